From an optimization exercise on the open Yosys and OpenROAD flow, aimed at small area and few clock cycles per item; shortcuts taken in it are not production practice.
At most, simulation tests tie the RTL to the original design; equivalence was not proved.
Runs are listed by start time; runs that overlapped did not see each other's results, and the first one shown may already differ from the original design.
The series may have gaps, and a smaller design here may also do less where the tests do not look.
No functional check of the RTL was part of runs 4, 6, 8 and 10.
No activity file was given, so power comes from the tool's default toggle rates.

--- design/flow/run.sh ---
#!/bin/bash
# synth_recipe.tcl (not shown) runs the flow's synth.tcl, then flattens the netlist and writes it again
# the make line also repeats each setting of config.mk as NAME=value (left out here)
make -C /OpenROAD-flow-scripts/flow DESIGN_CONFIG=/design/flow/config.mk WORK_HOME=/design/flow/orfs CLKGATE_MAP_FILE= SYNTH_SCRIPT=/design/flow/synth_recipe.tcl finish
--- design/flow/config.mk ---
export PLATFORM = sky130hd
export DESIGN_NAME = lidar_frame_decoder_top
export DESIGN_NICKNAME = lidar_frame_decoder_top
export VERILOG_FILES = /design/flow/design.v
export SDC_FILE = /design/flow/constraint.sdc
export NUM_CORES = 4
export LEC_CHECK = 0
export CAP_MARGIN = 20
export CORE_MARGIN = 2
export CORE_UTILIZATION = 40
export SLEW_MARGIN = 20
--- design/flow/constraint.sdc ---
create_clock -name core_clock -period 8.0 [get_ports {clk}]
set_input_delay 1.6000 -clock core_clock [delete_from_list [all_inputs] [get_ports {clk}]]
set_output_delay 1.6000 -clock core_clock [all_outputs]
set_load 0.01 [all_outputs]
--- design/flow/design.v ---
`timescale 1ns / 1ps
package lfd_pkg;
    localparam int SENSOR_COUNT = 3;
    localparam int SENSOR_W     = 2;
    localparam int FRAME_BYTES  = 9;
    localparam int POS_W        = 4;
    localparam int SLOT_W       = 3;
    localparam int SENS_W       = 143;
    localparam logic [1:0] OP_BYTE = 2'd0;
    localparam logic [1:0] OP_READ = 2'd1;
    localparam logic [1:0] OP_INFO = 2'd2;
    localparam logic [1:0] EV_NONE = 2'd0;
    localparam logic [1:0] EV_DATA = 2'd1;
    localparam logic [1:0] EV_RESP = 2'd2;
    localparam logic [1:0] EV_REJ  = 2'd3;
    localparam logic [7:0]  HDR_DATA   = 8'h59;
    localparam logic [7:0]  HDR_RESP   = 8'h5A;
    localparam logic [15:0] STR_SAT    = 16'hFFFF;
    localparam logic [31:0] BAUD_DEF   = 32'd115200;
    localparam logic [15:0] RATE_DEF   = 16'd100;
    localparam logic [15:0] THRESH_DEF = 16'd100;
    localparam logic [16:0] DIST_WEAK  = 17'h1FFFF;
    localparam logic [16:0] DIST_NONE  = 17'h1FFFE;
    typedef struct packed {
        logic [1:0] opcode;
        logic [1:0] sensor;
        logic [7:0] data_byte;
    } req_t;
    typedef struct packed {
        logic        error;
        logic [1:0]  frame_event;
        logic [16:0] distance;
        logic [15:0] strength;
        logic [15:0] temperature;
        logic [23:0] version;
        logic [15:0] frame_rate;
        logic [31:0] baud_rate;
        logic [1:0]  output_format;
        logic [7:0]  response_count;
    } rsp_t;
    typedef struct packed {
        logic [POS_W-1:0] pos;
        logic [7:0]       sum;
        logic [15:0]      range_cm;
        logic             stale;
        logic [15:0]      str;
        logic [15:0]      temp;
        logic [23:0]      ver;
        logic [15:0]      rate;
        logic [31:0]      baud;
        logic [1:0]       fmt;
        logic [7:0]       cnt;
    } sens_t;
    typedef logic [FRAME_BYTES-2:0][7:0] frame_t;
endpackage
`timescale 1ns / 1ps
module lfd_classify (
    input  lfd_pkg::sens_t  cur,
    input  logic [lfd_pkg::FRAME_BYTES-2:0][7:0] fb,
    input  logic [7:0]      last_byte,
    output lfd_pkg::sens_t  upd,
    output logic [1:0]      ev
);
    logic [7:0] s5, s6, s7, s8;
    function automatic logic pat(input logic [lfd_pkg::FRAME_BYTES-2:0][7:0] b, input logic [7:0] p1, input logic [7:0] p2,
                                 input logic [7:0] p3, input logic [7:0] p4);
        pat = b[1] == p1 && b[2] == p2 && b[3] == p3 && b[4] == p4;
    endfunction
    always_comb
    begin
        s5 = fb[0] + fb[1] + fb[2] + fb[3] + fb[4];
        s6 = s5 + fb[5];
        s7 = s6 + fb[6];
        s8 = cur.sum;
        upd = cur;
        ev = lfd_pkg::EV_REJ;
        if (fb[0] == lfd_pkg::HDR_DATA)
        begin
            if (fb[1] == lfd_pkg::HDR_DATA && s8 == last_byte)
            begin
                upd.range_cm = {fb[3], fb[2]};
                upd.str = {fb[5], fb[4]};
                upd.temp = {fb[7], fb[6]};
                upd.stale = 1'b0;
                ev = lfd_pkg::EV_DATA;
            end
        end
        else if (fb[0] == lfd_pkg::HDR_RESP)
        begin
            ev = lfd_pkg::EV_RESP;
            if (fb[1] == 8'h07 && fb[2] == 8'h01)
            begin
                if (s6 != fb[6]) ev = lfd_pkg::EV_REJ;
                else upd.ver = {fb[5], fb[4], fb[3]};
            end
            else if (fb[1] == 8'h06 && fb[2] == 8'h03)
            begin
                if (s5 != fb[5]) ev = lfd_pkg::EV_REJ;
                else upd.rate = {fb[4], fb[3]};
            end
            else if (fb[1] == 8'h08 && fb[2] == 8'h06)
            begin
                if (s7 != fb[7]) ev = lfd_pkg::EV_REJ;
                else upd.baud = {fb[6], fb[5], fb[4], fb[3]};
            end
            else if (pat(fb, 8'h05, 8'h05, 8'h01, 8'h65)) upd.fmt = 2'd1;
            else if (pat(fb, 8'h05, 8'h05, 8'h02, 8'h66)) upd.fmt = 2'd2;
            else if (pat(fb, 8'h05, 8'h05, 8'h03, 8'h67)) upd.fmt = 2'd3;
            else if (pat(fb, 8'h05, 8'h10, 8'h00, 8'h6E))
            begin
                upd.baud = lfd_pkg::BAUD_DEF;
                upd.rate = lfd_pkg::RATE_DEF;
                upd.fmt = 2'd1;
            end
            else if (pat(fb, 8'h05, 8'h02, 8'h00, 8'h60) || pat(fb, 8'h05, 8'h02, 8'h01, 8'h61) ||
                     pat(fb, 8'h05, 8'h07, 8'h00, 8'h66) || pat(fb, 8'h05, 8'h07, 8'h01, 8'h67) ||
                     pat(fb, 8'h05, 8'h10, 8'h01, 8'h6F) || pat(fb, 8'h05, 8'h22, 8'h00, 8'h6F) ||
                     pat(fb, 8'h05, 8'h22, 8'h01, 8'h70))
            begin
                upd.ver = cur.ver;
            end
            else ev = lfd_pkg::EV_REJ;
            if (ev == lfd_pkg::EV_RESP) upd.cnt = cur.cnt + 8'd1;
        end
    end
endmodule
`timescale 1ns / 1ps
module lidar_frame_decoder_top (
    input  logic clk,
    input  logic rst_n,
    input  logic cfg_we,
    input  logic [15:0] cfg_wdata,
    input  logic        in_valid,
    output logic        in_ready,
    input  logic [1:0]  in_opcode,
    input  logic [1:0]  in_sensor,
    input  logic [7:0]  in_data,
    output logic        out_valid,
    input  logic        out_ready,
    output logic        out_error,
    output logic [1:0]  out_frame_event,
    output logic [16:0] out_distance,
    output logic [15:0] out_strength,
    output logic [15:0] out_temperature,
    output logic [23:0] out_version,
    output logic [15:0] out_frame_rate,
    output logic [31:0] out_baud_rate,
    output logic [1:0]  out_output_format,
    output logic [7:0]  out_response_count
);
    lfd_pkg::req_t in_payload;
    assign in_payload = {in_opcode, in_sensor, in_data};
    localparam int SLOTS = lfd_pkg::SENSOR_COUNT * (lfd_pkg::FRAME_BYTES - 1);
    logic [lfd_pkg::SENS_W-1:0] sens_mem [lfd_pkg::SENSOR_COUNT];
    logic [lfd_pkg::SENSOR_COUNT-1:0] init_reg;
    logic [7:0] fb_mem [SLOTS];
    logic [15:0] thresh_reg;
    logic s1_valid_reg, s1_ok_reg;
    lfd_pkg::req_t s1_req_reg;
    lfd_pkg::sens_t rd_reg, cur, upd, nxt;
    logic [lfd_pkg::FRAME_BYTES-2:0][7:0] fb_reg;
    logic [1:0] ev;
    lfd_pkg::rsp_t res, out_reg;
    logic out_valid_reg;
    logic stall, accept, in_ok;
    logic s1_adv, sens_we, fb_we, same_sensor;
    logic [lfd_pkg::POS_W-1:0] pos;
    lfd_pkg::sens_t dflt;
    always_comb
    begin
        dflt = '0;
        dflt.stale = 1'b1;
        dflt.rate = lfd_pkg::RATE_DEF;
        dflt.baud = lfd_pkg::BAUD_DEF;
    end
    assign stall = out_valid_reg && !out_ready && s1_valid_reg;
    assign in_ready = !stall;
    assign accept = in_valid && in_ready;
    assign in_ok = {30'd0, in_payload.sensor} < lfd_pkg::SENSOR_COUNT;
    assign s1_adv = s1_valid_reg && !stall;
    assign sens_we = s1_adv && s1_ok_reg;
    assign fb_we = sens_we && s1_req_reg.opcode == lfd_pkg::OP_BYTE && pos < lfd_pkg::POS_W'(lfd_pkg::FRAME_BYTES - 1);
    assign same_sensor = s1_req_reg.sensor == in_payload.sensor;
    always_ff @(posedge clk or negedge rst_n)
    begin
        if (!rst_n)
            thresh_reg <= lfd_pkg::THRESH_DEF;
        else if (cfg_we)
            thresh_reg <= cfg_wdata;
    end
    always_ff @(posedge clk)
    begin
        if (accept && in_ok)
        begin
            if (sens_we && same_sensor)
                rd_reg <= nxt;
            else
                rd_reg <= sens_mem[in_payload.sensor];
            for (int i = 0; i < lfd_pkg::FRAME_BYTES - 1; i++)
            begin
                if (fb_we && same_sensor && pos[lfd_pkg::SLOT_W-1:0] == lfd_pkg::SLOT_W'(i))
                    fb_reg[i] <= s1_req_reg.data_byte;
                else
                    fb_reg[i] <= fb_mem[{in_payload.sensor, lfd_pkg::SLOT_W'(i)}];
            end
        end
        if (sens_we)
            sens_mem[s1_req_reg.sensor] <= nxt;
        if (fb_we)
            fb_mem[{s1_req_reg.sensor, pos[lfd_pkg::SLOT_W-1:0]}] <= s1_req_reg.data_byte;
        if (accept)
            s1_req_reg <= in_payload;
    end
    always_ff @(posedge clk or negedge rst_n)
    begin
        if (!rst_n)
        begin
            s1_valid_reg <= 1'b0;
            s1_ok_reg <= 1'b0;
            init_reg <= '0;
            out_valid_reg <= 1'b0;
        end
        else
        begin
            if (!stall)
            begin
                s1_valid_reg <= accept;
                s1_ok_reg <= in_ok;
            end
            if (sens_we)
                init_reg[s1_req_reg.sensor] <= 1'b1;
            if (s1_adv)
                out_valid_reg <= 1'b1;
            else if (out_ready)
                out_valid_reg <= 1'b0;
        end
    end
    always_comb
    begin
        if (!init_reg[s1_req_reg.sensor])
            cur = dflt;
        else
            cur = rd_reg;
        pos = (cur.pos >= lfd_pkg::POS_W'(lfd_pkg::FRAME_BYTES)) ? '0 : cur.pos;
    end
    always_ff @(posedge clk)
    begin
        if (s1_adv)
            out_reg <= res;
    end
    lfd_classify u_classify (
        .cur(cur), .fb(fb_reg), .last_byte(s1_req_reg.data_byte), .upd(upd), .ev(ev)
    );
    always_comb
    begin
        nxt = cur;
        res = '0;
        if (!s1_ok_reg)
            res.error = 1'b1;
        else
        begin
            unique case (s1_req_reg.opcode)
                lfd_pkg::OP_BYTE:
                begin
                    if (pos == lfd_pkg::POS_W'(lfd_pkg::FRAME_BYTES - 1))
                    begin
                        nxt = upd;
                        nxt.pos = '0;
                        res.frame_event = ev;
                    end
                    else
                    begin
                        nxt.pos = pos + lfd_pkg::POS_W'(1);
                        nxt.sum = (pos == '0) ? s1_req_reg.data_byte
                                              : cur.sum + s1_req_reg.data_byte;
                    end
                end
                lfd_pkg::OP_READ:
                begin
                    if (cur.stale)
                        res.distance = lfd_pkg::DIST_NONE;
                    else if (cur.str >= thresh_reg && cur.str != lfd_pkg::STR_SAT)
                    begin
                        res.distance = {1'b0, cur.range_cm};
                        res.strength = cur.str;
                        res.temperature = cur.temp;
                    end
                    else
                        res.distance = lfd_pkg::DIST_WEAK;
                    nxt.stale = 1'b1;
                end
                lfd_pkg::OP_INFO:
                begin
                    res.version = cur.ver;
                    res.frame_rate = cur.rate;
                    res.baud_rate = cur.baud;
                    res.output_format = cur.fmt;
                    res.response_count = cur.cnt;
                    nxt.cnt = '0;
                end
                default: nxt = cur;
            endcase
        end
    end
    assign out_valid = out_valid_reg;
    assign out_error = out_reg.error;
    assign out_frame_event = out_reg.frame_event;
    assign out_distance = out_reg.distance;
    assign out_strength = out_reg.strength;
    assign out_temperature = out_reg.temperature;
    assign out_version = out_reg.version;
    assign out_frame_rate = out_reg.frame_rate;
    assign out_baud_rate = out_reg.baud_rate;
    assign out_output_format = out_reg.output_format;
    assign out_response_count = out_reg.response_count;
endmodule
==> results.cfg, run 1 <==
[drt]
viasPerCell = 5.322
dr.pass1.iters = 5
wl_per_cell_um = 22.26
postRouteAntennaNets = 0
wirelength_um = 106100
drc = 0
vias = 25381
drt_iter0_drc = 2591

[yosys]
yosysTopAreaCellShare_pct = 68.44
ys_seq_area_share_pct = 69.73
yosys-top-cells-area = edfxtp_1 (68%), mux2i_1 (5.6%), nand2_1 (3.4%)
yosys.area.top_type = edfxtp_1
synth_nets = 3233
async_reset_ff_share_pct = 2.209
synth.cell_area_mm2 = 0.04274
synth_cells = 3127
synth_ff_type = edfxtp_1
syn_area_per_cell_um2 = 13.67
ys_ff_latch = 996
ys_types = 71
yosysWarnings = 2
synth-edff-count = 974

[final_layout]
antenna_cells = 0
nNetsFinal = 3395
drive_gt1_share_pct = 9.473
fillers = 9171
largest_register_ffs = 429
final_area_mm2 = 0.04951
final_util_pct = 46.90
syn_to_final_growth_pct = 15.84

[placed_design]
place.gp.congestion = 0.8650
port_buffers = 168
place_area_mm2 = 0.04603
hpwl_um = 64920

[flow_run]
drv_cap = 0

[floorplan]
core_area_mm2 = 0.1056
die_h_um = 330.9
rows = 119
io_pins = 169
initial_core_util_pct = 40.48
dieArea_mm2 = 0.1095
die_x_um = 330.9

[worst_setup_path]
critPathCaptureType = flop
crit_path_start_kind = flop
crit_type = reg2reg
crit_path_max_fanout = 28
arrival_ns = 7.14
worst-endpoint-required_ns = 8.44

[cts]
cts.sinks = 996
holdBufCountCts = 0
cts_tree = done
cts_made_buffers = 106
cts_resized = 0
cts_root_buf = clkbuf_16
clock_latency_ns = 0.69
clkTransAtPathRegs_ns = 0.06
cts_setup_buffers = 0
clock_path_buffers = 3
h-tree-depth = 3

[timing]
worstMarginPinSlew_ns = 1.186
min_period_ns = 6.705
maxSlewViolCount = 0
relSlewSlack_pct = 20.97
timing.final.crit_share_pct = 83.82
fmax_mhz = 149.1
setup_viol = 0
rsz0062_at_grt = no
finalHoldViolations = 0
tns_ns = 0
skew_ns = 0.02990

[global_route]
grt_use_met2_pct = 30.55
grt_overflow_total = 0
grt_pass1_vias = 24543
grt_pass1_wl_um = 157100
use_met3_pct = 3.306
grt_start_max_net_pins = 220
grt_util_all_layers_pct = 19.22
antenna_found_initial = 2
grt.busiest_layer = met2
met1_usage_pct = 26.64

[hold_path]
hold_path.class = reg2reg

[status]
status = finished clean

[power_and_ir_drop]
p_leak_uw = 0.01803
power.density_mw_per_mm2 = 262.2
peakVddDrop_uv = 173.2
worst paths after layout:
| check | to | startpoint | slack [ns] | depth (start not counted) |
|---|---|---|---|---|
| setup / recovery | rd_reg[35]$_DFFE_PP_ | fb_reg[17]$_DFFE_PP_ | 1.29 | 24 |
| hold / removal | init_reg[0]$_DFFE_PN0P_ | init_reg[0]$_DFFE_PN0P_ | 0.48 | 1 |
| setup reg to reg | rd_reg[35]$_DFFE_PP_ | fb_reg[17]$_DFFE_PP_ | 1.29 | 24 |
| hold reg to reg | init_reg[0]$_DFFE_PN0P_ | init_reg[0]$_DFFE_PN0P_ | 0.48 | 1 |
| max in group asynchronous | thresh_reg[2]$_DFFE_PN1P_ | rst_n | 6.34 | 2 |
| min in group asynchronous | thresh_reg[10]$_DFFE_PN0P_ | rst_n | 1.33 | 2 |
Yosys cell counts, types with 19 or more instances:
library cell,instances
inv_1,90
a22o_1,42
nor2_1,263
buf_1,24
edfxtp_1,974
a21oi_1,144
mux2_2,78
a21o_1,42
o21a_1,20
o21ai_0,263
clkbuf_1,131
mux2i_1,239
dfrtp_1,19
and3_1,81
nand3_1,24
nor3_1,31
fa_1,23
ha_1,50
nand2_1,385
xnor2_1,33
through the flow:
stage	hold WS (ns)	std cells	setup slack [ns]	total power, uW
floorplan	0.4389	3127	0.8080	7662
global route	0.4841	4769	0.9655	13510
finish	0.4816	4769	1.295	12980
global placement	0.4573	4572	1.348	8224
detailed placement	0.4618	4572	1.304	8247
CTS	0.4766	4769	1.314	13090
power by group:
part	internal [uW]	switching, uW	total, uW	leakage [uW]
sequential	6050	124	6170	0.00936
clock	2800	2050	4850	0.00167
combinational	821	1140	1960	0.00700
total	9670	3310	13000	0.0180
layout make-up:
cell class | instances | area [um^2] | area share [%]
Multi-Input combinational cell | 1872 | 12000 | 24.24
Clock inverter | 56 | 585.6 | 1.183
Inverter | 90 | 337.8 | 0.6824
Sequential cell | 996 | 29800 | 60.20
Clock buffer | 141 | 2875 | 5.808
Timing Repair Buffer | 223 | 2167 | 4.377
Tap cell | 1391 | 1740 | 3.515
placed cells by master (no fill, tap or decap), types with 8 or more instances in the layout:
master           count
edfxtp_1           974
a22o_1              42
o22ai_1              8
nand2b_1             9
nand4_1             15
nand2_1            385
clkbuf_1            27
bufinv_16            8
clkdlybuf4s50_1    166
clkbuf_16          107
a21o_1              42
o21a_1              20
nor2_1             260
and3_1              80
dfrtp_1             19
nor3_1              27
nand3_1             24
a21oi_1            143
inv_1               90
mux2i_1            239
clkinv_2            17
buf_4               50
nor4_1              13
and2_1              12
xnor2_1             33
ha_1                50
mux2_2              78
xor2_1              12
clkinv_1            15
fa_1                23
o21ai_0            263
kinds of logic (layout without fill, tap and decap cells):
logic type | Yosys count | after routing | synth area share [%]
mux | 318 | 318 | 7.679
buf+inv | 259 | 510 | 2.415
flops | 996 | 996 | 69.73
simple gates | 875 | 875 | 8.997
fa+ha+maj | 73 | 73 | 2.541
compound gates | 558 | 558 | 7.568
xor+xnor | 48 | 48 | 1.066
worst max-delay path: stages (launching register included):
cell and delay (ns):
edfxtp_1 0.48, fa_1 0.49, fa_1 0.52, inv_1 0.05, fa_1 0.44, inv_1 0.06
ha_1 0.15, inv_1 0.05, fa_1 0.47, inv_1 0.04, ha_1 0.33, a21o_1 0.19
a21oi_1 0.22, o21bai_1 0.09, a21oi_1 0.17, xnor2_1 0.14, ha_1 0.28, xor2_1 0.18
xnor2_1 0.13, nor4_1 0.59, nand3_2 0.33, a22o_1 0.28, buf_4 0.25, a22o_1 0.31
a21o_1 0.19
routing by layer:
metal / routed length, um / vias up
met3: 6452 / 171
met2: 49870 / 798
li1: - / 11859
met5: 13 / -
met4: 3352 / 2
met1: 46450 / 12551
Testbench counts, summed over its fixed seeds: cycles 19,248, items 19,232.
==> inputs of run 2 (changes only) <==
==> design/flow/design.v (replaced) <==
`timescale 1ns / 1ps
package lfd_pkg;
    localparam int SENSOR_COUNT = 3;
    localparam logic [1:0] OP_BYTE = 2'd0;
    localparam logic [1:0] OP_READ = 2'd1;
    localparam logic [1:0] OP_INFO = 2'd2;
    localparam logic [1:0] EV_NONE = 2'd0;
    localparam logic [1:0] EV_DATA = 2'd1;
    localparam logic [1:0] EV_RESP = 2'd2;
    localparam logic [1:0] EV_REJ  = 2'd3;
    localparam logic [7:0]  HDR_DATA   = 8'h59;
    localparam logic [7:0]  HDR_RESP   = 8'h5A;
    localparam logic [15:0] STR_SAT    = 16'hFFFF;
    localparam logic [31:0] BAUD_DEF   = 32'd115200;
    localparam logic [15:0] RATE_DEF   = 16'd100;
    localparam logic [15:0] THRESH_DEF = 16'd100;
    localparam logic [16:0] DIST_WEAK  = 17'h1FFFF;
    localparam logic [16:0] DIST_NONE  = 17'h1FFFE;
    localparam logic [3:0] K_REJ  = 4'd0;
    localparam logic [3:0] K_DATA = 4'd1;   
    localparam logic [3:0] K_VER  = 4'd2;   
    localparam logic [3:0] K_RATE = 4'd3;   
    localparam logic [3:0] K_BAUD = 4'd4;   
    localparam logic [3:0] K_H59  = 4'd5;
    localparam logic [3:0] K_H5A  = 4'd6;
    localparam logic [3:0] K_A07  = 4'd5;
    localparam logic [3:0] K_A06  = 4'd6;
    localparam logic [3:0] K_A08  = 4'd7;
    localparam logic [3:0] K_A05  = 4'd8;
    localparam logic [3:0] K_C05  = 4'd5;
    localparam logic [3:0] K_C10  = 4'd6;
    localparam logic [3:0] K_C02  = 4'd7;
    localparam logic [3:0] K_C07  = 4'd8;
    localparam logic [3:0] K_C22  = 4'd9;
    localparam logic [3:0] K_E65F1 = 4'd5;
    localparam logic [3:0] K_E66F2 = 4'd6;
    localparam logic [3:0] K_E67F3 = 4'd7;
    localparam logic [3:0] K_E6ED  = 4'd8;
    localparam logic [3:0] K_E6FN  = 4'd9;
    localparam logic [3:0] K_E60N  = 4'd10;
    localparam logic [3:0] K_E61N  = 4'd11;
    localparam logic [3:0] K_E66N  = 4'd12;
    localparam logic [3:0] K_E67N  = 4'd13;
    localparam logic [3:0] K_E70N  = 4'd14;
    localparam logic [3:0] K_F1   = 4'd5;
    localparam logic [3:0] K_F2   = 4'd6;
    localparam logic [3:0] K_F3   = 4'd7;
    localparam logic [3:0] K_DFLT = 4'd8;
    localparam logic [3:0] K_NOP  = 4'd9;
endpackage
`timescale 1ns / 1ps
module lfd_classify (
    input  logic [3:0]  pos,
    input  logic [3:0]  kind,
    input  logic [7:0]  sum,
    input  logic [7:0]  d,
    output logic [3:0]  kind_nxt,
    output logic [1:0]  ev,
    output logic        set_meas,
    output logic        set_ver,
    output logic        set_rate,
    output logic        set_baud,
    output logic        set_dflt,
    output logic        set_fmt,
    output logic [1:0]  fmt
);
    logic ck;
    assign ck = sum == d;
    always_comb
    begin
        kind_nxt = lfd_pkg::K_REJ;
        case (pos)
            4'd0:
                if (d == lfd_pkg::HDR_DATA) kind_nxt = lfd_pkg::K_H59;
                else if (d == lfd_pkg::HDR_RESP) kind_nxt = lfd_pkg::K_H5A;
            4'd1:
                if (kind == lfd_pkg::K_H59)
                begin
                    if (d == lfd_pkg::HDR_DATA) kind_nxt = lfd_pkg::K_DATA;
                end
                else if (kind == lfd_pkg::K_H5A)
                begin
                    case (d)
                        8'h07: kind_nxt = lfd_pkg::K_A07;
                        8'h06: kind_nxt = lfd_pkg::K_A06;
                        8'h08: kind_nxt = lfd_pkg::K_A08;
                        8'h05: kind_nxt = lfd_pkg::K_A05;
                        default: ;
                    endcase
                end
            4'd2:
                case (kind)
                    lfd_pkg::K_DATA: kind_nxt = lfd_pkg::K_DATA;
                    lfd_pkg::K_A07: if (d == 8'h01) kind_nxt = lfd_pkg::K_VER;
                    lfd_pkg::K_A06: if (d == 8'h03) kind_nxt = lfd_pkg::K_RATE;
                    lfd_pkg::K_A08: if (d == 8'h06) kind_nxt = lfd_pkg::K_BAUD;
                    lfd_pkg::K_A05:
                        case (d)
                            8'h05: kind_nxt = lfd_pkg::K_C05;
                            8'h10: kind_nxt = lfd_pkg::K_C10;
                            8'h02: kind_nxt = lfd_pkg::K_C02;
                            8'h07: kind_nxt = lfd_pkg::K_C07;
                            8'h22: kind_nxt = lfd_pkg::K_C22;
                            default: ;
                        endcase
                    default: ;
                endcase
            4'd3:
                case (kind)
                    lfd_pkg::K_DATA, lfd_pkg::K_VER, lfd_pkg::K_RATE, lfd_pkg::K_BAUD: kind_nxt = kind;
                    lfd_pkg::K_C05:
                        if (d == 8'h01) kind_nxt = lfd_pkg::K_E65F1;
                        else if (d == 8'h02) kind_nxt = lfd_pkg::K_E66F2;
                        else if (d == 8'h03) kind_nxt = lfd_pkg::K_E67F3;
                    lfd_pkg::K_C10:
                        if (d == 8'h00) kind_nxt = lfd_pkg::K_E6ED;
                        else if (d == 8'h01) kind_nxt = lfd_pkg::K_E6FN;
                    lfd_pkg::K_C02:
                        if (d == 8'h00) kind_nxt = lfd_pkg::K_E60N;
                        else if (d == 8'h01) kind_nxt = lfd_pkg::K_E61N;
                    lfd_pkg::K_C07:
                        if (d == 8'h00) kind_nxt = lfd_pkg::K_E66N;
                        else if (d == 8'h01) kind_nxt = lfd_pkg::K_E67N;
                    lfd_pkg::K_C22:
                        if (d == 8'h00) kind_nxt = lfd_pkg::K_E6FN;
                        else if (d == 8'h01) kind_nxt = lfd_pkg::K_E70N;
                    default: ;
                endcase
            4'd4:
                case (kind)
                    lfd_pkg::K_DATA, lfd_pkg::K_VER, lfd_pkg::K_RATE, lfd_pkg::K_BAUD: kind_nxt = kind;
                    lfd_pkg::K_E65F1: if (d == 8'h65) kind_nxt = lfd_pkg::K_F1;
                    lfd_pkg::K_E66F2: if (d == 8'h66) kind_nxt = lfd_pkg::K_F2;
                    lfd_pkg::K_E67F3: if (d == 8'h67) kind_nxt = lfd_pkg::K_F3;
                    lfd_pkg::K_E6ED:  if (d == 8'h6E) kind_nxt = lfd_pkg::K_DFLT;
                    lfd_pkg::K_E6FN:  if (d == 8'h6F) kind_nxt = lfd_pkg::K_NOP;
                    lfd_pkg::K_E60N:  if (d == 8'h60) kind_nxt = lfd_pkg::K_NOP;
                    lfd_pkg::K_E61N:  if (d == 8'h61) kind_nxt = lfd_pkg::K_NOP;
                    lfd_pkg::K_E66N:  if (d == 8'h66) kind_nxt = lfd_pkg::K_NOP;
                    lfd_pkg::K_E67N:  if (d == 8'h67) kind_nxt = lfd_pkg::K_NOP;
                    lfd_pkg::K_E70N:  if (d == 8'h70) kind_nxt = lfd_pkg::K_NOP;
                    default: ;
                endcase
            default:
                if ((kind == lfd_pkg::K_RATE && pos == 4'd5 || kind == lfd_pkg::K_VER && pos == 4'd6 ||
                     kind == lfd_pkg::K_BAUD && pos == 4'd7) && !ck)
                    kind_nxt = lfd_pkg::K_REJ;
                else
                    kind_nxt = kind;
        endcase
    end
    always_comb
    begin
        set_meas = kind == lfd_pkg::K_DATA && ck;
        set_ver  = kind == lfd_pkg::K_VER;
        set_rate = kind == lfd_pkg::K_RATE;
        set_baud = kind == lfd_pkg::K_BAUD;
        set_dflt = kind == lfd_pkg::K_DFLT;
        set_fmt  = kind == lfd_pkg::K_F1 || kind == lfd_pkg::K_F2 || kind == lfd_pkg::K_F3 || kind == lfd_pkg::K_DFLT;
        fmt      = {kind == lfd_pkg::K_F2 || kind == lfd_pkg::K_F3,
                    kind == lfd_pkg::K_F1 || kind == lfd_pkg::K_F3 || kind == lfd_pkg::K_DFLT};
        if (set_meas)
            ev = lfd_pkg::EV_DATA;
        else if (kind == lfd_pkg::K_REJ || kind == lfd_pkg::K_DATA)
            ev = lfd_pkg::EV_REJ;
        else
            ev = lfd_pkg::EV_RESP;
    end
endmodule
`timescale 1ns / 1ps
module lidar_frame_decoder_top (
    input  logic clk,
    input  logic rst_n,
    input  logic cfg_we,
    input  logic [15:0] cfg_wdata,
    input  logic        in_valid,
    output logic        in_ready,
    input  logic [1:0]  in_opcode,
    input  logic [1:0]  in_sensor,
    input  logic [7:0]  in_data,
    output logic        out_valid,
    input  logic        out_ready,
    output logic        out_error,
    output logic [1:0]  out_frame_event,
    output logic [16:0] out_distance,
    output logic [15:0] out_strength,
    output logic [15:0] out_temperature,
    output logic [23:0] out_version,
    output logic [15:0] out_frame_rate,
    output logic [31:0] out_baud_rate,
    output logic [1:0]  out_output_format,
    output logic [7:0]  out_response_count
);
    localparam int NS = lfd_pkg::SENSOR_COUNT;
    logic [15:0] thresh_reg;
    logic        req_valid;
    logic [1:0]  req_op, req_sens;
    logic [7:0]  req_data;
    logic [3:0]  pos_r   [NS];
    logic [3:0]  kind_r  [NS];
    logic [7:0]  sum_r   [NS];
    logic [47:0] fb_r    [NS];
    logic [15:0] rng_r   [NS];
    logic [15:0] str_r   [NS];
    logic [15:0] temp_r  [NS];
    logic        stale_r [NS];
    logic [23:0] ver_r   [NS];
    logic        ver_v   [NS];
    logic [15:0] rate_r  [NS];
    logic        rate_v  [NS];
    logic [31:0] baud_r  [NS];
    logic        baud_v  [NS];
    logic [1:0]  fmt_r   [NS];
    logic [7:0]  cnt_r   [NS];
    logic        cnt_v   [NS];
    logic fire;
    logic [NS-1:0] sel;
    logic is_byte, is_read, is_info, last;
    logic [3:0]  pos;
    logic [3:0]  kind, kind_nxt;
    logic [7:0]  sum;
    logic [15:0] rng, str, temp;
    logic        stale;
    logic [23:0] ver;
    logic [15:0] rate;
    logic [31:0] baud;
    logic [1:0]  fmt;
    logic [7:0]  cnt;
    logic [1:0] ev;
    logic set_meas, set_ver, set_rate, set_baud, set_dflt, set_fmt;
    logic [1:0] new_fmt;
    logic resp;
    assign in_ready = !req_valid || out_ready;
    assign fire = req_valid && out_ready;
    assign out_valid = req_valid;
    always_ff @(posedge clk or negedge rst_n)
    begin
        if (!rst_n)
            thresh_reg <= lfd_pkg::THRESH_DEF;
        else if (cfg_we)
            thresh_reg <= cfg_wdata;
    end
    always_ff @(posedge clk or negedge rst_n)
    begin
        if (!rst_n)
            req_valid <= 1'b0;
        else if (in_ready)
            req_valid <= in_valid;
    end
    always_ff @(posedge clk)
    begin
        if (in_ready && in_valid)
            {req_op, req_sens, req_data} <= {in_opcode, in_sensor, in_data};
    end
    always_comb
    begin
        for (int s = 0; s < NS; s++)
            sel[s] = req_sens == 2'(s);
        pos = '0; kind = '0; sum = '0; rng = '0; str = '0; temp = '0; stale = 1'b0;
        ver = '0; rate = '0; baud = '0; fmt = '0; cnt = '0;
        for (int s = 0; s < NS; s++)
        begin
            if (sel[s])
            begin
                pos = pos_r[s];
                kind = kind_r[s];
                sum = sum_r[s];
                rng = rng_r[s];
                str = str_r[s];
                temp = temp_r[s];
                stale = stale_r[s];
                ver = ver_v[s] ? ver_r[s] : 24'd0;
                rate = rate_v[s] ? rate_r[s] : lfd_pkg::RATE_DEF;
                baud = baud_v[s] ? baud_r[s] : lfd_pkg::BAUD_DEF;
                fmt = fmt_r[s];
                cnt = cnt_v[s] ? cnt_r[s] : 8'd0;
            end
        end
    end
    assign is_byte = req_op == lfd_pkg::OP_BYTE;
    assign is_read = req_op == lfd_pkg::OP_READ;
    assign is_info = req_op == lfd_pkg::OP_INFO;
    assign last = pos[3];
    lfd_classify u_classify (
        .pos(pos), .kind(kind), .sum(sum), .d(req_data), .kind_nxt(kind_nxt), .ev(ev),
        .set_meas(set_meas), .set_ver(set_ver), .set_rate(set_rate), .set_baud(set_baud),
        .set_dflt(set_dflt), .set_fmt(set_fmt), .fmt(new_fmt)
    );
    assign resp = ev == lfd_pkg::EV_RESP;
    logic good;
    assign good = str >= thresh_reg && str != lfd_pkg::STR_SAT;
    always_comb
    begin
        out_error = !sel[0] && !sel[1] && !sel[2];
        out_frame_event = (!out_error && is_byte && last) ? ev : lfd_pkg::EV_NONE;
        out_distance = '0;
        out_strength = '0;
        out_temperature = '0;
        if (!out_error && is_read)
        begin
            if (stale)
                out_distance = lfd_pkg::DIST_NONE;
            else if (good)
            begin
                out_distance = {1'b0, rng};
                out_strength = str;
                out_temperature = temp;
            end
            else
                out_distance = lfd_pkg::DIST_WEAK;
        end
        out_version = '0;
        out_frame_rate = '0;
        out_baud_rate = '0;
        out_output_format = '0;
        out_response_count = '0;
        if (!out_error && is_info)
        begin
            out_version = ver;
            out_frame_rate = rate;
            out_baud_rate = baud;
            out_output_format = fmt;
            out_response_count = cnt;
        end
    end
    logic [NS-1:0] wr, wr_byte, wr_last;
    always_comb
    begin
        for (int s = 0; s < NS; s++)
        begin
            wr[s] = fire && sel[s];
            wr_byte[s] = wr[s] && is_byte;
            wr_last[s] = wr_byte[s] && last;
        end
    end
    genvar g;
    generate
        for (g = 0; g < NS; g++)
        begin : g_sens
            always_ff @(posedge clk or negedge rst_n)
            begin
                if (!rst_n)
                begin
                    pos_r[g] <= '0;
                    stale_r[g] <= 1'b1;
                    ver_v[g] <= 1'b0;
                    rate_v[g] <= 1'b0;
                    baud_v[g] <= 1'b0;
                    fmt_r[g] <= '0;
                    cnt_v[g] <= 1'b0;
                end
                else
                begin
                    if (wr_byte[g])
                        pos_r[g] <= last ? 4'd0 : pos + 4'd1;
                    if (wr[g] && is_read)
                        stale_r[g] <= 1'b1;
                    else if (wr_last[g] && set_meas)
                        stale_r[g] <= 1'b0;
                    if (wr_last[g] && set_ver)
                        ver_v[g] <= 1'b1;
                    if (wr_last[g] && set_rate)
                        rate_v[g] <= 1'b1;
                    else if (wr_last[g] && set_dflt)
                        rate_v[g] <= 1'b0;
                    if (wr_last[g] && set_baud)
                        baud_v[g] <= 1'b1;
                    else if (wr_last[g] && set_dflt)
                        baud_v[g] <= 1'b0;
                    if (wr_last[g] && set_fmt)
                        fmt_r[g] <= new_fmt;
                    if (wr[g] && is_info)
                        cnt_v[g] <= 1'b0;
                    else if (wr_last[g] && resp)
                        cnt_v[g] <= 1'b1;
                end
            end
            always_ff @(posedge clk)
            begin
                if (wr_byte[g])
                begin
                    fb_r[g] <= {fb_r[g][39:0], req_data};
                    kind_r[g] <= kind_nxt;
                    sum_r[g] <= (pos == 4'd0 ? 8'd0 : sum) + req_data;
                end
                if (wr_last[g] && set_meas)
                    {rng_r[g], str_r[g], temp_r[g]} <= {fb_r[g][39:32], fb_r[g][47:40],
                                                        fb_r[g][23:16], fb_r[g][31:24],
                                                        fb_r[g][7:0],   fb_r[g][15:8]};
                if (wr_last[g] && set_ver)
                    ver_r[g] <= {fb_r[g][23:16], fb_r[g][31:24], fb_r[g][39:32]};
                if (wr_last[g] && set_rate)
                    rate_r[g] <= {fb_r[g][31:24], fb_r[g][39:32]};
                if (wr_last[g] && set_baud)
                    baud_r[g] <= {fb_r[g][15:8], fb_r[g][23:16], fb_r[g][31:24], fb_r[g][39:32]};
                if (wr_last[g] && resp)
                    cnt_r[g] <= cnt + 8'd1;
            end
        end
    endgenerate
endmodule
==> results.cfg, run 2 <==
[status]
status = finished clean

[placed_design]
place.gp.congestion = 0.8531
port_buffers = 168
hpwl_um = 43190

[floorplan]
io_pins = 169
dieArea_mm2 = 0.06556
rows = 92
core_area_mm2 = 0.06297
die_x_um = 256.0
initial_core_util_pct = 40.36
die_h_um = 256.0

[timing]
worstMarginPinSlew_ns = 1.089
relSlewSlack_pct = 27.39
rsz0062_at_grt = no
timing.final.crit_share_pct = 84.19
maxSlewViolCount = 0
skew_ns = 0.02009
setup_viol = 0
tns_ns = 0
holdWs_ns = 0.4125
finalHoldViolations = 0
fmax_mhz = 148.5
min_period_ns = 6.735

[cts]
holdBufCountCts = 0
clock_latency_ns = 0.61
clock_path_buffers = 3
cts_tree = done
cts_made_buffers = 68
clkTransAtPathRegs_ns = 0.06
cts.sinks = 626
h-tree-depth = 3
cts_resized = 0
cts_setup_buffers = 0
cts_root_buf = clkbuf_16

[yosys]
yosys.area.top_type = edfxtp_1
ys_ff_latch = 626
yosysMostFrequentCell = edfxtp_1
yosysWarnings = 19
ys_seq_area_share_pct = 73.02
synth_common_cells = edfxtp_1 (576), nor2_1 (160), nand2_1 (110)
synth_ff_type = edfxtp_1
synth-edff-count = 576
synth_cells = 1737
ys_types = 83
yosysTopAreaCellShare_pct = 68.07
synth_nets = 1799
syn_area_per_cell_um2 = 14.63
synth.cell_area_mm2 = 0.02541
async_reset_ff_share_pct = 7.987
yosys-top-cells-area = edfxtp_1 (68%), dfrtp_1 (4.3%), mux2i_1 (2.4%)

[worst_setup_path]
r2r-start = req_sens[0]$_DFFE_PP_
crit_path_max_fanout = 71
timing.rr.end = sum_r[1][7]$_DFFE_PP_
critPathCaptureType = output port
reg2reg_depth = 16
crit_path_start_kind = flop
crit_type = reg2out
reg2reg_slack_ns = 2.96
arrival_ns = 5.13
worst-endpoint-required_ns = 6.40

[final_layout]
nNetsFinal = 1976
largest_register_ffs = 144
drive_gt1_share_pct = 10.63
fillers = 5412
layout_common_cells = edfxtp_1 (576), clkdlybuf4s50_1 (167), nor2_1 (154)
syn_to_final_growth_pct = 19.10
final_common_cell = edfxtp_1
final_util_pct = 48.06
top_register = fb_r
antenna_cells = 0

[drt]
postRouteAntennaNets = 0
met2_length_um = 33190
wirelength_um = 69230
viasPerCell = 5.563
dr.pass1.iters = 5
vias = 15649
drt-met1-wl_um = 29330
wl_per_cell_um = 24.61
wl_met3_um = 5285
drc = 0
highest_layer = met4
drt_iter0_drc = 1617

[hold_path]
hp-start = fb_r[1][43]$_DFFE_PP_
holdPathStages = 0
worstHoldEndpoint = rng_r[1][3]$_DFFE_PP_
hold_path.class = reg2reg

[global_route]
grt_util_all_layers_pct = 20.98
grt_pass1_vias = 15810
antenna_found_initial = 1
grt_overflow_total = 0
grt_pass1_wl_um = 103200
grt_start_max_net_pins = 110

[power_and_ir_drop]
power.density_mw_per_mm2 = 235.3
p_leak_uw = 0.009925
peakVddDrop_uv = 186.3

[flow_run]
drv_cap = 0
## run 2: metrics by stage
stage	power (uW)	area (um^2)	std cells	setup WS (ns)
final	7120	30260	2813	1.265
after global routing	7341	30260	2813	0.8720
after CTS	7176	30260	2813	1.288
after detailed placement	4073	28040	2690	1.954
after global placement	4064	28020	2689	2.041
after floorplan	3931	25410	1737	2.131
## run 2: where the power goes
part	switching [uW]	internal, uW
Clock	1280	1830
Combinational	248	142
Sequential	27.1	3590
## run 2: layer usage
| metal | vias up | track usage [%] |
|---|---|---|
| met1 | 7885 | 28.85 |
| met4 | 0 | 5.718 |
| met3 | 88 | 4.080 |
| met5 | - | 0 |
| met2 | 677 | 34.15 |
| li1 | 6999 | - |
## run 2: cell type report
| type | instances | area (um^2) | share of cell area, % |
|---|---|---|---|
| inverters | 41 | 153.9 | 0.5085 |
| flip-flops and latches | 626 | 18560 | 61.32 |
| clock buffers | 86 | 1789 | 5.912 |
| clock inverters | 37 | 434.2 | 1.435 |
| repair buffers | 205 | 1987 | 6.566 |
| multi-input cells | 972 | 6284 | 20.76 |
| well taps | 846 | 1059 | 3.498 |
## run 2: kinds of logic after synthesis
| group | share of synthesized area (%) |
|---|---|
| AOI/OAI and AO/OA | 10.25 |
| adders and majority gates | 1.458 |
| and+or+nand+nor | 8.957 |
| xor gates and xnor gates | 0.6894 |
| muxes | 3.082 |
| DFF | 73.02 |
| buffers and inverters | 2.541 |
## run 2: worst max path at each step
stage,depth (start not counted),startpoint,to,slack [ns]
6_report,10,req_sens[0]$_DFFE_PP_,out_baud_rate[30],1.27
5_1_grt,10,req_sens[0]$_DFFE_PP_,out_baud_rate[30],0.87
4_1_cts,10,req_sens[0]$_DFFE_PP_,out_baud_rate[30],1.29
3_5_place_dp,10,req_sens[0]$_DFFE_PP_,out_baud_rate[30],1.95
3_3_place_gp,10,req_sens[0]$_DFFE_PP_,out_baud_rate[30],2.04
2_1_floorplan,5,out_ready,rng_r[1][0]$_DFFE_PP_,2.13
## run 2: critical path, cell delays in order, from the launching register on
cell	delay, ns
edfxtp_1	0.33
buf_4	0.69
buf_4	0.75
clkinv_1	0.63
nor3_4	0.58
buf_4	0.34
a22oi_1	0.11
nor2_1	0.13
a31oi_1	0.15
nor2_1	0.19
clkdlybuf4s50_1	0.56
Testbench counts for the RTL of run 2, summed over its fixed seeds: cycles 19,240, items 19,232.
==> inputs of run 3 (changes only) <==
--- a/design/flow/config.mk
+++ b/design/flow/config.mk
@@ -5,7 +5,9 @@
 export SDC_FILE = /design/flow/constraint.sdc
 export NUM_CORES = 4
 export LEC_CHECK = 0
-export CAP_MARGIN = 20
+export ABC_AREA = 1
+export CAP_MARGIN = 0
 export CORE_MARGIN = 2
 export CORE_UTILIZATION = 40
-export SLEW_MARGIN = 20
+export CTS_BUF_LIST = sky130_fd_sc_hd__clkbuf_4
+export SLEW_MARGIN = 0
==> results.cfg, run 3 <==
[final_layout]
finalNonFillerCells = 3255
final_common_cell = edfxtp_1
drive_gt1_share_pct = 15.15
top_register = fb_r
largest_register_ffs = 144
nNetsFinal = 2357
syn_to_final_growth_pct = 19.55
layout_common_cells = edfxtp_1 (576), nand2_1 (476), clkbuf_4 (248)

[placed_design]
hpwl_um = 48670
place_ws_ns = 1.333
port_buffers = 168
place.gp.congestion = 1.004
dpl.cell_count = 2978

[worst_setup_path]
crit_chain = inv_2, nand2_2, o211ai_1, inv_1, ha_1, nand2_1, inv_1, nand3_1, nor3_1, nand3_1, nand3_1, nand2_1, buf_4, nor3_1, clkdlybuf4s50_1
reg2reg_depth = 10
crit_path_max_fanout = 33
crit_path_start_kind = flop
reg2reg_slack_ns = 3.20
timing.rr.end = str_r[2][0]$_DFFE_PP_
r2r-start = req_sens[0]$_DFFE_PP_
critical-path-slowest-cell = o211ai_1
arrival_ns = 6.11
crit_type = reg2out
cpMostUsedCell = nand3_1
worst-endpoint-required_ns = 6.40
critPathCaptureType = output port
cp_slowest_stage_delay_ns = 0.91

[cts]
cts_root_buf = clkbuf_4
holdBufCountCts = 0
cts.sinks = 626
clock_latency_ns = 1.04
clock_path_buffers = 3
h-tree-depth = 4
clkTransAtPathRegs_ns = 0.06
cts_setup_buffers = 0
cts_resized = 0
cts_tree = done
cts_made_buffers = 161

[timing]
skew_ns = 0.07256
setup_viol = 0
fmax_mhz = 129.7
finalHoldViolations = 0
timing.final.crit_share_pct = 96.37
fin_ws_ns = 0.2903
min_period_ns = 7.710
relSlewSlack_pct = 20.64
rsz0062_at_grt = no
holdWs_ns = 0.4139
worstMarginPinSlew_ns = 1.189
tns_ns = 0
maxSlewViolCount = 0

[floorplan]
initial_core_util_pct = 40.24
core_area_mm2 = 0.06262
rows = 92
dieArea_mm2 = 0.06501
die_h_um = 255.0
die_x_um = 255.0
io_pins = 169

[drt]
wl_per_cell_um = 23.11
wirelength_um = 75220
postRouteAntennaNets = 0
dr.pass1.iters = 5
viasPerCell = 5.290
drt_iter0_drc = 1549
drc = 0
vias = 17218

[flow_run]
drv_cap = 0

[global_route]
grt_start_max_net_pins = 65
grt_pass1_wl_um = 109200
grt_overflow_total = 0
grt_util_all_layers_pct = 23.43
grt_pass1_vias = 17298
antenna_found_initial = 4

[hold_path]
hold_path.class = reg2reg
hp-start = fb_r[0][44]$_DFFE_PP_
holdPathStages = 0
worstHoldEndpoint = rng_r[0][4]$_DFFE_PP_

[yosys]
yosys.area.top_type = edfxtp_1
yosysTopAreaCellShare_pct = 68.65
yosysWarnings = 19
ys_seq_area_share_pct = 73.64
ys_types = 50
syn_area_per_cell_um2 = 12.59
yosysMostFrequentCell = edfxtp_1
synth_common_cells = edfxtp_1 (576), nand2_1 (476), inv_1 (188)
synth_ff_type = edfxtp_1
ys_ff_latch = 626
async_reset_ff_share_pct = 7.987
yosys-top-cells-area = edfxtp_1 (69%), nand2_1 (7.1%), dfrtp_1 (4.4%)
synth.cell_area_mm2 = 0.02520
synth-edff-count = 576
synth_nets = 2063
synth_cells = 2001

[power_and_ir_drop]
power_uw = 6995
power.density_mw_per_mm2 = 232.2
p_leak_uw = 0.01137
peakVddDrop_uv = 137.5

[status]
status = finished clean
==> run 3: cell types whose count changed after synthesis, moves of 26 or more <==
cell / before / now
nor3_1: 16 / 57
a31oi_1: 28 / 2
nand3_1: 23 / 113
a22oi_1: 59 / 4
and2_1: 38 / 0
a21oi_1: 99 / 60
nor2_1: 160 / 121
nand2_1: 110 / 476
mux2i_1: 60 / 0
inv_1: 37 / 188
==> run 3: cell type report <==
class,count,area [um^2]
well taps,846,1059
multi-input cells,1104,5637
flip-flops and latches,626,18560
diodes,6,15.01
clock inverters,23,294.0
repair buffers,206,1962
clock buffers,248,1862
fillers,5675,32500
inverters,196,738.2
==> run 3: cells by family after synthesis <==
family | after synthesis | synth area share (%)
and+or+nand+nor | 812 | 13.48
AOI/OAI and AO/OA | 243 | 6.465
adders and majority gates | 29 | 1.470
muxes | 1 | 0.04469
buffers and inverters | 271 | 4.236
DFF | 626 | 73.64
xor gates and xnor gates | 19 | 0.6604
==> run 3: where the power goes <==
group | switching [uW] | leakage, uW | internal, uW | total [uW]
registers | 28.4 | 0.00574 | 3590 | 3620
logic | 316 | 0.00436 | 157 | 473
clock network | 1280 | 0.00127 | 1620 | 2900
total | 1630 | 0.0114 | 5370 | 6990
==> run 3: per-stage QoR <==
step / area (um^2) / utilization (%)
after CTS: 30110 / 48.08
after global placement: 27950 / 44.64
after floorplan: 25200 / -
final: 30120 / 48.10
after detailed placement: 27950 / 44.64
after global routing: 30110 / 48.09
==> run 3: metal layers <==
metal | vias to the layer above | GRT usage, % | wire (um) | part of all wire (%)
met5 | - | 0 | 0 | 0
met4 | 0 | 11.85 | 3215 | 4.3
met3 | 139 | 5.075 | 5036 | 6.7
met2 | 782 | 38.70 | 36820 | 49
met1 | 8525 | 29.16 | 30140 | 40
li1 | 7772 | - | - | -
==> run 3: worst max path at each step <==
stage / end / startpoint / slack [ns]
after detailed placement: out_strength[3] / req_sens[0]$_DFFE_PP_ / 1.33
after floorplan: baud_r[0][0]$_DFFE_PP_ / out_ready / 0.80
after global routing: out_strength[3] / req_sens[0]$_DFFE_PP_ / 0.03
after CTS: out_strength[3] / req_sens[0]$_DFFE_PP_ / 0.28
after global placement: out_strength[2] / req_sens[0]$_DFFE_PP_ / 1.41
final: out_strength[3] / req_sens[0]$_DFFE_PP_ / 0.29
==> run 3: critical path: cells and delay by family, from the launching register on <==
| kind | cells | cell delay [ns] |
|---|---|---|
| AND/OR/NAND/NOR | 8 | 1.78 |
| buffers and inverters | 5 | 1.44 |
| AO/OA/AOI/OAI | 1 | 0.91 |
| flip-flops | 1 | 0.65 |
| adder cells (fa/ha/maj) | 1 | 0.35 |
==> inputs of run 4 (changes only) <==
==> design/flow/design.v (replaced) <==
`timescale 1ns / 1ps
package lfd_pkg;
    localparam int SENSOR_COUNT = 3;
    localparam logic [1:0] OP_BYTE = 2'd0;
    localparam logic [1:0] OP_READ = 2'd1;
    localparam logic [1:0] OP_INFO = 2'd2;
    localparam logic [1:0] EV_NONE = 2'd0;
    localparam logic [1:0] EV_DATA = 2'd1;
    localparam logic [1:0] EV_RESP = 2'd2;
    localparam logic [1:0] EV_REJ  = 2'd3;
    localparam logic [7:0]  HDR_DATA   = 8'h59;
    localparam logic [7:0]  HDR_RESP   = 8'h5A;
    localparam logic [15:0] STR_SAT    = 16'hFFFF;
    localparam logic [31:0] BAUD_DEF   = 32'd115200;
    localparam logic [15:0] RATE_DEF   = 16'd100;
    localparam logic [15:0] THRESH_DEF = 16'd100;
    localparam logic [16:0] DIST_WEAK  = 17'h1FFFF;
    localparam logic [16:0] DIST_NONE  = 17'h1FFFE;
    localparam logic [2:0] K_REJ  = 3'd0;   
    localparam logic [2:0] K_DATA = 3'd1;   
    localparam logic [2:0] K_VER  = 3'd2;   
    localparam logic [2:0] K_RATE = 3'd3;   
    localparam logic [2:0] K_BAUD = 3'd4;   
    localparam logic [2:0] K_H5A  = 3'd5;   
    localparam logic [2:0] K_A05  = 3'd5;   
    localparam logic [2:0] K_C05  = 3'd5;   
    localparam logic [2:0] K_C10  = 3'd6;   
    localparam logic [2:0] K_CN   = 3'd7;   
    localparam logic [2:0] K_FMT  = 3'd5;   
    localparam logic [2:0] K_DFLT = 3'd6;   
    localparam logic [2:0] K_NOP  = 3'd7;   
endpackage
`timescale 1ns / 1ps
module lfd_classify (
    input  logic [3:0]  pos,
    input  logic [2:0]  kind,
    input  logic [7:0]  d,
    input  logic        ck,
    output logic [2:0]  kind_nxt,
    output logic        adj0,
    output logic        adj14,
    output logic [1:0]  ev,
    output logic        set_meas,
    output logic        set_ver,
    output logic        set_rate,
    output logic        set_baud,
    output logic        set_dflt,
    output logic        set_fmt
);
    logic [2:0] keep_ck;
    assign adj0 = pos == 4'd2 && kind == lfd_pkg::K_A05 && !d[0] && !d[5];
    assign adj14 = pos == 4'd2 && kind == lfd_pkg::K_A05 && d[5];
    always_comb
    begin
        keep_ck = ck ? kind : lfd_pkg::K_REJ;
        kind_nxt = lfd_pkg::K_REJ;
        case (pos)
            4'd0:
                if (d == lfd_pkg::HDR_DATA) kind_nxt = lfd_pkg::K_DATA;
                else if (d == lfd_pkg::HDR_RESP) kind_nxt = lfd_pkg::K_H5A;
            4'd1:
                case (kind)
                    lfd_pkg::K_DATA: kind_nxt = keep_ck;
                    lfd_pkg::K_H5A:
                        case (d)
                            8'h07: kind_nxt = lfd_pkg::K_VER;
                            8'h06: kind_nxt = lfd_pkg::K_RATE;
                            8'h08: kind_nxt = lfd_pkg::K_BAUD;
                            8'h05: kind_nxt = lfd_pkg::K_A05;
                            default: ;
                        endcase
                    default: ;
                endcase
            4'd2:
                case (kind)
                    lfd_pkg::K_DATA: kind_nxt = lfd_pkg::K_DATA;
                    lfd_pkg::K_VER:  if (d == 8'h01) kind_nxt = lfd_pkg::K_VER;
                    lfd_pkg::K_RATE: if (d == 8'h03) kind_nxt = lfd_pkg::K_RATE;
                    lfd_pkg::K_BAUD: if (d == 8'h06) kind_nxt = lfd_pkg::K_BAUD;
                    lfd_pkg::K_A05:
                        case (d)
                            8'h05: kind_nxt = lfd_pkg::K_C05;
                            8'h10: kind_nxt = lfd_pkg::K_C10;
                            8'h02, 8'h07, 8'h22: kind_nxt = lfd_pkg::K_CN;
                            default: ;
                        endcase
                    default: ;
                endcase
            4'd3:
                case (kind)
                    lfd_pkg::K_C05: if (d == 8'h01 || d == 8'h02 || d == 8'h03) kind_nxt = lfd_pkg::K_FMT;
                    lfd_pkg::K_C10:
                        if (d == 8'h00) kind_nxt = lfd_pkg::K_DFLT;
                        else if (d == 8'h01) kind_nxt = lfd_pkg::K_NOP;
                    lfd_pkg::K_CN: if (d == 8'h00 || d == 8'h01) kind_nxt = lfd_pkg::K_NOP;
                    default: kind_nxt = kind;
                endcase
            4'd4:
                if (kind == lfd_pkg::K_FMT || kind == lfd_pkg::K_DFLT || kind == lfd_pkg::K_NOP)
                    kind_nxt = keep_ck;
                else
                    kind_nxt = kind;
            4'd5: kind_nxt = kind == lfd_pkg::K_RATE ? keep_ck : kind;
            4'd6: kind_nxt = kind == lfd_pkg::K_VER ? keep_ck : kind;
            4'd7: kind_nxt = kind == lfd_pkg::K_BAUD ? keep_ck : kind;
            default: kind_nxt = kind;
        endcase
    end
    always_comb
    begin
        set_meas = kind == lfd_pkg::K_DATA && ck;
        set_ver  = kind == lfd_pkg::K_VER;
        set_rate = kind == lfd_pkg::K_RATE;
        set_baud = kind == lfd_pkg::K_BAUD;
        set_dflt = kind == lfd_pkg::K_DFLT;
        set_fmt  = kind == lfd_pkg::K_FMT || kind == lfd_pkg::K_DFLT;
        if (set_meas)
            ev = lfd_pkg::EV_DATA;
        else if (kind == lfd_pkg::K_REJ || kind == lfd_pkg::K_DATA)
            ev = lfd_pkg::EV_REJ;
        else
            ev = lfd_pkg::EV_RESP;
    end
endmodule
`timescale 1ns / 1ps
module lidar_frame_decoder_top (
    input  logic clk,
    input  logic rst_n,
    input  logic cfg_we,
    input  logic [15:0] cfg_wdata,
    input  logic        in_valid,
    output logic        in_ready,
    input  logic [1:0]  in_opcode,
    input  logic [1:0]  in_sensor,
    input  logic [7:0]  in_data,
    output logic        out_valid,
    input  logic        out_ready,
    output logic        out_error,
    output logic [1:0]  out_frame_event,
    output logic [16:0] out_distance,
    output logic [15:0] out_strength,
    output logic [15:0] out_temperature,
    output logic [23:0] out_version,
    output logic [15:0] out_frame_rate,
    output logic [31:0] out_baud_rate,
    output logic [1:0]  out_output_format,
    output logic [7:0]  out_response_count
);
    localparam int NS = lfd_pkg::SENSOR_COUNT;
    logic [15:0] thresh_reg;
    logic        req_valid;
    logic [1:0]  req_op, req_sens;
    logic [7:0]  req_data;
    logic [3:0]  pos_r   [NS];
    logic [2:0]  kind_r  [NS];
    logic [7:0]  sum_r   [NS];
    logic [47:0] fb_r    [NS];
    logic [15:0] rng_r   [NS];
    logic [15:0] str_r   [NS];
    logic [15:0] temp_r  [NS];
    logic        stale_r [NS];
    logic [23:0] ver_r   [NS];
    logic        ver_v   [NS];
    logic [15:0] rate_r  [NS];
    logic        rate_v  [NS];
    logic [31:0] baud_r  [NS];
    logic        baud_v  [NS];
    logic [1:0]  fmt_r   [NS];
    logic [7:0]  cnt_r   [NS];
    logic        cnt_v   [NS];
    logic fire, ok;
    logic [NS-1:0] sel, sel_info, sel_read;
    logic is_byte, is_read, is_info, last;
    logic [3:0]  pos;
    logic [2:0]  kind, kind_nxt;
    logic [7:0]  sum, cnt;
    logic [15:0] str;
    logic        stale, good, show;
    logic [1:0] ev;
    logic set_meas, set_ver, set_rate, set_baud, set_dflt, set_fmt;
    logic ck, adj0, adj14, resp;
    logic [7:0] addend;
    assign in_ready = !req_valid || out_ready;
    assign fire = req_valid && out_ready;
    assign out_valid = req_valid;
    always_ff @(posedge clk or negedge rst_n)
    begin
        if (!rst_n)
            thresh_reg <= lfd_pkg::THRESH_DEF;
        else if (cfg_we)
            thresh_reg <= cfg_wdata;
    end
    always_ff @(posedge clk or negedge rst_n)
    begin
        if (!rst_n)
            req_valid <= 1'b0;
        else if (in_ready)
            req_valid <= in_valid;
    end
    always_ff @(posedge clk)
    begin
        if (in_ready && in_valid)
            {req_op, req_sens, req_data} <= {in_opcode, in_sensor, in_data};
    end
    assign is_byte = req_op == lfd_pkg::OP_BYTE;
    assign is_read = req_op == lfd_pkg::OP_READ;
    assign is_info = req_op == lfd_pkg::OP_INFO;
    always_comb
    begin
        for (int s = 0; s < NS; s++)
        begin
            sel[s] = req_sens == 2'(s);
            sel_info[s] = sel[s] && is_info;
            sel_read[s] = sel[s] && is_read;
        end
        ok = |sel;
        pos = '0; kind = '0; sum = '0; cnt = '0; str = '0; stale = 1'b0;
        for (int s = 0; s < NS; s++)
        begin
            pos   = pos   | ({4{sel[s]}} & pos_r[s]);
            kind  = kind  | ({3{sel[s]}} & kind_r[s]);
            sum   = sum   | ({8{sel[s]}} & sum_r[s]);
            cnt   = cnt   | ({8{sel[s] && cnt_v[s]}} & cnt_r[s]);
            str   = str   | ({16{sel[s]}} & str_r[s]);
            stale = stale | (sel_read[s] && stale_r[s]);
        end
    end
    assign last = pos[3];
    assign ck = sum == req_data;
    lfd_classify u_classify (
        .pos(pos), .kind(kind), .d(req_data), .ck(ck), .kind_nxt(kind_nxt), .adj0(adj0), .adj14(adj14),
        .ev(ev), .set_meas(set_meas), .set_ver(set_ver), .set_rate(set_rate), .set_baud(set_baud),
        .set_dflt(set_dflt), .set_fmt(set_fmt)
    );
    assign resp = ev == lfd_pkg::EV_RESP;
    always_comb
    begin
        addend = pos == 4'd0 ? 8'd0 : sum;
        addend[0] = addend[0] && !adj0;
        addend[1] = addend[1] && !adj14;
        addend[4] = addend[4] && !adj14;
    end
    assign good = str >= thresh_reg && str != lfd_pkg::STR_SAT;
    assign show = is_read && ok && !stale && good;
    always_comb
    begin
        out_error = !ok;
        out_frame_event = (ok && is_byte && last) ? ev : lfd_pkg::EV_NONE;
        out_strength = {16{show}} & str;
        out_temperature = '0;
        out_distance = '0;
        out_version = '0;
        out_frame_rate = '0;
        out_baud_rate = '0;
        out_output_format = '0;
        for (int s = 0; s < NS; s++)
        begin
            out_temperature = out_temperature | ({16{sel[s] && show}} & temp_r[s]);
            out_distance[15:0] = out_distance[15:0] | ({16{sel[s] && show}} & rng_r[s]);
            out_version = out_version | ({24{sel_info[s] && ver_v[s]}} & ver_r[s]);
            out_frame_rate = out_frame_rate | ({16{sel_info[s] && rate_v[s]}} & rate_r[s])
                                            | ({16{sel_info[s] && !rate_v[s]}} & lfd_pkg::RATE_DEF);
            out_baud_rate = out_baud_rate | ({32{sel_info[s] && baud_v[s]}} & baud_r[s])
                                          | ({32{sel_info[s] && !baud_v[s]}} & lfd_pkg::BAUD_DEF);
            out_output_format = out_output_format | ({2{sel_info[s]}} & fmt_r[s]);
        end
        if (is_read && ok && !show)
            out_distance = {16'hFFFF, !stale};
        out_response_count = {8{is_info}} & cnt;
    end
    logic [NS-1:0] wr, wr_byte, wr_last;
    always_comb
    begin
        for (int s = 0; s < NS; s++)
        begin
            wr[s] = fire && sel[s];
            wr_byte[s] = wr[s] && is_byte;
            wr_last[s] = wr_byte[s] && last;
        end
    end
    genvar g;
    generate
        for (g = 0; g < NS; g++)
        begin : g_sens
            always_ff @(posedge clk or negedge rst_n)
            begin
                if (!rst_n)
                begin
                    pos_r[g] <= '0;
                    stale_r[g] <= 1'b1;
                    ver_v[g] <= 1'b0;
                    rate_v[g] <= 1'b0;
                    baud_v[g] <= 1'b0;
                    fmt_r[g] <= '0;
                    cnt_v[g] <= 1'b0;
                end
                else
                begin
                    if (wr_byte[g])
                        pos_r[g] <= last ? 4'd0 : pos + 4'd1;
                    if (wr[g] && is_read)
                        stale_r[g] <= 1'b1;
                    else if (wr_last[g] && set_meas)
                        stale_r[g] <= 1'b0;
                    if (wr_last[g] && set_ver)
                        ver_v[g] <= 1'b1;
                    if (wr_last[g] && set_rate)
                        rate_v[g] <= 1'b1;
                    else if (wr_last[g] && set_dflt)
                        rate_v[g] <= 1'b0;
                    if (wr_last[g] && set_baud)
                        baud_v[g] <= 1'b1;
                    else if (wr_last[g] && set_dflt)
                        baud_v[g] <= 1'b0;
                    if (wr_last[g] && set_fmt)
                        fmt_r[g] <= {fb_r[g][33] && !set_dflt, fb_r[g][32] || set_dflt};
                    if (wr[g] && is_info)
                        cnt_v[g] <= 1'b0;
                    else if (wr_last[g] && resp)
                        cnt_v[g] <= 1'b1;
                end
            end
            always_ff @(posedge clk)
            begin
                if (wr_byte[g])
                begin
                    fb_r[g] <= {fb_r[g][39:0], req_data};
                    kind_r[g] <= kind_nxt;
                    sum_r[g] <= addend + req_data;
                end
                if (wr_last[g] && set_meas)
                    {rng_r[g], str_r[g], temp_r[g]} <= {fb_r[g][39:32], fb_r[g][47:40],
                                                        fb_r[g][23:16], fb_r[g][31:24],
                                                        fb_r[g][7:0],   fb_r[g][15:8]};
                if (wr_last[g] && set_ver)
                    ver_r[g] <= {fb_r[g][23:16], fb_r[g][31:24], fb_r[g][39:32]};
                if (wr_last[g] && set_rate)
                    rate_r[g] <= {fb_r[g][31:24], fb_r[g][39:32]};
                if (wr_last[g] && set_baud)
                    baud_r[g] <= {fb_r[g][15:8], fb_r[g][23:16], fb_r[g][31:24], fb_r[g][39:32]};
                if (wr_last[g] && resp)
                    cnt_r[g] <= cnt + 8'd1;
            end
        end
    endgenerate
endmodule
==> design/flow/flow/run.sh (new file) <==
#!/bin/bash
# standard layout with two changes: port buffers are buf_1 cells and CTS inserts no dummy loads
set -e
cp standard.sh standard.sh.log
export BUFFER_PORTS_ARGS="-buffer_cell sky130_fd_sc_hd__buf_1"
export CTS_ARGS="-sink_clustering_enable -repair_clock_nets -dont_use_dummy_load"
bash standard.sh > flow_standard.log 2>&1
==> design/flow/standard.sh (new file) <==
#!/bin/bash
# synth_recipe.tcl (not shown) runs the flow's synth.tcl, then flattens the netlist and writes it again
# the make line also repeats each setting of config.mk as NAME=value (left out here)
make -C /OpenROAD-flow-scripts/flow DESIGN_CONFIG=/design/flow/config.mk WORK_HOME=/design/flow/orfs CLKGATE_MAP_FILE= SYNTH_SCRIPT=/design/flow/synth_recipe.tcl "${@:-finish}"
==> design/flow/config.mk (replaced) <==
export PLATFORM = sky130hd
export DESIGN_NAME = lidar_frame_decoder_top
export DESIGN_NICKNAME = lidar_frame_decoder_top
export VERILOG_FILES = /design/flow/design.v
export SDC_FILE = /design/flow/constraint.sdc
export NUM_CORES = 4
export LEC_CHECK = 0
export CAP_MARGIN = 20
export CORE_MARGIN = 2
export CORE_UTILIZATION = 40
export SLEW_MARGIN = 20
removed: design/flow/run.sh
==> results.cfg, run 4 <==
[cts]
h-tree-depth = 2
clkTransAtPathRegs_ns = 0.06
cts_setup_buffers = 0
cts_tree = done
cts.sinks = 623
cts_made_buffers = 61
cts_root_buf = clkbuf_16
holdBufCountCts = 0
clock_latency_ns = 0.66
clock_path_buffers = 3
cts_resized = 0

[timing]
skew_ns = 0.1004
worstMarginPinSlew_ns = 0.9691
fin_ws_ns = 1.515
fmax_mhz = 154.2
setup_viol = 0
maxSlewViolCount = 0
min_period_ns = 6.485
timing.final.crit_share_pct = 81.06
finalHoldViolations = 0
rsz0062_at_grt = no
tns_ns = 0
relSlewSlack_pct = 35.39

[final_layout]
largest_register_ffs = 144
nNetsFinal = 1819
top_register = fb_r
syn_to_final_growth_pct = 12.78
drive_gt1_share_pct = 7.863
final_common_cell = edfxtp_1
layout_common_cells = edfxtp_1 (573), buf_1 (166), nor2_1 (94)
fillers = 5228
antenna_cells = 0

[yosys]
synth-compound-area-share_pct = 8.882
yosysMostFrequentCell = edfxtp_1
synth_comb_area_leader = compound AO/OA/AOI/OAI gates
synth_ff_type = edfxtp_1
syn_area_per_cell_um2 = 15.46
ys_ff_latch = 623
synth.cell_area_mm2 = 0.02431
synth_mux_area_share_pct = 2.908
synth_xor_area_share_pct = 0.5403
ys_types = 67
synth-edff-count = 573
synth_nets = 1635
async_reset_ff_share_pct = 8.026
yosys.area_share.simple_pct = 7.184
synth_cells = 1573
yosys.area.top_type = edfxtp_1
synthAdderAreaFrac_pct = 1.523
yosysTopAreaCellShare_pct = 70.77
yosysWarnings = 19
yosys-top-cells-area = edfxtp_1 (71%), dfrtp_1 (4.5%), a222oi_1 (3.0%)
synth_common_cells = edfxtp_1 (573), nor2_1 (103), inv_1 (95)
ys_seq_area_share_pct = 75.95

[worst_setup_path]
arrival_ns = 4.88
crit_type = reg2out
crit_path_start_kind = flop
reg2reg_slack_ns = 2.62
crit_path_max_fanout = 33
critPathCaptureType = output port
reg2reg_depth = 16
worst-endpoint-required_ns = 6.40
timing.rr.end = sum_r[2][7]$_DFFE_PP_
r2r-start = req_sens[1]$_DFFE_PP_

[floorplan]
initial_core_util_pct = 40.36
die_h_um = 250.5
io_pins = 169
dieArea_mm2 = 0.06277
core_area_mm2 = 0.06025
die_x_um = 250.5
rows = 90

[power_and_ir_drop]
power_uw = 6312
peakVddDrop_uv = 189.2
p_leak_uw = 0.009619
power.density_mw_per_mm2 = 230.2

[drt]
vias = 14299
wirelength_um = 63770
drt_iter0_drc = 1560
postRouteAntennaNets = 0
dr.pass1.iters = 6
drc = 0
wl_per_cell_um = 25.14
viasPerCell = 5.636

[hold_path]
worstHoldEndpoint = temp_r[2][8]$_DFFE_PP_
holdPathStages = 0
hp-start = fb_r[2][0]$_DFFE_PP_
hold_path.class = reg2reg

[placed_design]
hpwl_um = 40050
place_ws_ns = 2.133
place.gp.congestion = 0.8346
port_buffers = 168

[global_route]
use_met3_pct = 2.879
antenna_found_initial = 2
met1_usage_pct = 26.92
grt_pass1_wl_um = 92910
grt_pass1_vias = 14167
grt_overflow_total = 0
grt_util_all_layers_pct = 20.07
grt_start_max_net_pins = 63
grt.busiest_layer = met2
grt_use_met2_pct = 33.42

[status]
status = finished clean

[flow_run]
drv_cap = 0
-- run 4: cell types whose count changed after synthesis, moves of 45 or more --
cell and delta:
nand2_1 -385, nand3_1 -100, inv_1 -93, a222oi_1 +72, mux2i_1 +60, nor3_1 -45
-- run 4: where the power goes --
group,internal (uW),switching [uW]
registers,3570,28.1
clock network,1320,1090
logic,105,200
total,5000,1320
-- run 4: critical path, stage by stage, from the launching register on --
cell and delay, ns:
edfxtp_1 0.38, buf_4 0.25, nor2b_4 0.71, a21o_1 0.24, inv_1 0.06, ha_1 0.26, nand2b_1 0.10, a21o_1 0.11
a21oi_1 0.06, o21ai_0 0.26, a311oi_2 0.15, buf_4 0.24, nor3_2 0.72, buf_4 0.40, a21oi_1 0.12, buf_1 0.17
-- run 4: worst max-delay path by stage --
stage	slack (ns)	startpoint	cells after the start	end
after global placement	2.17	req_sens[1]$_DFFE_PP_	15	out_distance[8]
after CTS	1.43	req_sens[1]$_DFFE_PP_	15	out_distance[2]
after global routing	1.21	req_sens[1]$_DFFE_PP_	15	out_distance[8]
after detailed placement	2.13	req_sens[1]$_DFFE_PP_	15	out_distance[2]
final	1.52	req_sens[1]$_DFFE_PP_	15	out_distance[2]
after floorplan	1.94	out_ready	4	rng_r[1][0]$_DFFE_PP_
-- run 4: metrics by stage --
stage                     cell area [um^2]  utilization (%)  hold WS [ns]  cells
after floorplan                      24310                -        0.4003   1573
after global placement               25890            42.97        0.4022   2476
after detailed placement             25890            42.97        0.4045   2476
after CTS                            27420            45.51        0.3734   2537
after global routing                 27420            45.51        0.3847   2537
final                                27420            45.51        0.3877   2537
-- run 4: cell families (layout without fill, tap and decap cells) --
kind of cell	count (synthesis)	count (layout)
fa+ha+maj	29	29
flops	623	623
buf+inv	178	360
mux	69	69
xor+xnor	15	15
compound gates	310	310
simple gates	349	349
-- run 4: layer usage --
layer | up-vias | share of wire [%]
met4 | 2 | 2.9
met2 | 555 | 49
met1 | 7242 | 41
li1 | 6394 | -
met5 | - | 0.022
met3 | 106 | 6.9
-- run 4: cell type report --
class | instances | area (um^2) | area share, %
Sequential cell | 623 | 18470 | 67.34
Multi-Input combinational cell | 772 | 5186 | 18.91
Clock buffer | 61 | 1526 | 5.567
Tap cell | 782 | 978.4 | 3.568
Timing Repair Buffer | 204 | 907.1 | 3.308
Inverter | 95 | 356.6 | 1.300
==> inputs of run 5 (changes only) <==
--- a/design/flow/design.v
+++ b/design/flow/design.v
@@ -149,7 +149,8 @@
     localparam int NS = lfd_pkg::SENSOR_COUNT;
     logic [15:0] thresh_reg;
     logic        req_valid;
-    logic [1:0]  req_op, req_sens;
+    logic [NS-1:0] req_sel;      
+    logic        req_byte, req_read, req_info;
     logic [7:0]  req_data;
     logic [3:0]  pos_r   [NS];
     logic [2:0]  kind_r  [NS];
@@ -200,16 +201,23 @@
     always_ff @(posedge clk)
     begin
         if (in_ready && in_valid)
-            {req_op, req_sens, req_data} <= {in_opcode, in_sensor, in_data};
+        begin
+            for (int s = 0; s < NS; s++)
+                req_sel[s] <= in_sensor == 2'(s);
+            req_byte <= in_opcode == lfd_pkg::OP_BYTE;
+            req_read <= in_opcode == lfd_pkg::OP_READ;
+            req_info <= in_opcode == lfd_pkg::OP_INFO;
+            req_data <= in_data;
+        end
     end
-    assign is_byte = req_op == lfd_pkg::OP_BYTE;
-    assign is_read = req_op == lfd_pkg::OP_READ;
-    assign is_info = req_op == lfd_pkg::OP_INFO;
+    assign is_byte = req_byte;
+    assign is_read = req_read;
+    assign is_info = req_info;
     always_comb
     begin
         for (int s = 0; s < NS; s++)
         begin
-            sel[s] = req_sens == 2'(s);
+            sel[s] = req_sel[s];
             sel_info[s] = sel[s] && is_info;
             sel_read[s] = sel[s] && is_read;
         end
==> results.cfg, run 5 <==
[status]
status = finished clean

[power_and_ir_drop]
power.internal_uw = 5150
power_frac_seq_pct = 56.0
power_frac_comb_pct = 7.9
clock_power_share_pct = 36.1
power.density_mw_per_mm2 = 248.5
p_leak_uw = 0.009286
peakVddDrop_uv = 193.9
sw_frac_of_total_pct = 22.05
switchingPower_uw = 1457

[yosys]
ys_types = 61
synth_ff_type = edfxtp_1
synth-edff-count = 575
async_reset_ff_share_pct = 8.000
yosysMostFrequentCell = edfxtp_1
synth_common_cells = edfxtp_1 (575), a222oi_1 (120), nand2_1 (107)
yosysTopAreaCellShare_pct = 73.57
synth_nets = 1504
yosys.area.top_type = edfxtp_1
ys_ff_latch = 625
syn_area_per_cell_um2 = 16.28
ys_seq_area_share_pct = 78.94
yosys-top-cells-area = edfxtp_1 (74%), a222oi_1 (5.1%), dfrtp_1 (4.7%)
synth.cell_area_mm2 = 0.02347
synth_cells = 1442
yosysWarnings = 19

[cts]
holdBufCountCts = 0
cts_made_buffers = 61
clock_path_buffers = 3
cts_setup_buffers = 0
cts.sinks = 625
clkTransAtPathRegs_ns = 0.07
cts_resized = 0
h-tree-depth = 2
clock_latency_ns = 0.65
cts_root_buf = clkbuf_16
cts_tree = done

[timing]
fmax_mhz = 151.6
relSlewSlack_pct = 22.78
rsz0062_at_grt = no
maxSlewViolCount = 0
finalHoldViolations = 0
skew_ns = 0.08637
min_period_ns = 6.598
timing.final.crit_share_pct = 82.48
worstMarginPinSlew_ns = 1.158
setup_viol = 0
tns_ns = 0

[global_route]
grt_overflow_total = 0
grt_util_all_layers_pct = 20.97
antenna_found_initial = 0
grt_pass1_wl_um = 92220
grt_start_max_net_pins = 60
grt_pass1_vias = 13562

[floorplan]
die_x_um = 246.2
initial_core_util_pct = 40.60
io_pins = 169
core_area_mm2 = 0.05781
dieArea_mm2 = 0.06062
rows = 88
die_h_um = 246.2

[flow_run]
drv_cap = 0

[final_layout]
top_register = fb_r
antenna_cells = 0
finalNonFillerCells = 2396
final_common_cell = edfxtp_1
syn_to_final_growth_pct = 13.29
nNetsFinal = 1695
largest_register_ffs = 144
layout_common_cells = edfxtp_1 (575), buf_1 (166), a222oi_1 (120)
drive_gt1_share_pct = 8.155

[worst_setup_path]
critPathCaptureType = output port
crit_path_max_fanout = 36
critical-path-slowest-cell = a222oi_1
arrival_ns = 5.00
cp_slowest_stage_delay_ns = 0.89
cp_top_family = compound AO/OA/AOI/OAI gates
crit_path_start_kind = flop
worst-endpoint-required_ns = 6.40
cpMostUsedCell = buf_4
crit_buf_inv = 4
crit_chain = buf_4, a222oi_1, inv_1, ha_1, and3_1, a2111oi_0, o21ai_0, a21oi_1, or3b_1, buf_4, nor2_1, buf_1
crit_type = reg2out

[drt]
drc = 0
drt_iter0_drc = 1851
postRouteAntennaNets = 0
wirelength_um = 63160
viasPerCell = 5.745
dr.pass1.iters = 9
wl_per_cell_um = 26.36
vias = 13765

[placed_design]
place.gp.congestion = 0.8522
dpl.cell_count = 2335
port_buffers = 168
hpwl_um = 39230

[hold_path]
hold_path.class = reg2reg
-- run 5: cell count changes after synthesis, moves of 15 or more --
cell | before | now
a21oi_1 | 93 | 44
a222oi_1 | 72 | 120
a22oi_1 | 0 | 24
mux2i_1 | 60 | 0
nand2_1 | 91 | 107
nand2b_1 | 20 | 4
nor2_1 | 103 | 80
nor4_1 | 21 | 6
-- run 5: per-layer routing --
layer	up-vias	routed length, um	part of all wire (%)	track usage, %
met5	-	0	0	0
met4	0	1938	3.1	6.756
met3	102	4984	7.9	3.181
met2	652	30140	48	34.01
met1	7032	26100	41	29.10
li1	5979	-	-	-
-- run 5: path summary, 6_finish.rpt --
kind / start / end / slack [ns] / cells after the start
worst min register to register: fb_r[1][47]$_DFFE_PP_ / rng_r[1][7]$_DFFE_PP_ / 0.42 / 0
worst min-delay path: fb_r[1][47]$_DFFE_PP_ / rng_r[1][7]$_DFFE_PP_ / 0.42 / 0
worst max register to register: req_sel[1]$_DFFE_PP_ / sum_r[2][7]$_DFFE_PP_ / 2.92 / 16
min in group asynchronous: rst_n / req_valid$_DFFE_PN0N_ / 1.11 / 2
max in group asynchronous: rst_n / fmt_r[1][0]$_DFFE_PN0P_ / 6.41 / 2
worst max-delay path: req_sel[1]$_DFFE_PP_ / out_strength[15] / 1.40 / 12
-- run 5: area by class of cell --
type | count | area [um^2]
multi-input cells | 638 | 4279
inverters | 99 | 371.6
well taps | 765 | 957.2
clock buffers | 61 | 1526
flip-flops and latches | 625 | 18530
repair buffers | 208 | 928.4
fillers | 5015 | 31220
-- run 5: cells by family after synthesis --
group	Yosys count	synth area share, %
flip-flops	625	78.94
XOR/XNOR	23	0.8583
AO/OA/AOI/OAI	290	9.490
AND/OR/NAND/NOR	295	6.019
multiplexers	1	0.04798
buffers and inverters	179	3.071
adder cells (fa/ha/maj)	29	1.578
-- run 5: power groups by stage --
stage          clock network, uW  logic, uW  registers, uW
6_report                    2380        524           3700
4_1_cts                     2430        527           3700
5_1_grt                     2560        584           3710
3_5_place_dp                   0        525           3770
3_3_place_gp                   0        509           3760
2_1_floorplan                  0        360           3740
-- run 5: through the flow --
stage	hold slack (ns)	cell area [um^2]	power [uW]	setup slack, ns	util (%)
finish	0.4154	26590	6608	1.402	46.00
global route	0.4209	26590	6849	1.080	46.00
CTS	0.4160	26590	6661	1.311	45.99
detailed placement	0.4045	25060	4291	1.992	43.35
global placement	0.4014	25050	4272	2.145	43.34
floorplan	0.4003	23470	4103	2.578	-
Testbench counts for the RTL of run 5, summed over its fixed seeds: cycles 19,240, items 19,232.
==> inputs of run 6 (changes only) <==
--- a/design/flow/design.v
+++ b/design/flow/design.v
@@ -149,8 +149,7 @@
     localparam int NS = lfd_pkg::SENSOR_COUNT;
     logic [15:0] thresh_reg;
     logic        req_valid;
-    logic [NS-1:0] req_sel;      
-    logic        req_byte, req_read, req_info;
+    logic [1:0]  req_op, req_sens;
     logic [7:0]  req_data;
     logic [3:0]  pos_r   [NS];
     logic [2:0]  kind_r  [NS];
@@ -201,23 +200,16 @@
     always_ff @(posedge clk)
     begin
         if (in_ready && in_valid)
-        begin
-            for (int s = 0; s < NS; s++)
-                req_sel[s] <= in_sensor == 2'(s);
-            req_byte <= in_opcode == lfd_pkg::OP_BYTE;
-            req_read <= in_opcode == lfd_pkg::OP_READ;
-            req_info <= in_opcode == lfd_pkg::OP_INFO;
-            req_data <= in_data;
-        end
+            {req_op, req_sens, req_data} <= {in_opcode, in_sensor, in_data};
     end
-    assign is_byte = req_byte;
-    assign is_read = req_read;
-    assign is_info = req_info;
+    assign is_byte = req_op == lfd_pkg::OP_BYTE;
+    assign is_read = req_op == lfd_pkg::OP_READ;
+    assign is_info = req_op == lfd_pkg::OP_INFO;
     always_comb
     begin
         for (int s = 0; s < NS; s++)
         begin
-            sel[s] = req_sel[s];
+            sel[s] = req_sens == 2'(s);
             sel_info[s] = sel[s] && is_info;
             sel_read[s] = sel[s] && is_read;
         end
==> design/flow/flow/run.sh (replaced) <==
#!/bin/bash
# standard layout with two changes: port buffers are buf_1 cells and CTS inserts no dummy loads
set -e
cp standard.sh standard.sh.log
export BUFFER_PORTS_ARGS="-buffer_cell sky130_fd_sc_hd__buf_1"
export CTS_ARGS="-sink_clustering_enable -repair_clock_nets -dont_use_dummy_load -buf_list sky130_fd_sc_hd__clkbuf_8 -sink_clustering_size 18 -sink_clustering_max_diameter 50"
bash standard.sh > flow_standard.log 2>&1
==> results.cfg, run 6 <==
[final_layout]
nNetsFinal = 1813
multi_input_area_mm2 = 0.005186
largest_register_ffs = 144
final_common_cell = edfxtp_1
drive_gt1_share_pct = 7.547
fillers = 5301
layout_common_cells = edfxtp_1 (573), buf_1 (166), nor2_1 (94)
finalNonFillerCells = 2532
seq_area_mm2 = 0.01847
syn_to_final_growth_pct = 9.623
top_register = fb_r

[hold_path]
hold_path.class = reg2reg

[status]
status = finished clean

[cts]
holdBufCountCts = 0
cts_made_buffers = 55
cts_tree = done
cts_root_buf = clkbuf_8
clkTransAtPathRegs_ns = 0.11
cts.sinks = 623
cts_setup_buffers = 0
cts_resized = 0
h-tree-depth = 2
clock_latency_ns = 0.71
clock_path_buffers = 3

[floorplan]
die_h_um = 250.5
core_area_mm2 = 0.06025
rows = 90
dieArea_mm2 = 0.06277
io_pins = 169
initial_core_util_pct = 40.36
die_x_um = 250.5

[drt]
wirelength_um = 63230
wl_per_cell_um = 24.97
postRouteAntennaNets = 0
vias = 14206
viasPerCell = 5.611
drc = 0
dr.pass1.iters = 7
drt_iter0_drc = 1616

[global_route]
grt_pass1_vias = 14050
met1_usage_pct = 26.77
grt_start_max_net_pins = 63
grt_util_all_layers_pct = 19.88
grt_overflow_total = 0
grt.busiest_layer = met2
use_met3_pct = 3.128
grt_use_met2_pct = 33.36
antenna_found_initial = 3
grt_pass1_wl_um = 92030

[power_and_ir_drop]
peakVddDrop_uv = 125.1
p_leak_uw = 0.009262
power.density_mw_per_mm2 = 205.0
power_uw = 5464

[placed_design]
place_ws_ns = 2.133
port_buffers = 168
hpwl_um = 40050
place.gp.congestion = 0.8346
dpl.cell_count = 2476

[yosys]
synth-edff-count = 573
synth.cell_area_mm2 = 0.02431
synth_ff_type = edfxtp_1
async_reset_ff_share_pct = 8.026
yosysWarnings = 19
syn_area_per_cell_um2 = 15.46
synth_common_cells = edfxtp_1 (573), nor2_1 (103), inv_1 (95)
synth_nets = 1635
yosysTopAreaCellShare_pct = 70.77
ys_ff_latch = 623
synth_cells = 1573
ys_types = 67
ys_seq_area_share_pct = 75.95
yosys-top-cells-area = edfxtp_1 (71%), dfrtp_1 (4.5%), a222oi_1 (3.0%)
yosys.area.top_type = edfxtp_1
yosysMostFrequentCell = edfxtp_1

[flow_run]
drv_cap = 0

[worst_setup_path]
cp_slowest_stage_delay_ns = 0.73
crit_chain = buf_4, nor2b_4, a21o_1, inv_1, ha_1, nand2b_1, a21o_1, a21oi_1, o21ai_0, a311oi_2, buf_4, nor3_2, buf_4, a21oi_1, buf_1
crit_type = reg2out
worst-endpoint-required_ns = 6.40
crit_path_start_kind = flop
arrival_ns = 4.98
critical-path-slowest-cell = nor3_2
crit_path_max_fanout = 33
cpMostUsedCell = buf_4
critPathCaptureType = output port

[timing]
skew_ns = 0.1269
setup_viol = 0
rsz0062_at_grt = no
finalHoldViolations = 0
worstMarginPinSlew_ns = 0.9483
fin_ws_ns = 1.419
tns_ns = 0
min_period_ns = 6.581
timing.final.crit_share_pct = 82.27
holdWs_ns = 0.4100
maxSlewViolCount = 0
fmax_mhz = 151.9
relSlewSlack_pct = 36.78
[run 6: layout make-up]
cell class	count	area share (%)
diodes	1	0.009389
clock buffers	55	2.840
inverters	95	1.338
multi-input cells	772	19.46
flip-flops and latches	623	69.28
well taps	782	3.671
repair buffers	204	3.403
[run 6: worst paths after layout]
check | startpoint | end | slack [ns] | cells after the start
max in group asynchronous | rst_n | pos_r[1][2]$_DFFE_PN0P_ | 6.36 | 2
worst max-delay path | req_sens[1]$_DFFE_PP_ | out_distance[2] | 1.42 | 15
min in group asynchronous | rst_n | thresh_reg[13]$_DFFE_PN0P_ | 1.03 | 2
worst min-delay path | fb_r[2][0]$_DFFE_PP_ | temp_r[2][8]$_DFFE_PP_ | 0.41 | 0
worst max register to register | req_sens[1]$_DFFE_PP_ | sum_r[2][7]$_DFFE_PP_ | 2.65 | 16
worst min register to register | fb_r[2][0]$_DFFE_PP_ | temp_r[2][8]$_DFFE_PP_ | 0.41 | 0
[run 6: logic make-up (layout without fill, tap and decap cells)]
| kind of cell | after synthesis | after routing | synth area share (%) |
|---|---|---|---|
| AO/OA/AOI/OAI | 310 | 310 | 8.882 |
| other | 0 | 1 | 0 |
| AND/OR/NAND/NOR | 349 | 349 | 7.184 |
| multiplexers | 69 | 69 | 2.908 |
| buffers and inverters | 178 | 354 | 3.016 |
| XOR/XNOR | 15 | 15 | 0.5404 |
| adder cells (fa/ha/maj) | 29 | 29 | 1.523 |
| flip-flops | 623 | 623 | 75.95 |
[run 6: worst max-delay path, delay by kind of cell (launching register included)]
| family | cells | cell delay (ns) |
|---|---|---|
| AND/OR/NAND/NOR | 3 | 1.54 |
| buffers and inverters | 5 | 1.13 |
| AO/OA/AOI/OAI | 6 | 0.94 |
| flip-flops | 1 | 0.40 |
| adder cells (fa/ha/maj) | 1 | 0.26 |
[run 6: report_power, final]
| group | leakage (uW) | internal (uW) | switching (uW) | total (uW) |
|---|---|---|---|---|
| registers | 0.00575 | 3560 | 28.1 | 3590 |
| clock network | 0.000395 | 610 | 960 | 1570 |
| logic | 0.00312 | 105 | 199 | 305 |
| total | 0.00926 | 4280 | 1190 | 5460 |
[run 6: metal layers]
layer  wire, um  up-vias
met5         13        -
met4       1660        2
met3       4402       90
met2      31020      574
met1      26130     7175
li1           -     6365
[run 6: through the flow]
stage,utilization (%),instance area [um^2]
2_1_floorplan,-,24310
3_3_place_gp,42.97,25890
3_5_place_dp,42.97,25890
4_1_cts,44.23,26650
5_1_grt,44.24,26650
6_report,44.24,26650
==> inputs of run 7 (changes only) <==
--- a/design/flow/design.v
+++ b/design/flow/design.v
@@ -149,7 +149,8 @@
     localparam int NS = lfd_pkg::SENSOR_COUNT;
     logic [15:0] thresh_reg;
     logic        req_valid;
-    logic [1:0]  req_op, req_sens;
+    logic [NS-1:0] req_sel;      
+    logic        req_byte, req_read, req_info;
     logic [7:0]  req_data;
     logic [3:0]  pos_r   [NS];
     logic [2:0]  kind_r  [NS];
@@ -200,16 +201,23 @@
     always_ff @(posedge clk)
     begin
         if (in_ready && in_valid)
-            {req_op, req_sens, req_data} <= {in_opcode, in_sensor, in_data};
+        begin
+            for (int s = 0; s < NS; s++)
+                req_sel[s] <= in_sensor == 2'(s);
+            req_byte <= in_opcode == lfd_pkg::OP_BYTE;
+            req_read <= in_opcode == lfd_pkg::OP_READ;
+            req_info <= in_opcode == lfd_pkg::OP_INFO;
+            req_data <= in_data;
+        end
     end
-    assign is_byte = req_op == lfd_pkg::OP_BYTE;
-    assign is_read = req_op == lfd_pkg::OP_READ;
-    assign is_info = req_op == lfd_pkg::OP_INFO;
+    assign is_byte = req_byte;
+    assign is_read = req_read;
+    assign is_info = req_info;
     always_comb
     begin
         for (int s = 0; s < NS; s++)
         begin
-            sel[s] = req_sens == 2'(s);
+            sel[s] = req_sel[s];
             sel_info[s] = sel[s] && is_info;
             sel_read[s] = sel[s] && is_read;
         end
--- a/design/flow/flow/run.sh
+++ b/design/flow/flow/run.sh
@@ -1,5 +1,6 @@
 #!/bin/bash
-# standard layout with two changes: port buffers are buf_1 cells and CTS inserts no dummy loads
+# standard layout with these changes: port buffers are buf_1 cells, and CTS uses clkbuf_8
+# clusters of at most 18 sinks and inserts no dummy loads
 set -e
 cp standard.sh standard.sh.log
 export BUFFER_PORTS_ARGS="-buffer_cell sky130_fd_sc_hd__buf_1"
==> results.cfg, run 7 <==
[status]
status = finished clean

[cts]
cts_tree = done
h-tree-depth = 2
cts.sinks = 625
clkTransAtPathRegs_ns = 0.11
cts_resized = 0
cts_root_buf = clkbuf_8
cts_setup_buffers = 0
holdBufCountCts = 0
clock_latency_ns = 0.72
cts_made_buffers = 53
clock_path_buffers = 3

[timing]
finalHoldViolations = 0
relSlewSlack_pct = 23.95
timing.final.crit_share_pct = 83.47
tns_ns = 0
min_period_ns = 6.677
holdWs_ns = 0.4100
maxSlewViolCount = 0
worstMarginPinSlew_ns = 1.141
fin_ws_ns = 1.323
fmax_mhz = 149.8
skew_ns = 0.1098
setup_viol = 0
rsz0062_at_grt = no

[drt]
viasPerCell = 5.686
postRouteAntennaNets = 0
drc = 0
wirelength_um = 63010
wl_per_cell_um = 26.37
dr.pass1.iters = 9
drt_iter0_drc = 1965
vias = 13583

[worst_setup_path]
critPathCaptureType = output port
crit_path_start_kind = flop
worst-endpoint-required_ns = 6.40
crit_path_max_fanout = 36
arrival_ns = 5.08
crit_type = reg2out
reg2reg_depth = 16

[floorplan]
die_h_um = 246.2
core_area_mm2 = 0.05781
dieArea_mm2 = 0.06062
die_x_um = 246.2
initial_core_util_pct = 40.60
rows = 88
io_pins = 169

[yosys]
synth_common_cells = edfxtp_1 (575), a222oi_1 (120), nand2_1 (107)
synth.cell_area_mm2 = 0.02347
synth_cells = 1442
yosysMostFrequentCell = edfxtp_1
ys_ff_latch = 625
syn_area_per_cell_um2 = 16.28
synth-edff-count = 575
yosysWarnings = 19
ys_types = 61
yosys.area.top_type = edfxtp_1
yosys-top-cells-area = edfxtp_1 (74%), a222oi_1 (5.1%), dfrtp_1 (4.7%)
ys_seq_area_share_pct = 78.94
async_reset_ff_share_pct = 8.000
yosysTopAreaCellShare_pct = 73.57
synth_nets = 1504
synth_ff_type = edfxtp_1

[global_route]
grt_start_max_net_pins = 60
grt_pass1_vias = 13463
grt_pass1_wl_um = 91710
grt_overflow_total = 0
antenna_found_initial = 2
grt_util_all_layers_pct = 20.89

[hold_path]
holdPathStages = 0
hold_path.class = reg2reg

[final_layout]
final_common_cell = edfxtp_1
layout_common_cells = edfxtp_1 (575), buf_1 (166), a222oi_1 (120)
syn_to_final_growth_pct = 9.906
top_register = fb_r
largest_register_ffs = 144
nNetsFinal = 1687
drive_gt1_share_pct = 7.702

[placed_design]
place.gp.congestion = 0.8522
port_buffers = 168
hpwl_um = 39230
place_ws_ns = 1.992

[power_and_ir_drop]
p_leak_uw = 0.008915
power.density_mw_per_mm2 = 223.4
peakVddDrop_uv = 143.6

[flow_run]
drv_cap = 0
==> run 7: changes by cell type in the layout (fill, tap and decap cells not counted), moves of 9 or more <==
cell,change
o21ai_0,-14
a222oi_1,+48
a21oi_1,-49
nand2_1,+16
nor4_1,-15
and3_1,+9
mux2i_1,-60
a22oi_1,+24
nand4_1,-12
nor2_1,-20
nand2b_1,-16
==> run 7: path summary, 6_finish.rpt <==
kind                                             from                       to  slack (ns)
worst max-delay path             req_sel[1]$_DFFE_PP_         out_strength[15]        1.32
worst min-delay path            fb_r[0][42]$_DFFE_PP_    rng_r[0][2]$_DFFE_PP_        0.41
worst max register to register   req_sel[1]$_DFFE_PP_    sum_r[2][7]$_DFFE_PP_        2.90
worst min register to register  fb_r[0][42]$_DFFE_PP_    rng_r[0][2]$_DFFE_PP_        0.41
max in group asynchronous                       rst_n     cnt_v[0]$_DFFE_PN0P_        6.42
min in group asynchronous                       rst_n  pos_r[2][2]$_DFFE_PN0P_        1.06
==> run 7: final cells by class <==
class | count | area (um^2)
fillers | 5091 | 32010
multi-input cells | 638 | 4279
flip-flops and latches | 625 | 18530
diodes | 1 | 2.502
repair buffers | 208 | 928.4
clock buffers | 53 | 729.5
inverters | 99 | 371.6
well taps | 765 | 957.2
==> run 7: per-layer routing <==
| metal | share of wire (%) | wire, um | up-vias | track usage [%] |
|---|---|---|---|---|
| met2 | 48 | 30030 | 648 | 33.72 |
| met4 | 3.2 | 1988 | 0 | 7.451 |
| met5 | 0 | 0 | - | 0 |
| li1 | - | - | 5951 | - |
| met1 | 41 | 26120 | 6894 | 29.11 |
| met3 | 7.7 | 4873 | 90 | 2.734 |
==> run 7: stage by stage <==
| step | instances | cell area, um^2 | util, % | power (uW) |
|---|---|---|---|---|
| after detailed placement | 2335 | 25060 | 43.35 | 4291 |
| after global routing | 2389 | 25790 | 44.62 | 5989 |
| after CTS | 2388 | 25790 | 44.61 | 5806 |
| after global placement | 2333 | 25050 | 43.34 | 4272 |
| final | 2389 | 25790 | 44.62 | 5763 |
| after floorplan | 1442 | 23470 | - | 4103 |
==> run 7: kinds of logic (layout without fill, tap and decap cells) <==
group,after synthesis,after routing,synth area share (%)
flops,625,625,78.94
simple gates,295,295,6.019
compound gates,290,290,9.490
buf+inv,179,360,3.071
fa+ha+maj,29,29,1.578
xor+xnor,23,23,0.8583
mux,1,1,0.04798
other cells,0,1,0
==> run 7: power by group <==
| part | internal, uW | switching, uW | total (uW) |
|---|---|---|---|
| clock network | 589 | 958 | 1550 |
| logic | 175 | 348 | 523 |
| registers | 3650 | 47.6 | 3690 |
| total | 4410 | 1350 | 5760 |
==> run 7: critical path, cell delays in order (launching register included) <==
cell	delay, ns
edfxtp_1	0.69
buf_4	0.42
a222oi_1	0.85
inv_1	0.11
ha_1	0.32
and3_1	0.20
a2111oi_0	0.41
o21ai_0	0.19
a21oi_1	0.23
or3b_1	0.15
buf_4	0.43
nor2_1	0.21
buf_1	0.19
Testbench counts for the RTL of run 7, summed over its fixed seeds: cycles 19,240, items 19,232.
==> inputs of run 8 (changes only) <==
--- a/design/flow/design.v
+++ b/design/flow/design.v
@@ -149,8 +149,7 @@
     localparam int NS = lfd_pkg::SENSOR_COUNT;
     logic [15:0] thresh_reg;
     logic        req_valid;
-    logic [NS-1:0] req_sel;      
-    logic        req_byte, req_read, req_info;
+    logic [1:0]  req_op, req_sens;
     logic [7:0]  req_data;
     logic [3:0]  pos_r   [NS];
     logic [2:0]  kind_r  [NS];
@@ -201,23 +200,16 @@
     always_ff @(posedge clk)
     begin
         if (in_ready && in_valid)
-        begin
-            for (int s = 0; s < NS; s++)
-                req_sel[s] <= in_sensor == 2'(s);
-            req_byte <= in_opcode == lfd_pkg::OP_BYTE;
-            req_read <= in_opcode == lfd_pkg::OP_READ;
-            req_info <= in_opcode == lfd_pkg::OP_INFO;
-            req_data <= in_data;
-        end
+            {req_op, req_sens, req_data} <= {in_opcode, in_sensor, in_data};
     end
-    assign is_byte = req_byte;
-    assign is_read = req_read;
-    assign is_info = req_info;
+    assign is_byte = req_op == lfd_pkg::OP_BYTE;
+    assign is_read = req_op == lfd_pkg::OP_READ;
+    assign is_info = req_op == lfd_pkg::OP_INFO;
     always_comb
     begin
         for (int s = 0; s < NS; s++)
         begin
-            sel[s] = req_sel[s];
+            sel[s] = req_sens == 2'(s);
             sel_info[s] = sel[s] && is_info;
             sel_read[s] = sel[s] && is_read;
         end
==> design/flow/flow/run.sh (replaced) <==
#!/bin/bash
# standard layout with two changes: port buffers are buf_1 cells and CTS inserts no dummy loads
set -e
cp standard.sh standard.sh.log
export BUFFER_PORTS_ARGS="-buffer_cell sky130_fd_sc_hd__buf_1"
export CTS_ARGS="-sink_clustering_enable -repair_clock_nets -dont_use_dummy_load -buf_list sky130_fd_sc_hd__clkbuf_16 -sink_clustering_size 36 -sink_clustering_max_diameter 80"
bash standard.sh > flow_standard.log 2>&1
==> results.cfg, run 8 <==
[cts]
clkTransAtPathRegs_ns = 0.12
cts_resized = 0
cts_root_buf = clkbuf_16
cts_tree = done
cts.sinks = 623
cts_setup_buffers = 0
h-tree-depth = 1
clock_path_buffers = 3
cts_made_buffers = 26
clock_latency_ns = 0.62
holdBufCountCts = 0

[flow_run]
drv_cap = 0

[timing]
relSlewSlack_pct = 34.33
fmax_mhz = 154.8
timing.final.crit_share_pct = 80.74
finalHoldViolations = 0
setup_viol = 0
maxSlewViolCount = 0
worstMarginPinSlew_ns = 0.9851
min_period_ns = 6.459
tns_ns = 0
rsz0062_at_grt = no
skew_ns = 0.06274

[worst_setup_path]
cp_slowest_stage_delay_ns = 0.72
timing.rr.end = sum_r[1][7]$_DFFE_PP_
cpMostUsedCell = buf_4
r2r-start = req_sens[1]$_DFFE_PP_
worst-endpoint-required_ns = 6.40
critical-path-slowest-cell = nor2b_4
crit_chain = buf_4, nor2b_4, a21o_1, inv_1, ha_1, nand2b_1, a21o_1, a21oi_1, o21ai_0, a311oi_2, buf_4, nor3_2, buf_4, a21oi_1, buf_1
reg2reg_depth = 16
crit_path_start_kind = flop
crit_type = reg2out
critPathCaptureType = output port
arrival_ns = 4.86
reg2reg_slack_ns = 2.62
crit_path_max_fanout = 33

[placed_design]
dpl.cell_count = 2476
place.gp.congestion = 0.8346
port_buffers = 168
hpwl_um = 40050

[yosys]
async_reset_ff_share_pct = 8.026
synth_common_cells = edfxtp_1 (573), nor2_1 (103), inv_1 (95)
synth_cells = 1573
synth-edff-count = 573
yosysTopAreaCellShare_pct = 70.77
yosysWarnings = 19
synth_ff_type = edfxtp_1
ys_ff_latch = 623
ys_types = 67
syn_area_per_cell_um2 = 15.46
synth_nets = 1635
yosysMostFrequentCell = edfxtp_1
synth.cell_area_mm2 = 0.02431
yosys.area.top_type = edfxtp_1
yosys-top-cells-area = edfxtp_1 (71%), dfrtp_1 (4.5%), a222oi_1 (3.0%)
ys_seq_area_share_pct = 75.95

[final_layout]
antenna_cells = 0
multi_input_area_mm2 = 0.005186
top_register = fb_r
final_common_cell = edfxtp_1
final_util_pct = 44.10
finalNonFillerCells = 2503
seq_area_mm2 = 0.01847
syn_to_final_growth_pct = 9.273
nNetsFinal = 1785
fillers = 5304
largest_register_ffs = 144
drive_gt1_share_pct = 6.043
layout_common_cells = edfxtp_1 (573), buf_1 (166), nor2_1 (94)

[power_and_ir_drop]
p_leak_uw = 0.009198
power.density_mw_per_mm2 = 202.9
peakVddDrop_uv = 120.9

[hold_path]
holdPathStages = 0
hp-start = fb_r[0][41]$_DFFE_PP_
hold_path.class = reg2reg
worstHoldEndpoint = rng_r[0][1]$_DFFE_PP_

[drt]
viasPerCell = 5.634
vias = 14101
drc = 0
postRouteAntennaNets = 0
dr.pass1.iters = 6
wirelength_um = 62860
drt_iter0_drc = 1548
wl_per_cell_um = 25.11

[floorplan]
die_h_um = 250.5
die_x_um = 250.5
initial_core_util_pct = 40.36
rows = 90
dieArea_mm2 = 0.06277
io_pins = 169
core_area_mm2 = 0.06025

[global_route]
grt_util_all_layers_pct = 19.58
grt_overflow_total = 0
grt_start_max_net_pins = 63
grt_pass1_vias = 13747
grt_pass1_wl_um = 91400
antenna_found_initial = 1

[status]
status = finished clean
run 8: cell count changes after synthesis, sizes merged, moves of 17 or more:
cell / delta
a21oi: +49
a222oi: -48
a22oi: -24
mux2i: +62
nand2: -17
nor2: +23
run 8: worst max-delay path: cells and delay by family, from the launching register on:
family,cells,cell delay (ns)
and+or+nand+nor,3,1.52
buffers and inverters,5,1.12
AOI/OAI and AO/OA,6,0.94
DFF,1,0.39
adders and majority gates,1,0.26
run 8: per-layer routing:
layer  up-vias  GRT usage [%]  wire length [um]
li1       6306              -                 -
met1      7203          27.11             26490
met2       540          33.85             31450
met3        52          1.829              3962
met4         0          3.952               955
met5         -              0                 0
run 8: final cells by class:
class | count | area share [%]
Clock buffer | 26 | 2.449
Inverter | 95 | 1.342
Timing Repair Buffer | 205 | 3.504
Multi-Input combinational cell | 772 | 19.52
Tap cell | 782 | 3.683
Sequential cell | 623 | 69.50
run 8: how the worst max path moves through the flow:
stage / from / to / slack, ns
2_1_floorplan: out_ready / rng_r[1][0]$_DFFE_PP_ / 1.94
3_3_place_gp: req_sens[1]$_DFFE_PP_ / out_distance[8] / 2.17
3_5_place_dp: req_sens[1]$_DFFE_PP_ / out_distance[2] / 2.13
4_1_cts: req_sens[1]$_DFFE_PP_ / out_distance[2] / 1.45
5_1_grt: req_sens[1]$_DFFE_PP_ / out_distance[8] / 1.22
6_report: req_sens[1]$_DFFE_PP_ / out_distance[2] / 1.54
run 8: kinds of logic (layout without fill, tap and decap cells):
kind of cell,after synthesis,count (layout),share of synthesized area (%)
DFF,623,623,75.95
and+or+nand+nor,349,349,7.184
AOI/OAI and AO/OA,310,310,8.882
buffers and inverters,178,326,3.016
muxes,69,69,2.908
adders and majority gates,29,29,1.523
xor gates and xnor gates,15,15,0.5404
run 8: report_power, final:
part / internal [uW] / switching, uW
Sequential: 3560 / 28.2
Combinational: 106 / 200
Clock: 584 / 912
Total: 4250 / 1140
run 8: per-stage QoR:
| step | power [uW] | hold slack, ns | worst slack [ns] | instance area, um^2 |
|---|---|---|---|---|
| after floorplan | 3859 | 0.4003 | 1.944 | 24310 |
| after global placement | 3960 | 0.4022 | 2.172 | 25890 |
| after detailed placement | 3968 | 0.4045 | 2.133 | 25890 |
| after CTS | 5418 | 0.3895 | 1.453 | 26540 |
| after global routing | 5562 | 0.3884 | 1.215 | 26570 |
| final | 5390 | 0.3911 | 1.541 | 26570 |
==> inputs of run 9 (changes only) <==
--- a/design/flow/design.v
+++ b/design/flow/design.v
@@ -149,7 +149,8 @@
     localparam int NS = lfd_pkg::SENSOR_COUNT;
     logic [15:0] thresh_reg;
     logic        req_valid;
-    logic [1:0]  req_op, req_sens;
+    logic [NS-1:0] req_sel;      
+    logic        req_byte, req_read, req_info;
     logic [7:0]  req_data;
     logic [3:0]  pos_r   [NS];
     logic [2:0]  kind_r  [NS];
@@ -200,16 +201,23 @@
     always_ff @(posedge clk)
     begin
         if (in_ready && in_valid)
-            {req_op, req_sens, req_data} <= {in_opcode, in_sensor, in_data};
+        begin
+            for (int s = 0; s < NS; s++)
+                req_sel[s] <= in_sensor == 2'(s);
+            req_byte <= in_opcode == lfd_pkg::OP_BYTE;
+            req_read <= in_opcode == lfd_pkg::OP_READ;
+            req_info <= in_opcode == lfd_pkg::OP_INFO;
+            req_data <= in_data;
+        end
     end
-    assign is_byte = req_op == lfd_pkg::OP_BYTE;
-    assign is_read = req_op == lfd_pkg::OP_READ;
-    assign is_info = req_op == lfd_pkg::OP_INFO;
+    assign is_byte = req_byte;
+    assign is_read = req_read;
+    assign is_info = req_info;
     always_comb
     begin
         for (int s = 0; s < NS; s++)
         begin
-            sel[s] = req_sens == 2'(s);
+            sel[s] = req_sel[s];
             sel_info[s] = sel[s] && is_info;
             sel_read[s] = sel[s] && is_read;
         end
==> design/flow/flow/run.sh (replaced) <==
#!/bin/bash
# standard layout with these changes: port buffers are buf_1 cells, and CTS uses clkbuf_8
# clusters of at most 18 sinks and inserts no dummy loads
set -e
cp standard.sh standard.sh.log
export BUFFER_PORTS_ARGS="-buffer_cell sky130_fd_sc_hd__buf_1"
export CTS_ARGS="-sink_clustering_enable -repair_clock_nets -dont_use_dummy_load -buf_list sky130_fd_sc_hd__clkbuf_8 -sink_clustering_size 18 -sink_clustering_max_diameter 50"
bash standard.sh > flow_standard.log 2>&1
--- a/design/flow/config.mk
+++ b/design/flow/config.mk
@@ -7,5 +7,5 @@
 export LEC_CHECK = 0
 export CAP_MARGIN = 20
 export CORE_MARGIN = 2
-export CORE_UTILIZATION = 40
+export CORE_UTILIZATION = 60
 export SLEW_MARGIN = 20
==> results.cfg, run 9 <==
[timing]
worstMarginPinSlew_ns = 1.096
finalHoldViolations = 0
timing.final.crit_share_pct = 83.79
relSlewSlack_pct = 26.94
holdWs_ns = 0.4026
maxSlewViolCount = 0
rsz0062_at_grt = no
min_period_ns = 6.703
skew_ns = 0.08317
tns_ns = 0
fmax_mhz = 149.2
setup_viol = 0

[worst_setup_path]
critPathCaptureType = output port
timing.rr.end = sum_r[1][7]$_DFFE_PP_
reg2reg_slack_ns = 2.78
reg2reg_depth = 16
worst-endpoint-required_ns = 6.40
crit_path_start_kind = flop
arrival_ns = 5.10
crit_type = reg2out
r2r-start = req_sel[1]$_DFFE_PP_
crit_path_max_fanout = 32

[drt]
dr.pass1.iters = 7
wirelength_um = 60560
postRouteAntennaNets = 0
viasPerCell = 6.416
vias = 13673
drc = 0
wl_per_cell_um = 28.42
drt_iter0_drc = 1867

[cts]
holdBufCountCts = 0
cts_resized = 0
cts_tree = done
cts.sinks = 625
cts_root_buf = clkbuf_8
cts_made_buffers = 49
h-tree-depth = 2
clock_path_buffers = 3
clkTransAtPathRegs_ns = 0.10
cts_setup_buffers = 0
clock_latency_ns = 0.68

[floorplan]
die_x_um = 201.8
dieArea_mm2 = 0.04071
initial_core_util_pct = 60.73
rows = 72
io_pins = 169
die_h_um = 201.8
core_area_mm2 = 0.03865

[status]
status = finished clean

[power_and_ir_drop]
power.density_mw_per_mm2 = 224.2
peakVddDrop_uv = 179.4
p_leak_uw = 0.008854

[global_route]
grt_util_all_layers_pct = 30.22
grt_start_max_net_pins = 60
grt_overflow_total = 0
antenna_found_initial = 1
grt_pass1_vias = 13700
grt_pass1_wl_um = 88970

[placed_design]
place_area_mm2 = 0.02471
place.gp.congestion = 0.8604
port_buffers = 168
hpwl_um = 36890

[final_layout]
layout_common_cells = edfxtp_1 (575), buf_1 (167), a222oi_1 (120)
nNetsFinal = 1677
final_util_pct = 65.69
drive_gt1_share_pct = 7.130
final_area_mm2 = 0.02539
largest_register_ffs = 144
top_register = fb_r
final_common_cell = edfxtp_1
syn_to_final_growth_pct = 8.168
fillers = 2758
antenna_cells = 0

[yosys]
synth_nets = 1504
async_reset_ff_share_pct = 8.000
yosys-top-cells-area = edfxtp_1 (74%), a222oi_1 (5.1%), dfrtp_1 (4.7%)
synth-edff-count = 575
synth_cells = 1442
yosysWarnings = 19
synth.cell_area_mm2 = 0.02347
yosysMostFrequentCell = edfxtp_1
synth_ff_type = edfxtp_1
yosys.area.top_type = edfxtp_1
synth_common_cells = edfxtp_1 (575), a222oi_1 (120), nand2_1 (107)
ys_ff_latch = 625
ys_types = 61
ys_seq_area_share_pct = 78.94
yosysTopAreaCellShare_pct = 73.57
syn_area_per_cell_um2 = 16.28

[hold_path]
holdPathStages = 0
worstHoldEndpoint = rng_r[2][0]$_DFFE_PP_
hold_path.class = reg2reg
hp-start = fb_r[2][40]$_DFFE_PP_

[flow_run]
drv_cap = 0
run 9: cell count changes after synthesis, sizes merged, moves of 7 or more:
| cell | change |
|---|---|
| mux2i | -62 |
| a21oi | -49 |
| a222oi | +48 |
| a22oi | +24 |
| nor2 | -23 |
| nand2 | +17 |
| nand2b | -16 |
| nand4 | -12 |
| nor4 | -11 |
| and3 | +9 |
| buf | -8 |
| nor2b | -8 |
| nor3 | -7 |
run 9: layer usage:
| metal | global-route usage (%) | up-vias | wire [um] |
|---|---|---|---|
| li1 | - | 5934 | - |
| met1 | 41.93 | 6910 | 24130 |
| met2 | 49.11 | 721 | 29290 |
| met3 | 5.015 | 106 | 5113 |
| met4 | 11.13 | 2 | 2010 |
| met5 | 0 | - | 13 |
run 9: how the worst max path moves through the flow:
stage / startpoint / cells after the start / slack (ns) / endpoint
floorplan: out_ready / 5 / 2.58 / rng_r[1][0]$_DFFE_PP_
global placement: req_sel[2]$_DFFE_PP_ / 11 / 1.88 / out_strength[6]
detailed placement: req_sel[2]$_DFFE_PP_ / 11 / 2.03 / out_strength[6]
CTS: req_sel[2]$_DFFE_PP_ / 11 / 1.37 / out_strength[6]
global route: req_sel[2]$_DFFE_PP_ / 11 / 1.17 / out_strength[6]
finish: req_sel[2]$_DFFE_PP_ / 11 / 1.30 / out_strength[7]
run 9: critical path, cell delays in order, from the launching register on:
cell and delay (ns):
edfxtp_1 0.77, buf_4 0.37, a222oi_1 0.58, inv_1 0.11, ha_1 0.29, and3_1 0.19
a2111oi_0 0.51, o21ai_0 0.18, a21oi_1 0.31, or3b_2 0.75, nor2_1 0.24, buf_1 0.19
run 9: cells by family after synthesis:
| logic type | synth area share [%] |
|---|---|
| flip-flops | 78.94 |
| AND/OR/NAND/NOR | 6.019 |
| AO/OA/AOI/OAI | 9.490 |
| XOR/XNOR | 0.8583 |
| adder cells (fa/ha/maj) | 1.578 |
| multiplexers | 0.04798 |
| buffers and inverters | 3.071 |
run 9: power by group:
part | total (uW) | switching (uW) | internal [uW] | leakage (uW)
registers | 3700 | 53.2 | 3650 | 0.00577
clock network | 1480 | 932 | 548 | 0.000352
logic | 514 | 340 | 174 | 0.00273
total | 5690 | 1330 | 4370 | 0.00885
run 9: final cells by class:
cell class,count,area (um^2),share of cell area (%)
multi-input cells,638,4279,16.86
clock buffers,49,674.4,2.657
flip-flops and latches,625,18530,72.98
well taps,518,648.1,2.553
inverters,99,371.6,1.464
repair buffers,202,887.1,3.495
run 9: through the flow:
step	setup slack, ns	total power [uW]	cells
after floorplan	2.578	4103	1442
after global placement	1.882	4263	2082
after detailed placement	2.028	4278	2082
after CTS	1.367	5717	2131
final	1.297	5692	2131
after global routing	1.172	5892	2131
Testbench counts for the RTL of run 9, summed over its fixed seeds: cycles 19,240, items 19,232.
==> inputs of run 10 (changes only) <==
--- a/design/flow/design.v
+++ b/design/flow/design.v
@@ -248,7 +248,14 @@
         addend[1] = addend[1] && !adj14;
         addend[4] = addend[4] && !adj14;
     end
-    assign good = str >= thresh_reg && str != lfd_pkg::STR_SAT;
+    logic [16:0] gc;
+    always_comb
+    begin
+        gc[0] = 1'b1;
+        for (int i = 0; i < 16; i++)
+            gc[i+1] = (str[i] && !thresh_reg[i]) || (gc[i] && (str[i] || !thresh_reg[i]));
+    end
+    assign good = gc[16] && str != lfd_pkg::STR_SAT;
     assign show = is_read && ok && !stale && good;
     always_comb
     begin
==> results.cfg, run 10 <==
[timing]
worstMarginPinSlew_ns = 1.207
finalHoldViolations = 0
skew_ns = 0.08659
maxSlewViolCount = 0
rsz0062_at_grt = no
holdWs_ns = 0.4235
timing.final.crit_share_pct = 78.44
min_period_ns = 6.275
relSlewSlack_pct = 19.53
setup_viol = 0
fmax_mhz = 159.4
tns_ns = 0

[global_route]
grt_overflow_total = 0
grt_pass1_vias = 13110
grt_pass1_wl_um = 85240
grt_util_all_layers_pct = 28.93
antenna_found_initial = 1
grt_start_max_net_pins = 74

[yosys]
synth_comb_area_leader = compound AO/OA/AOI/OAI gates
synth_nets = 1432
yosys-top-cells-area = edfxtp_1 (74%), a222oi_1 (5.0%), dfrtp_1 (4.7%)
synth_ff_type = edfxtp_1
synthAdderAreaFrac_pct = 0.7329
yosys.area.top_type = edfxtp_1
synth_xor_area_share_pct = 0.8299
synth.cell_area_mm2 = 0.02322
async_reset_ff_share_pct = 8.000
ys_types = 62
synth_cells = 1386
synth-compound-area-share_pct = 9.215
syn_area_per_cell_um2 = 16.75
yosysMostFrequentCell = edfxtp_1
ys_ff_latch = 625
yosysWarnings = 19
synth_common_cells = edfxtp_1 (575), nand2_1 (118), a222oi_1 (116)
ys_seq_area_share_pct = 79.79
yosys.area_share.simple_pct = 6.062
synth_mux_area_share_pct = 0.7760
synth-edff-count = 575
yosysTopAreaCellShare_pct = 74.37

[worst_setup_path]
crit_buf_inv = 2
reg2reg_slack_ns = 3.01
r2r-start = req_sel[0]$_DFFE_PP_
crit_chain = buf_4, a222oi_1, nor4_1, nand4_1, and3_1, nand3_1, o21ai_4, a21boi_0, buf_1
crit_type = reg2out
crit_path_start_kind = flop
critPathCaptureType = output port
reg2reg_depth = 7
arrival_ns = 4.67
timing.rr.end = temp_r[1][15]$_DFFE_PP_
cp_slowest_stage_delay_ns = 1.08
worst-endpoint-required_ns = 6.40
critical-path-slowest-cell = a222oi_1
crit_path_max_fanout = 30
cp_top_family = compound AO/OA/AOI/OAI gates

[floorplan]
die_x_um = 200.7
core_area_mm2 = 0.03838
die_h_um = 200.7
rows = 72
io_pins = 169
dieArea_mm2 = 0.04029
initial_core_util_pct = 60.50

[drt]
drt_iter0_drc = 1895
dr.pass1.iters = 6
drc = 0
wirelength_um = 57540
viasPerCell = 6.364
wl_per_cell_um = 27.69
vias = 13224
postRouteAntennaNets = 0

[final_layout]
drive_gt1_share_pct = 8.275
fillers = 2810
syn_to_final_growth_pct = 7.986
largest_register_ffs = 144
final_util_pct = 65.33
final_area_mm2 = 0.02507
top_register = fb_r
finalNonFillerCells = 2078
nNetsFinal = 1607
final_common_cell = edfxtp_1
layout_common_cells = edfxtp_1 (575), buf_1 (167), nand2_1 (118)

[hold_path]
hp-start = fb_r[2][40]$_DFFE_PP_
hold_path.class = reg2reg
holdPathStages = 0
worstHoldEndpoint = rng_r[2][0]$_DFFE_PP_

[cts]
clock_path_buffers = 3
h-tree-depth = 2
cts_tree = done
cts_setup_buffers = 0
cts_resized = 0
holdBufCountCts = 0
clock_latency_ns = 0.67
cts_root_buf = clkbuf_8
cts.sinks = 625
clkTransAtPathRegs_ns = 0.10
cts_made_buffers = 47

[placed_design]
place_area_mm2 = 0.02442
place.gp.congestion = 0.8290
hpwl_um = 35270
port_buffers = 168
dpl.cell_count = 2030

[power_and_ir_drop]
switchingPower_uw = 1293
clock_power_share_pct = 25.8
peakVddDrop_uv = 174.8
p_leak_uw = 0.008576
sw_frac_of_total_pct = 22.96
power.density_mw_per_mm2 = 224.6
power_frac_seq_pct = 65.7
power_frac_comb_pct = 8.5
power.internal_uw = 4339

[flow_run]
drv_cap = 0

[status]
status = finished clean
run 10: power groups by stage:
stage | clock (uW) | sequential [uW] | combinational [uW]
6_report | 1450 | 3700 | 479
5_1_grt | 1600 | 3710 | 532
4_1_cts | 1480 | 3700 | 477
3_5_place_dp | 0 | 3770 | 475
3_3_place_gp | 0 | 3770 | 466
2_1_floorplan | 0 | 3740 | 346
run 10: worst max-delay path by stage:
stage	from	cells after the start	endpoint
global placement	req_sel[0]$_DFFE_PP_	9	out_distance[0]
detailed placement	req_sel[0]$_DFFE_PP_	9	out_distance[0]
global route	req_sel[0]$_DFFE_PP_	9	out_distance[0]
floorplan	out_ready	5	rng_r[2][0]$_DFFE_PP_
CTS	req_sel[0]$_DFFE_PP_	9	out_distance[0]
finish	req_sel[0]$_DFFE_PP_	9	out_distance[0]
run 10: per-layer routing:
| metal | up-vias | global-route usage (%) | part of all wire, % |
|---|---|---|---|
| met2 | 645 | 47.11 | 48 |
| met3 | 85 | 4.545 | 7.9 |
| met5 | - | 0 | 0.021 |
| met1 | 6723 | 41.43 | 41 |
| met4 | 2 | 7.989 | 2.4 |
| li1 | 5769 | - | - |
run 10: logic make-up after synthesis:
kind of cell | count (synthesis)
DFF | 625
and+or+nand+nor | 314
muxes | 16
AOI/OAI and AO/OA | 256
xor gates and xnor gates | 22
buffers and inverters | 140
adders and majority gates | 13
run 10: through the flow:
step           total power [uW]  setup WS (ns)
3_3_place_gp               4237          2.408
4_1_cts                    5661          1.734
2_1_floorplan              4090          1.862
6_report                   5631          1.725
5_1_grt                    5840          1.534
3_5_place_dp               4248          2.454
run 10: area by class of cell:
class	count	area [um^2]	area share, %
tap	518	648.1	2.585
sequential	625	18530	73.89
clock buffer	47	646.9	2.580
multi-input combinational	621	4143	16.52
inverter	68	255.2	1.018
timing repair buffer	198	852.1	3.398
antenna	1	2.502	0.009981
==> inputs of run 11 (changes only) <==
--- a/design/flow/design.v
+++ b/design/flow/design.v
@@ -248,6 +248,20 @@
         addend[1] = addend[1] && !adj14;
         addend[4] = addend[4] && !adj14;
     end
+    logic [7:0] sum_nxt, cnt_inc;
+    logic [8:0] sc, ic;
+    always_comb
+    begin
+        sc[0] = 1'b0;
+        ic[0] = 1'b1;
+        for (int i = 0; i < 8; i++)
+        begin
+            sum_nxt[i] = addend[i] ^ req_data[i] ^ sc[i];
+            sc[i+1] = (addend[i] && req_data[i]) || (sc[i] && (addend[i] ^ req_data[i]));
+            cnt_inc[i] = cnt[i] ^ ic[i];
+            ic[i+1] = cnt[i] && ic[i];
+        end
+    end
     logic [16:0] gc;
     always_comb
     begin
@@ -341,7 +355,7 @@
                 begin
                     fb_r[g] <= {fb_r[g][39:0], req_data};
                     kind_r[g] <= kind_nxt;
-                    sum_r[g] <= addend + req_data;
+                    sum_r[g] <= sum_nxt;
                 end
                 if (wr_last[g] && set_meas)
                     {rng_r[g], str_r[g], temp_r[g]} <= {fb_r[g][39:32], fb_r[g][47:40],
@@ -354,7 +368,7 @@
                 if (wr_last[g] && set_baud)
                     baud_r[g] <= {fb_r[g][15:8], fb_r[g][23:16], fb_r[g][31:24], fb_r[g][39:32]};
                 if (wr_last[g] && resp)
-                    cnt_r[g] <= cnt + 8'd1;
+                    cnt_r[g] <= cnt_inc;
             end
         end
     endgenerate
==> results.cfg, run 11 <==
[floorplan]
initial_core_util_pct = 60.97
core_area_mm2 = 0.03776
dieArea_mm2 = 0.03995
io_pins = 169
die_h_um = 199.9
rows = 71
die_x_um = 199.9

[cts]
clock_latency_ns = 0.66
cts_resized = 0
h-tree-depth = 2
clkTransAtPathRegs_ns = 0.10
cts.sinks = 625
holdBufCountCts = 0
cts_tree = done
clock_path_buffers = 3
cts_setup_buffers = 0
cts_made_buffers = 45
cts_root_buf = clkbuf_8

[timing]
fin_ws_ns = 2.202
maxSlewViolCount = 0
timing.final.crit_share_pct = 72.47
tns_ns = 0
relSlewSlack_pct = 27.20
rsz0062_at_grt = no
finalHoldViolations = 0
skew_ns = 0.04925
min_period_ns = 5.798
worstMarginPinSlew_ns = 1.092
fmax_mhz = 172.5
setup_viol = 0

[drt]
viasPerCell = 6.378
drc = 0
vias = 13044
postRouteAntennaNets = 0
dr.pass1.iters = 6
wl_per_cell_um = 27.43
drt_iter0_drc = 1670
wirelength_um = 56090

[yosys]
synth_ff_type = edfxtp_1
synth_nets = 1404
syn_area_per_cell_um2 = 17.00
yosysMostFrequentCell = edfxtp_1
synth_cells = 1354
yosysWarnings = 19
synth.cell_area_mm2 = 0.02302
ys_seq_area_share_pct = 80.47
synth-edff-count = 575
synth_common_cells = edfxtp_1 (575), a222oi_1 (121), nand2_1 (111)
yosysTopAreaCellShare_pct = 75.00
yosys-top-cells-area = edfxtp_1 (75%), a222oi_1 (5.3%), dfrtp_1 (4.8%)
yosys.area.top_type = edfxtp_1
ys_ff_latch = 625
async_reset_ff_share_pct = 8.000
ys_types = 55

[worst_setup_path]
critPathCaptureType = output port
cp_top_family = compound AO/OA/AOI/OAI gates
crit_type = reg2out
r2r-start = req_sel[1]$_DFFE_PP_
reg2reg_depth = 16
critical-path-slowest-cell = a222oi_1
arrival_ns = 4.20
worst-endpoint-required_ns = 6.40
reg2reg_slack_ns = 2.23
critPathLaunch = req_sel[1]$_DFFE_PP_
crit_path_max_fanout = 52
crit_path_start_kind = flop
crit_buf_inv = 4
cp_slowest_stage_delay_ns = 0.53
crit_chain = buf_4, a222oi_1, buf_4, o22ai_1, or2_2, nor2_1, o21ai_0, a31oi_1, o21a_1, buf_4, nor2_1, buf_1
timing.rr.end = sum_r[1][7]$_DFFE_PP_
cpMostUsedCell = buf_4

[hold_path]
worstHoldEndpoint = rng_r[2][6]$_DFFE_PP_
holdPathStages = 0
hold_path.class = reg2reg
hp-start = fb_r[2][46]$_DFFE_PP_

[final_layout]
final_common_cell = edfxtp_1
drive_gt1_share_pct = 8.540
largest_register_ffs = 144
syn_to_final_growth_pct = 8.517
final_util_pct = 66.17
layout_common_cells = edfxtp_1 (575), buf_1 (166), a222oi_1 (121)
finalNonFillerCells = 2045
antenna_cells = 0
top_register = fb_r
fillers = 2662
nNetsFinal = 1586

[placed_design]
place.gp.congestion = 0.8562
place_ws_ns = 2.249
dpl.cell_count = 2000
hpwl_um = 34130
port_buffers = 168

[power_and_ir_drop]
power.density_mw_per_mm2 = 223.6
power_uw = 5585
peakVddDrop_uv = 174.5
p_leak_uw = 0.008618

[global_route]
grt_use_met2_pct = 45.09
grt_pass1_wl_um = 81420
grt_start_max_net_pins = 76
grt_pass1_vias = 12606
grt_overflow_total = 0
grt.busiest_layer = met2
met1_usage_pct = 41.61
grt_util_all_layers_pct = 28.64
antenna_found_initial = 0
use_met3_pct = 4.351

[status]
status = finished clean

[flow_run]
drv_cap = 0
-- run 11: power by group --
| part | leakage, uW | switching (uW) | internal [uW] |
|---|---|---|---|
| Combinational | 0.00251 | 306 | 163 |
| Sequential | 0.00578 | 51.9 | 3640 |
| Clock | 0.000324 | 914 | 506 |
-- run 11: layout make-up --
| cell class | count | area [um^2] | area share (%) |
|---|---|---|---|
| Tap cell | 511 | 639.4 | 2.559 |
| Inverter | 69 | 259.0 | 1.037 |
| Timing Repair Buffer | 207 | 938.4 | 3.756 |
| Sequential cell | 625 | 18530 | 74.16 |
| Multi-Input combinational cell | 588 | 4000 | 16.01 |
| Clock buffer | 45 | 619.3 | 2.479 |
-- run 11: layer usage --
metal / wire length, um / share of wire (%)
met1: 23370 / 42
met2: 26650 / 48
met3: 4516 / 8.1
met4: 1554 / 2.8
met5: 0 / 0
-- run 11: kinds of logic (layout without fill, tap and decap cells) --
group                      count (synthesis)  in the layout  synth area share, %
AOI/OAI and AO/OA                        249            249                8.848
xor gates and xnor gates                  12             12               0.4565
adders and majority gates                 17             17                1.120
buffers and inverters                    141            321                2.478
DFF                                      625            625                80.47
muxes                                     16             16               0.7826
and+or+nand+nor                          294            294                5.843
-- run 11: how the worst max path moves through the flow --
stage / endpoint / slack, ns / cells past startpoint
2_1_floorplan: rng_r[2][0]$_DFFE_PP_ / 1.19 / 5
3_3_place_gp: sum_r[0][7]$_DFFE_PP_ / 2.39 / 17
3_5_place_dp: sum_r[1][7]$_DFFE_PP_ / 2.25 / 17
4_1_cts: out_strength[8] / 2.21 / 12
5_1_grt: sum_r[1][7]$_DFFE_PP_ / 1.86 / 16
6_report: out_strength[9] / 2.20 / 12
-- run 11: through the flow --
| stage | area [um^2] | hold slack, ns |
|---|---|---|
| floorplan | 23040 | 0.4003 |
| global placement | 24360 | 0.4006 |
| detailed placement | 24360 | 0.4045 |
| CTS | 24980 | 0.4235 |
| global route | 24980 | 0.4336 |
| finish | 24980 | 0.4254 |
Testbench counts for the RTL of run 11, summed over its fixed seeds: cycles 19,240, items 19,232.
==> inputs of run 12 (changes only) <==
--- a/design/flow/config.mk
+++ b/design/flow/config.mk
@@ -7,5 +7,5 @@
 export LEC_CHECK = 0
 export CAP_MARGIN = 20
 export CORE_MARGIN = 2
-export CORE_UTILIZATION = 60
+export CORE_UTILIZATION = 75
 export SLEW_MARGIN = 20
==> results.cfg, run 12 <==
[final_layout]
drive_gt1_share_pct = 8.295
seq_area_mm2 = 0.01853
final_area_mm2 = 0.02479
syn_to_final_growth_pct = 7.696
antenna_cells = 0
finalNonFillerCells = 1927
layout_common_cells = edfxtp_1 (575), buf_1 (167), a222oi_1 (121)
final_common_cell = edfxtp_1
nNetsFinal = 1583
fillers = 1575
top_register = fb_r
largest_register_ffs = 144
multi_input_area_mm2 = 0.004000

[timing]
min_period_ns = 6.297
finalHoldViolations = 0
timing.final.crit_share_pct = 78.71
holdWs_ns = 0.3955
maxSlewViolCount = 0
setup_viol = 0
fin_ws_ns = 1.703
tns_ns = 0
worstMarginPinSlew_ns = 1.104
skew_ns = 0.05594
rsz0062_at_grt = no
relSlewSlack_pct = 26.41
fmax_mhz = 158.8

[yosys]
syn_area_per_cell_um2 = 17.00
synth_ff_type = edfxtp_1
async_reset_ff_share_pct = 8.000
synth_cells = 1354
yosysTopAreaCellShare_pct = 75.00
ys_types = 55
yosysMostFrequentCell = edfxtp_1
synth_nets = 1404
yosys-top-cells-area = edfxtp_1 (75%), a222oi_1 (5.3%), dfrtp_1 (4.8%)
synth_common_cells = edfxtp_1 (575), a222oi_1 (121), nand2_1 (111)
synth.cell_area_mm2 = 0.02302
synth-edff-count = 575
ys_seq_area_share_pct = 80.47
yosysWarnings = 19
yosys.area.top_type = edfxtp_1
ys_ff_latch = 625

[drt]
vias = 13403
viasPerCell = 6.955
drc = 0
postRouteAntennaNets = 0
wirelength_um = 53120
wl_per_cell_um = 27.57
drt_iter0_drc = 2120
dr.pass1.iters = 8

[status]
status = finished clean

[floorplan]
io_pins = 169
dieArea_mm2 = 0.03211
core_area_mm2 = 0.03043
initial_core_util_pct = 75.65
rows = 64
die_x_um = 179.2
die_h_um = 179.2

[placed_design]
hpwl_um = 32720
dpl.cell_count = 1882
port_buffers = 168
place_ws_ns = 2.232
place_area_mm2 = 0.02418
place.gp.congestion = 0.9048

[worst_setup_path]
crit_path_start_kind = flop
worst-endpoint-required_ns = 6.40
r2r-start = req_sel[1]$_DFFE_PP_
critPathLaunch = req_sel[0]$_DFFE_PP_
critPathCaptureType = output port
arrival_ns = 4.70
crit_type = reg2out
crit_path_max_fanout = 44

[cts]
clkTransAtPathRegs_ns = 0.10
cts.sinks = 625
cts_tree = done
cts_root_buf = clkbuf_8
cts_resized = 0
holdBufCountCts = 0
clock_path_buffers = 3
h-tree-depth = 2
cts_setup_buffers = 0
cts_made_buffers = 44
clock_latency_ns = 0.57

[global_route]
grt_util_all_layers_pct = 33.74
antenna_found_initial = 1
grt_start_max_net_pins = 61
grt_overflow_total = 0
grt_pass1_wl_um = 78050
grt_pass1_vias = 12913

[flow_run]
drv_cap = 0

[hold_path]
hp-start = fb_r[0][0]$_DFFE_PP_
hold_path.class = reg2reg

[power_and_ir_drop]
power.density_mw_per_mm2 = 223.3
p_leak_uw = 0.008593
peakVddDrop_uv = 215.7
## run 12: cell counts after synthesis
No cell type changed its count.
## run 12: cell families after synthesis
| family | after synthesis | share of synthesized area [%] |
|---|---|---|
| compound gates | 249 | 8.848 |
| xor+xnor | 12 | 0.4565 |
| mux | 16 | 0.7826 |
| flops | 625 | 80.47 |
| buf+inv | 141 | 2.478 |
| simple gates | 294 | 5.843 |
| fa+ha+maj | 17 | 1.120 |
## run 12: layout make-up
cell class                 count  share of cell area (%)
timing repair buffer         205                   3.659
clock buffer                  44                   2.443
tap                          396                   1.998
sequential                   625                   74.72
multi-input combinational    588                   16.13
inverter                      69                   1.045
## run 12: metal layers
metal,global-route usage (%),vias to the layer above,routed length (um)
met5,0,-,0
met4,11.73,0,1783
met3,5.704,138,6301
met2,53.43,1052,25510
met1,48.93,6537,19530
li1,-,5676,-
## run 12: final timing paths
| kind | endpoint | slack [ns] | cells past startpoint |
|---|---|---|---|
| worst max register to register | sum_r[1][7]$_DFFE_PP_ | 2.19 | 16 |
| worst max-delay path | out_temperature[7] | 1.70 | 12 |
| worst min-delay path | fb_r[0][8]$_DFFE_PP_ | 0.40 | 0 |
| max in group asynchronous | pos_r[2][2]$_DFFE_PN0P_ | 6.36 | 2 |
| worst min register to register | fb_r[0][8]$_DFFE_PP_ | 0.40 | 0 |
| min in group asynchronous | ver_v[0]$_DFFE_PN0P_ | 1.17 | 2 |
## run 12: report_power, final
group / total (uW) / internal, uW / switching, uW
clock network: 1370 / 495 / 880
logic: 458 / 162 / 296
registers: 3700 / 3640 / 57.7
## run 12: through the flow
step	utilization, %	total power (uW)
final	81.48	5536
after CTS	81.46	5538
after global placement	79.47	4204
after floorplan	-	4068
after global routing	81.48	5715
after detailed placement	79.47	4223
## run 12: critical path: stages, from the launching register on
cell and delay, ns:
edfxtp_1 0.58, buf_4 0.32, buf_4 0.33, a222oi_1 0.82
o22ai_1 0.19, or2_2 0.33, nor2_1 0.12, o21ai_0 0.09
a31oi_1 0.23, o21a_1 0.48, buf_4 0.35, nor2_1 0.12
buf_1 0.15
==> inputs of run 13 (changes only) <==
==> design/flow/flow/run.sh (replaced) <==
#!/bin/bash
# standard layout with these changes: port buffers are buf_1 cells, and CTS uses clkbuf_8
# clusters of at most 18 sinks and inserts no dummy loads
set -e
cp standard.sh standard.sh.log
export BUFFER_PORTS_ARGS="-buffer_cell sky130_fd_sc_hd__buf_1"
export CTS_ARGS="-sink_clustering_enable -repair_clock_nets -dont_use_dummy_load -buf_list sky130_fd_sc_hd__clkbuf_4 -sink_clustering_size 10 -sink_clustering_max_diameter 40"
bash standard.sh > flow_standard.log 2>&1
--- a/design/flow/config.mk
+++ b/design/flow/config.mk
@@ -7,5 +7,5 @@
 export LEC_CHECK = 0
 export CAP_MARGIN = 20
 export CORE_MARGIN = 2
-export CORE_UTILIZATION = 75
+export CORE_UTILIZATION = 60
 export SLEW_MARGIN = 20
==> results.cfg, run 13 <==
[status]
status = finished clean

[timing]
worstMarginPinSlew_ns = 1.111
setup_viol = 0
fmax_mhz = 169.2
timing.final.crit_share_pct = 73.89
holdWs_ns = 0.3816
skew_ns = 0.08747
rsz0062_at_grt = no
maxSlewViolCount = 0
tns_ns = 0
relSlewSlack_pct = 25.95
fin_ws_ns = 2.089
finalHoldViolations = 0
min_period_ns = 5.911

[yosys]
yosys.area.top_type = edfxtp_1
synth_cells = 1354
yosysMostFrequentCell = edfxtp_1
syn_area_per_cell_um2 = 17.00
async_reset_ff_share_pct = 8.000
ys_seq_area_share_pct = 80.47
synth.cell_area_mm2 = 0.02302
yosysTopAreaCellShare_pct = 75.00
synth_ff_type = edfxtp_1
yosysWarnings = 19
synth-edff-count = 575
synth_nets = 1404
ys_ff_latch = 625
yosys-top-cells-area = edfxtp_1 (75%), a222oi_1 (5.3%), dfrtp_1 (4.8%)
ys_types = 55
synth_common_cells = edfxtp_1 (575), a222oi_1 (121), nand2_1 (111)

[drt]
wl_per_cell_um = 26.96
drc = 0
dr.pass1.iters = 9
wirelength_um = 56070
vias = 13219
drt_iter0_drc = 1668
postRouteAntennaNets = 0
viasPerCell = 6.355

[worst_setup_path]
crit_path_max_fanout = 52
crit_type = reg2out
timing.rr.end = sum_r[1][7]$_DFFE_PP_
critPathCaptureType = output port
critical-path-slowest-cell = a222oi_1
reg2reg_depth = 16
cpMostUsedCell = buf_4
reg2reg_slack_ns = 2.21
worst-endpoint-required_ns = 6.40
cp_top_family = compound AO/OA/AOI/OAI gates
cp_slowest_stage_delay_ns = 0.53
r2r-start = req_sel[1]$_DFFE_PP_
crit_path_start_kind = flop
crit_chain = buf_4, a222oi_1, buf_4, o22ai_1, or2_2, nor2_1, o21ai_0, a31oi_1, o21a_1, buf_4, nor2_1, buf_1
arrival_ns = 4.31
crit_buf_inv = 4

[hold_path]
holdPathStages = 0
hp-start = fb_r[0][47]$_DFFE_PP_
worstHoldEndpoint = rng_r[0][7]$_DFFE_PP_
hold_path.class = reg2reg

[global_route]
grt_pass1_wl_um = 81880
grt_use_met2_pct = 45.40
grt_start_max_net_pins = 76
grt_overflow_total = 0
grt.busiest_layer = met2
antenna_found_initial = 2
use_met3_pct = 5.108
grt_pass1_vias = 12909
met1_usage_pct = 41.29
grt_util_all_layers_pct = 28.77

[power_and_ir_drop]
peakVddDrop_uv = 133.3
power_uw = 5535
p_leak_uw = 0.008648
power.density_mw_per_mm2 = 221.9

[cts]
h-tree-depth = 3
cts_setup_buffers = 0
clkTransAtPathRegs_ns = 0.10
cts_resized = 0
cts_tree = done
clock_path_buffers = 3
cts.sinks = 625
holdBufCountCts = 0
clock_latency_ns = 0.79
cts_root_buf = clkbuf_4
cts_made_buffers = 77

[placed_design]
place_ws_ns = 2.249
port_buffers = 168
place.gp.congestion = 0.8562
dpl.cell_count = 2000
hpwl_um = 34130

[final_layout]
layout_common_cells = edfxtp_1 (575), buf_1 (166), a222oi_1 (121)
finalNonFillerCells = 2080
final_common_cell = edfxtp_1
drive_gt1_share_pct = 10.41
largest_register_ffs = 144
top_register = fb_r
syn_to_final_growth_pct = 8.370
nNetsFinal = 1618

[floorplan]
io_pins = 169
dieArea_mm2 = 0.03995
rows = 71
initial_core_util_pct = 60.97
die_h_um = 199.9
core_area_mm2 = 0.03776
die_x_um = 199.9

[flow_run]
drv_cap = 0
-- run 13: cell counts after synthesis --
No cell type changed its count.
-- run 13: worst max path at each step --
stage | slack (ns) | end | startpoint | cells after the start
detailed placement | 2.25 | sum_r[1][7]$_DFFE_PP_ | req_sel[1]$_DFFE_PP_ | 17
global placement | 2.39 | sum_r[0][7]$_DFFE_PP_ | req_sel[1]$_DFFE_PP_ | 17
global route | 1.86 | sum_r[0][7]$_DFFE_PP_ | req_sel[1]$_DFFE_PP_ | 16
floorplan | 1.19 | rng_r[2][0]$_DFFE_PP_ | out_ready | 5
finish | 2.09 | out_strength[8] | req_sel[1]$_DFFE_PP_ | 12
CTS | 2.06 | out_strength[8] | req_sel[1]$_DFFE_PP_ | 12
-- run 13: per-layer routing --
metal | part of all wire, % | vias up
li1 | - | 5773
met1 | 41 | 6673
met2 | 48 | 677
met3 | 8.6 | 96
met4 | 2.5 | 0
met5 | 0 | -
-- run 13: kinds of logic (layout without fill, tap and decap cells) --
kind of cell	count (synthesis)	after routing	synth area share [%]
compound gates	249	249	8.848
xor+xnor	12	12	0.4565
fa+ha+maj	17	17	1.120
buf+inv	141	353	2.478
flops	625	625	80.47
mux	16	16	0.7826
other cells	0	3	0
simple gates	294	294	5.843
-- run 13: power by group --
part           internal [uW]  leakage (uW)  switching [uW]
Combinational            163       0.00251             303
Clock                    444      0.000354             929
Sequential              3640       0.00578            51.8
Total                   4250       0.00865            1280
-- run 13: final cells by class --
cell class / count / area (um^2)
diodes: 3 / 7.507
clock buffers: 77 / 578.1
fillers: 2709 / 12810
inverters: 69 / 259.0
multi-input cells: 588 / 4000
flip-flops and latches: 625 / 18530
well taps: 511 / 639.4
repair buffers: 207 / 938.4
-- run 13: worst reg2reg max path: cells and delay by family (launching register included) --
kind	cells	cell delay, ns
AOI/OAI and AO/OA	2	0.41
xor gates and xnor gates	2	0.40
adders and majority gates	6	2.27
buffers and inverters	3	0.87
DFF	1	0.39
and+or+nand+nor	3	1.27
-- run 13: through the flow --
stage | instance area [um^2] | util, %
floorplan | 23040 | -
global placement | 24360 | 64.52
detailed placement | 24360 | 64.52
CTS | 24940 | 66.05
global route | 24950 | 66.08
finish | 24950 | 66.08
==> inputs of run 14 (changes only) <==
==> design/flow/flow/run.sh (replaced) <==
#!/bin/bash
# standard layout with these changes: port buffers are buf_1 cells, and CTS uses clkbuf_8
# clusters of at most 18 sinks and inserts no dummy loads
set -e
cp standard.sh standard.sh.log
export BUFFER_PORTS_ARGS="-buffer_cell sky130_fd_sc_hd__buf_1"
export CTS_ARGS="-sink_clustering_enable -repair_clock_nets -dont_use_dummy_load -buf_list sky130_fd_sc_hd__clkbuf_8 -sink_clustering_size 18 -sink_clustering_max_diameter 100"
bash standard.sh > flow_standard.log 2>&1
==> results.cfg, run 14 <==
[yosys]
synth_cells = 1354
yosys.area_share.simple_pct = 5.843
synth-edff-count = 575
ys_types = 55
syn_area_per_cell_um2 = 17.00
ys_seq_area_share_pct = 80.47
synthAdderAreaFrac_pct = 1.120
synth_common_cells = edfxtp_1 (575), a222oi_1 (121), nand2_1 (111)
yosys-top-cells-area = edfxtp_1 (75%), a222oi_1 (5.3%), dfrtp_1 (4.8%)
synth-compound-area-share_pct = 8.848
ys_ff_latch = 625
async_reset_ff_share_pct = 8.000
yosysMostFrequentCell = edfxtp_1
synth_comb_area_leader = compound AO/OA/AOI/OAI gates
synth.cell_area_mm2 = 0.02302
synth_nets = 1404
yosysWarnings = 19
yosysTopAreaCellShare_pct = 75.00
synth_xor_area_share_pct = 0.4565
synth_mux_area_share_pct = 0.7827
yosys.area.top_type = edfxtp_1
synth_ff_type = edfxtp_1

[cts]
h-tree-depth = 2
cts_made_buffers = 40
cts_setup_buffers = 0
clkTransAtPathRegs_ns = 0.11
cts_root_buf = clkbuf_8
clock_path_buffers = 3
cts.sinks = 625
holdBufCountCts = 0
cts_resized = 0
cts_tree = done
clock_latency_ns = 0.65

[status]
status = finished clean

[global_route]
grt_util_all_layers_pct = 28.48
grt_overflow_total = 0
grt_pass1_wl_um = 81120
grt_start_max_net_pins = 76
grt_pass1_vias = 12515
antenna_found_initial = 0

[flow_run]
drv_cap = 0

[drt]
postRouteAntennaNets = 0
vias = 13017
viasPerCell = 6.381
drt_iter0_drc = 1804
drc = 0
dr.pass1.iters = 6
wl_per_cell_um = 27.35
wirelength_um = 55790

[power_and_ir_drop]
peakVddDrop_uv = 172.2
sw_frac_of_total_pct = 22.81
power.density_mw_per_mm2 = 221.5
power_frac_seq_pct = 67.0
clock_power_share_pct = 24.6
power.internal_uw = 4260
p_leak_uw = 0.008582
switchingPower_uw = 1259
power_frac_comb_pct = 8.4

[worst_setup_path]
crit_chain = buf_4, a222oi_1, buf_4, o22ai_1, or2_2, nor2_1, o21ai_0, a31oi_1, o21a_1, buf_4, nor2_1, buf_1
reg2reg_depth = 16
timing.rr.end = sum_r[1][7]$_DFFE_PP_
r2r-start = req_sel[1]$_DFFE_PP_
worst-endpoint-required_ns = 6.40
critPathCaptureType = output port
cp_top_family = compound AO/OA/AOI/OAI gates
cpMostUsedCell = buf_4
cp_slowest_stage_delay_ns = 0.56
crit_path_max_fanout = 52
reg2reg_slack_ns = 2.20
crit_buf_inv = 4
critical-path-slowest-cell = a222oi_1
crit_type = reg2out
crit_path_start_kind = flop
arrival_ns = 4.23
path_depth = 12

[final_layout]
seq_area_mm2 = 0.01853
fillers = 2681
nNetsFinal = 1581
finalNonFillerCells = 2040
final_area_mm2 = 0.02491
largest_register_ffs = 144
final_util_pct = 65.99
multi_input_area_mm2 = 0.004000
final_common_cell = edfxtp_1
layout_common_cells = edfxtp_1 (575), buf_1 (166), a222oi_1 (121)
top_register = fb_r
syn_to_final_growth_pct = 8.218
antenna_cells = 0
drive_gt1_share_pct = 8.241

[hold_path]
hold_path.class = reg2reg
worstHoldEndpoint = rng_r[0][6]$_DFFE_PP_
holdPathStages = 0
hp-start = fb_r[0][46]$_DFFE_PP_

[floorplan]
io_pins = 169
die_x_um = 199.9
core_area_mm2 = 0.03776
initial_core_util_pct = 60.97
rows = 71
die_h_um = 199.9
dieArea_mm2 = 0.03995

[placed_design]
dpl.cell_count = 2000
place.gp.congestion = 0.8562
hpwl_um = 34130
place_ws_ns = 2.249
port_buffers = 168
place_area_mm2 = 0.02436

[timing]
finalHoldViolations = 0
tns_ns = 0
rsz0062_at_grt = no
timing.final.crit_share_pct = 72.92
fin_ws_ns = 2.166
skew_ns = 0.06479
fmax_mhz = 171.4
min_period_ns = 5.834
maxSlewViolCount = 0
setup_viol = 0
relSlewSlack_pct = 27.51
worstMarginPinSlew_ns = 1.087
## run 14: cell families after synthesis
| logic type | after synthesis |
|---|---|
| AO/OA/AOI/OAI | 249 |
| XOR/XNOR | 12 |
| adder cells (fa/ha/maj) | 17 |
| buffers and inverters | 141 |
| flip-flops | 625 |
| multiplexers | 16 |
| AND/OR/NAND/NOR | 294 |
## run 14: metal layers
metal | wire length (um) | global-route usage [%] | vias up
met3 | 4592 | 4.183 | 84
met4 | 1341 | 8.230 | 0
met2 | 26750 | 45.59 | 646
li1 | - | - | 5659
met1 | 23110 | 41.56 | 6628
met5 | 0 | 0 | -
## run 14: how the worst max path moves through the flow
| stage | startpoint | end | slack [ns] |
|---|---|---|---|
| 2_1_floorplan | out_ready | rng_r[2][0]$_DFFE_PP_ | 1.19 |
| 6_report | req_sel[1]$_DFFE_PP_ | out_strength[8] | 2.17 |
| 3_5_place_dp | req_sel[1]$_DFFE_PP_ | sum_r[1][7]$_DFFE_PP_ | 2.25 |
| 3_3_place_gp | req_sel[1]$_DFFE_PP_ | sum_r[0][7]$_DFFE_PP_ | 2.39 |
| 4_1_cts | req_sel[1]$_DFFE_PP_ | sum_r[1][7]$_DFFE_PP_ | 2.21 |
| 5_1_grt | req_sel[1]$_DFFE_PP_ | sum_r[1][7]$_DFFE_PP_ | 1.82 |
## run 14: layout make-up
| class | instances | area share [%] |
|---|---|---|
| clock buffer | 40 | 2.210 |
| inverter | 69 | 1.040 |
| multi-input combinational | 588 | 16.06 |
| sequential | 625 | 74.36 |
| tap | 511 | 2.566 |
| timing repair buffer | 207 | 3.767 |
## run 14: power groups by stage
stage          Sequential [uW]  Clock (uW)  Combinational, uW
3_5_place_dp              3770           0                462
3_3_place_gp              3770           0                450
5_1_grt                   3700        1490                518
4_1_cts                   3700        1380                463
2_1_floorplan             3750           0                322
6_report                  3700        1360                466
## run 14: per-stage QoR
stage,power (uW),hold WS (ns)
final,5518,0.4272
after global routing,5709,0.4369
after CTS,5536,0.4259
after detailed placement,4232,0.4045
after global placement,4217,0.4006
after floorplan,4068,0.4003
## run 14: worst register-to-register path, delay by kind of cell (launching register included)
family | cells | cell delay [ns]
xor+xnor | 2 | 0.39
fa+ha+maj | 6 | 2.26
compound gates | 2 | 0.40
flops | 1 | 0.40
simple gates | 3 | 1.26
buf+inv | 3 | 0.87

separate check: timing with driven ports:
No port has a modelled driver above. Below, the same layouts with a new extraction and two added sets of constraints.
Step 1: set_driving_cell puts a clkbuf_16 on clk and a buf_2 on each other input, an assumption about the parent block.
Step 2 times the ports against the registers' clock, not the clock port: input delays grow and output delays shrink by t, the midpoint of the rising clock arrivals with the driver on.
Slacks: ideal ports / drivers / drivers and shift; pairs: ideal ports / drivers.
run	shift t [ns]	setup WS [ns]	worst register clock-pin slew, ns
run 1	0.746	1.295 / 1.295 / 1.295	0.06 / 0.06
run 2	0.661	1.265 / 1.206 / 1.867	0.06 / 0.06
run 3	1.062	0.290 / 0.231 / 1.293	0.07 / 0.07
run 4	0.668	1.515 / 1.454 / 2.122	0.07 / 0.07
run 5	0.664	1.402 / 1.342 / 2.007	0.07 / 0.07
run 6	0.699	1.419 / 1.364 / 2.063	0.11 / 0.11
run 7	0.698	1.323 / 1.268 / 1.966	0.11 / 0.11
run 8	0.643	1.541 / 1.480 / 2.122	0.13 / 0.13
run 9	0.689	1.297 / 1.245 / 1.934	0.11 / 0.11
run 10	0.678	1.725 / 1.669 / 2.348	0.11 / 0.11
run 11	0.685	2.202 / 2.152 / 2.232	0.11 / 0.11
run 12	0.603	1.703 / 1.652 / 2.194	0.11 / 0.11
run 13	0.792	2.089 / 2.038 / 2.208	0.12 / 0.12
run 14	0.675	2.166 / 2.117 / 2.203	0.12 / 0.12
After both steps every run listed still meets setup and hold.
